From an optimization exercise on the open Yosys and OpenROAD flow, aimed at small area and a short achievable clock period; shortcuts taken in it are not production practice.
RTL that was checked went through simulation tests only; none was proved equivalent to the original.
Runs are listed by start time; runs that overlapped did not see each other's results, and the first one shown may already differ from the original design.
Some runs may be left out. An edit can pass the tests and still lose a function that they never use.
Function not checked in runs 2 to 4: the RTL went through the layout flow alone.
Power is estimated from default activity; no workload was simulated. No driver is modelled on the clock port, so clocking that relies on it looks cheaper here than on a real chip.

**design.v**
```verilog
package wbPkg;
    localparam int dataWidth   = 64;           
    localparam int userWidth   = 1;            
    localparam int idWidth     = 4;            
    localparam int burstLength = 8;            
    localparam int bufferDepth = 8;            
    localparam int slotWidth    = $clog2(bufferDepth);         
    localparam int beatWidth    = $clog2(burstLength);         
    localparam int memAddrWidth = slotWidth + beatWidth;       
    localparam int windowWidth  = $clog2(bufferDepth + 1);
endpackage
`timescale 1ns/100ps
module writeBufferCtrl (
    input  logic                            clk,
    input  logic                            rst,
    input  logic [wbPkg::dataWidth-1:0]     writeData,
    input  logic [wbPkg::userWidth-1:0]     writeDataUser,
    input  logic [wbPkg::idWidth-1:0]       writeDataID,
    input  logic [wbPkg::burstLength-1:0]   writeDataStrb,
    input  logic                            writeDataLast,
    input  logic                            writeDataValid,
    input  logic                            writeDataACKReady,
    output logic                            writeDataACKValid,
    output logic [wbPkg::userWidth-1:0]     writeDataACKUser,
    output logic [wbPkg::idWidth-1:0]       writeDataACKID,
    output logic                            writeBufferFull,
    input  logic [wbPkg::idWidth-1:0]       writeBufferAllocID,
    input  logic [wbPkg::userWidth-1:0]     writeBufferAllocUser,
    input  logic                            writeBufferAllocValid,    
    output logic [wbPkg::windowWidth-1:0]   writeRequestWindow,
    input  logic                            phyWriteModeFIFOReady,
    input  logic                            writeModeACK,
    output logic [wbPkg::dataWidth-1:0]     readData,
    output logic                            readDataLast,
    output logic                            readDataValid,
    output logic                            readDataStrb
);
    localparam int N  = wbPkg::bufferDepth;
    localparam int L  = wbPkg::burstLength;
    localparam int DW = wbPkg::dataWidth;
    localparam int BW = wbPkg::beatWidth;
    logic [N-1:0]              validVector;
    logic [N-1:0]              issuedVector;
    logic [N-1:0][wbPkg::idWidth-1:0]   entryID;
    logic [N-1:0][wbPkg::userWidth-1:0] entryUser;
    logic [N-1:0][L-1:0]                entryStrb;
    logic [BW-1:0]             wrBeat;       
    logic [N-1:0]              wrHold;       
    logic [BW-1:0]             rdBeat;       
    logic [N-1:0]              rdLock;       
    logic         full, accept, lastAccept;
    logic [N-1:0] freeOH, wrSel, allocOH;
    assign full = &validVector;
    always_comb begin
        freeOH = '0;
        for (int i = N - 1; i >= 0; i--)
            if (!validVector[i]) freeOH = N'(1) << i;
    end
    assign wrSel      = (wrBeat == '0) ? freeOH : wrHold;
    assign accept     = writeDataValid && !full;
    assign lastAccept = accept && writeDataLast;
    assign allocOH    = lastAccept ? wrSel : '0;
    assign writeBufferFull   = full;
    assign writeDataACKValid = lastAccept && writeDataACKReady;
    assign writeDataACKID    = writeDataID;
    assign writeDataACKUser  = writeDataUser;
    always_ff @(posedge clk or negedge rst) begin
        if (!rst) begin
            wrBeat <= '0;
            wrHold <= '0;
        end else if (accept) begin
            wrHold <= wrSel;
            wrBeat <= writeDataLast ? '0 : wrBeat + 1'b1;
        end
    end
    always_ff @(posedge clk or negedge rst) begin
        if (!rst) begin
            writeRequestWindow <= '0;
        end else begin
            case ({lastAccept, writeModeACK})
                2'b10:   writeRequestWindow <= writeRequestWindow + 1'b1;
                2'b01:   writeRequestWindow <= writeRequestWindow - 1'b1;
                default: writeRequestWindow <= writeRequestWindow;
            endcase
        end
    end
    logic [N-1:0] issueCand, issueOH;
    always_comb begin
        for (int i = 0; i < N; i++)
            issueCand[i] = validVector[i] && !issuedVector[i]
                           && (entryID[i] == writeBufferAllocID)
                           && (entryUser[i] == writeBufferAllocUser);
    end
    always_comb begin
        issueOH = '0;
        for (int i = N - 1; i >= 0; i--)
            if (issueCand[i]) issueOH = N'(1) << i;
        if (!writeBufferAllocValid) issueOH = '0;
    end
    logic [N-1:0] pickOH, rdSel, releaseOH;
    logic         readEnable, rdLast;
    always_comb begin
        pickOH = '0;
        for (int i = N - 1; i >= 0; i--)
            if (issuedVector[i]) pickOH = N'(1) << i;
    end
    assign rdSel      = (rdBeat == '0) ? pickOH : rdLock;
    assign readEnable = phyWriteModeFIFOReady && (|issuedVector);
    assign rdLast     = (rdBeat == BW'(L - 1));
    assign releaseOH  = (readEnable && rdLast) ? rdSel : '0;
    always_ff @(posedge clk or negedge rst) begin
        if (!rst) begin
            rdBeat <= '0;
            rdLock <= '0;
        end else if (readEnable) begin
            rdLock <= rdSel;
            rdBeat <= rdBeat + 1'b1;
        end
    end
    always_ff @(posedge clk or negedge rst) begin
        if (!rst) begin
            validVector  <= '0;
            issuedVector <= '0;
        end else begin
            validVector  <= (validVector | allocOH) & ~releaseOH;
            issuedVector <= (issuedVector | issueOH) & ~releaseOH & ~allocOH;
        end
    end
    always_ff @(posedge clk) begin
        for (int i = 0; i < N; i++) begin
            if (allocOH[i]) begin
                entryID[i]   <= writeDataID;
                entryUser[i] <= writeDataUser;
                entryStrb[i] <= writeDataStrb;
            end
        end
    end
    logic [N-1:0]  shift;
    logic [DW-1:0] headData;
    logic          headStrb;
    logic [N*DW-1:0] slotHead;
    logic [N-1:0]  slotStrb;
    for (genvar i = 0; i < N; i++) begin : g_slot
        logic [L-1:0] strbOf;
        assign strbOf = entryStrb[i];
        logic [L*DW-1:0] store;      
        assign shift[i] = (writeDataValid && wrSel[i] && !full)
                          || (phyWriteModeFIFOReady && rdSel[i]);
        always_ff @(posedge clk) begin
            if (shift[i]) begin
                store <= {store[(L-1)*DW-1:0], writeData};
            end
        end
        assign slotHead[i*DW +: DW] = {DW{rdSel[i]}} & store[L*DW-1 -: DW];
        assign slotStrb[i] = rdSel[i] & strbOf[rdBeat];
    end
    always_comb begin
        headData = '0;
        for (int i = 0; i < N; i++)
            headData = headData | slotHead[i*DW +: DW];
    end
    assign headStrb = |slotStrb;
    always_ff @(posedge clk) begin
        readData <= headData;
    end
    always_ff @(posedge clk or negedge rst) begin
        if (!rst) begin
            readDataValid <= 1'b0;
            readDataLast  <= 1'b0;
            readDataStrb  <= 1'b0;
        end else begin
            readDataValid <= readEnable;
            readDataLast  <= readEnable && rdLast;
            readDataStrb  <= headStrb;
        end
    end
endmodule
```
**run.sh**
```bash
#!/bin/bash
# synth_recipe.tcl (not shown) runs the flow's synth.tcl, then flattens the netlist and writes it again
# the make line also repeats each setting of config.mk as NAME=value (left out here)
make -C /OpenROAD-flow-scripts/flow DESIGN_CONFIG=/design/flow/config.mk WORK_HOME=/design/flow/orfs CLKGATE_MAP_FILE= SYNTH_SCRIPT=/design/flow/synth_recipe.tcl finish
```
**config.mk**
```make
export PLATFORM = sky130hd
export DESIGN_NAME = writeBufferCtrl
export DESIGN_NICKNAME = writeBufferCtrl
export VERILOG_FILES = /design/flow/design.v
export SDC_FILE = /design/flow/constraint.sdc
export NUM_CORES = 4
export LEC_CHECK = 0
export CAP_MARGIN = 20
export CORE_MARGIN = 2
export CORE_UTILIZATION = 40
export SLEW_MARGIN = 20
```
**constraint.sdc**
```tcl
create_clock -name core_clock -period 3.5 [get_ports {clk}]
set_input_delay 0.7000 -clock core_clock [delete_from_list [all_inputs] [get_ports {clk}]]
set_output_delay 0.7000 -clock core_clock [all_outputs]
set_load 0.01 [all_outputs]
```
==> impl_metrics.prom, run 1 <==
# TYPE chip_impl_metric gauge
chip_impl_info{name="run_status",value="no timing/DRC/antenna violations"} 1
chip_impl_metric{name="grt_first_pass_wirelength",unit="um"} 298000
chip_impl_metric{name="cell_count_after_synthesis",unit=""} 5063
chip_impl_metric{name="switching_share",unit="%"} 23.6
chip_impl_info{name="dominantRegCellSynth",value="edfxtp_1"} 1
chip_impl_metric{name="finalPower",unit="mW"} 136
chip_impl_metric{name="route.detailed.vias_per_inst",unit=""} 4.60
chip_impl_metric{name="max_slew_margin",unit="%"} 47.0
chip_impl_metric{name="combinational_share_of_power",unit="%"} 11.7
chip_impl_metric{name="grt_remaining_overflow",unit=""} 0
chip_impl_metric{name="syn_to_final_growth",unit="%"} 17.2
chip_impl_metric{name="cts_made_buffers",unit=""} 399
chip_impl_metric{name="weighted_congestion_reported_at_the_end_of_routability_driven_placement",unit=""} 0.765
chip_impl_metric{name="hpwlAfterDp",unit="um"} 115000
chip_impl_metric{name="synth_top_area_share",unit="%"} 94.4
chip_impl_metric{name="grtUsageMet1",unit="%"} 16.3
chip_impl_metric{name="post_drt_wl_per_cell",unit="um"} 18.9
chip_impl_metric{name="antenna_found_initial",unit=""} 27
chip_impl_info{name="synth_area_leaders",value="edfxtp_1 (94%), dfxtp_1 (0.96%), dfrtp_1 (0.84%)"} 1
chip_impl_metric{name="drive_gt1_share",unit="%"} 14.5
chip_impl_metric{name="power.clock.fraction",unit="%"} 31.4
chip_impl_info{name="synthTopCellsByCount",value="edfxtp_1 (4200), nand2_1 (101), inv_1 (78)"} 1
chip_impl_metric{name="fp.dieArea",unit="um2"} 339000
chip_impl_metric{name="cts_max_level",unit=""} 5
chip_impl_metric{name="globalRouteMet2Util",unit="%"} 18.1
chip_impl_metric{name="synthesis.area",unit="um2"} 134000
chip_impl_metric{name="vias",unit=""} 48500
chip_impl_metric{name="grt_pass1_vias",unit=""} 48800
chip_impl_metric{name="initial_core_util",unit="%"} 40.1
chip_impl_metric{name="wp_data_required",unit="ps"} 2800
chip_impl_metric{name="first_pass_iters",unit=""} 6
chip_impl_metric{name="worst-slew-pin-transition",unit="ps"} 795
chip_impl_metric{name="core_region_area",unit="um2"} 333000
chip_impl_metric{name="tritoncts_sinks",unit=""} 4309
chip_impl_metric{name="remaining_drc_errors",unit=""} 0
chip_impl_metric{name="utilization",unit="%"} 47.0
chip_impl_info{name="worst_path_max_delay_cell",value="dfrtp_1"} 1
chip_impl_metric{name="die_width",unit="um"} 582
chip_impl_metric{name="final_max_tran_viols",unit=""} 0
chip_impl_metric{name="max-clock-path-buffers",unit=""} 4
chip_impl_metric{name="ys_seq_area_share",unit="%"} 96.2
chip_impl_metric{name="final_hold_viol_count",unit=""} 0
chip_impl_metric{name="worst_path_largest_cell_delay",unit="ps"} 500
chip_impl_metric{name="seq_power_share",unit="%"} 56.9
chip_impl_metric{name="clk_transition_reported_paths",unit="ps"} 60
chip_impl_metric{name="maxClockFrequency",unit="MHz"} 305
chip_impl_info{name="grt.busiest_layer",value="met2"} 1
chip_impl_metric{name="detailed_route_wire_length",unit="um"} 199000
chip_impl_metric{name="worst-path-max-fanout",unit=""} 8
chip_impl_metric{name="pin_count",unit=""} 168
chip_impl_metric{name="ys_async_sr_fraction",unit="%"} 1.04
chip_impl_metric{name="placementRows",unit=""} 212
chip_impl_metric{name="static-leakage-power",unit="nW"} 50.3
chip_impl_metric{name="final_ant_viol_nets",unit=""} 0
chip_impl_metric{name="cp_data_arrival_time",unit="ps"} 2580
chip_impl_metric{name="grt_start_max_net_pins",unit=""} 115
chip_impl_metric{name="pwr_density_cell",unit="nW/um2"} 869
chip_impl_info{name="clk_root_buffer_cell",value="clkbuf_16"} 1
chip_impl_metric{name="switchingPower",unit="mW"} 32.2
chip_impl_metric{name="postSynthRegisterBits",unit=""} 4309
chip_impl_metric{name="maxCapViolations",unit=""} 0
chip_impl_metric{name="initialDrtViolationCount",unit=""} 4233
chip_impl_info{name="min_path_type",value="flip-flop to flip-flop"} 1
chip_impl_metric{name="setup-tns-final",unit="ps"} 0
chip_impl_info{name="worst_path_cell_trace",value="and4_4 > nand3_2 > nand3_1 > nor2_1 > clkdlybuf4s50_1"} 1
chip_impl_metric{name="fin_worst_skew",unit="ps"} 44.5
chip_impl_metric{name="report.final.setup_viol",unit=""} 0
chip_impl_metric{name="number_of_synthesized_flops_with_an_enable_pin",unit=""} 4200
chip_impl_info{name="tritoncts",value="done"} 1
chip_impl_metric{name="grt_util_met3",unit="%"} 2.40
chip_impl_info{name="worstSetupEndpointType",value="primary output"} 1
chip_impl_info{name="grt_setup_unrepaired",value="false"} 1
chip_impl_metric{name="final.min_clock_period",unit="ps"} 3280
chip_impl_metric{name="yosys_warnings",unit=""} 1
chip_impl_metric{name="grt.total_usage",unit="%"} 11.5
chip_impl_info{name="cp-start-kind",value="flip-flop"} 1
chip_impl_metric{name="clock_latency",unit="ps"} 920
chip_impl_metric{name="die_h",unit="um"} 582
chip_impl_metric{name="fillers",unit=""} 26300
chip_impl_metric{name="share_of_the_clock_period_used_by_the_worst_path",unit="%"} 93.7
chip_impl_metric{name="synth_fp_nets",unit=""} 5162
chip_impl_metric{name="buffer_ports.inserted",unit=""} 167
chip_impl_metric{name="p_int",unit="mW"} 104
chip_impl_metric{name="synth_unique_cells",unit=""} 58
chip_impl_info{name="crit_type",value="flip-flop to primary output"} 1
chip_impl_metric{name="finish.net_count",unit=""} 5911
chip_impl_info{name="yosysTopAreaCell",value="edfxtp_1"} 1
chip_impl_metric{name="vdd_ir_drop_max",unit="mV"} 0.632
chip_impl_metric{name="syn_avg_cell_area",unit="um2"} 26.4
chip_impl_info{name="synthMostInstantiatedCell",value="edfxtp_1"} 1
flip-flops by register name (all words and copies together) (netlist names):
register,count
wrBeat,3
entryID,32
entryUser,8
writeRequestWindow,4
validVector,8
readData,64
entryStrb,64
readDataValid,1
rdBeat,3
readDataLast,1
wrHold,8
readDataStrb,1
g_slot.store,4096
rdLock,8
issuedVector,8
path summary, 6_finish.rpt:
check	from	end	slack, ps	cells after the start
max	validVector[0]$_DFF_PN0_	writeDataACKValid	220	5
min	g_slot[4].store[2]$_DFFE_PP_	g_slot[4].store[66]$_DFFE_PP_	390	0
max reg2reg	rdBeat[1]$_DFFE_PN0P_	readData[43]$_DFF_P_	350	8
min reg2reg	g_slot[4].store[2]$_DFFE_PP_	g_slot[4].store[66]$_DFFE_PP_	390	0
max in group asynchronous	rst	rdBeat[1]$_DFFE_PN0P_	2320	3
min in group asynchronous	rst	issuedVector[7]$_DFF_PN0_	430	2
cell type report:
cell class | count | area (um2) | area share [%]
Antenna cell | 6 | 15.0 | 0.00959
Inverter | 79 | 302 | 0.193
Clock inverter | 211 | 2210 | 1.41
Timing Repair Buffer | 428 | 4550 | 2.91
Sequential cell | 4309 | 129000 | 82.1
Tap cell | 4387 | 5490 | 3.51
Multi-Input combinational cell | 595 | 4560 | 2.91
Clock buffer | 526 | 10900 | 6.98
layer usage:
layer,up-vias,wire length [um]
met5,-,40
met4,8,4760
met3,377,10900
met2,1051,94000
met1,24900,89100
li1,22200,-
worst max-delay path: cells and delay by family (launching register included):
family	cells	cell delay, ps
buffers and inverters	1	470
DFF	1	500
and+or+nand+nor	4	700
power groups by stage:
stage	logic, mW	registers [mW]	clock network [mW]
2_1_floorplan	7.13	76.5	0
3_5_place_dp	16.3	78.7	0
3_3_place_gp	15.6	78.1	0
4_1_cts	16.3	77.7	44.0
5_1_grt	17.4	78.6	46.0
6_report	15.9	77.5	42.7
through the flow:
stage	instances	worst slack [ps]	area, um2	hold slack, ps
6_report	10500	222	157000	385
5_1_grt	10500	60.9	157000	377
4_1_cts	10500	52.6	157000	370
3_5_place_dp	9797	125	143000	405
3_3_place_gp	9797	194	143000	400
2_1_floorplan	5063	-6280	134000	400
cells by family (layout without fill, tap and decap cells):
group | count (synthesis) | after routing | synth area share, %
AO/OA/AOI/OAI | 258 | 258 | 1.62
XOR/XNOR | 45 | 45 | 0.295
adder cells (fa/ha/maj) | 9 | 9 | 0.0899
buffers and inverters | 159 | 1244 | 0.496
flip-flops | 4309 | 4309 | 96.2
multiplexers | 28 | 28 | 0.370
other | 0 | 6 | 0
AND/OR/NAND/NOR | 255 | 255 | 0.893
placed cells by master (no fill, tap or decap), types with 13 or more instances in the layout:
master,count
clkinv_2,62
inv_1,76
mux4_2,16
clkbuf_16,409
buf_12,74
clkinv_1,76
nor2_1,32
clkbuf_1,91
a222oi_1,64
nand2_1,97
a21oi_1,15
dfxtp_1,64
clkinvlp_4,13
bufinv_16,43
a221oi_1,64
xor2_1,20
clkbuf_8,26
a22oi_1,68
edfxtp_1,4200
xnor2_1,25
dfrtp_1,44
buf_4,186
nand3_1,72
clkdlybuf4s50_1,166
timing repair:
action                     CTS  global route
setup buffers                0             0
setup endpoints to repair    0             1
hold endpoints to repair    30             0
gates resized for setup      0             2
hold buffers                 1             0
==> run 2: changes to the inputs <==
--- a/design.v
+++ b/design.v
@@ -51,5 +51,9 @@
     logic         full, accept, lastAccept;
     logic [N-1:0] freeOH, wrSel, allocOH;
-    assign full = &validVector;
+    logic [N-1:0] validNext;
+    always_ff @(posedge clk or negedge rst) begin
+        if (!rst) full <= 1'b0;
+        else      full <= &validNext;
+    end
     always_comb begin
         freeOH = '0;
@@ -118,4 +122,5 @@
         end
     end
+    assign validNext = (validVector | allocOH) & ~releaseOH;
     always_ff @(posedge clk or negedge rst) begin
         if (!rst) begin
@@ -123,5 +128,5 @@
             issuedVector <= '0;
         end else begin
-            validVector  <= (validVector | allocOH) & ~releaseOH;
+            validVector  <= validNext;
             issuedVector <= (issuedVector | issueOH) & ~releaseOH & ~allocOH;
         end
--- a/config.mk
+++ b/config.mk
@@ -8,4 +8,8 @@
 export CAP_MARGIN = 20
 export CORE_MARGIN = 2
-export CORE_UTILIZATION = 40
+export CORE_UTILIZATION = 60
+export CTS_BUF_LIST = sky130_fd_sc_hd__clkbuf_8 sky130_fd_sc_hd__clkbuf_16
+export CTS_CLUSTER_DIAMETER = 80
+export CTS_CLUSTER_SIZE = 32
+export PLACE_DENSITY = 0.7
 export SLEW_MARGIN = 20
==> impl_metrics.prom, run 2 <==
# TYPE chip_impl_metric gauge
chip_impl_info{name="run_status",value="no timing/DRC/antenna violations"} 1
chip_impl_metric{name="cp_data_arrival_time",unit="ps"} 3940
chip_impl_metric{name="grt_remaining_overflow",unit=""} 0
chip_impl_metric{name="finalPower",unit="mW"} 119
chip_impl_metric{name="drive_gt1_share",unit="%"} 8.82
chip_impl_info{name="synthTopCellsByCount",value="edfxtp_1 (4200), nand2_1 (117), nand3_1 (67)"} 1
chip_impl_metric{name="syn_avg_cell_area",unit="um2"} 26.5
chip_impl_metric{name="post_drt_wl_per_cell",unit="um"} 21.4
chip_impl_metric{name="share_of_the_clock_period_used_by_the_worst_path",unit="%"} 91.7
chip_impl_metric{name="setup-tns-final",unit="ps"} 0
chip_impl_info{name="worstSetupEndpointType",value="flip-flop"} 1
chip_impl_metric{name="reg2regPathDepth",unit=""} 8
chip_impl_metric{name="postSynthRegisterBits",unit=""} 4310
chip_impl_metric{name="placementRows",unit=""} 173
chip_impl_metric{name="worst-r2r-setup-slack",unit="ps"} 290
chip_impl_metric{name="p_int",unit="mW"} 89.3
chip_impl_metric{name="number_of_synthesized_flops_with_an_enable_pin",unit=""} 4200
chip_impl_metric{name="hold_worst_slack",unit="ps"} 382
chip_impl_info{name="synth_area_leaders",value="edfxtp_1 (94%), dfxtp_1 (0.96%), dfrtp_1 (0.86%)"} 1
chip_impl_metric{name="yosys_warnings",unit=""} 1
chip_impl_metric{name="final_ant_viol_nets",unit=""} 0
chip_impl_metric{name="dpl_cell_area",unit="um2"} 142000
chip_impl_metric{name="final_max_tran_viols",unit=""} 0
chip_impl_info{name="critPathLaunch",value="rdBeat[1]$_DFFE_PN0P_"} 1
chip_impl_metric{name="route.detailed.vias_per_inst",unit=""} 5.42
chip_impl_metric{name="syn_to_final_growth",unit="%"} 9.65
chip_impl_metric{name="buffer_ports.inserted",unit=""} 167
chip_impl_metric{name="maxClockFrequency",unit="MHz"} 311
chip_impl_metric{name="fp.dieArea",unit="um2"} 226000
chip_impl_info{name="crit_type",value="flip-flop to flip-flop"} 1
chip_impl_metric{name="worst-path-max-fanout",unit=""} 29
chip_impl_metric{name="synth.area.mux_share",unit="%"} 0.364
chip_impl_metric{name="die_width",unit="um"} 476
chip_impl_info{name="cpLargestDelayFamily",value="simple AND/OR/NAND/NOR gates"} 1
chip_impl_metric{name="grt_pass1_vias",unit=""} 45600
chip_impl_info{name="reg.largest.list",value="g_slot.store: 4096 flops, entryStrb: 64 flops, readData: 64 flops"} 1
chip_impl_metric{name="grt_first_pass_wirelength",unit="um"} 274000
chip_impl_info{name="synthMostInstantiatedCell",value="edfxtp_1"} 1
chip_impl_metric{name="fin_worst_skew",unit="ps"} 44.3
chip_impl_metric{name="critical_path.n_buffers_inverters",unit=""} 2
chip_impl_metric{name="synthesis.area",unit="um2"} 134000
chip_impl_metric{name="pwr_density_cell",unit="nW/um2"} 813
chip_impl_info{name="yosysTopAreaCell",value="edfxtp_1"} 1
chip_impl_metric{name="cts_max_level",unit=""} 4
chip_impl_info{name="worst_path_max_delay_cell",value="mux2_8"} 1
chip_impl_metric{name="postLayoutSetupSlackWorst",unit="ps"} 289
chip_impl_info{name="mostFrequentLayoutCells",value="edfxtp_1 (4200), buf_4 (188), clkdlybuf4s50_1 (166)"} 1
chip_impl_metric{name="weighted_congestion_reported_at_the_end_of_routability_driven_placement",unit=""} 0.792
chip_impl_info{name="min_path_type",value="primary input to async pin"} 1
chip_impl_info{name="grt_setup_unrepaired",value="false"} 1
chip_impl_metric{name="worst-slew-pin-transition",unit="ps"} 672
chip_impl_metric{name="utilization",unit="%"} 66.0
chip_impl_metric{name="wp_data_required",unit="ps"} 4220
chip_impl_info{name="tritoncts",value="done"} 1
chip_impl_metric{name="synth_unique_cells",unit=""} 61
chip_impl_metric{name="remaining_drc_errors",unit=""} 0
chip_impl_metric{name="ys_seq_area_share",unit="%"} 96.3
chip_impl_metric{name="first_pass_iters",unit=""} 8
chip_impl_metric{name="cell_count_after_synthesis",unit=""} 5031
chip_impl_metric{name="seq_power_share",unit="%"} 65.9
chip_impl_metric{name="tritoncts_sinks",unit=""} 4310
chip_impl_metric{name="ys_async_sr_fraction",unit="%"} 1.07
chip_impl_metric{name="fillers",unit=""} 13400
chip_impl_metric{name="clk_transition_reported_paths",unit="ps"} 110
chip_impl_metric{name="max_slew_margin",unit="%"} 55.2
chip_impl_metric{name="cp_num_cells",unit=""} 8
chip_impl_metric{name="synth_compound_area_share",unit="%"} 1.68
chip_impl_metric{name="synth_fp_nets",unit=""} 5130
chip_impl_info{name="cp-start-kind",value="flip-flop"} 1
chip_impl_metric{name="vdd_ir_drop_max",unit="mV"} 0.892
chip_impl_metric{name="clock_latency",unit="ps"} 850
chip_impl_metric{name="switching_share",unit="%"} 25.0
chip_impl_info{name="top_register",value="g_slot.store"} 1
chip_impl_info{name="worst_path_cell_trace",value="clkinv_1 > ha_1 > nor2b_1 > mux2_8 > buf_12 > a222oi_1 > nand3_1 > a221o_1"} 1
chip_impl_metric{name="max-clock-path-buffers",unit=""} 3
chip_impl_info{name="worst_r2r_endpoint",value="readData[32]$_DFF_P_"} 1
chip_impl_metric{name="post_cts_hold_buffer_count",unit=""} 1
chip_impl_metric{name="finish.net_count",unit=""} 5630
chip_impl_metric{name="initial_core_util",unit="%"} 60.2
chip_impl_metric{name="postCtsSetupBuffers",unit=""} 0
chip_impl_info{name="dominantRegCellSynth",value="edfxtp_1"} 1
chip_impl_metric{name="final_design_area_no_fill",unit="um2"} 146000
chip_impl_metric{name="core_region_area",unit="um2"} 222000
chip_impl_metric{name="final.min_clock_period",unit="ps"} 3210
chip_impl_metric{name="post_cts.resized_instances",unit=""} 0
chip_impl_metric{name="synth_top_area_share",unit="%"} 94.4
chip_impl_info{name="critPathCapture",value="readData[32]$_DFF_P_"} 1
chip_impl_metric{name="cts_made_buffers",unit=""} 158
chip_impl_metric{name="worst_path_largest_cell_delay",unit="ps"} 610
chip_impl_metric{name="antenna_found_initial",unit=""} 14
chip_impl_info{name="worst_r2r_startpoint",value="rdBeat[1]$_DFFE_PN0P_"} 1
chip_impl_info{name="clk_root_buffer_cell",value="clkbuf_16"} 1
chip_impl_metric{name="post-place-cells",unit=""} 8345
chip_impl_metric{name="fin_cells",unit=""} 8637
chip_impl_metric{name="synth_simple_gate_area_share",unit="%"} 0.957
chip_impl_metric{name="largest_register_ffs",unit=""} 4096
chip_impl_metric{name="xor_and_xnor_area_share_after_synthesis",unit="%"} 0.302
chip_impl_info{name="most_common_library_cell_in_the_layout_ignoring_fill_and_taps",value="edfxtp_1"} 1
chip_impl_metric{name="combinational_share_of_power",unit="%"} 15.0
chip_impl_metric{name="grt_start_max_net_pins",unit=""} 104
chip_impl_metric{name="synth_adder_area_share",unit="%"} 0.0899
chip_impl_metric{name="power.clock.fraction",unit="%"} 19.1
chip_impl_metric{name="static-leakage-power",unit="nW"} 46.1
chip_impl_metric{name="report.final.setup_viol",unit=""} 0
chip_impl_metric{name="pin_count",unit=""} 168
chip_impl_metric{name="initialDrtViolationCount",unit=""} 4657
chip_impl_metric{name="switchingPower",unit="mW"} 29.8
chip_impl_metric{name="placement.setup.worst_slack",unit="ps"} 396
chip_impl_metric{name="hpwlAfterDp",unit="um"} 107000
chip_impl_metric{name="maxCapViolations",unit=""} 0
chip_impl_metric{name="vias",unit=""} 46800
chip_impl_metric{name="detailed_route_wire_length",unit="um"} 185000
chip_impl_metric{name="grt.total_usage",unit="%"} 16.2
chip_impl_info{name="synth_comb_area_leader",value="compound AO/OA/AOI/OAI gates"} 1
chip_impl_metric{name="die_h",unit="um"} 476
chip_impl_metric{name="final_hold_viol_count",unit=""} 0
run 2: how the worst min path moves through the flow:
| stage | from | end | slack [ps] |
|---|---|---|---|
| after detailed placement | g_slot[0].store[44]$_DFFE_PP_ | g_slot[0].store[108]$_DFFE_PP_ | 400 |
| after global routing | rst | readDataLast$_DFF_PN0_ | 390 |
| after global placement | g_slot[3].store[96]$_DFFE_PP_ | g_slot[3].store[160]$_DFFE_PP_ | 400 |
| after floorplan | rst | full$_DFF_PN0_ | 400 |
| final | rst | readDataLast$_DFF_PN0_ | 380 |
| after CTS | rst | readDataLast$_DFF_PN0_ | 340 |
run 2: layout make-up:
type | count | area, um2 | share of cell area (%)
flip-flops and latches | 4310 | 129000 | 87.8
multi-input cells | 620 | 4720 | 3.22
repair buffers | 426 | 4500 | 3.08
clock buffers | 163 | 4070 | 2.78
well taps | 2975 | 3720 | 2.54
clock inverters | 123 | 810 | 0.553
inverters | 15 | 56.3 | 0.0384
diodes | 5 | 12.5 | 0.00854
run 2: logic make-up after synthesis:
kind of cell,count (synthesis)
AND/OR/NAND/NOR,272
flip-flops,4310
XOR/XNOR,46
multiplexers,27
AO/OA/AOI/OAI,266
adder cells (fa/ha/maj),9
buffers and inverters,101
run 2: layer usage:
metal,GRT usage [%],share of wire (%)
met5,0,0.0087
met4,4.25,2.0
met3,2.25,5.3
met2,25.6,48
met1,24.5,45
run 2: power by group through the flow:
| stage | logic (mW) | registers (mW) | clock network [mW] |
|---|---|---|---|
| 2_1_floorplan | 8.05 | 78.0 | 0 |
| 3_3_place_gp | 17.2 | 79.0 | 0 |
| 3_5_place_dp | 18.1 | 79.8 | 0 |
| 4_1_cts | 18.2 | 78.7 | 23.6 |
| 5_1_grt | 19.5 | 79.6 | 25.1 |
| 6_report | 17.9 | 78.5 | 22.7 |
run 2: worst reg2reg max path: cells and delay by family (launching register included):
family | cells | cell delay (ps)
mux | 1 | 610
fa+ha+maj | 1 | 280
flops | 1 | 400
simple gates | 2 | 710
buf+inv | 2 | 420
compound gates | 2 | 660
==> run 3: changes to the inputs <==
--- a/design.v
+++ b/design.v
@@ -40,42 +40,25 @@
     localparam int DW = wbPkg::dataWidth;
     localparam int BW = wbPkg::beatWidth;
-    logic [N-1:0]              validVector;
-    logic [N-1:0]              issuedVector;
+    logic [N-1:0]                       validVector;
+    logic [N-1:0]                       issuedVector;
+    logic                               full;         
     logic [N-1:0][wbPkg::idWidth-1:0]   entryID;
     logic [N-1:0][wbPkg::userWidth-1:0] entryUser;
     logic [N-1:0][L-1:0]                entryStrb;
-    logic [BW-1:0]             wrBeat;       
-    logic [N-1:0]              wrHold;       
-    logic [BW-1:0]             rdBeat;       
-    logic [N-1:0]              rdLock;       
-    logic         full, accept, lastAccept;
-    logic [N-1:0] freeOH, wrSel, allocOH;
-    logic [N-1:0] validNext;
-    always_ff @(posedge clk or negedge rst) begin
-        if (!rst) full <= 1'b0;
-        else      full <= &validNext;
-    end
-    always_comb begin
-        freeOH = '0;
-        for (int i = N - 1; i >= 0; i--)
-            if (!validVector[i]) freeOH = N'(1) << i;
-    end
-    assign wrSel      = (wrBeat == '0) ? freeOH : wrHold;
+    logic [BW-1:0]                      wrBeat;       
+    logic [N-1:0]                       wrSel;        
+    logic [BW-1:0]                      rdBeat;       
+    logic [N-1:0]                       rdSel;        
+    logic         accept, lastAccept;
+    logic [N-1:0] allocOH;
+    logic [BW-1:0] wrBeatNext;
     assign accept     = writeDataValid && !full;
     assign lastAccept = accept && writeDataLast;
     assign allocOH    = lastAccept ? wrSel : '0;
+    assign wrBeatNext = !accept ? wrBeat : (writeDataLast ? '0 : wrBeat + 1'b1);
     assign writeBufferFull   = full;
     assign writeDataACKValid = lastAccept && writeDataACKReady;
     assign writeDataACKID    = writeDataID;
     assign writeDataACKUser  = writeDataUser;
-    always_ff @(posedge clk or negedge rst) begin
-        if (!rst) begin
-            wrBeat <= '0;
-            wrHold <= '0;
-        end else if (accept) begin
-            wrHold <= wrSel;
-            wrBeat <= writeDataLast ? '0 : wrBeat + 1'b1;
-        end
-    end
     always_ff @(posedge clk or negedge rst) begin
         if (!rst) begin
@@ -102,32 +85,39 @@
         if (!writeBufferAllocValid) issueOH = '0;
     end
-    logic [N-1:0] pickOH, rdSel, releaseOH;
-    logic         readEnable, rdLast;
-    always_comb begin
-        pickOH = '0;
-        for (int i = N - 1; i >= 0; i--)
-            if (issuedVector[i]) pickOH = N'(1) << i;
-    end
-    assign rdSel      = (rdBeat == '0) ? pickOH : rdLock;
-    assign readEnable = phyWriteModeFIFOReady && (|issuedVector);
+    logic [N-1:0]  releaseOH;
+    logic          readEnable, rdLast;
+    logic [BW-1:0] rdBeatNext;
+    assign readEnable = phyWriteModeFIFOReady && (|rdSel);
     assign rdLast     = (rdBeat == BW'(L - 1));
     assign releaseOH  = (readEnable && rdLast) ? rdSel : '0;
-    always_ff @(posedge clk or negedge rst) begin
-        if (!rst) begin
-            rdBeat <= '0;
-            rdLock <= '0;
-        end else if (readEnable) begin
-            rdLock <= rdSel;
-            rdBeat <= rdBeat + 1'b1;
+    assign rdBeatNext = readEnable ? rdBeat + 1'b1 : rdBeat;
+    logic [N-1:0] validNext, issuedNext, freeNext, pickNext;
+    assign validNext  = (validVector | allocOH) & ~releaseOH;
+    assign issuedNext = (issuedVector | issueOH) & ~releaseOH & ~allocOH;
+    always_comb begin
+        freeNext = '0;
+        pickNext = '0;
+        for (int i = N - 1; i >= 0; i--) begin
+            if (!validNext[i]) freeNext = N'(1) << i;
+            if (issuedNext[i]) pickNext = N'(1) << i;
         end
     end
-    assign validNext = (validVector | allocOH) & ~releaseOH;
     always_ff @(posedge clk or negedge rst) begin
         if (!rst) begin
             validVector  <= '0;
             issuedVector <= '0;
+            full         <= 1'b0;
+            wrBeat       <= '0;
+            wrSel        <= N'(1);
+            rdBeat       <= '0;
+            rdSel        <= '0;
         end else begin
             validVector  <= validNext;
-            issuedVector <= (issuedVector | issueOH) & ~releaseOH & ~allocOH;
+            issuedVector <= issuedNext;
+            full         <= &validNext;
+            wrBeat       <= wrBeatNext;
+            if (wrBeatNext == '0) wrSel <= freeNext;
+            rdBeat       <= rdBeatNext;
+            if (rdBeatNext == '0) rdSel <= pickNext;
         end
     end
@@ -141,15 +131,12 @@
         end
     end
-    logic [N-1:0]  shift;
-    logic [DW-1:0] headData;
-    logic          headStrb;
+    logic [N-1:0]    shift;
     logic [N*DW-1:0] slotHead;
-    logic [N-1:0]  slotStrb;
+    logic [N-1:0]    slotStrb;
+    logic [DW-1:0]   headData;
     for (genvar i = 0; i < N; i++) begin : g_slot
-        logic [L-1:0] strbOf;
-        assign strbOf = entryStrb[i];
+        logic [L-1:0]    strbOf;
         logic [L*DW-1:0] store;      
-        assign shift[i] = (writeDataValid && wrSel[i] && !full)
-                          || (phyWriteModeFIFOReady && rdSel[i]);
+        assign shift[i] = (writeDataValid && wrSel[i]) || (phyWriteModeFIFOReady && rdSel[i]);
         always_ff @(posedge clk) begin
             if (shift[i]) begin
@@ -157,6 +144,7 @@
             end
         end
-        assign slotHead[i*DW +: DW] = {DW{rdSel[i]}} & store[L*DW-1 -: DW];
-        assign slotStrb[i] = rdSel[i] & strbOf[rdBeat];
+        assign strbOf                = entryStrb[i];
+        assign slotHead[i*DW +: DW]  = {DW{rdSel[i]}} & store[L*DW-1 -: DW];
+        assign slotStrb[i]           = rdSel[i] & strbOf[rdBeat];
     end
     always_comb begin
@@ -165,5 +153,4 @@
             headData = headData | slotHead[i*DW +: DW];
     end
-    assign headStrb = |slotStrb;
     always_ff @(posedge clk) begin
         readData <= headData;
@@ -177,5 +164,5 @@
             readDataValid <= readEnable;
             readDataLast  <= readEnable && rdLast;
-            readDataStrb  <= headStrb;
+            readDataStrb  <= |slotStrb;
         end
     end
==> impl_metrics.prom, run 3 <==
# TYPE chip_impl_metric gauge
chip_impl_metric{name="hpwlAfterDp",unit="um"} 108000
chip_impl_info{name="cpLargestDelayFamily",value="simple AND/OR/NAND/NOR gates"} 1
chip_impl_metric{name="pwr_density_cell",unit="nW/um2"} 738
chip_impl_info{name="crit_type",value="flip-flop to primary output"} 1
chip_impl_metric{name="fp.dieArea",unit="um2"} 226000
chip_impl_metric{name="post_drt_wl_per_cell",unit="um"} 21.8
chip_impl_metric{name="maxClockFrequency",unit="MHz"} 323
chip_impl_metric{name="placementRows",unit=""} 173
chip_impl_info{name="worst_path_cell_trace",value="and3b_1 > and2_1 > clkdlybuf4s50_1"} 1
chip_impl_metric{name="vdd_ir_drop_max",unit="mV"} 0.724
chip_impl_metric{name="grt_remaining_overflow",unit=""} 0
chip_impl_info{name="synthTopCellsByCount",value="edfxtp_1 (4200), a22oi_1 (260), nand4_1 (72)"} 1
chip_impl_metric{name="grt_pass1_vias",unit=""} 45400
chip_impl_metric{name="detailed_route_wire_length",unit="um"} 187000
chip_impl_metric{name="final_ant_viol_nets",unit=""} 0
chip_impl_metric{name="cell_count_after_synthesis",unit=""} 4957
chip_impl_metric{name="antenna_found_initial",unit=""} 13
chip_impl_metric{name="final_hold_viol_count",unit=""} 0
chip_impl_metric{name="postCtsSetupBuffers",unit=""} 0
chip_impl_metric{name="die_width",unit="um"} 475
chip_impl_info{name="dominantRegCellSynth",value="edfxtp_1"} 1
chip_impl_metric{name="largest_register_ffs",unit=""} 4096
chip_impl_metric{name="first_pass_iters",unit=""} 5
chip_impl_metric{name="final.min_clock_period",unit="ps"} 3100
chip_impl_metric{name="post_cts_hold_buffer_count",unit=""} 0
chip_impl_metric{name="cp_data_arrival_time",unit="ps"} 2400
chip_impl_metric{name="pin_count",unit=""} 168
chip_impl_metric{name="worst-slew-pin-transition",unit="ps"} 1020
chip_impl_metric{name="wp_data_required",unit="ps"} 2800
chip_impl_metric{name="cts_made_buffers",unit=""} 159
chip_impl_metric{name="synthesis.area",unit="um2"} 133000
chip_impl_info{name="grt.busiest_layer",value="met2"} 1
chip_impl_info{name="worstSetupEndpointType",value="primary output"} 1
chip_impl_metric{name="clock_latency",unit="ps"} 860
chip_impl_info{name="grt_setup_unrepaired",value="false"} 1
chip_impl_metric{name="grt_first_pass_wirelength",unit="um"} 278000
chip_impl_metric{name="fin_cells",unit=""} 8576
chip_impl_info{name="worst_path_max_delay_cell",value="clkdlybuf4s50_1"} 1
chip_impl_metric{name="synth_top_area_share",unit="%"} 94.6
chip_impl_metric{name="route.detailed.vias_per_inst",unit=""} 5.44
chip_impl_metric{name="grt.total_usage",unit="%"} 16.5
chip_impl_info{name="reg.largest.list",value="g_slot.store: 4096 flops, entryStrb: 64 flops, readData: 64 flops"} 1
chip_impl_metric{name="post-place-cells",unit=""} 8285
chip_impl_metric{name="number_of_synthesized_flops_with_an_enable_pin",unit=""} 4200
chip_impl_metric{name="grt_util_met3",unit="%"} 2.54
chip_impl_metric{name="die_h",unit="um"} 475
chip_impl_metric{name="fin_worst_skew",unit="ps"} 41.3
chip_impl_metric{name="buffer_ports.inserted",unit=""} 167
chip_impl_metric{name="synth_fp_nets",unit=""} 5054
chip_impl_metric{name="globalRouteMet2Util",unit="%"} 26.5
chip_impl_metric{name="critical_path.n_buffers_inverters",unit=""} 1
chip_impl_metric{name="worst_path_largest_cell_delay",unit="ps"} 530
chip_impl_metric{name="max_slew_margin",unit="%"} 31.7
chip_impl_metric{name="remaining_drc_errors",unit=""} 0
chip_impl_metric{name="tritoncts_sinks",unit=""} 4310
chip_impl_metric{name="grt_start_max_net_pins",unit=""} 108
chip_impl_metric{name="multiInputGateArea",unit="um2"} 4340
chip_impl_info{name="mostFrequentLayoutCells",value="edfxtp_1 (4200), a22oi_1 (260), buf_4 (193)"} 1
chip_impl_metric{name="initial_core_util",unit="%"} 60.2
chip_impl_metric{name="drive_gt1_share",unit="%"} 9.34
chip_impl_info{name="most_common_library_cell_in_the_layout_ignoring_fill_and_taps",value="edfxtp_1"} 1
chip_impl_metric{name="ys_seq_area_share",unit="%"} 96.5
chip_impl_metric{name="seq_area",unit="um2"} 129000
chip_impl_info{name="min_path_type",value="primary input to async pin"} 1
chip_impl_metric{name="maxCapViolations",unit=""} 0
chip_impl_metric{name="post_cts.resized_instances",unit=""} 0
chip_impl_info{name="cp-start-kind",value="flip-flop"} 1
chip_impl_metric{name="share_of_the_clock_period_used_by_the_worst_path",unit="%"} 88.6
chip_impl_metric{name="static-leakage-power",unit="nW"} 45.7
chip_impl_metric{name="cts_max_level",unit=""} 4
chip_impl_info{name="clk_root_buffer_cell",value="clkbuf_16"} 1
chip_impl_metric{name="vias",unit=""} 46700
chip_impl_metric{name="syn_avg_cell_area",unit="um2"} 26.9
chip_impl_metric{name="finalPower",unit="mW"} 108
chip_impl_info{name="run_status",value="no timing/DRC/antenna violations"} 1
chip_impl_metric{name="postSynthRegisterBits",unit=""} 4310
chip_impl_info{name="yosysTopAreaCell",value="edfxtp_1"} 1
chip_impl_metric{name="weighted_congestion_reported_at_the_end_of_routability_driven_placement",unit=""} 0.788
chip_impl_info{name="synthMostInstantiatedCell",value="edfxtp_1"} 1
chip_impl_info{name="top_register",value="g_slot.store"} 1
chip_impl_metric{name="report.final.setup_viol",unit=""} 0
chip_impl_metric{name="syn_to_final_growth",unit="%"} 9.77
chip_impl_metric{name="fillers",unit=""} 13300
chip_impl_info{name="synth_area_leaders",value="edfxtp_1 (95%), a22oi_1 (1.5%), dfxtp_1 (0.96%)"} 1
chip_impl_metric{name="ys_async_sr_fraction",unit="%"} 1.07
chip_impl_metric{name="max-clock-path-buffers",unit=""} 3
chip_impl_metric{name="worst-r2r-setup-slack",unit="ps"} 800
chip_impl_metric{name="grtUsageMet1",unit="%"} 24.5
chip_impl_metric{name="initialDrtViolationCount",unit=""} 4277
chip_impl_metric{name="finish.net_count",unit=""} 5569
chip_impl_metric{name="worst-path-max-fanout",unit=""} 10
chip_impl_metric{name="core_region_area",unit="um2"} 221000
chip_impl_metric{name="final_max_tran_viols",unit=""} 0
chip_impl_info{name="tritoncts",value="done"} 1
chip_impl_metric{name="synth_unique_cells",unit=""} 63
chip_impl_metric{name="clk_transition_reported_paths",unit="ps"} 110
chip_impl_metric{name="yosys_warnings",unit=""} 1
## run 3: final cells by class
cell class	instances	area share (%)
antenna	1	0.00171
clock inverter	124	0.529
sequential	4310	87.9
multi-input combinational	545	2.97
inverter	17	0.0445
clock buffer	165	2.81
timing repair buffer	439	3.21
tap	2975	2.54
## run 3: cells by family after synthesis
logic type | count (synthesis) | synth area share, %
flops | 4310 | 96.5
simple gates | 152 | 0.691
fa+ha+maj | 7 | 0.0713
buf+inv | 102 | 0.336
mux | 28 | 0.371
compound gates | 316 | 1.79
xor+xnor | 42 | 0.282
## run 3: per-stage QoR
| step | hold slack (ps) | util (%) | setup TNS [ps] | instance area [um2] | setup slack, ps |
|---|---|---|---|---|---|
| 2_1_floorplan | 400 | - | -5069780 | 133000 | -1240 |
| 3_3_place_gp | 400 | 63.9 | 0 | 141000 | 105 |
| 3_5_place_dp | 405 | 63.9 | 0 | 141000 | 46.5 |
| 4_1_cts | 4.35 | 66.1 | 0 | 146000 | 322 |
| 5_1_grt | 386 | 66.1 | 0 | 146000 | 289 |
| 6_report | 379 | 66.1 | 0 | 146000 | 400 |
## run 3: routing by layer
layer  vias to the layer above  routed length [um]  part of all wire, %
met5                         -                  44                0.024
met4                         8                3860                  2.1
met3                       247                9090                  4.9
met2                      1003               90600                   48
met1                     24200               83300                   45
li1                      21200                   -                    -
## run 3: report_power, final
| group | switching (mW) | internal [mW] |
|---|---|---|
| combinational | 8.75 | 3.58 |
| sequential | 2.64 | 70.2 |
| clock | 13.9 | 8.86 |
| total | 25.3 | 82.7 |
## run 3: worst paths after layout
check | start | end | cells after the start
setup / recovery | full$_DFF_PN0_ | writeDataACKValid | 3
hold / removal | rst | readDataStrb$_DFF_PN0_ | 2
setup reg to reg | rdSel[1]$_DFFE_PN0N_ | rdSel[5]$_DFFE_PN0N_ | 7
hold reg to reg | g_slot[1].store[145]$_DFFE_PP_ | g_slot[1].store[209]$_DFFE_PP_ | 0
max in group asynchronous | rst | rdSel[3]$_DFFE_PN0N_ | 2
min in group core_clock | g_slot[1].store[145]$_DFFE_PP_ | g_slot[1].store[209]$_DFFE_PP_ | 0
==> run 4: changes to the inputs <==
==> flow/run.sh (new file) <==
#!/bin/bash
# Standard layout, with the clock tree built from clkbuf_16 only, in larger
# sink clusters and without dummy balancing loads.
set -euo pipefail
export CTS_ARGS="-sink_clustering_enable -repair_clock_nets -dont_use_dummy_load -sink_clustering_size 32 -sink_clustering_max_diameter 80 -buf_list sky130_fd_sc_hd__clkbuf_16 -root_buf sky130_fd_sc_hd__clkbuf_16"
bash standard.sh finish > make_finish.log 2>&1
==> standard.sh (new file) <==
#!/bin/bash
# synth_recipe.tcl (not shown) runs the flow's synth.tcl, then flattens the netlist and writes it again
# the make line also repeats each setting of config.mk as NAME=value (left out here)
make -C /OpenROAD-flow-scripts/flow DESIGN_CONFIG=/design/flow/config.mk WORK_HOME=/design/flow/orfs CLKGATE_MAP_FILE= SYNTH_SCRIPT=/design/flow/synth_recipe.tcl "${@:-finish}"
--- a/config.mk
+++ b/config.mk
@@ -9,7 +9,4 @@
 export CORE_MARGIN = 2
 export CORE_UTILIZATION = 60
-export CTS_BUF_LIST = sky130_fd_sc_hd__clkbuf_8 sky130_fd_sc_hd__clkbuf_16
-export CTS_CLUSTER_DIAMETER = 80
-export CTS_CLUSTER_SIZE = 32
 export PLACE_DENSITY = 0.7
 export SLEW_MARGIN = 20
removed: run.sh
==> impl_metrics.prom, run 4 <==
# TYPE chip_impl_metric gauge
chip_impl_metric{name="ys_async_sr_fraction",unit="%"} 1.07
chip_impl_info{name="top_layer",value="met5"} 1
chip_impl_metric{name="hpwlAfterDp",unit="um"} 108000
chip_impl_metric{name="die_h",unit="um"} 475
chip_impl_metric{name="switchingPower",unit="mW"} 24.4
chip_impl_metric{name="grt_first_pass_wirelength",unit="um"} 277000
chip_impl_metric{name="final_hold_viol_count",unit=""} 0
chip_impl_metric{name="initial_core_util",unit="%"} 60.2
chip_impl_metric{name="remaining_drc_errors",unit=""} 0
chip_impl_info{name="top_register",value="g_slot.store"} 1
chip_impl_info{name="run_status",value="no timing/DRC/antenna violations"} 1
chip_impl_metric{name="grt_start_max_net_pins",unit=""} 108
chip_impl_metric{name="maxCapViolations",unit=""} 0
chip_impl_metric{name="cp_data_arrival_time",unit="ps"} 2370
chip_impl_info{name="mostFrequentLayoutCells",value="edfxtp_1 (4200), a22oi_1 (260), buf_4 (193)"} 1
chip_impl_metric{name="post_drt_wl_per_cell",unit="um"} 22.1
chip_impl_metric{name="fp.dieArea",unit="um2"} 226000
chip_impl_metric{name="combinational_share_of_power",unit="%"} 11.6
chip_impl_metric{name="buffer_ports.inserted",unit=""} 167
chip_impl_metric{name="seq_area",unit="um2"} 129000
chip_impl_info{name="min_path_type",value="flip-flop to flip-flop"} 1
chip_impl_metric{name="setup-tns-final",unit="ps"} 0
chip_impl_metric{name="hold_depth",unit=""} 0
chip_impl_metric{name="report.final.setup_viol",unit=""} 0
chip_impl_metric{name="multiInputGateArea",unit="um2"} 4340
chip_impl_metric{name="clk_transition_reported_paths",unit="ps"} 110
chip_impl_info{name="tritoncts",value="done"} 1
chip_impl_metric{name="die_width",unit="um"} 475
chip_impl_metric{name="weighted_congestion_reported_at_the_end_of_routability_driven_placement",unit=""} 0.788
chip_impl_metric{name="detailed_route_wire_length",unit="um"} 187000
chip_impl_metric{name="grt.total_usage",unit="%"} 16.5
chip_impl_metric{name="grt_remaining_overflow",unit=""} 0
chip_impl_metric{name="fin_worst_skew",unit="ps"} 62.5
chip_impl_metric{name="worst-slew-pin-transition",unit="ps"} 1030
chip_impl_metric{name="maxClockFrequency",unit="MHz"} 326
chip_impl_metric{name="max-clock-path-buffers",unit=""} 3
chip_impl_metric{name="cell_count_after_synthesis",unit=""} 4957
chip_impl_metric{name="initialDrtViolationCount",unit=""} 4339
chip_impl_metric{name="synth_fp_nets",unit=""} 5054
chip_impl_metric{name="switching_share",unit="%"} 22.9
chip_impl_info{name="cp-start-kind",value="primary input"} 1
chip_impl_metric{name="seq_power_share",unit="%"} 68.5
chip_impl_metric{name="wp_data_required",unit="ps"} 2800
chip_impl_metric{name="number_of_synthesized_flops_with_an_enable_pin",unit=""} 4200
chip_impl_metric{name="vias",unit=""} 46200
chip_impl_metric{name="grt_pass1_vias",unit=""} 45500
chip_impl_info{name="crit_type",value="primary input to primary output"} 1
chip_impl_metric{name="final.min_clock_period",unit="ps"} 3070
chip_impl_metric{name="pwr_density_cell",unit="nW/um2"} 732
chip_impl_metric{name="cts_max_level",unit=""} 4
chip_impl_metric{name="worst-path-max-fanout",unit=""} 10
chip_impl_metric{name="fillers",unit=""} 13400
chip_impl_metric{name="share_of_the_clock_period_used_by_the_worst_path",unit="%"} 87.7
chip_impl_info{name="clk_root_buffer_cell",value="clkbuf_16"} 1
chip_impl_info{name="yosysTopAreaCell",value="edfxtp_1"} 1
chip_impl_metric{name="detailroute.wirelength.met2",unit="um"} 90500
chip_impl_metric{name="finish.net_count",unit=""} 5569
chip_impl_metric{name="syn_avg_cell_area",unit="um2"} 26.9
chip_impl_metric{name="clock_latency",unit="ps"} 840
chip_impl_info{name="worstSetupEndpointType",value="primary output"} 1
chip_impl_metric{name="cts_made_buffers",unit=""} 159
chip_impl_metric{name="pin_count",unit=""} 168
chip_impl_metric{name="route.detailed.vias_per_inst",unit=""} 5.47
chip_impl_info{name="synth_area_leaders",value="edfxtp_1 (95%), a22oi_1 (1.5%), dfxtp_1 (0.96%)"} 1
chip_impl_metric{name="final_ant_viol_nets",unit=""} 0
chip_impl_metric{name="ys_seq_area_share",unit="%"} 96.5
chip_impl_info{name="reg.largest.list",value="g_slot.store: 4096 flops, entryStrb: 64 flops, readData: 64 flops"} 1
chip_impl_metric{name="largest_register_ffs",unit=""} 4096
chip_impl_metric{name="antenna_found_initial",unit=""} 15
chip_impl_metric{name="synthesis.area",unit="um2"} 133000
chip_impl_metric{name="syn_to_final_growth",unit="%"} 9.10
chip_impl_metric{name="postSynthRegisterBits",unit=""} 4310
chip_impl_metric{name="yosys_warnings",unit=""} 1
chip_impl_info{name="synthTopCellsByCount",value="edfxtp_1 (4200), a22oi_1 (260), nand4_1 (72)"} 1
chip_impl_metric{name="max_slew_margin",unit="%"} 31.0
chip_impl_metric{name="final_max_tran_viols",unit=""} 0
chip_impl_metric{name="drive_gt1_share",unit="%"} 8.87
chip_impl_metric{name="vdd_ir_drop_max",unit="mV"} 0.704
chip_impl_info{name="synthMostInstantiatedCell",value="edfxtp_1"} 1
chip_impl_metric{name="core_region_area",unit="um2"} 221000
chip_impl_metric{name="postCtsSetupBuffers",unit=""} 0
chip_impl_metric{name="placement.setup.worst_slack",unit="ps"} 46.5
chip_impl_metric{name="routedLengthMet1",unit="um"} 83000
chip_impl_metric{name="power.clock.fraction",unit="%"} 20.0
chip_impl_metric{name="first_pass_iters",unit=""} 7
chip_impl_metric{name="reg2regPathDepth",unit=""} 7
chip_impl_metric{name="detailed_route_wirelength_on_metal3",unit="um"} 9100
chip_impl_info{name="grt_setup_unrepaired",value="false"} 1
chip_impl_metric{name="static-leakage-power",unit="nW"} 45.0
chip_impl_metric{name="postLayoutSetupSlackWorst",unit="ps"} 431
chip_impl_metric{name="placementRows",unit=""} 173
chip_impl_info{name="most_common_library_cell_in_the_layout_ignoring_fill_and_taps",value="edfxtp_1"} 1
chip_impl_metric{name="p_int",unit="mW"} 82.0
chip_impl_metric{name="tritoncts_sinks",unit=""} 4310
chip_impl_metric{name="synth_top_area_share",unit="%"} 94.6
chip_impl_metric{name="synth_unique_cells",unit=""} 63
chip_impl_info{name="dominantRegCellSynth",value="edfxtp_1"} 1
run 4: cell counts after synthesis:
No cell type changed its count.
run 4: power by group through the flow:
stage          Sequential, mW  Combinational (mW)  Clock [mW]
4_1_cts                  73.0                12.6        22.1
3_3_place_gp             73.5                12.0           0
3_5_place_dp             74.1                12.6           0
2_1_floorplan            74.6                6.05           0
6_report                 72.9                12.3        21.3
5_1_grt                  73.7                13.4        23.6
run 4: layer usage:
metal  global-route usage (%)  vias to the layer above
met4                     3.98                       10
met1                     24.3                    24000
li1                         -                    21000
met5                        0                        -
met2                     26.6                      961
met3                     2.53                      258
run 4: timing repair:
| item | 4_1_cts | 5_1_grt |
|---|---|---|
| hold buffers | 0 | 1 |
| endpoints found under the hold margin | 0 | 45 |
| gates resized for setup | 0 | 0 |
run 4: kinds of logic (layout without fill, tap and decap cells):
logic type	count (synthesis)	after routing	synth area share (%)
multiplexers	28	28	0.371
other	0	2	0
AO/OA/AOI/OAI	316	316	1.79
flip-flops	4310	4310	96.5
buffers and inverters	102	615	0.336
XOR/XNOR	42	42	0.282
adder cells (fa/ha/maj)	7	7	0.0713
AND/OR/NAND/NOR	152	152	0.691
run 4: metrics by stage:
step	instances	instance area, um2	util, %	total power [mW]	hold WS [ps]
floorplan	4957	133000	-	80.7	400
detailed placement	8285	141000	63.9	86.7	405
finish	8447	145000	65.7	106	374
CTS	8444	145000	65.7	108	40.2
global route	8446	145000	65.7	111	378
global placement	8285	141000	63.9	85.6	400
run 4: final cells by class:
class,count,area share (%)
flip-flops and latches,4310,88.4
well taps,2975,2.56
inverters,17,0.0447
diodes,2,0.00344
repair buffers,439,3.23
multi-input cells,545,2.99
clock buffers,159,2.74
run 4: path summary, 6_finish.rpt:
path                       slack, ps                             end                      startpoint
max                              430               writeDataACKValid                   writeDataLast
min                              370  g_slot[4].store[246]$_DFFE_PP_  g_slot[4].store[182]$_DFFE_PP_
max reg2reg                      810            rdSel[5]$_DFFE_PN0N_            rdSel[1]$_DFFE_PN0N_
min reg2reg                      370  g_slot[4].store[246]$_DFFE_PP_  g_slot[4].store[182]$_DFFE_PP_
max in group asynchronous       2580            rdSel[3]$_DFFE_PN0N_                             rst
min in group asynchronous        430         readDataValid$_DFF_PN0_                             rst
run 4: critical path, stage by stage:
cell             delay (ps)
clkdlybuf4s50_1         560
and3b_1                 400
and2_1                  180
clkdlybuf4s50_1         530
==> run 5: changes to the inputs <==
--- a/design.v
+++ b/design.v
@@ -43,4 +43,5 @@
     logic [N-1:0]                       issuedVector;
     logic                               full;         
+    logic                               roomAck;      
     logic [N-1:0][wbPkg::idWidth-1:0]   entryID;
     logic [N-1:0][wbPkg::userWidth-1:0] entryUser;
@@ -58,5 +59,5 @@
     assign wrBeatNext = !accept ? wrBeat : (writeDataLast ? '0 : wrBeat + 1'b1);
     assign writeBufferFull   = full;
-    assign writeDataACKValid = lastAccept && writeDataACKReady;
+    assign writeDataACKValid = writeDataValid && writeDataLast && writeDataACKReady && roomAck;
     assign writeDataACKID    = writeDataID;
     assign writeDataACKUser  = writeDataUser;
@@ -108,4 +109,5 @@
             issuedVector <= '0;
             full         <= 1'b0;
+            roomAck      <= 1'b1;
             wrBeat       <= '0;
             wrSel        <= N'(1);
@@ -116,4 +118,5 @@
             issuedVector <= issuedNext;
             full         <= &validNext;
+            roomAck      <= ~&validNext;
             wrBeat       <= wrBeatNext;
             if (wrBeatNext == '0) wrSel <= freeNext;
==> flow/run.sh (replaced) <==
#!/bin/bash
# Standard layout, with the clock tree built from clkbuf_16 only, in larger
# sink clusters and without dummy balancing loads; ports buffered with buf_2.
set -euo pipefail
export BUFFER_PORTS_ARGS="-buffer_cell sky130_fd_sc_hd__buf_2"
export CTS_ARGS="-sink_clustering_enable -repair_clock_nets -dont_use_dummy_load -sink_clustering_size 32 -sink_clustering_max_diameter 80 -buf_list sky130_fd_sc_hd__clkbuf_16 -root_buf sky130_fd_sc_hd__clkbuf_16"
bash standard.sh finish > make_finish.log 2>&1
==> impl_metrics.prom, run 5 <==
# TYPE chip_impl_metric gauge
chip_impl_metric{name="synthesis.area",unit="um2"} 133000
chip_impl_info{name="synthTopCellsByCount",value="edfxtp_1 (4200), a22oi_1 (260), nand4_1 (69)"} 1
chip_impl_metric{name="die_width",unit="um"} 475
chip_impl_info{name="worstSetupEndpointType",value="flip-flop"} 1
chip_impl_metric{name="syn_to_final_growth",unit="%"} 7.85
chip_impl_metric{name="hpwlAfterDp",unit="um"} 109000
chip_impl_metric{name="pwr_density_cell",unit="nW/um2"} 740
chip_impl_metric{name="core_region_area",unit="um2"} 222000
chip_impl_info{name="yosysTopAreaCell",value="edfxtp_1"} 1
chip_impl_metric{name="max_slew_margin",unit="%"} 37.5
chip_impl_info{name="tritoncts",value="done"} 1
chip_impl_metric{name="worst_path_largest_cell_delay",unit="ps"} 670
chip_impl_info{name="cp-start-kind",value="flip-flop"} 1
chip_impl_metric{name="synth_top_area_share",unit="%"} 94.6
chip_impl_metric{name="grt_pass1_vias",unit=""} 44700
chip_impl_info{name="grt_setup_unrepaired",value="false"} 1
chip_impl_metric{name="seq_area",unit="um2"} 129000
chip_impl_metric{name="synth_unique_cells",unit=""} 60
chip_impl_metric{name="fp.dieArea",unit="um2"} 226000
chip_impl_metric{name="wp_data_required",unit="ps"} 4260
chip_impl_metric{name="tritoncts_sinks",unit=""} 4311
chip_impl_metric{name="vdd_ir_drop_max",unit="mV"} 0.607
chip_impl_metric{name="finish.net_count",unit=""} 5505
chip_impl_metric{name="grt_first_pass_wirelength",unit="um"} 274000
chip_impl_info{name="clk_root_buffer_cell",value="clkbuf_16"} 1
chip_impl_metric{name="final.min_clock_period",unit="ps"} 2840
chip_impl_metric{name="initialDrtViolationCount",unit=""} 4075
chip_impl_metric{name="syn_avg_cell_area",unit="um2"} 26.8
chip_impl_metric{name="max-clock-path-buffers",unit=""} 3
chip_impl_metric{name="dpl_cell_area",unit="um2"} 140000
chip_impl_metric{name="critical_path.n_buffers_inverters",unit=""} 0
chip_impl_metric{name="remaining_drc_errors",unit=""} 0
chip_impl_metric{name="vias",unit=""} 45600
chip_impl_metric{name="drive_gt1_share",unit="%"} 10.6
chip_impl_metric{name="setup-tns-final",unit="ps"} 0
chip_impl_metric{name="grt.total_usage",unit="%"} 16.3
chip_impl_metric{name="initial_core_util",unit="%"} 60.2
chip_impl_metric{name="route.detailed.vias_per_inst",unit=""} 5.44
chip_impl_metric{name="cts_made_buffers",unit=""} 159
chip_impl_metric{name="die_h",unit="um"} 475
chip_impl_metric{name="synth_fp_nets",unit=""} 5066
chip_impl_info{name="most_common_library_cell_in_the_layout_ignoring_fill_and_taps",value="edfxtp_1"} 1
chip_impl_info{name="worst_path_cell_trace",value="ha_1 > and2_1 > a21oi_1 > and4_1 > a221o_1 > o21ba_4 > nor4b_4 > a32o_2"} 1
chip_impl_info{name="crit_type",value="flip-flop to flip-flop"} 1
chip_impl_metric{name="largest_register_ffs",unit=""} 4096
chip_impl_metric{name="ys_seq_area_share",unit="%"} 96.4
chip_impl_metric{name="fillers",unit=""} 13700
chip_impl_info{name="mostFrequentLayoutCells",value="edfxtp_1 (4200), a22oi_1 (260), buf_2 (166)"} 1
chip_impl_metric{name="share_of_the_clock_period_used_by_the_worst_path",unit="%"} 81.2
chip_impl_metric{name="clock_latency",unit="ps"} 860
chip_impl_metric{name="placementRows",unit=""} 173
chip_impl_metric{name="hold_worst_slack",unit="ps"} 132
chip_impl_info{name="synth_area_leaders",value="edfxtp_1 (95%), a22oi_1 (1.5%), dfxtp_1 (0.96%)"} 1
chip_impl_metric{name="cell_count_after_synthesis",unit=""} 4969
chip_impl_metric{name="fin_worst_skew",unit="ps"} 71.0
chip_impl_metric{name="maxClockFrequency",unit="MHz"} 352
chip_impl_metric{name="final_ant_viol_nets",unit=""} 0
chip_impl_info{name="run_status",value="no timing/DRC/antenna violations"} 1
chip_impl_metric{name="worst-slew-pin-transition",unit="ps"} 938
chip_impl_metric{name="antenna_found_initial",unit=""} 24
chip_impl_info{name="worst_path_max_delay_cell",value="dfrtp_1"} 1
chip_impl_metric{name="hold_depth",unit=""} 1
chip_impl_metric{name="final_max_tran_viols",unit=""} 0
chip_impl_metric{name="utilization",unit="%"} 64.9
chip_impl_metric{name="detailed_route_wire_length",unit="um"} 185000
chip_impl_metric{name="first_pass_iters",unit=""} 7
chip_impl_metric{name="final_hold_viol_count",unit=""} 0
chip_impl_metric{name="static-leakage-power",unit="nW"} 44.7
chip_impl_metric{name="cp_data_arrival_time",unit="ps"} 3600
chip_impl_metric{name="buffer_ports.inserted",unit=""} 167
chip_impl_metric{name="yosys_warnings",unit=""} 1
chip_impl_metric{name="grt_start_max_net_pins",unit=""} 144
chip_impl_metric{name="post_drt_wl_per_cell",unit="um"} 22.0
chip_impl_metric{name="final_design_area_no_fill",unit="um2"} 144000
chip_impl_info{name="min_path_type",value="primary input to flip-flop"} 1
chip_impl_metric{name="grt_remaining_overflow",unit=""} 0
chip_impl_metric{name="pin_count",unit=""} 168
chip_impl_metric{name="number_of_synthesized_flops_with_an_enable_pin",unit=""} 4200
chip_impl_info{name="cpLargestDelayFamily",value="compound AO/OA/AOI/OAI gates"} 1
chip_impl_metric{name="maxCapViolations",unit=""} 0
chip_impl_metric{name="cp_num_cells",unit=""} 8
chip_impl_metric{name="ys_async_sr_fraction",unit="%"} 1.09
chip_impl_metric{name="cts_max_level",unit=""} 4
chip_impl_metric{name="clk_transition_reported_paths",unit="ps"} 110
chip_impl_metric{name="worst-path-max-fanout",unit=""} 11
chip_impl_metric{name="report.final.setup_viol",unit=""} 0
chip_impl_info{name="dominantRegCellSynth",value="edfxtp_1"} 1
chip_impl_info{name="synthMostInstantiatedCell",value="edfxtp_1"} 1
chip_impl_metric{name="post_cts.resized_instances",unit=""} 0
chip_impl_info{name="top_register",value="g_slot.store"} 1
chip_impl_metric{name="weighted_congestion_reported_at_the_end_of_routability_driven_placement",unit=""} 0.791
chip_impl_metric{name="multiInputGateArea",unit="um2"} 4370
chip_impl_metric{name="finalPower",unit="mW"} 106
chip_impl_metric{name="postSynthRegisterBits",unit=""} 4311
chip_impl_metric{name="reg2regPathDepth",unit=""} 8
chip_impl_info{name="reg.largest.list",value="g_slot.store: 4096 flops, entryStrb: 64 flops, readData: 64 flops"} 1
## run 5: kinds of logic after synthesis
group	count (synthesis)	share of synthesized area, %
AND/OR/NAND/NOR	162	0.725
multiplexers	29	0.378
flip-flops	4311	96.4
XOR/XNOR	42	0.276
buffers and inverters	103	0.335
AO/OA/AOI/OAI	315	1.78
adder cells (fa/ha/maj)	7	0.0713
## run 5: timing repair
action	in CTS	in global routing
hold endpoints to repair	13	0
setup buffers	0	0
hold buffers	1	0
## run 5: power breakdown
part	total [mW]	switching, mW	leakage, nW	internal, mW
clock network	21.2	13.0	1.96	8.20
logic	11.1	8.38	3.27	2.76
registers	74.1	2.99	39.4	71.1
## run 5: final timing paths
kind	from	end	slack, ps
max in group asynchronous	rst	rdSel[6]$_DFFE_PN0N_	2570
max	rdBeat[2]$_DFF_PN0_	rdSel[7]$_DFFE_PN0N_	660
max reg2reg	rdBeat[2]$_DFF_PN0_	rdSel[7]$_DFFE_PN0N_	660
min in group asynchronous	rst	writeRequestWindow[0]$_DFFE_PN0P_	400
min	writeDataID[0]	entryID[24]$_DFFE_PP_	130
min reg2reg	g_slot[4].store[21]$_DFFE_PP_	g_slot[4].store[85]$_DFFE_PP_	360
## run 5: metal layers
metal	global-route usage, %	routed length (um)
met1	23.9	82500
met2	26.6	90400
met3	2.67	8610
met4	3.59	3260
met5	0	34
## run 5: metrics by stage
stage,setup slack (ps),std cells
finish,659,8387
global route,560,8382
CTS,715,8381
detailed placement,605,8221
global placement,725,8221
floorplan,-1240,4969
## run 5: layout make-up
cell class,instances,share of cell area (%)
flip-flops and latches,4311,89.4
inverters,17,0.0444
multi-input cells,555,3.04
well taps,2975,2.59
clock buffers,159,2.77
diodes,6,0.0104
repair buffers,364,2.11
==> run 6: changes to the inputs <==
--- a/config.mk
+++ b/config.mk
@@ -10,3 +10,4 @@
 export CORE_UTILIZATION = 60
 export PLACE_DENSITY = 0.7
+export SETUP_SLACK_MARGIN = 1.0
 export SLEW_MARGIN = 20
==> impl_metrics.prom, run 6 <==
# TYPE chip_impl_metric gauge
chip_impl_metric{name="final_design_area_no_fill",unit="um2"} 144000
chip_impl_metric{name="fp.dieArea",unit="um2"} 226000
chip_impl_metric{name="seq_area",unit="um2"} 129000
chip_impl_metric{name="remaining_drc_errors",unit=""} 0
chip_impl_metric{name="fillers",unit=""} 13700
chip_impl_metric{name="placementRows",unit=""} 173
chip_impl_info{name="worst_path_cell_trace",value="buf_12 > a22o_4 > buf_12 > buf_4"} 1
chip_impl_info{name="reg.largest.list",value="g_slot.store: 4096 flops, entryStrb: 64 flops, readData: 64 flops"} 1
chip_impl_metric{name="cts_made_buffers",unit=""} 159
chip_impl_info{name="synthTopCellsByCount",value="edfxtp_1 (4200), a22oi_1 (260), nand4_1 (69)"} 1
chip_impl_metric{name="grt_pass1_vias",unit=""} 44700
chip_impl_metric{name="final.min_clock_period",unit="ps"} 2420
chip_impl_metric{name="buffer_ports.inserted",unit=""} 167
chip_impl_metric{name="ys_seq_area_share",unit="%"} 96.4
chip_impl_metric{name="initialDrtViolationCount",unit=""} 4168
chip_impl_metric{name="utilization",unit="%"} 64.9
chip_impl_info{name="yosysTopAreaCell",value="edfxtp_1"} 1
chip_impl_metric{name="wp_data_required",unit="ps"} 3920
chip_impl_metric{name="drive_gt1_share",unit="%"} 10.7
chip_impl_info{name="grt_setup_unrepaired",value="false"} 1
chip_impl_metric{name="grt_first_pass_wirelength",unit="um"} 274000
chip_impl_metric{name="hold_worst_slack",unit="ps"} 131
chip_impl_metric{name="final_hold_viol_count",unit=""} 0
chip_impl_metric{name="clk_transition_reported_paths",unit="ps"} 110
chip_impl_metric{name="worst-slew-pin-transition",unit="ps"} 948
chip_impl_metric{name="yosys_warnings",unit=""} 1
chip_impl_metric{name="hpwlAfterDp",unit="um"} 109000
chip_impl_info{name="clk_root_buffer_cell",value="clkbuf_16"} 1
chip_impl_metric{name="pwr_density_cell",unit="nW/um2"} 741
chip_impl_metric{name="die_h",unit="um"} 475
chip_impl_info{name="worstSetupEndpointType",value="flip-flop"} 1
chip_impl_metric{name="cp_data_arrival_time",unit="ps"} 2840
chip_impl_metric{name="initial_core_util",unit="%"} 60.2
chip_impl_metric{name="clock_latency",unit="ps"} 860
chip_impl_metric{name="synth_top_area_share",unit="%"} 94.6
chip_impl_metric{name="tritoncts_sinks",unit=""} 4311
chip_impl_metric{name="first_pass_iters",unit=""} 5
chip_impl_metric{name="synth_unique_cells",unit=""} 60
chip_impl_metric{name="core_region_area",unit="um2"} 222000
chip_impl_metric{name="hold_depth",unit=""} 1
chip_impl_metric{name="grt_remaining_overflow",unit=""} 0
chip_impl_metric{name="reg2regPathDepth",unit=""} 4
chip_impl_metric{name="cp_num_cells",unit=""} 4
chip_impl_metric{name="worst_path_largest_cell_delay",unit="ps"} 470
chip_impl_metric{name="synthesis.area",unit="um2"} 133000
chip_impl_metric{name="detailed_route_wire_length",unit="um"} 186000
chip_impl_metric{name="max_slew_margin",unit="%"} 36.8
chip_impl_info{name="crit_type",value="flip-flop to flip-flop"} 1
chip_impl_metric{name="die_width",unit="um"} 475
chip_impl_metric{name="worst-path-max-fanout",unit=""} 68
chip_impl_metric{name="postSynthRegisterBits",unit=""} 4311
chip_impl_info{name="cpLargestDelayFamily",value="buffers and inverters"} 1
chip_impl_metric{name="pin_count",unit=""} 168
chip_impl_metric{name="final_ant_viol_nets",unit=""} 0
chip_impl_metric{name="vdd_ir_drop_max",unit="mV"} 0.610
chip_impl_info{name="dominantRegCellSynth",value="edfxtp_1"} 1
chip_impl_info{name="top_register",value="g_slot.store"} 1
chip_impl_metric{name="largest_register_ffs",unit=""} 4096
chip_impl_metric{name="static-leakage-power",unit="nW"} 44.7
chip_impl_metric{name="syn_avg_cell_area",unit="um2"} 26.8
chip_impl_metric{name="finish.net_count",unit=""} 5511
chip_impl_metric{name="vias",unit=""} 45700
chip_impl_metric{name="post_drt_wl_per_cell",unit="um"} 22.1
chip_impl_metric{name="report.final.setup_viol",unit=""} 0
chip_impl_metric{name="dpl_cell_area",unit="um2"} 140000
chip_impl_metric{name="multiInputGateArea",unit="um2"} 4390
chip_impl_info{name="most_common_library_cell_in_the_layout_ignoring_fill_and_taps",value="edfxtp_1"} 1
chip_impl_info{name="cp-start-kind",value="flip-flop"} 1
chip_impl_metric{name="max-clock-path-buffers",unit=""} 3
chip_impl_metric{name="cts_max_level",unit=""} 4
chip_impl_metric{name="ys_async_sr_fraction",unit="%"} 1.09
chip_impl_metric{name="grt_start_max_net_pins",unit=""} 144
chip_impl_info{name="critical-path-top-cell-by-count",value="buf_12"} 1
chip_impl_metric{name="antenna_found_initial",unit=""} 26
chip_impl_metric{name="weighted_congestion_reported_at_the_end_of_routability_driven_placement",unit=""} 0.791
chip_impl_info{name="synth_area_leaders",value="edfxtp_1 (95%), a22oi_1 (1.5%), dfxtp_1 (0.96%)"} 1
chip_impl_metric{name="maxClockFrequency",unit="MHz"} 413
chip_impl_metric{name="grt.total_usage",unit="%"} 16.3
chip_impl_metric{name="fin_worst_skew",unit="ps"} 72.8
chip_impl_metric{name="synth_fp_nets",unit=""} 5066
chip_impl_metric{name="critical_path.n_buffers_inverters",unit=""} 3
chip_impl_metric{name="route.detailed.vias_per_inst",unit=""} 5.45
chip_impl_metric{name="setup-tns-final",unit="ps"} 0
chip_impl_metric{name="number_of_synthesized_flops_with_an_enable_pin",unit=""} 4200
chip_impl_info{name="min_path_type",value="primary input to flip-flop"} 1
chip_impl_metric{name="finalPower",unit="mW"} 107
chip_impl_info{name="worst_path_max_delay_cell",value="buf_12"} 1
chip_impl_metric{name="share_of_the_clock_period_used_by_the_worst_path",unit="%"} 69.1
chip_impl_metric{name="cell_count_after_synthesis",unit=""} 4969
chip_impl_info{name="run_status",value="no timing/DRC/antenna violations"} 1
chip_impl_metric{name="final_max_tran_viols",unit=""} 0
chip_impl_info{name="mostFrequentLayoutCells",value="edfxtp_1 (4200), a22oi_1 (260), buf_2 (166)"} 1
chip_impl_info{name="tritoncts",value="done"} 1
chip_impl_metric{name="maxCapViolations",unit=""} 0
chip_impl_metric{name="syn_to_final_growth",unit="%"} 7.92
chip_impl_info{name="synthMostInstantiatedCell",value="edfxtp_1"} 1
==> run 6: power by group <==
group / internal, mW / switching, mW
combinational: 2.82 / 8.52
sequential: 71.1 / 2.90
clock: 8.20 / 13.0
==> run 6: layout make-up <==
class | count | share of cell area [%]
Sequential cell | 4311 | 89.4
Multi-Input combinational cell | 555 | 3.05
Clock buffer | 159 | 2.77
Tap cell | 2975 | 2.59
Timing Repair Buffer | 370 | 2.16
Inverter | 17 | 0.0461
Antenna cell | 6 | 0.0104
==> run 6: path summary, 6_finish.rpt <==
check                                               from                           endpoint  slack, ps
min in group asynchronous                            rst  writeRequestWindow[0]$_DFFE_PN0P_        390
min reg2reg                g_slot[4].store[21]$_DFFE_PP_      g_slot[4].store[85]$_DFFE_PP_        360
max reg2reg                         rdSel[6]$_DFFE_PN0N_     g_slot[6].store[257]$_DFFE_PP_       1080
min                                       writeDataID[0]              entryID[24]$_DFFE_PP_        130
max                                 rdSel[6]$_DFFE_PN0N_     g_slot[6].store[257]$_DFFE_PP_       1080
max in group asynchronous                            rst               rdSel[6]$_DFFE_PN0N_       2570
==> run 6: cells by family after synthesis <==
family          Yosys count  synth area share (%)
mux                      29                 0.378
buf+inv                 103                 0.335
xor+xnor                 42                 0.276
compound gates          315                  1.78
fa+ha+maj                 7                0.0713
flops                  4311                  96.4
simple gates            162                 0.725
==> run 6: repair_timing <==
item | 4_1_cts | 5_1_grt
resized for setup | 2 | 5
setup buffers | 1 | 5
setup endpoints to repair | 7 | 7
hold buffers | 1 | 0
pin swaps | 1 | 0
endpoints found under the hold margin | 13 | 0
==> run 6: metrics by stage <==
| step | cells | setup WS [ps] |
|---|---|---|
| floorplan | 4969 | -1240 |
| global placement | 8221 | 725 |
| detailed placement | 8221 | 605 |
| CTS | 8382 | 998 |
| global route | 8388 | 969 |
| finish | 8393 | 1080 |
==> run 6: layer usage <==
metal	global-route usage, %	share of wire (%)
met1	23.9	45
met2	26.6	49
met3	2.67	4.6
met4	3.59	1.7
met5	0	0.018
==> run 7: changes to the inputs <==
--- a/design.v
+++ b/design.v
@@ -43,5 +43,4 @@
     logic [N-1:0]                       issuedVector;
     logic                               full;         
-    logic                               roomAck;      
     logic [N-1:0][wbPkg::idWidth-1:0]   entryID;
     logic [N-1:0][wbPkg::userWidth-1:0] entryUser;
@@ -51,13 +50,14 @@
     logic [BW-1:0]                      rdBeat;       
     logic [N-1:0]                       rdSel;        
+    logic [N-1:0]                       rdIdle;       
     logic         accept, lastAccept;
     logic [N-1:0] allocOH;
     logic [BW-1:0] wrBeatNext;
-    assign accept     = writeDataValid && !full;
+    assign accept     = writeDataValid && (|wrSel);
     assign lastAccept = accept && writeDataLast;
-    assign allocOH    = lastAccept ? wrSel : '0;
+    assign allocOH    = (writeDataValid && writeDataLast) ? wrSel : '0;
     assign wrBeatNext = !accept ? wrBeat : (writeDataLast ? '0 : wrBeat + 1'b1);
     assign writeBufferFull   = full;
-    assign writeDataACKValid = writeDataValid && writeDataLast && writeDataACKReady && roomAck;
+    assign writeDataACKValid = writeDataValid && writeDataLast && writeDataACKReady && !full;
     assign writeDataACKID    = writeDataID;
     assign writeDataACKUser  = writeDataUser;
@@ -95,5 +95,8 @@
     logic [N-1:0] validNext, issuedNext, freeNext, pickNext;
     assign validNext  = (validVector | allocOH) & ~releaseOH;
-    assign issuedNext = (issuedVector | issueOH) & ~releaseOH & ~allocOH;
+    assign issuedNext = (issuedVector | issueOH) & ~releaseOH;
+    logic [N-1:0] pickFrom;
+    assign pickFrom = (issuedVector & ~releaseOH)
+                      | (writeBufferAllocValid ? issueCand : '0);
     always_comb begin
         freeNext = '0;
@@ -101,5 +104,5 @@
         for (int i = N - 1; i >= 0; i--) begin
             if (!validNext[i]) freeNext = N'(1) << i;
-            if (issuedNext[i]) pickNext = N'(1) << i;
+            if (pickFrom[i])   pickNext = N'(1) << i;
         end
     end
@@ -109,18 +112,20 @@
             issuedVector <= '0;
             full         <= 1'b0;
-            roomAck      <= 1'b1;
             wrBeat       <= '0;
             wrSel        <= N'(1);
             rdBeat       <= '0;
             rdSel        <= '0;
+            rdIdle       <= '1;
         end else begin
             validVector  <= validNext;
             issuedVector <= issuedNext;
             full         <= &validNext;
-            roomAck      <= ~&validNext;
             wrBeat       <= wrBeatNext;
             if (wrBeatNext == '0) wrSel <= freeNext;
             rdBeat       <= rdBeatNext;
-            if (rdBeatNext == '0) rdSel <= pickNext;
+            if (rdBeatNext == '0) begin
+                rdSel  <= pickNext;
+                rdIdle <= ~pickNext;
+            end
         end
     end
@@ -141,5 +146,5 @@
         logic [L-1:0]    strbOf;
         logic [L*DW-1:0] store;      
-        assign shift[i] = (writeDataValid && wrSel[i]) || (phyWriteModeFIFOReady && rdSel[i]);
+        assign shift[i] = (writeDataValid && wrSel[i]) || (phyWriteModeFIFOReady && !rdIdle[i]);
         always_ff @(posedge clk) begin
             if (shift[i]) begin
--- a/config.mk
+++ b/config.mk
@@ -10,4 +10,4 @@
 export CORE_UTILIZATION = 60
 export PLACE_DENSITY = 0.7
-export SETUP_SLACK_MARGIN = 1.0
+export SETUP_SLACK_MARGIN = 1.2
 export SLEW_MARGIN = 20
==> impl_metrics.prom, run 7 <==
# TYPE chip_impl_metric gauge
chip_impl_metric{name="share_of_the_clock_period_used_by_the_worst_path",unit="%"} 64.2
chip_impl_metric{name="die_width",unit="um"} 476
chip_impl_metric{name="setup-tns-final",unit="ps"} 0
chip_impl_metric{name="grt_start_max_net_pins",unit=""} 131
chip_impl_metric{name="syn_to_final_growth",unit="%"} 8.04
chip_impl_info{name="yosysTopAreaCell",value="edfxtp_1"} 1
chip_impl_metric{name="grt_remaining_overflow",unit=""} 0
chip_impl_metric{name="detailed_route_wire_length",unit="um"} 195000
chip_impl_metric{name="initial_core_util",unit="%"} 60.2
chip_impl_metric{name="core_region_area",unit="um2"} 222000
chip_impl_metric{name="worst-r2r-setup-slack",unit="ps"} 1260
chip_impl_info{name="crit_type",value="flip-flop to primary output"} 1
chip_impl_metric{name="cts_made_buffers",unit=""} 158
chip_impl_metric{name="grt_pass1_vias",unit=""} 45100
chip_impl_info{name="synthMostInstantiatedCell",value="edfxtp_1"} 1
chip_impl_metric{name="post-place-cells",unit=""} 8234
chip_impl_metric{name="tritoncts_sinks",unit=""} 4318
chip_impl_info{name="most_common_library_cell_in_the_layout_ignoring_fill_and_taps",value="edfxtp_1"} 1
chip_impl_info{name="worst_r2r_endpoint",value="readData[32]$_DFF_P_"} 1
chip_impl_info{name="worst_r2r_startpoint",value="rdSel[1]$_DFFE_PN0N_"} 1
chip_impl_metric{name="clk_transition_reported_paths",unit="ps"} 110
chip_impl_metric{name="max-clock-path-buffers",unit=""} 3
chip_impl_metric{name="pin_count",unit=""} 168
chip_impl_metric{name="placement.setup.worst_slack",unit="ps"} 551
chip_impl_info{name="holdCritStartpoint",value="writeData[55]"} 1
chip_impl_info{name="min_path_type",value="primary input to flip-flop"} 1
chip_impl_info{name="clk_root_buffer_cell",value="clkbuf_16"} 1
chip_impl_metric{name="cell_count_after_synthesis",unit=""} 5004
chip_impl_metric{name="largest_register_ffs",unit=""} 4096
chip_impl_metric{name="drive_gt1_share",unit="%"} 11.3
chip_impl_metric{name="grt_first_pass_wirelength",unit="um"} 286000
chip_impl_info{name="grt_setup_unrepaired",value="true"} 1
chip_impl_metric{name="final_ant_viol_nets",unit=""} 0
chip_impl_metric{name="first_pass_iters",unit=""} 5
chip_impl_metric{name="weighted_congestion_reported_at_the_end_of_routability_driven_placement",unit=""} 0.794
chip_impl_metric{name="vdd_ir_drop_max",unit="mV"} 0.438
chip_impl_info{name="tritoncts",value="done"} 1
chip_impl_metric{name="static-leakage-power",unit="nW"} 44.9
chip_impl_metric{name="maxClockFrequency",unit="MHz"} 445
chip_impl_metric{name="worst-slew-pin-transition",unit="ps"} 930
chip_impl_metric{name="remaining_drc_errors",unit=""} 0
chip_impl_metric{name="max_slew_margin",unit="%"} 38.0
chip_impl_metric{name="die_h",unit="um"} 476
chip_impl_metric{name="initialDrtViolationCount",unit=""} 4644
chip_impl_metric{name="fin_cells",unit=""} 8422
chip_impl_metric{name="final_max_tran_viols",unit=""} 0
chip_impl_metric{name="synth_unique_cells",unit=""} 53
chip_impl_metric{name="wp_data_required",unit="ps"} 2800
chip_impl_metric{name="syn_avg_cell_area",unit="um2"} 26.7
chip_impl_info{name="run_status",value="no timing/DRC/antenna violations"} 1
chip_impl_metric{name="postLayoutSetupSlackWorst",unit="ps"} 1250
chip_impl_info{name="worst_hold_path.endpoint",value="g_slot[5].store[55]$_DFFE_PP_"} 1
chip_impl_metric{name="synth_top_area_share",unit="%"} 94.4
chip_impl_metric{name="postSynthRegisterBits",unit=""} 4318
chip_impl_info{name="reg.largest.list",value="g_slot.store: 4096 flops, entryStrb: 64 flops, readData: 64 flops"} 1
chip_impl_metric{name="final_hold_viol_count",unit=""} 0
chip_impl_info{name="synth_area_leaders",value="edfxtp_1 (94%), a22oi_1 (1.5%), dfxtp_1 (0.96%)"} 1
chip_impl_info{name="top_register",value="g_slot.store"} 1
chip_impl_metric{name="maxCapViolations",unit=""} 0
chip_impl_metric{name="fp.dieArea",unit="um2"} 227000
chip_impl_info{name="mostFrequentLayoutCells",value="edfxtp_1 (4200), a22oi_1 (260), buf_2 (167)"} 1
chip_impl_metric{name="hpwlAfterDp",unit="um"} 112000
chip_impl_metric{name="reg2regPathDepth",unit=""} 5
chip_impl_metric{name="cp_data_arrival_time",unit="ps"} 1550
chip_impl_metric{name="synth_fp_nets",unit=""} 5101
chip_impl_metric{name="antenna_found_initial",unit=""} 15
chip_impl_metric{name="ys_async_sr_fraction",unit="%"} 1.25
chip_impl_metric{name="hold_depth",unit=""} 1
chip_impl_metric{name="cts_max_level",unit=""} 4
chip_impl_metric{name="fin_worst_skew",unit="ps"} 64.9
chip_impl_info{name="dominantRegCellSynth",value="edfxtp_1"} 1
chip_impl_metric{name="clock_latency",unit="ps"} 820
chip_impl_metric{name="pwr_density_cell",unit="nW/um2"} 716
chip_impl_metric{name="report.final.setup_viol",unit=""} 0
chip_impl_metric{name="grt.total_usage",unit="%"} 17.2
chip_impl_metric{name="final.min_clock_period",unit="ps"} 2250
chip_impl_info{name="worstSetupEndpointType",value="primary output"} 1
chip_impl_info{name="synthTopCellsByCount",value="edfxtp_1 (4200), a22oi_1 (261), nand4_1 (73)"} 1
chip_impl_metric{name="placementRows",unit=""} 173
chip_impl_metric{name="post_drt_wl_per_cell",unit="um"} 23.1
chip_impl_metric{name="ys_seq_area_share",unit="%"} 96.4
chip_impl_metric{name="buffer_ports.inserted",unit=""} 167
chip_impl_metric{name="vias",unit=""} 46500
chip_impl_info{name="cp-start-kind",value="flip-flop"} 1
chip_impl_metric{name="number_of_synthesized_flops_with_an_enable_pin",unit=""} 4200
chip_impl_metric{name="yosys_warnings",unit=""} 1
chip_impl_metric{name="finish.net_count",unit=""} 5544
chip_impl_metric{name="synthesis.area",unit="um2"} 134000
chip_impl_metric{name="route.detailed.vias_per_inst",unit=""} 5.53
chip_impl_metric{name="worst-path-max-fanout",unit=""} 2
-- run 7: cell count changes after synthesis, sizes merged, moves of 6 or more --
cell and change:
a22o -11, and3 +7, xnor2 +15, buf -8, nand2 +12, mux2 +8, nor2 +10, xor2 -13
inv -6, dfstp +7
-- run 7: metrics by stage --
stage	power [mW]	instance area, um2	hold WS [ps]	utilization (%)
2_1_floorplan	80.2	134000	400	-
3_3_place_gp	82.3	140000	400	63.1
3_5_place_dp	83.3	140000	405	63.1
4_1_cts	104	144000	91.6	65.0
5_1_grt	107	144000	136	65.1
6_report	103	144000	170	65.1
-- run 7: worst max-delay path by stage --
| stage | from | to | slack (ps) | depth (start not counted) |
|---|---|---|---|---|
| 5_1_grt | wrSel[6]$_DFFE_PN0N_ | writeRequestWindow[3]$_DFFE_PN0P_ | 1110 | 10 |
| 3_3_place_gp | phyWriteModeFIFOReady | g_slot[5].store[54]$_DFFE_PP_ | 640 | 5 |
| 2_1_floorplan | phyWriteModeFIFOReady | g_slot[0].store[0]$_DFFE_PP_ | -6300 | 2 |
| 4_1_cts | full$_DFF_PN0_ | writeDataACKValid | 1160 | 2 |
| 6_report | full$_DFF_PN0_ | writeDataACKValid | 1250 | 2 |
| 3_5_place_dp | phyWriteModeFIFOReady | g_slot[5].store[6]$_DFFE_PP_ | 550 | 5 |
-- run 7: what timing repair did --
item | in CTS | in global routing
gates resized for setup | 19 | 16
pin swaps | 2 | 9
hold endpoints to repair | 22 | 0
setup endpoints to repair | 51 | 23
hold buffers | 1 | 0
setup buffers | 21 | 6
-- run 7: final cells by class --
cell class / instances / area, um2
Sequential cell: 4318 / 129000
Multi-Input combinational cell: 594 / 4710
Clock buffer: 158 / 3950
Timing Repair Buffer: 364 / 3140
Fill cell: 13700 / 77500
Antenna cell: 2 / 5.00
Tap cell: 2975 / 3720
Inverter: 11 / 41.3
-- run 7: where the power goes --
part | internal [mW] | switching (mW) | leakage, nW
Sequential | 69.4 | 2.84 | 39.7
Combinational | 2.66 | 7.27 | 3.27
Clock | 8.16 | 13.1 | 1.95
Total | 80.2 | 23.2 | 44.9
-- run 7: kinds of logic after synthesis --
family / share of synthesized area, %
multiplexers: 0.463
AO/OA/AOI/OAI: 1.78
AND/OR/NAND/NOR: 0.764
flip-flops: 96.4
buffers and inverters: 0.277
XOR/XNOR: 0.288
adder cells (fa/ha/maj): 0.0712
-- run 7: critical path, cell delays in order (launching register included) --
cell	delay, ps
dfrtp_1	410
and3b_1	210
buf_2	120
-- run 7: per-layer routing --
layer  part of all wire [%]  global-route usage (%)  vias up
met4                    1.9                    4.16        6
met3                    5.1                    2.50      234
met5                  0.017                       0        -
met1                     45                    26.0    24200
li1                       -                       -    21000
met2                     48                    27.2     1063
==> run 8: changes to the inputs <==
==> flow/run.sh (replaced) <==
#!/bin/bash
# Standard layout, with the clock tree built from clkbuf_16 only, in larger
# sink clusters and without dummy balancing loads; ports buffered with buf_2.
set -euo pipefail
export BUFFER_PORTS_ARGS="-buffer_cell sky130_fd_sc_hd__buf_2"
export CTS_ARGS="-sink_clustering_enable -repair_clock_nets -dont_use_dummy_load -sink_clustering_size 28 -sink_clustering_max_diameter 60 -buf_list sky130_fd_sc_hd__clkbuf_16 -root_buf sky130_fd_sc_hd__clkbuf_16"
bash standard.sh finish > make_finish.log 2>&1
--- a/config.mk
+++ b/config.mk
@@ -8,6 +8,6 @@
 export CAP_MARGIN = 20
 export CORE_MARGIN = 2
-export CORE_UTILIZATION = 60
-export PLACE_DENSITY = 0.7
-export SETUP_SLACK_MARGIN = 1.2
+export CORE_UTILIZATION = 67
+export PLACE_DENSITY = 0.75
+export SETUP_SLACK_MARGIN = 1.35
 export SLEW_MARGIN = 20
==> impl_metrics.prom, run 8 <==
# TYPE chip_impl_metric gauge
chip_impl_info{name="mostFrequentLayoutCells",value="edfxtp_1 (4200), a22oi_1 (260), clkbuf_16 (199)"} 1
chip_impl_metric{name="buffer_ports.inserted",unit=""} 167
chip_impl_info{name="reg.largest.list",value="g_slot.store: 4096 flops, entryStrb: 64 flops, readData: 64 flops"} 1
chip_impl_metric{name="grt.total_usage",unit="%"} 22.5
chip_impl_metric{name="die_width",unit="um"} 451
chip_impl_metric{name="xor_and_xnor_area_share_after_synthesis",unit="%"} 0.288
chip_impl_metric{name="power.clock.fraction",unit="%"} 22.4
chip_impl_metric{name="placementRows",unit=""} 163
chip_impl_metric{name="maxClockFrequency",unit="MHz"} 435
chip_impl_metric{name="remaining_drc_errors",unit=""} 0
chip_impl_metric{name="p_int",unit="mW"} 82.7
chip_impl_metric{name="post_drt_wl_per_cell",unit="um"} 27.7
chip_impl_info{name="worst_r2r_startpoint",value="rdSel[0]$_DFFE_PN0N_"} 1
chip_impl_info{name="most_common_library_cell_in_the_layout_ignoring_fill_and_taps",value="edfxtp_1"} 1
chip_impl_info{name="yosysTopAreaCell",value="edfxtp_1"} 1
chip_impl_metric{name="ys_seq_area_share",unit="%"} 96.4
chip_impl_metric{name="switchingPower",unit="mW"} 25.2
chip_impl_info{name="holdCritStartpoint",value="writeDataUser[0]"} 1
chip_impl_info{name="synth_area_leaders",value="edfxtp_1 (94%), a22oi_1 (1.5%), dfxtp_1 (0.96%)"} 1
chip_impl_metric{name="report.final.setup_viol",unit=""} 0
chip_impl_metric{name="cts_max_level",unit=""} 4
chip_impl_metric{name="grt_remaining_overflow",unit=""} 0
chip_impl_metric{name="seq_power_share",unit="%"} 67.7
chip_impl_metric{name="worst-slew-pin-transition",unit="ps"} 972
chip_impl_info{name="dominantRegCellSynth",value="edfxtp_1"} 1
chip_impl_metric{name="tritoncts_sinks",unit=""} 4318
chip_impl_metric{name="core_region_area",unit="um2"} 198000
chip_impl_metric{name="route.detailed.vias_per_inst",unit=""} 5.98
chip_impl_metric{name="clk_transition_reported_paths",unit="ps"} 100
chip_impl_metric{name="worst-path-max-fanout",unit=""} 2
chip_impl_metric{name="syn_avg_cell_area",unit="um2"} 26.7
chip_impl_metric{name="finalPower",unit="mW"} 108
chip_impl_metric{name="cp_data_arrival_time",unit="ps"} 3050
chip_impl_metric{name="share_of_the_clock_period_used_by_the_worst_path",unit="%"} 65.6
chip_impl_metric{name="setup-tns-final",unit="ps"} 0
chip_impl_info{name="top_register",value="g_slot.store"} 1
chip_impl_info{name="worst_path_max_delay_cell",value="or4_4"} 1
chip_impl_info{name="synthTopCellsByCount",value="edfxtp_1 (4200), a22oi_1 (261), nand4_1 (73)"} 1
chip_impl_info{name="worstSetupEndpointType",value="flip-flop"} 1
chip_impl_metric{name="grt_pass1_vias",unit=""} 49200
chip_impl_info{name="tritoncts",value="done"} 1
chip_impl_metric{name="vias",unit=""} 48600
chip_impl_metric{name="max_slew_margin",unit="%"} 35.2
chip_impl_metric{name="initial_core_util",unit="%"} 67.5
chip_impl_info{name="cpLargestDelayFamily",value="compound AO/OA/AOI/OAI gates"} 1
chip_impl_metric{name="wp_data_required",unit="ps"} 4250
chip_impl_metric{name="finish.net_count",unit=""} 5585
chip_impl_metric{name="final_ant_viol_nets",unit=""} 0
chip_impl_metric{name="final.min_clock_period",unit="ps"} 2300
chip_impl_metric{name="max-clock-path-buffers",unit=""} 3
chip_impl_metric{name="fin_cells",unit=""} 8128
chip_impl_metric{name="yosys_warnings",unit=""} 1
chip_impl_metric{name="vdd_ir_drop_max",unit="mV"} 0.622
chip_impl_metric{name="cell_count_after_synthesis",unit=""} 5004
chip_impl_metric{name="worst_path_largest_cell_delay",unit="ps"} 560
chip_impl_info{name="min_path_type",value="primary input to flip-flop"} 1
chip_impl_metric{name="synth.area.mux_share",unit="%"} 0.463
chip_impl_metric{name="maxCapViolations",unit=""} 0
chip_impl_metric{name="number_of_synthesized_flops_with_an_enable_pin",unit=""} 4200
chip_impl_metric{name="drive_gt1_share",unit="%"} 12.8
chip_impl_info{name="grt_setup_unrepaired",value="true"} 1
chip_impl_metric{name="ys_async_sr_fraction",unit="%"} 1.25
chip_impl_metric{name="pwr_density_cell",unit="nW/um2"} 741
chip_impl_metric{name="die_h",unit="um"} 451
chip_impl_metric{name="grt_start_max_net_pins",unit=""} 121
chip_impl_metric{name="weighted_congestion_reported_at_the_end_of_routability_driven_placement",unit=""} 0.807
chip_impl_info{name="run_status",value="no timing/DRC/antenna violations"} 1
chip_impl_metric{name="clock_latency",unit="ps"} 870
chip_impl_metric{name="antenna_found_initial",unit=""} 14
chip_impl_metric{name="hold_worst_slack",unit="ps"} 141
chip_impl_info{name="clk_root_buffer_cell",value="clkbuf_16"} 1
chip_impl_metric{name="final_max_tran_viols",unit=""} 0
chip_impl_metric{name="synth_simple_gate_area_share",unit="%"} 0.764
chip_impl_metric{name="hpwlAfterDp",unit="um"} 116000
chip_impl_metric{name="synth_top_area_share",unit="%"} 94.4
chip_impl_metric{name="fp.dieArea",unit="um2"} 203000
chip_impl_info{name="synth_comb_area_leader",value="compound AO/OA/AOI/OAI gates"} 1
chip_impl_metric{name="syn_to_final_growth",unit="%"} 8.85
chip_impl_metric{name="initialDrtViolationCount",unit=""} 5626
chip_impl_metric{name="combinational_share_of_power",unit="%"} 10.0
chip_impl_metric{name="postSynthRegisterBits",unit=""} 4318
chip_impl_metric{name="first_pass_iters",unit=""} 5
chip_impl_metric{name="cts_made_buffers",unit=""} 199
chip_impl_metric{name="synth_compound_area_share",unit="%"} 1.78
chip_impl_metric{name="post-place-cells",unit=""} 7894
chip_impl_metric{name="synth_unique_cells",unit=""} 53
chip_impl_metric{name="detailed_route_wire_length",unit="um"} 226000
chip_impl_metric{name="synth_adder_area_share",unit="%"} 0.0712
chip_impl_metric{name="synthesis.area",unit="um2"} 134000
chip_impl_metric{name="static-leakage-power",unit="nW"} 45.5
chip_impl_info{name="crit_type",value="flip-flop to flip-flop"} 1
chip_impl_info{name="worst_path_cell_trace",value="or4_4 > o21ai_4 > mux2i_4 > a221oi_4 > buf_4 > buf_6 > nand3_2 > o22a_1"} 1
chip_impl_info{name="cp-start-kind",value="flip-flop"} 1
chip_impl_metric{name="fin_worst_skew",unit="ps"} 67.4
chip_impl_info{name="critPathLaunch",value="rdSel[0]$_DFFE_PN0N_"} 1
chip_impl_info{name="synthMostInstantiatedCell",value="edfxtp_1"} 1
chip_impl_metric{name="synth_fp_nets",unit=""} 5101
chip_impl_metric{name="final_hold_viol_count",unit=""} 0
chip_impl_metric{name="grt_first_pass_wirelength",unit="um"} 330000
chip_impl_metric{name="critical_path.n_buffers_inverters",unit=""} 2
chip_impl_metric{name="pin_count",unit=""} 168
chip_impl_metric{name="largest_register_ffs",unit=""} 4096
chip_impl_metric{name="utilization",unit="%"} 73.5
chip_impl_metric{name="switching_share",unit="%"} 23.3
run 8: cell types whose count changed in the layout (fill, tap and decap cells not counted), moves of 15 or more:
cell / previous run / this run
dfxtp_1: 58 / 25
clkbuf_16: 158 / 199
dfxtp_4: 0 / 18
buf_6: 2 / 30
dfxtp_2: 6 / 21
buf_4: 131 / 114
buf_2: 167 / 143
run 8: metal layers:
layer  track usage [%]  routed length [um]
met4              5.46                5110
met1              31.8               89000
met3              3.00               13800
met2              38.3              118000
met5                 0                  18
run 8: layout make-up:
cell class | instances | area (um2)
inverter | 11 | 41.3
timing repair buffer | 363 | 3410
sequential | 4318 | 129000
multi-input combinational | 595 | 4830
fill | 10100 | 52400
antenna | 2 | 5.00
tap | 2640 | 3300
clock buffer | 199 | 4980
run 8: final timing paths:
check	end	slack, ps	depth (start not counted)
worst max-delay path	rdIdle[4]$_DFFE_PN1N_	1200	8
worst min-delay path	entryUser[2]$_DFFE_PP_	140	1
worst max register to register	rdIdle[4]$_DFFE_PN1N_	1200	8
worst min register to register	g_slot[6].store[210]$_DFFE_PP_	370	0
max in group asynchronous	wrSel[0]$_DFFE_PN1N_	2170	3
min in group asynchronous	issuedVector[4]$_DFF_PN0_	500	2
run 8: per-stage QoR:
stage / worst slack [ps] / instance area, um2
5_1_grt: 1150 / 145000
6_report: 1200 / 145000
3_5_place_dp: 516 / 140000
4_1_cts: 1180 / 145000
3_3_place_gp: 542 / 140000
2_1_floorplan: -6300 / 134000
run 8: cell families (layout without fill, tap and decap cells):
logic type,after synthesis,in the layout
fa+ha+maj,7,7
flops,4318,4318
compound gates,319,319
simple gates,185,186
buf+inv,92,573
mux,39,39
other cells,0,2
xor+xnor,44,44
run 8: power by group through the flow:
stage	sequential (mW)	clock (mW)	combinational, mW
finish	73.0	24.1	10.7
floorplan	75.0	0	5.18
detailed placement	73.7	0	9.71
global placement	73.1	0	9.26
global route	73.8	26.1	11.5
CTS	73.1	24.7	10.6
run 8: what timing repair did:
action | in CTS | in global routing
gates resized for setup | 123 | 26
endpoints found under the hold margin | 25 | 0
gates cloned | 0 | 1
setup buffers | 22 | 9
setup endpoints to repair | 126 | 158
hold buffers | 1 | 0
pin swaps | 16 | 7
==> run 9: changes to the inputs <==
==> flow/run.sh (replaced) <==
#!/bin/bash
# Standard layout, with the clock tree built from clkbuf_16 only, in larger
# sink clusters and without dummy balancing loads; ports buffered with buf_2.
set -euo pipefail
export BUFFER_PORTS_ARGS="-buffer_cell sky130_fd_sc_hd__buf_2"
export CTS_ARGS="-sink_clustering_enable -repair_clock_nets -dont_use_dummy_load -sink_clustering_size 32 -sink_clustering_max_diameter 80 -buf_list sky130_fd_sc_hd__clkbuf_16 -root_buf sky130_fd_sc_hd__clkbuf_16"
bash standard.sh finish > make_finish.log 2>&1
--- a/config.mk
+++ b/config.mk
@@ -8,6 +8,6 @@
 export CAP_MARGIN = 20
 export CORE_MARGIN = 2
-export CORE_UTILIZATION = 67
-export PLACE_DENSITY = 0.75
+export CORE_UTILIZATION = 60
+export PLACE_DENSITY = 0.7
 export SETUP_SLACK_MARGIN = 1.35
 export SLEW_MARGIN = 20
==> impl_metrics.prom, run 9 <==
# TYPE chip_impl_metric gauge
chip_impl_info{name="run_status",value="no timing/DRC/antenna violations"} 1
chip_impl_metric{name="number_of_synthesized_flops_with_an_enable_pin",unit=""} 4200
chip_impl_metric{name="p_int",unit="mW"} 80.6
chip_impl_metric{name="die_width",unit="um"} 476
chip_impl_metric{name="buffer_ports.inserted",unit=""} 167
chip_impl_metric{name="share_of_the_clock_period_used_by_the_worst_path",unit="%"} 65.2
chip_impl_metric{name="ys_async_sr_fraction",unit="%"} 1.25
chip_impl_info{name="synthMostInstantiatedCell",value="edfxtp_1"} 1
chip_impl_metric{name="static-leakage-power",unit="nW"} 45.0
chip_impl_metric{name="synth_top_area_share",unit="%"} 94.4
chip_impl_info{name="mostFrequentLayoutCells",value="edfxtp_1 (4200), a22oi_1 (257), clkbuf_16 (158)"} 1
chip_impl_info{name="tritoncts",value="done"} 1
chip_impl_metric{name="pwr_density_cell",unit="nW/um2"} 718
chip_impl_metric{name="drive_gt1_share",unit="%"} 12.4
chip_impl_metric{name="seq_area",unit="um2"} 129000
chip_impl_metric{name="first_pass_iters",unit=""} 5
chip_impl_metric{name="synth_fp_nets",unit=""} 5101
chip_impl_metric{name="clock_latency",unit="ps"} 820
chip_impl_metric{name="fillers",unit=""} 13600
chip_impl_metric{name="fp.dieArea",unit="um2"} 227000
chip_impl_info{name="clk_root_buffer_cell",value="clkbuf_16"} 1
chip_impl_metric{name="placementRows",unit=""} 173
chip_impl_metric{name="cts_max_level",unit=""} 4
chip_impl_metric{name="largest_register_ffs",unit=""} 4096
chip_impl_info{name="reg.largest.list",value="g_slot.store: 4096 flops, entryStrb: 64 flops, readData: 64 flops"} 1
chip_impl_info{name="min_path_type",value="primary input to flip-flop"} 1
chip_impl_metric{name="remaining_drc_errors",unit=""} 0
chip_impl_metric{name="max-clock-path-buffers",unit=""} 3
chip_impl_metric{name="yosys_warnings",unit=""} 1
chip_impl_info{name="yosysTopAreaCell",value="edfxtp_1"} 1
chip_impl_metric{name="syn_to_final_growth",unit="%"} 8.43
chip_impl_metric{name="cp_data_arrival_time",unit="ps"} 3040
chip_impl_metric{name="hold_depth",unit=""} 1
chip_impl_metric{name="grt_pass1_vias",unit=""} 45200
chip_impl_metric{name="syn_avg_cell_area",unit="um2"} 26.7
chip_impl_metric{name="switching_share",unit="%"} 22.5
chip_impl_metric{name="final.min_clock_period",unit="ps"} 2280
chip_impl_metric{name="worst-slew-pin-transition",unit="ps"} 845
chip_impl_metric{name="route.detailed.vias_per_inst",unit=""} 5.55
chip_impl_metric{name="grt_first_pass_wirelength",unit="um"} 287000
chip_impl_metric{name="worst-path-max-fanout",unit=""} 11
chip_impl_metric{name="detailed_route_wire_length",unit="um"} 196000
chip_impl_metric{name="wp_data_required",unit="ps"} 4260
chip_impl_metric{name="tritoncts_sinks",unit=""} 4318
chip_impl_metric{name="report.final.setup_viol",unit=""} 0
chip_impl_info{name="worst_r2r_startpoint",value="rdSel[2]$_DFFE_PN0N_"} 1
chip_impl_metric{name="clk_transition_reported_paths",unit="ps"} 120
chip_impl_metric{name="core_region_area",unit="um2"} 222000
chip_impl_metric{name="finalPower",unit="mW"} 104
chip_impl_info{name="holdCritStartpoint",value="writeDataID[2]"} 1
chip_impl_metric{name="weighted_congestion_reported_at_the_end_of_routability_driven_placement",unit=""} 0.794
chip_impl_metric{name="postSynthRegisterBits",unit=""} 4318
chip_impl_metric{name="antenna_found_initial",unit=""} 13
chip_impl_metric{name="max_slew_margin",unit="%"} 43.7
chip_impl_metric{name="maxClockFrequency",unit="MHz"} 438
chip_impl_info{name="top_register",value="g_slot.store"} 1
chip_impl_metric{name="finish.net_count",unit=""} 5565
chip_impl_info{name="grt_setup_unrepaired",value="true"} 1
chip_impl_metric{name="grt_start_max_net_pins",unit=""} 131
chip_impl_metric{name="postLayoutSetupSlackWorst",unit="ps"} 1220
chip_impl_metric{name="ys_seq_area_share",unit="%"} 96.4
chip_impl_metric{name="post_drt_wl_per_cell",unit="um"} 23.2
chip_impl_info{name="worstSetupEndpointType",value="flip-flop"} 1
chip_impl_metric{name="initial_core_util",unit="%"} 60.2
chip_impl_metric{name="worst-r2r-setup-slack",unit="ps"} 1220
chip_impl_info{name="dominantRegCellSynth",value="edfxtp_1"} 1
chip_impl_info{name="crit_type",value="flip-flop to flip-flop"} 1
chip_impl_metric{name="synth_unique_cells",unit=""} 53
chip_impl_metric{name="vdd_ir_drop_max",unit="mV"} 0.438
chip_impl_metric{name="die_h",unit="um"} 476
chip_impl_metric{name="final_hold_viol_count",unit=""} 0
chip_impl_info{name="cp-start-kind",value="flip-flop"} 1
chip_impl_metric{name="utilization",unit="%"} 65.3
chip_impl_metric{name="seq_power_share",unit="%"} 69.5
chip_impl_metric{name="grt.total_usage",unit="%"} 17.3
chip_impl_info{name="synthTopCellsByCount",value="edfxtp_1 (4200), a22oi_1 (261), nand4_1 (73)"} 1
chip_impl_metric{name="cts_made_buffers",unit=""} 158
chip_impl_metric{name="placement.setup.worst_slack",unit="ps"} 551
chip_impl_metric{name="power.clock.fraction",unit="%"} 20.5
chip_impl_metric{name="maxCapViolations",unit=""} 0
chip_impl_metric{name="pin_count",unit=""} 168
chip_impl_metric{name="combinational_share_of_power",unit="%"} 10.0
chip_impl_metric{name="setup-tns-final",unit="ps"} 0
chip_impl_metric{name="switchingPower",unit="mW"} 23.4
chip_impl_metric{name="initialDrtViolationCount",unit=""} 4709
chip_impl_metric{name="final_max_tran_viols",unit=""} 0
chip_impl_info{name="worst_hold_path.endpoint",value="entryID[6]$_DFFE_PP_"} 1
chip_impl_metric{name="fin_worst_skew",unit="ps"} 64.9
chip_impl_metric{name="cell_count_after_synthesis",unit=""} 5004
chip_impl_info{name="most_common_library_cell_in_the_layout_ignoring_fill_and_taps",value="edfxtp_1"} 1
chip_impl_metric{name="grt_remaining_overflow",unit=""} 0
chip_impl_metric{name="final_ant_viol_nets",unit=""} 0
chip_impl_info{name="synth_area_leaders",value="edfxtp_1 (94%), a22oi_1 (1.5%), dfxtp_1 (0.96%)"} 1
chip_impl_info{name="worst_r2r_endpoint",value="rdIdle[7]$_DFFE_PN1N_"} 1
chip_impl_metric{name="reg2regPathDepth",unit=""} 7
chip_impl_metric{name="synthesis.area",unit="um2"} 134000
chip_impl_metric{name="hpwlAfterDp",unit="um"} 112000
chip_impl_metric{name="vias",unit=""} 46800
chip_impl_metric{name="multiInputGateArea",unit="um2"} 4830
## run 9: cell counts after synthesis
No cell type changed its count.
## run 9: kinds of logic (layout without fill, tap and decap cells)
logic type | after synthesis | count (layout) | synth area share (%)
flops | 4318 | 4318 | 96.4
buf+inv | 92 | 554 | 0.277
other cells | 0 | 2 | 0
fa+ha+maj | 7 | 7 | 0.0712
simple gates | 185 | 185 | 0.764
xor+xnor | 44 | 44 | 0.288
compound gates | 319 | 319 | 1.78
mux | 39 | 39 | 0.463
## run 9: timing repair
action                                  in CTS  in global routing
endpoints found under the hold margin       22                  0
pin swaps                                   12                 18
gates resized for setup                    107                 30
setup buffers                               34                 14
hold buffers                                 1                  0
endpoints found under the setup margin     105                 30
## run 9: metrics by stage
step	hold slack (ps)	std cells	instance area, um2
4_1_cts	91.6	8427	145000
3_5_place_dp	405	8234	140000
5_1_grt	136	8442	145000
3_3_place_gp	400	8234	140000
6_report	173	8443	145000
2_1_floorplan	400	5004	134000
## run 9: layout make-up
class | instances | area share [%]
sequential | 4318 | 89.0
inverter | 11 | 0.0285
multi-input combinational | 594 | 3.34
timing repair buffer | 385 | 2.37
tap | 2975 | 2.57
antenna | 2 | 0.00345
clock buffer | 158 | 2.73
## run 9: worst max path at each step
stage	startpoint	endpoint	slack, ps	cells past startpoint
global route	full$_DFF_PN0_	writeDataACKValid	1140	2
finish	rdSel[2]$_DFFE_PN0N_	rdIdle[7]$_DFFE_PN1N_	1220	7
detailed placement	phyWriteModeFIFOReady	g_slot[5].store[6]$_DFFE_PP_	550	5
floorplan	phyWriteModeFIFOReady	g_slot[0].store[0]$_DFFE_PP_	-6300	2
CTS	full$_DFF_PN0_	writeDataACKValid	1160	2
global placement	phyWriteModeFIFOReady	g_slot[5].store[54]$_DFFE_PP_	640	5
## run 9: worst max-delay path: stages (launching register included)
cell and delay [ps]:
dfrtp_4 430, buf_4 330, nand3_1 210, nand2_1 110
o21ai_0 220, nor2_1 420, nand4_4 240, o22a_1 240
## run 9: power by group through the flow
stage | logic [mW] | clock network, mW | registers [mW]
3_5_place_dp | 9.54 | 0 | 73.7
6_report | 10.4 | 21.3 | 72.3
4_1_cts | 10.3 | 22.0 | 72.5
2_1_floorplan | 5.18 | 0 | 75.0
5_1_grt | 11.3 | 23.6 | 73.2
3_3_place_gp | 9.18 | 0 | 73.2
## run 9: per-layer routing
| layer | routed length (um) | global-route usage (%) |
|---|---|---|
| met5 | 34 | 0 |
| met3 | 10200 | 2.57 |
| met1 | 86800 | 26.0 |
| met4 | 4040 | 4.20 |
| met2 | 95000 | 27.4 |
==> run 10: changes to the inputs <==
--- a/config.mk
+++ b/config.mk
@@ -6,8 +6,8 @@
 export NUM_CORES = 4
 export LEC_CHECK = 0
-export CAP_MARGIN = 20
+export CAP_MARGIN = 10
 export CORE_MARGIN = 2
 export CORE_UTILIZATION = 60
 export PLACE_DENSITY = 0.7
-export SETUP_SLACK_MARGIN = 1.35
-export SLEW_MARGIN = 20
+export SETUP_SLACK_MARGIN = 1.2
+export SLEW_MARGIN = 10
==> impl_metrics.prom, run 10 <==
# TYPE chip_impl_metric gauge
chip_impl_metric{name="pin_count",unit=""} 168
chip_impl_info{name="worst_path_max_delay_cell",value="dfrtp_1"} 1
chip_impl_metric{name="finalPower",unit="mW"} 103
chip_impl_metric{name="static-leakage-power",unit="nW"} 44.9
chip_impl_metric{name="cell_count_after_synthesis",unit=""} 5004
chip_impl_metric{name="grt_start_max_net_pins",unit=""} 131
chip_impl_metric{name="synth_fp_nets",unit=""} 5101
chip_impl_metric{name="vdd_ir_drop_max",unit="mV"} 0.438
chip_impl_metric{name="worst-slew-pin-transition",unit="ps"} 930
chip_impl_metric{name="finish.net_count",unit=""} 5544
chip_impl_metric{name="syn_to_final_growth",unit="%"} 8.04
chip_impl_info{name="tritoncts",value="done"} 1
chip_impl_info{name="top_layer",value="met5"} 1
chip_impl_metric{name="buffer_ports.inserted",unit=""} 167
chip_impl_metric{name="wp_data_required",unit="ps"} 2800
chip_impl_info{name="synth_comb_area_leader",value="compound AO/OA/AOI/OAI gates"} 1
chip_impl_metric{name="cp_data_arrival_time",unit="ps"} 1550
chip_impl_info{name="run_status",value="no timing/DRC/antenna violations"} 1
chip_impl_metric{name="clk_transition_reported_paths",unit="ps"} 110
chip_impl_info{name="synthMostInstantiatedCell",value="edfxtp_1"} 1
chip_impl_metric{name="share_of_the_clock_period_used_by_the_worst_path",unit="%"} 64.2
chip_impl_metric{name="initial_core_util",unit="%"} 60.2
chip_impl_info{name="critPathLaunch",value="full$_DFF_PN0_"} 1
chip_impl_info{name="worstSetupEndpointType",value="primary output"} 1
chip_impl_metric{name="fin_worst_skew",unit="ps"} 64.9
chip_impl_metric{name="clock_latency",unit="ps"} 820
chip_impl_info{name="top_register",value="g_slot.store"} 1
chip_impl_info{name="reg.largest.list",value="g_slot.store: 4096 flops, entryStrb: 64 flops, readData: 64 flops"} 1
chip_impl_metric{name="maxClockFrequency",unit="MHz"} 445
chip_impl_info{name="worst_path_cell_trace",value="and3b_1 > buf_2"} 1
chip_impl_metric{name="utilization",unit="%"} 65.1
chip_impl_metric{name="grt.total_usage",unit="%"} 17.2
chip_impl_info{name="crit_type",value="flip-flop to primary output"} 1
chip_impl_metric{name="synth.area.mux_share",unit="%"} 0.463
chip_impl_metric{name="weighted_congestion_reported_at_the_end_of_routability_driven_placement",unit=""} 0.794
chip_impl_metric{name="synth_compound_area_share",unit="%"} 1.78
chip_impl_info{name="most_common_library_cell_in_the_layout_ignoring_fill_and_taps",value="edfxtp_1"} 1
chip_impl_metric{name="final_max_tran_viols",unit=""} 0
chip_impl_metric{name="synth_adder_area_share",unit="%"} 0.0712
chip_impl_metric{name="synth_top_area_share",unit="%"} 94.4
chip_impl_info{name="clk_root_buffer_cell",value="clkbuf_16"} 1
chip_impl_metric{name="initialDrtViolationCount",unit=""} 4644
chip_impl_info{name="cp-start-kind",value="flip-flop"} 1
chip_impl_info{name="grt_setup_unrepaired",value="true"} 1
chip_impl_metric{name="final_ant_viol_nets",unit=""} 0
chip_impl_metric{name="detailed_route_wirelength_on_metal3",unit="um"} 9890
chip_impl_metric{name="hpwlAfterDp",unit="um"} 112000
chip_impl_metric{name="final.min_clock_period",unit="ps"} 2250
chip_impl_metric{name="largest_register_ffs",unit=""} 4096
chip_impl_metric{name="detailroute.wirelength.met2",unit="um"} 94300
chip_impl_metric{name="route.detailed.vias_per_inst",unit=""} 5.53
chip_impl_info{name="synthTopCellsByCount",value="edfxtp_1 (4200), a22oi_1 (261), nand4_1 (73)"} 1
chip_impl_metric{name="max-clock-path-buffers",unit=""} 3
chip_impl_metric{name="routedLengthMet1",unit="um"} 86800
chip_impl_metric{name="report.final.setup_viol",unit=""} 0
chip_impl_metric{name="number_of_synthesized_flops_with_an_enable_pin",unit=""} 4200
chip_impl_metric{name="synth_simple_gate_area_share",unit="%"} 0.764
chip_impl_info{name="dominantRegCellSynth",value="edfxtp_1"} 1
chip_impl_metric{name="syn_avg_cell_area",unit="um2"} 26.7
chip_impl_info{name="yosysTopAreaCell",value="edfxtp_1"} 1
chip_impl_metric{name="maxCapViolations",unit=""} 0
chip_impl_metric{name="worst-path-max-fanout",unit=""} 2
chip_impl_metric{name="antenna_found_initial",unit=""} 15
chip_impl_metric{name="remaining_drc_errors",unit=""} 0
chip_impl_metric{name="final_hold_viol_count",unit=""} 0
chip_impl_metric{name="yosys_warnings",unit=""} 1
chip_impl_metric{name="postSynthRegisterBits",unit=""} 4318
chip_impl_metric{name="worst_path_largest_cell_delay",unit="ps"} 410
chip_impl_metric{name="ys_async_sr_fraction",unit="%"} 1.25
chip_impl_metric{name="grt_first_pass_wirelength",unit="um"} 286000
chip_impl_metric{name="max_slew_margin",unit="%"} 38.0
chip_impl_metric{name="post_drt_wl_per_cell",unit="um"} 23.1
chip_impl_metric{name="xor_and_xnor_area_share_after_synthesis",unit="%"} 0.288
chip_impl_info{name="worst_r2r_startpoint",value="rdSel[1]$_DFFE_PN0N_"} 1
chip_impl_metric{name="grt_remaining_overflow",unit=""} 0
chip_impl_metric{name="core_region_area",unit="um2"} 222000
chip_impl_info{name="min_path_type",value="primary input to flip-flop"} 1
chip_impl_metric{name="placementRows",unit=""} 173
chip_impl_metric{name="vias",unit=""} 46500
chip_impl_metric{name="first_pass_iters",unit=""} 5
chip_impl_metric{name="critical_path.n_buffers_inverters",unit=""} 1
chip_impl_info{name="holdCritStartpoint",value="writeData[55]"} 1
chip_impl_metric{name="grt_pass1_vias",unit=""} 45100
chip_impl_metric{name="pwr_density_cell",unit="nW/um2"} 716
chip_impl_metric{name="cts_made_buffers",unit=""} 158
chip_impl_info{name="synth_area_leaders",value="edfxtp_1 (94%), a22oi_1 (1.5%), dfxtp_1 (0.96%)"} 1
chip_impl_metric{name="detailed_route_wire_length",unit="um"} 195000
chip_impl_metric{name="die_h",unit="um"} 476
chip_impl_metric{name="tritoncts_sinks",unit=""} 4318
chip_impl_info{name="cpLargestDelayFamily",value="flip-flops"} 1
chip_impl_info{name="mostFrequentLayoutCells",value="edfxtp_1 (4200), a22oi_1 (260), buf_2 (167)"} 1
chip_impl_metric{name="setup-tns-final",unit="ps"} 0
chip_impl_metric{name="fp.dieArea",unit="um2"} 227000
chip_impl_metric{name="cts_max_level",unit=""} 4
chip_impl_metric{name="drive_gt1_share",unit="%"} 11.3
chip_impl_metric{name="synthesis.area",unit="um2"} 134000
chip_impl_metric{name="synth_unique_cells",unit=""} 53
chip_impl_metric{name="die_width",unit="um"} 476
chip_impl_metric{name="ys_seq_area_share",unit="%"} 96.4
==> run 10: area by class of cell <==
type | instances | area [um2]
antenna | 2 | 5.00
clock buffer | 158 | 3950
fill | 13700 | 77500
inverter | 11 | 41.3
multi-input combinational | 594 | 4710
sequential | 4318 | 129000
tap | 2975 | 3720
timing repair buffer | 364 | 3140
==> run 10: kinds of logic (layout without fill, tap and decap cells) <==
| kind of cell | after synthesis | in the layout |
|---|---|---|
| buffers and inverters | 92 | 533 |
| AOI/OAI and AO/OA | 319 | 319 |
| xor gates and xnor gates | 44 | 44 |
| DFF | 4318 | 4318 |
| other | 0 | 2 |
| adders and majority gates | 7 | 7 |
| and+or+nand+nor | 185 | 185 |
| muxes | 39 | 39 |
==> run 10: per-stage QoR <==
step / cell area, um2 / hold slack, ps / instances / setup WS, ps
finish: 144000 / 170 / 8422 / 1250
global route: 144000 / 136 / 8421 / 1110
CTS: 144000 / 91.6 / 8414 / 1160
detailed placement: 140000 / 405 / 8234 / 551
global placement: 140000 / 400 / 8234 / 639
floorplan: 134000 / 400 / 5004 / -6300
==> run 10: path summary, 6_finish.rpt <==
check | to | slack [ps] | cells after the start
min reg2reg | g_slot[7].store[145]$_DFFE_PP_ | 340 | 0
max in group asynchronous | wrSel[0]$_DFFE_PN1N_ | 2200 | 3
min in group asynchronous | issuedVector[5]$_DFF_PN0_ | 510 | 2
max | writeDataACKValid | 1250 | 2
min | g_slot[5].store[55]$_DFFE_PP_ | 170 | 1
max reg2reg | readData[32]$_DFF_P_ | 1260 | 5
==> run 10: layer usage <==
metal	up-vias	GRT usage, %
met4	6	4.16
met1	24200	26.0
met3	234	2.50
met5	-	0
met2	1063	27.2
li1	21000	-
==> run 10: report_power, final <==
part | switching (mW) | internal, mW | leakage, nW
combinational | 7.27 | 2.66 | 3.27
sequential | 2.84 | 69.4 | 39.7
clock | 13.1 | 8.16 | 1.95
==> run 10: timing repair <==
item | in CTS | in global routing
setup endpoints to repair | 51 | 23
resized for setup | 19 | 16
pin swaps | 2 | 9
endpoints found under the hold margin | 22 | 0
hold buffers | 1 | 0
setup buffers | 21 | 6
==> run 11: changes to the inputs <==
==> flow/run.sh (replaced) <==
#!/bin/bash
# Standard layout, with the clock tree built from clkbuf_16 only, in larger
# sink clusters and without dummy balancing loads; ports buffered with buf_2.
set -euo pipefail
export BUFFER_PORTS_ARGS="-buffer_cell sky130_fd_sc_hd__buf_2"
export CTS_ARGS="-sink_clustering_enable -repair_clock_nets -dont_use_dummy_load -sink_clustering_size 32 -sink_clustering_max_diameter 60 -buf_list sky130_fd_sc_hd__clkbuf_16 -root_buf sky130_fd_sc_hd__clkbuf_16"
bash standard.sh finish > make_finish.log 2>&1
--- a/config.mk
+++ b/config.mk
@@ -6,8 +6,8 @@
 export NUM_CORES = 4
 export LEC_CHECK = 0
-export CAP_MARGIN = 10
+export CAP_MARGIN = 20
 export CORE_MARGIN = 2
 export CORE_UTILIZATION = 60
 export PLACE_DENSITY = 0.7
 export SETUP_SLACK_MARGIN = 1.2
-export SLEW_MARGIN = 10
+export SLEW_MARGIN = 20
==> impl_metrics.prom, run 11 <==
# TYPE chip_impl_metric gauge
chip_impl_metric{name="pwr_density_cell",unit="nW/um2"} 727
chip_impl_metric{name="grt.total_usage",unit="%"} 17.3
chip_impl_metric{name="die_width",unit="um"} 476
chip_impl_metric{name="switching_share",unit="%"} 22.4
chip_impl_metric{name="fin_worst_skew",unit="ps"} 84.5
chip_impl_metric{name="grt_start_max_net_pins",unit=""} 131
chip_impl_metric{name="hpwlAfterDp",unit="um"} 112000
chip_impl_metric{name="weighted_congestion_reported_at_the_end_of_routability_driven_placement",unit=""} 0.794
chip_impl_metric{name="yosys_warnings",unit=""} 1
chip_impl_metric{name="placementRows",unit=""} 173
chip_impl_metric{name="ys_seq_area_share",unit="%"} 96.4
chip_impl_metric{name="drive_gt1_share",unit="%"} 11.9
chip_impl_metric{name="remaining_drc_errors",unit=""} 0
chip_impl_metric{name="maxCapViolations",unit=""} 0
chip_impl_info{name="critPathLaunch",value="full$_DFF_PN0_"} 1
chip_impl_metric{name="post_drt_wl_per_cell",unit="um"} 23.2
chip_impl_info{name="worst_r2r_startpoint",value="rdSel[4]$_DFFE_PN0N_"} 1
chip_impl_metric{name="synthesis.area",unit="um2"} 134000
chip_impl_metric{name="buffer_ports.inserted",unit=""} 167
chip_impl_metric{name="p_int",unit="mW"} 81.9
chip_impl_metric{name="final_hold_viol_count",unit=""} 0
chip_impl_info{name="run_status",value="no timing/DRC/antenna violations"} 1
chip_impl_info{name="clk_root_buffer_cell",value="clkbuf_16"} 1
chip_impl_info{name="worst_path_max_delay_cell",value="dfrtp_1"} 1
chip_impl_metric{name="max-clock-path-buffers",unit=""} 3
chip_impl_info{name="worst_path_cell_trace",value="and3b_1 > buf_2"} 1
chip_impl_metric{name="vdd_ir_drop_max",unit="mV"} 0.589
chip_impl_info{name="cp-start-kind",value="flip-flop"} 1
chip_impl_metric{name="vias",unit=""} 46900
chip_impl_info{name="synthMostInstantiatedCell",value="edfxtp_1"} 1
chip_impl_metric{name="power.clock.fraction",unit="%"} 22.1
chip_impl_metric{name="worst-slew-pin-transition",unit="ps"} 1080
chip_impl_metric{name="initialDrtViolationCount",unit=""} 4772
chip_impl_metric{name="tritoncts_sinks",unit=""} 4318
chip_impl_metric{name="syn_to_final_growth",unit="%"} 8.70
chip_impl_metric{name="largest_register_ffs",unit=""} 4096
chip_impl_metric{name="cell_count_after_synthesis",unit=""} 5004
chip_impl_info{name="mostFrequentLayoutCells",value="edfxtp_1 (4200), a22oi_1 (260), clkbuf_16 (194)"} 1
chip_impl_metric{name="static-leakage-power",unit="nW"} 45.3
chip_impl_metric{name="finish.net_count",unit=""} 5581
chip_impl_info{name="synthTopCellsByCount",value="edfxtp_1 (4200), a22oi_1 (261), nand4_1 (73)"} 1
chip_impl_metric{name="setup-tns-final",unit="ps"} 0
chip_impl_metric{name="syn_avg_cell_area",unit="um2"} 26.7
chip_impl_metric{name="final_design_area_no_fill",unit="um2"} 145000
chip_impl_metric{name="synth_fp_nets",unit=""} 5101
chip_impl_metric{name="ys_async_sr_fraction",unit="%"} 1.25
chip_impl_metric{name="die_h",unit="um"} 476
chip_impl_metric{name="synth_unique_cells",unit=""} 53
chip_impl_info{name="crit_type",value="flip-flop to primary output"} 1
chip_impl_metric{name="final.min_clock_period",unit="ps"} 2270
chip_impl_metric{name="synth_top_area_share",unit="%"} 94.4
chip_impl_metric{name="grt_pass1_vias",unit=""} 45400
chip_impl_metric{name="number_of_synthesized_flops_with_an_enable_pin",unit=""} 4200
chip_impl_metric{name="max_slew_margin",unit="%"} 28.0
chip_impl_metric{name="worst-path-max-fanout",unit=""} 2
chip_impl_metric{name="fp.dieArea",unit="um2"} 227000
chip_impl_metric{name="cp_data_arrival_time",unit="ps"} 1570
chip_impl_metric{name="share_of_the_clock_period_used_by_the_worst_path",unit="%"} 65.0
chip_impl_info{name="synth_area_leaders",value="edfxtp_1 (94%), a22oi_1 (1.5%), dfxtp_1 (0.96%)"} 1
chip_impl_metric{name="dpl_cell_area",unit="um2"} 140000
chip_impl_metric{name="seq_power_share",unit="%"} 68.4
chip_impl_metric{name="postSynthRegisterBits",unit=""} 4318
chip_impl_metric{name="clk_transition_reported_paths",unit="ps"} 100
chip_impl_metric{name="clock_latency",unit="ps"} 870
chip_impl_metric{name="report.final.setup_viol",unit=""} 0
chip_impl_metric{name="combinational_share_of_power",unit="%"} 9.4
chip_impl_info{name="worstSetupEndpointType",value="primary output"} 1
chip_impl_info{name="top_register",value="g_slot.store"} 1
chip_impl_metric{name="final_max_tran_viols",unit=""} 0
chip_impl_metric{name="detailed_route_wire_length",unit="um"} 196000
chip_impl_metric{name="cts_made_buffers",unit=""} 194
chip_impl_metric{name="wp_data_required",unit="ps"} 2800
chip_impl_info{name="most_common_library_cell_in_the_layout_ignoring_fill_and_taps",value="edfxtp_1"} 1
chip_impl_info{name="tritoncts",value="done"} 1
chip_impl_info{name="reg.largest.list",value="g_slot.store: 4096 flops, entryStrb: 64 flops, readData: 64 flops"} 1
chip_impl_metric{name="route.detailed.vias_per_inst",unit=""} 5.55
chip_impl_info{name="cpLargestDelayFamily",value="flip-flops"} 1
chip_impl_metric{name="maxClockFrequency",unit="MHz"} 440
chip_impl_metric{name="first_pass_iters",unit=""} 5
chip_impl_metric{name="initial_core_util",unit="%"} 60.2
chip_impl_metric{name="antenna_found_initial",unit=""} 13
chip_impl_metric{name="critical_path.n_buffers_inverters",unit=""} 1
chip_impl_metric{name="cts_max_level",unit=""} 4
chip_impl_info{name="yosysTopAreaCell",value="edfxtp_1"} 1
chip_impl_metric{name="grt_first_pass_wirelength",unit="um"} 287000
chip_impl_info{name="grt_setup_unrepaired",value="true"} 1
chip_impl_metric{name="worst_path_largest_cell_delay",unit="ps"} 410
chip_impl_metric{name="pin_count",unit=""} 168
chip_impl_info{name="dominantRegCellSynth",value="edfxtp_1"} 1
chip_impl_metric{name="final_ant_viol_nets",unit=""} 0
chip_impl_info{name="holdCritStartpoint",value="writeData[12]"} 1
chip_impl_metric{name="switchingPower",unit="mW"} 23.6
chip_impl_metric{name="grt_remaining_overflow",unit=""} 0
chip_impl_info{name="min_path_type",value="primary input to flip-flop"} 1
chip_impl_metric{name="core_region_area",unit="um2"} 222000
==> run 11: layout make-up <==
cell class	instances	area (um2)
Clock buffer	194	4850
Multi-Input combinational cell	594	4700
Timing Repair Buffer	365	3120
Tap cell	2975	3720
Antenna cell	3	7.51
Inverter	11	41.3
Sequential cell	4318	129000
Fill cell	13600	76600
==> run 11: logic make-up (layout without fill, tap and decap cells) <==
group / Yosys count / after routing / share of synthesized area, %
DFF: 4318 / 4318 / 96.4
AOI/OAI and AO/OA: 319 / 319 / 1.78
and+or+nand+nor: 185 / 185 / 0.764
buffers and inverters: 92 / 570 / 0.277
xor gates and xnor gates: 44 / 44 / 0.288
muxes: 39 / 39 / 0.463
adders and majority gates: 7 / 7 / 0.0712
other: 0 / 3 / 0
==> run 11: repair_timing <==
item | in CTS | in global routing
resized for setup | 22 | 14
pin swaps | 2 | 6
hold endpoints to repair | 22 | 0
setup buffers | 21 | 7
hold buffers | 1 | 0
setup endpoints to repair | 57 | 22
==> run 11: final timing paths <==
path,end,slack [ps],cells after the start
max,writeDataACKValid,1230,2
min,g_slot[5].store[12]$_DFFE_PP_,140,1
max reg2reg,readData[32]$_DFF_P_,1250,5
min reg2reg,g_slot[2].store[358]$_DFFE_PP_,350,0
max in group asynchronous,wrSel[0]$_DFFE_PN1N_,2240,3
min in group asynchronous,writeRequestWindow[1]$_DFFE_PN0P_,480,2
==> run 11: layer usage <==
metal / share of wire [%] / GRT usage [%] / wire length [um] / vias up
met4: 2.0 / 4.47 / 3900 / 8
li1: - / - / - / 21100
met2: 48 / 27.3 / 95100 / 1164
met5: 0.022 / 0 / 44 / -
met1: 44 / 26.1 / 86600 / 24400
met3: 5.4 / 2.62 / 10600 / 271
==> run 11: power by group through the flow <==
stage / logic (mW) / registers [mW] / clock network [mW]
after floorplan: 5.18 / 75.0 / 0
after global placement: 9.18 / 73.2 / 0
after detailed placement: 9.54 / 73.7 / 0
after CTS: 9.99 / 72.5 / 24.2
after global routing: 10.8 / 73.1 / 25.7
final: 9.96 / 72.2 / 23.3
==> run 11: metrics by stage <==
| step | hold slack, ps | util, % | worst slack (ps) | total power, mW | cells |
|---|---|---|---|---|---|
| floorplan | 400 | - | -6300 | 80.2 | 5004 |
| global placement | 400 | 63.1 | 639 | 82.3 | 8234 |
| detailed placement | 405 | 63.1 | 551 | 83.3 | 8234 |
| CTS | 72.2 | 65.4 | 1130 | 107 | 8450 |
| global route | 102 | 65.5 | 1120 | 110 | 8458 |
| finish | 142 | 65.5 | 1230 | 106 | 8460 |
==> run 12: changes to the inputs <==
==> flow/run.sh (replaced) <==
#!/bin/bash
# Standard layout, with the clock tree built from clkbuf_16 only, in larger
# sink clusters and without dummy balancing loads; ports buffered with buf_2.
set -euo pipefail
export BUFFER_PORTS_ARGS="-buffer_cell sky130_fd_sc_hd__buf_2"
export CTS_ARGS="-sink_clustering_enable -repair_clock_nets -dont_use_dummy_load -sink_clustering_size 32 -sink_clustering_max_diameter 80 -buf_list sky130_fd_sc_hd__clkbuf_16 -root_buf sky130_fd_sc_hd__clkbuf_16"
bash standard.sh finish > make_finish.log 2>&1
--- a/config.mk
+++ b/config.mk
@@ -8,6 +8,6 @@
 export CAP_MARGIN = 20
 export CORE_MARGIN = 2
-export CORE_UTILIZATION = 60
-export PLACE_DENSITY = 0.7
+export CORE_UTILIZATION = 63
+export PLACE_DENSITY = 0.72
 export SETUP_SLACK_MARGIN = 1.2
 export SLEW_MARGIN = 20
==> impl_metrics.prom, run 12 <==
# TYPE chip_impl_metric gauge
chip_impl_metric{name="cts_made_buffers",unit=""} 159
chip_impl_metric{name="final_max_tran_viols",unit=""} 0
chip_impl_info{name="min_path_type",value="primary input to flip-flop"} 1
chip_impl_metric{name="cp_num_cells",unit=""} 2
chip_impl_metric{name="critical_path.n_buffers_inverters",unit=""} 1
chip_impl_metric{name="weighted_congestion_reported_at_the_end_of_routability_driven_placement",unit=""} 0.833
chip_impl_metric{name="setup-tns-final",unit="ps"} 0
chip_impl_metric{name="final_ant_viol_nets",unit=""} 0
chip_impl_metric{name="tritoncts_sinks",unit=""} 4318
chip_impl_metric{name="pin_count",unit=""} 168
chip_impl_metric{name="power.clock.fraction",unit="%"} 20.5
chip_impl_metric{name="vias",unit=""} 46500
chip_impl_metric{name="synth_unique_cells",unit=""} 53
chip_impl_metric{name="fin_worst_skew",unit="ps"} 75.1
chip_impl_info{name="synthTopCellsByCount",value="edfxtp_1 (4200), a22oi_1 (261), nand4_1 (73)"} 1
chip_impl_info{name="top_register",value="g_slot.store"} 1
chip_impl_info{name="run_status",value="no timing/DRC/antenna violations"} 1
chip_impl_info{name="worst_path_cell_trace",value="and3b_1 > buf_2"} 1
chip_impl_info{name="worst_r2r_startpoint",value="rdSel[5]$_DFFE_PN0N_"} 1
chip_impl_metric{name="buffer_ports.inserted",unit=""} 167
chip_impl_metric{name="maxClockFrequency",unit="MHz"} 437
chip_impl_metric{name="route.detailed.vias_per_inst",unit=""} 5.62
chip_impl_metric{name="die_h",unit="um"} 465
chip_impl_metric{name="vdd_ir_drop_max",unit="mV"} 0.625
chip_impl_metric{name="static-leakage-power",unit="nW"} 44.9
chip_impl_metric{name="clock_latency",unit="ps"} 860
chip_impl_metric{name="synth_top_area_share",unit="%"} 94.4
chip_impl_metric{name="final.min_clock_period",unit="ps"} 2290
chip_impl_metric{name="synth_fp_nets",unit=""} 5101
chip_impl_metric{name="yosys_warnings",unit=""} 1
chip_impl_info{name="tritoncts",value="done"} 1
chip_impl_metric{name="first_pass_iters",unit=""} 5
chip_impl_metric{name="syn_to_final_growth",unit="%"} 7.98
chip_impl_metric{name="max_slew_margin",unit="%"} 21.7
chip_impl_info{name="synth_area_leaders",value="edfxtp_1 (94%), a22oi_1 (1.5%), dfxtp_1 (0.96%)"} 1
chip_impl_metric{name="syn_avg_cell_area",unit="um2"} 26.7
chip_impl_metric{name="die_width",unit="um"} 465
chip_impl_info{name="yosysTopAreaCell",value="edfxtp_1"} 1
chip_impl_metric{name="worst-path-max-fanout",unit=""} 2
chip_impl_metric{name="combinational_share_of_power",unit="%"} 9.7
chip_impl_info{name="worst_r2r_endpoint",value="readData[54]$_DFF_P_"} 1
chip_impl_metric{name="grt.total_usage",unit="%"} 17.9
chip_impl_metric{name="drive_gt1_share",unit="%"} 11.5
chip_impl_metric{name="grt_remaining_overflow",unit=""} 0
chip_impl_metric{name="clk_transition_reported_paths",unit="ps"} 110
chip_impl_metric{name="dpl_cell_area",unit="um2"} 140000
chip_impl_metric{name="seq_power_share",unit="%"} 69.8
chip_impl_metric{name="largest_register_ffs",unit=""} 4096
chip_impl_metric{name="switching_share",unit="%"} 22.4
chip_impl_metric{name="cp_data_arrival_time",unit="ps"} 1590
chip_impl_metric{name="synthesis.area",unit="um2"} 134000
chip_impl_metric{name="worst_path_largest_cell_delay",unit="ps"} 430
chip_impl_metric{name="switchingPower",unit="mW"} 23.2
chip_impl_metric{name="core_region_area",unit="um2"} 211000
chip_impl_metric{name="postSynthRegisterBits",unit=""} 4318
chip_impl_metric{name="grt_pass1_vias",unit=""} 45800
chip_impl_metric{name="placementRows",unit=""} 169
chip_impl_metric{name="number_of_synthesized_flops_with_an_enable_pin",unit=""} 4200
chip_impl_info{name="reg.largest.list",value="g_slot.store: 4096 flops, entryStrb: 64 flops, readData: 64 flops"} 1
chip_impl_metric{name="grt_start_max_net_pins",unit=""} 105
chip_impl_metric{name="report.final.setup_viol",unit=""} 0
chip_impl_metric{name="worst-r2r-setup-slack",unit="ps"} 1220
chip_impl_metric{name="wp_data_required",unit="ps"} 2800
chip_impl_metric{name="cts_max_level",unit=""} 4
chip_impl_metric{name="ys_async_sr_fraction",unit="%"} 1.25
chip_impl_info{name="dominantRegCellSynth",value="edfxtp_1"} 1
chip_impl_info{name="cp-start-kind",value="flip-flop"} 1
chip_impl_info{name="worstSetupEndpointType",value="primary output"} 1
chip_impl_metric{name="initial_core_util",unit="%"} 63.2
chip_impl_info{name="grt_setup_unrepaired",value="true"} 1
chip_impl_info{name="crit_type",value="flip-flop to primary output"} 1
chip_impl_metric{name="fp.dieArea",unit="um2"} 216000
chip_impl_metric{name="ys_seq_area_share",unit="%"} 96.4
chip_impl_metric{name="worst-slew-pin-transition",unit="ps"} 1170
chip_impl_metric{name="final_design_area_no_fill",unit="um2"} 144000
chip_impl_metric{name="initialDrtViolationCount",unit=""} 4681
chip_impl_info{name="cpLargestDelayFamily",value="flip-flops"} 1
chip_impl_info{name="synthMostInstantiatedCell",value="edfxtp_1"} 1
chip_impl_info{name="critPathCapture",value="writeDataACKValid"} 1
chip_impl_metric{name="antenna_found_initial",unit=""} 13
chip_impl_info{name="critPathLaunch",value="full$_DFF_PN0_"} 1
chip_impl_metric{name="finish.net_count",unit=""} 5547
chip_impl_metric{name="post_drt_wl_per_cell",unit="um"} 23.3
chip_impl_metric{name="remaining_drc_errors",unit=""} 0
chip_impl_info{name="clk_root_buffer_cell",value="clkbuf_16"} 1
chip_impl_metric{name="cell_count_after_synthesis",unit=""} 5004
chip_impl_metric{name="hpwlAfterDp",unit="um"} 111000
chip_impl_metric{name="reg2regPathDepth",unit=""} 4
chip_impl_info{name="mostFrequentLayoutCells",value="edfxtp_1 (4200), a22oi_1 (260), buf_2 (167)"} 1
chip_impl_info{name="most_common_library_cell_in_the_layout_ignoring_fill_and_taps",value="edfxtp_1"} 1
chip_impl_metric{name="final_hold_viol_count",unit=""} 0
chip_impl_metric{name="pwr_density_cell",unit="nW/um2"} 718
chip_impl_metric{name="grt_first_pass_wirelength",unit="um"} 285000
chip_impl_metric{name="maxCapViolations",unit=""} 0
chip_impl_metric{name="share_of_the_clock_period_used_by_the_worst_path",unit="%"} 65.3
chip_impl_metric{name="detailed_route_wire_length",unit="um"} 193000
chip_impl_metric{name="p_int",unit="mW"} 80.4
chip_impl_metric{name="max-clock-path-buffers",unit=""} 3
chip_impl_info{name="worst_path_max_delay_cell",value="dfrtp_1"} 1
-- run 12: layer usage --
metal	up-vias	wire length [um]	track usage, %	part of all wire [%]
li1	21000	-	-	-
met1	24200	85000	26.7	44
met2	1097	93500	28.6	49
met3	236	10300	2.83	5.4
met4	4	3800	4.31	2.0
met5	-	21	0	0.011
-- run 12: cells by family (layout without fill, tap and decap cells) --
| group | count (synthesis) | in the layout | synth area share [%] |
|---|---|---|---|
| fa+ha+maj | 7 | 7 | 0.0712 |
| other cells | 0 | 6 | 0 |
| buf+inv | 92 | 536 | 0.277 |
| compound gates | 319 | 319 | 1.78 |
| simple gates | 185 | 185 | 0.764 |
| xor+xnor | 44 | 44 | 0.288 |
| mux | 39 | 39 | 0.463 |
| flops | 4318 | 4318 | 96.4 |
-- run 12: area by class of cell --
cell class | instances | area (um2)
sequential | 4318 | 129000
inverter | 11 | 41.3
antenna | 6 | 15.0
clock buffer | 159 | 3980
fill | 12300 | 67200
timing repair buffer | 366 | 3160
multi-input combinational | 594 | 4750
tap | 2821 | 3530
-- run 12: through the flow --
step           power (mW)  std cells  util, %  hold WS, ps  worst slack [ps]
2_1_floorplan        80.2       5004        -          400             -6300
3_3_place_gp         82.4       8090     66.2          400               651
3_5_place_dp         83.4       8090     66.2          405               584
4_1_cts               105       8260     68.1         66.5              1120
5_1_grt               108       8272     68.2          113              1140
6_report              104       8275     68.2          149              1210
-- run 12: timing repair --
| action | in CTS | in global routing |
|---|---|---|
| gates resized for setup | 30 | 21 |
| endpoints found under the hold margin | 19 | 0 |
| setup buffers | 10 | 9 |
| setup endpoints to repair | 50 | 19 |
| cloned | 0 | 0 |
| pin swaps | 10 | 15 |
| hold buffers | 1 | 0 |
-- run 12: worst min-delay path by stage --
| stage | from | to | cells past startpoint |
|---|---|---|---|
| 2_1_floorplan | rst | full$_DFF_PN0_ | 0 |
| 3_3_place_gp | g_slot[4].store[58]$_DFFE_PP_ | g_slot[4].store[122]$_DFFE_PP_ | 0 |
| 3_5_place_dp | g_slot[0].store[68]$_DFFE_PP_ | g_slot[0].store[132]$_DFFE_PP_ | 0 |
| 4_1_cts | writeDataID[2] | entryID[26]$_DFFE_PP_ | 1 |
| 5_1_grt | writeData[45] | g_slot[7].store[45]$_DFFE_PP_ | 1 |
| 6_report | writeDataID[2] | entryID[10]$_DFFE_PP_ | 1 |
-- run 12: power groups by stage --
stage | combinational, mW | sequential [mW] | clock, mW
after floorplan | 5.18 | 75.0 | 0
after global placement | 9.42 | 73.0 | 0
after detailed placement | 9.82 | 73.6 | 0
after CTS | 10.0 | 72.5 | 22.0
after global routing | 10.9 | 73.2 | 23.5
final | 10.0 | 72.3 | 21.2

-- what the ideal ports hide --
Ports are ideal in the flow. The routed layouts listed here were re-timed in OpenROAD. Step 1: set_driving_cell puts a clkbuf_16 on clk and a buf_2 on each other input, an assumption about the parent block. Step 2 moves the port delays by t, midway between the first and last clock arrival at a register: inputs arrive t later, outputs are due t later. That takes back most of the time a late clock gives input paths. Three values: ideal, step 1, step 2; two values: the first two.
| run | t (ns) | slack for setup (ns) | hold WS [ns] | worst setup path after step 2 |
|---|---|---|---|---|
| run 1 | 0.991 | 0.222 / 0.129 / 0.345 | 0.385 / 0.354 / 0.385 | register to register |
| run 2 | 0.928 | 0.289 / 0.289 / 0.289 | 0.382 / 0.314 / 0.392 | register to register |
| run 3 | 0.937 | 0.400 / 0.306 / -0.053 | 0.379 / 0.307 / 0.409 | input to register |
| run 4 | 0.896 | 0.431 / 0.367 / -0.057 | 0.374 / 0.363 / 0.374 | input to register |
| run 5 | 0.911 | 0.659 / 0.659 / 0.514 | 0.132 / 0.068 / 0.364 | input to register |
| run 6 | 0.913 | 1.082 / 1.014 / 0.644 | 0.131 / 0.068 / 0.364 | input to register |
| run 7 | 0.891 | 1.253 / 1.171 / 0.527 | 0.170 / 0.108 / 0.343 | input to register |
| run 8 | 0.913 | 1.203 / 1.167 / 0.470 | 0.141 / 0.083 / 0.372 | input to register |
| run 9 | 0.889 | 1.219 / 1.167 / 0.468 | 0.173 / 0.111 / 0.343 | input to register |
| run 10 | 0.891 | 1.253 / 1.171 / 0.527 | 0.170 / 0.108 / 0.343 | input to register |
| run 11 | 0.923 | 1.227 / 1.136 / 0.483 | 0.142 / 0.075 / 0.355 | input to register |
| run 12 | 0.914 | 1.213 / 1.122 / 0.461 | 0.149 / 0.078 / 0.338 | input to register |
With both steps, setup timing fails in run 3 and run 4, where it was met with ideal ports. The setup slack of run 12, which loses most, moves by -0.091 ns with the drivers and by -0.752 ns with both steps.
